Background: an optimization exercise with open tools, aiming at small area, a short achievable clock period and few clock cycles per item. Do not read the settings as production practice.
Where RTL was checked, it was by simulation tests only, not by an equivalence proof against the original.
Runs are listed by start time; runs that overlapped did not see each other's results, and the first one shown may already differ from the original design.
The series may have gaps, and a smaller design here may also do less where the tests do not look.
No functional check of the RTL was part of runs 2, 4, 5, 10 to 15, 17 to 19, 21 and 26.

$ cat flow/config.mk
export PLATFORM = sky130hd
export DESIGN_NAME = modular_exponentiation_core
export DESIGN_NICKNAME = modular_exponentiation_core
export VERILOG_FILES = /design/flow/design.v
export SDC_FILE = /design/flow/constraint.sdc
export NUM_CORES = 4
export LEC_CHECK = 0
export CAP_MARGIN = 20
export CORE_MARGIN = 2
export CORE_UTILIZATION = 40
export SLEW_MARGIN = 20
$ cat flow/constraint.sdc
create_clock -name core_clock -period 9.0 [get_ports {clk}]
set_input_delay 1.8000 -clock core_clock [delete_from_list [all_inputs] [get_ports {clk}]]
set_output_delay 1.8000 -clock core_clock [all_outputs]
set_load 0.01 [all_outputs]
$ cat flow/design.v
package mexp_pkg;
    localparam int OPERAND_WIDTH_DEF = 32;
    typedef struct packed {
        logic load;         
        logic red_step;     
        logic red_fix;      
        logic mul_load_r;   
        logic mul_load_b;   
        logic mul_step;     
        logic wb_r;         
        logic wb_b;         
        logic finish;       
    } mexp_cmd_t;
    typedef struct packed {
        logic mod_zero;     
        logic exp_lsb;      
    } mexp_stat_t;
endpackage
module mexp_controller #(
    parameter int W = mexp_pkg::OPERAND_WIDTH_DEF
) (
    input  logic                  clk,
    input  logic                  rst_n,
    input  logic                  start,
    output logic                  busy,
    input  mexp_pkg::mexp_stat_t  stat,
    output mexp_pkg::mexp_cmd_t   cmd
);
    localparam int CW = $clog2(W);
    typedef enum logic [10:0] {
        S_IDLE   = 11'b000_0000_0001,
        S_CHECK  = 11'b000_0000_0010,
        S_REDUCE = 11'b000_0000_0100,
        S_FIX    = 11'b000_0000_1000,
        S_SEL    = 11'b000_0001_0000,
        S_MUL_R  = 11'b000_0010_0000,
        S_WB_R   = 11'b000_0100_0000,
        S_SQ     = 11'b000_1000_0000,
        S_MUL_B  = 11'b001_0000_0000,
        S_WB_B   = 11'b010_0000_0000,
        S_DONE   = 11'b100_0000_0000
    } state_t;
    state_t          state_reg;
    state_t          state_next;
    logic [CW-1:0]   cnt_reg;
    logic [CW-1:0]   cnt_next;
    logic [CW-1:0]   ecnt_reg;
    logic [CW-1:0]   ecnt_next;
    always_comb
    begin
        state_next = state_reg;
        cnt_next   = cnt_reg;
        ecnt_next  = ecnt_reg;
        cmd        = '0;
        case (state_reg)
            S_IDLE:
            begin
                if (start)
                begin
                    cmd.load   = 1'b1;
                    state_next = S_CHECK;
                end
            end
            S_CHECK:
            begin
                cnt_next   = CW'(W - 1);
                state_next = stat.mod_zero ? S_DONE : S_REDUCE;
            end
            S_REDUCE:
            begin
                cmd.red_step = 1'b1;
                if (cnt_reg == '0)
                begin
                    state_next = S_FIX;
                end
                else
                begin
                    cnt_next = cnt_reg - CW'(1);
                end
            end
            S_FIX:
            begin
                cmd.red_fix = 1'b1;
                ecnt_next   = CW'(W - 1);
                state_next  = S_SEL;
            end
            S_SEL:
            begin
                cnt_next = CW'(W - 1);
                if (stat.exp_lsb)
                begin
                    cmd.mul_load_r = 1'b1;
                    state_next     = S_MUL_R;
                end
                else
                begin
                    cmd.mul_load_b = 1'b1;
                    state_next     = S_MUL_B;
                end
            end
            S_MUL_R:
            begin
                cmd.mul_step = 1'b1;
                if (cnt_reg == '0)
                begin
                    state_next = S_WB_R;
                end
                else
                begin
                    cnt_next = cnt_reg - CW'(1);
                end
            end
            S_WB_R:
            begin
                cmd.wb_r   = 1'b1;
                state_next = S_SQ;
            end
            S_SQ:
            begin
                cmd.mul_load_b = 1'b1;
                cnt_next       = CW'(W - 1);
                state_next     = S_MUL_B;
            end
            S_MUL_B:
            begin
                cmd.mul_step = 1'b1;
                if (cnt_reg == '0)
                begin
                    state_next = S_WB_B;
                end
                else
                begin
                    cnt_next = cnt_reg - CW'(1);
                end
            end
            S_WB_B:
            begin
                cmd.wb_b = 1'b1;
                if (ecnt_reg == '0)
                begin
                    state_next = S_DONE;
                end
                else
                begin
                    ecnt_next  = ecnt_reg - CW'(1);
                    state_next = S_SEL;
                end
            end
            S_DONE:
            begin
                cmd.finish = 1'b1;
                state_next = S_IDLE;
            end
            default:
            begin
                state_next = S_IDLE;
            end
        endcase
    end
    always_ff @(posedge clk or negedge rst_n)
    begin
        if (!rst_n)
        begin
            state_reg <= S_IDLE;
            cnt_reg   <= '0;
            ecnt_reg  <= '0;
        end
        else
        begin
            state_reg <= state_next;
            cnt_reg   <= cnt_next;
            ecnt_reg  <= ecnt_next;
        end
    end
    assign busy = (state_reg != S_IDLE);
endmodule
module mexp_datapath #(
    parameter int W = mexp_pkg::OPERAND_WIDTH_DEF
) (
    input  logic                      clk,
    input  logic                      rst_n,
    input  mexp_pkg::mexp_cmd_t       cmd,
    output mexp_pkg::mexp_stat_t      stat,
    input  logic signed [W-1:0]       base_value,
    input  logic        [W-1:0]       exponent,
    input  logic        [W-1:0]       modulus,
    output logic        [W-1:0]       power_result,
    output logic                      modulus_zero,
    output logic                      done
);
    logic [W-1:0] mod_reg;
    logic [W-1:0] exp_reg;
    logic         neg_reg;
    logic [W-1:0] r_reg;
    logic [W-1:0] b_reg;
    logic [W-1:0] a_reg;
    logic [W-1:0] mpl_reg;
    logic [W-1:0] acc_reg;
    logic [W-1:0] power_result_reg;
    logic         modulus_zero_reg;
    logic         done_reg;
    logic [W-1:0] base_bits;
    logic [W-1:0] base_mag;
    logic [W:0]   red_trial;
    logic [W-1:0] red_next;
    logic [W:0]   dbl;
    logic [W-1:0] dbl_red;
    logic [W:0]   sum;
    logic [W-1:0] sum_red;
    logic [W-1:0] mul_next;
    logic [W-1:0] neg_fix;
    assign base_bits = base_value;
    assign base_mag  = base_bits[W-1] ? (~base_bits + W'(1)) : base_bits;
    assign red_trial = {acc_reg, mpl_reg[W-1]};
    assign red_next  = (red_trial >= {1'b0, mod_reg}) ?
                       W'(red_trial - {1'b0, mod_reg}) : W'(red_trial);
    assign neg_fix = (neg_reg && (acc_reg != '0)) ? (mod_reg - acc_reg) : acc_reg;
    assign dbl      = {acc_reg, 1'b0};
    assign dbl_red  = (dbl >= {1'b0, mod_reg}) ? W'(dbl - {1'b0, mod_reg}) : W'(dbl);
    assign sum      = {1'b0, dbl_red} + {1'b0, a_reg};
    assign sum_red  = (sum >= {1'b0, mod_reg}) ? W'(sum - {1'b0, mod_reg}) : W'(sum);
    assign mul_next = mpl_reg[W-1] ? sum_red : dbl_red;
    always_ff @(posedge clk)
    begin
        if (cmd.load)
        begin
            mod_reg <= modulus;
            exp_reg <= exponent;
            neg_reg <= base_bits[W-1];
            mpl_reg <= base_mag;
            acc_reg <= '0;
        end
        if (cmd.red_step)
        begin
            acc_reg <= red_next;
            mpl_reg <= {mpl_reg[W-2:0], 1'b0};
        end
        if (cmd.red_fix)
        begin
            b_reg <= neg_fix;
            r_reg <= (mod_reg == W'(1)) ? '0 : W'(1);
        end
        if (cmd.mul_load_r)
        begin
            a_reg   <= r_reg;
            mpl_reg <= b_reg;
            acc_reg <= '0;
        end
        if (cmd.mul_load_b)
        begin
            a_reg   <= b_reg;
            mpl_reg <= b_reg;
            acc_reg <= '0;
        end
        if (cmd.mul_step)
        begin
            acc_reg <= mul_next;
            mpl_reg <= {mpl_reg[W-2:0], 1'b0};
        end
        if (cmd.wb_r)
        begin
            r_reg <= acc_reg;
        end
        if (cmd.wb_b)
        begin
            b_reg   <= acc_reg;
            exp_reg <= {1'b0, exp_reg[W-1:1]};
        end
        if (cmd.finish)
        begin
            power_result_reg <= (mod_reg == '0) ? '0 : r_reg;
            modulus_zero_reg <= (mod_reg == '0);
        end
    end
    always_ff @(posedge clk or negedge rst_n)
    begin
        if (!rst_n)
        begin
            done_reg <= 1'b0;
        end
        else
        begin
            done_reg <= cmd.finish;
        end
    end
    assign stat.mod_zero = (mod_reg == '0);
    assign stat.exp_lsb  = exp_reg[0];
    assign power_result = power_result_reg;
    assign modulus_zero = modulus_zero_reg;
    assign done         = done_reg;
endmodule
module modular_exponentiation_core #(
    parameter int OPERAND_WIDTH = mexp_pkg::OPERAND_WIDTH_DEF
) (
    input  logic                            clk,
    input  logic                            rst_n,
    input  logic                            start,
    output logic                            busy,
    input  logic signed [OPERAND_WIDTH-1:0] base_value,
    input  logic        [OPERAND_WIDTH-1:0] exponent,
    input  logic        [OPERAND_WIDTH-1:0] modulus,
    output logic        [OPERAND_WIDTH-1:0] power_result,
    output logic                            modulus_zero,
    output logic                            done
);
    mexp_pkg::mexp_cmd_t  cmd;
    mexp_pkg::mexp_stat_t stat;
    mexp_controller #(
        .W (OPERAND_WIDTH)
    ) u_ctrl (
        .clk   (clk),
        .rst_n (rst_n),
        .start (start),
        .busy  (busy),
        .stat  (stat),
        .cmd   (cmd)
    );
    mexp_datapath #(
        .W (OPERAND_WIDTH)
    ) u_dp (
        .clk          (clk),
        .rst_n        (rst_n),
        .cmd          (cmd),
        .stat         (stat),
        .base_value   (base_value),
        .exponent     (exponent),
        .modulus      (modulus),
        .power_result (power_result),
        .modulus_zero (modulus_zero),
        .done         (done)
    );
endmodule
$ cat flow/run.sh
#!/bin/bash
# synth_recipe.tcl (not shown) runs the flow's synth.tcl, then flattens the netlist and writes it again
# the make line also repeats each setting of config.mk as NAME=value (left out here)
make -C /OpenROAD-flow-scripts/flow DESIGN_CONFIG=/design/flow/config.mk WORK_HOME=/design/flow/orfs CLKGATE_MAP_FILE= SYNTH_SCRIPT=/design/flow/synth_recipe.tcl finish
==> run notes, run 1 <==
CTS Buffer Depth 3; clock-pin slew on the worst setup and hold paths 60 ps; Yosys warnings 2; top post-synthesis cells by area edfxtp_1 37%, ha_1 8.0%, nand2_1 5.6%; PortBufs 133; CTS tree done; post-synthesis sequential area ratio 40.1%; post-CTS resize count 0; launching point of the worst reg2reg path u_dp.acc_reg[19]; Max transition margin 29.3%; # nets final 2692; Skew-Pair Late Insertion Delay 570 ps; Least-Margin Pin Slew 1060 ps; WP data required 9240 ps; layout cell share with drive strength beyond 1 9.83%; H-Tree Level Count 2; Routed Antenna Nets 0; Tcrit/Tclk final 93.7%; Filler Cell Count 4927; Worst R2R Setup Slack 570 ps; # setup viols final 0; die footprint 53400 um^2; Crit Path Category reg2reg; grt total ovfl 0; Remaining DRCs 0; Max Cap Viol 0; number of I/O pins 134; HPWL Detailed 61500 um; max-slew violations 0; Mean Syn Cell Area 9.11 um^2; FP Rows 83; Area growth, synth to finish 18.9%; initial drt markers 1724; Final Critical Period 8430 ps; CP most frequent cell buf_4; unrepaired setup endpoints after global routing false; vias per std cell 5.90; Arrival @ worst endpoint 8670 ps; Netlist Area Pre-Place 20600 um^2; Crit. Startpoint u_dp.acc_reg[19]; initial core utilization 40.3%; Worst Hold Path EP u_dp.exp_reg[31]; clock skew 42.7 ps; wire per inst 24.9 um; CP top delay family compound AO/OA/AOI/OAI gates; Crit-path slowest cell edfxtp_1; worst hold margin 455 ps; Root Buffer clkbuf_16; Top FF cell, synth edfxtp_1; largest net degree at the start of global routing 68; hold path startpoint u_dp.exp_reg[31]; #FFs+latches synth 280; first-pass GRT wire length 115000 um; routability cong. 0.989; CP endpoint kind flip-flop; hold buffers post-CTS 0; TritonCTS Sinks 280; cell depth of the worst hold path 2; vias in the first global route 18000; fraction of registers with async set/reset 7.86%; status timing/DRC/antenna clean; Final Hold Viols 0; number of CTS-inserted buffers 35; Register-to-Register Path Depth 34; core footprint 51200 um^2; setup bufs post-CTS 0; WP buf/inv 6; area leader, netlist edfxtp_1; worst-path fanout max 21; r2r endpoint u_dp.acc_reg[2]; antenna violations before repair 0; cell count after synthesis 2265; Die X 231 um; final WL 78600 um; CP Launch Type flip-flop; Distinct cells, synth 78; top cell type's share of synthesized area 37.2%; drt first pass iters 5; CP peak stage delay 550 ps; Hold Crit Class reg2reg; Total Neg Setup Slack 0 ps; Max Freq 0.119 GHz; number of synthesized flops with an enable pin 256; Die Ht 231 um; Vias 18700; GRT Total Usage 29.1%
==> cells by family (layout without fill, tap and decap cells) <==
logic type / count (synthesis) / in the layout / share of synthesized area, %
AOI/OAI and AO/OA: 658 / 658 / 19.8
xor gates and xnor gates: 170 / 170 / 7.21
adders and majority gates: 137 / 137 / 8.49
buffers and inverters: 220 / 436 / 4.06
DFF: 280 / 280 / 40.1
muxes: 61 / 61 / 3.20
other: 0 / 1 / 0
and+or+nand+nor: 739 / 739 / 17.1
==> metal layers <==
metal	global-route usage (%)	wire, um
met1	38.3	33400
met2	48.5	36900
met3	3.42	4780
met4	11.9	3630
met5	0	0
==> area by class of cell <==
| type | count | area, um^2 | share of cell area (%) |
|---|---|---|---|
| Clock inverter | 19 | 193 | 0.785 |
| Clock buffer | 43 | 927 | 3.78 |
| Inverter | 122 | 458 | 1.87 |
| Timing Repair Buffer | 252 | 2260 | 9.20 |
| Antenna cell | 1 | 2.50 | 0.0102 |
| Tap cell | 680 | 851 | 3.47 |
| Sequential cell | 280 | 8280 | 33.7 |
| Multi-Input combinational cell | 1765 | 11600 | 47.1 |
==> cells in the mapped netlist, types with 6 or more instances <==
master / n
nor2_1: 131
mux2_2: 39
edfxtp_1: 256
o31ai_1: 17
a211oi_1: 12
o21bai_1: 25
and3_1: 19
dfrtp_1: 21
o221ai_1: 14
ha_1: 132
a22oi_1: 29
clkbuf_1: 78
o21a_1: 24
mux2i_1: 22
or3_1: 13
nand2_1: 306
inv_1: 121
a2111oi_0: 6
nand2b_1: 28
nor2b_1: 45
a21oi_1: 194
nor4_1: 23
o22ai_1: 12
a21boi_0: 7
buf_2: 10
xnor2_1: 125
nor3_1: 26
a21o_1: 52
and2_1: 42
buf_1: 10
or2_2: 8
o211ai_1: 12
nand4_1: 30
nand3_1: 35
xor2_1: 45
o21ai_0: 184
a221o_1: 6
a31oi_1: 15
==> per-stage QoR <==
step | cells | area [um^2] | worst slack [ps] | utilization, %
after floorplan | 2265 | 20600 | 1510 | -
after global placement | 3099 | 23400 | 888 | 45.7
after detailed placement | 3099 | 23400 | 831 | 45.7
after CTS | 3161 | 24500 | 746 | 47.9
after global routing | 3161 | 24500 | 238 | 47.9
final | 3162 | 24500 | 566 | 47.9
==> how the worst max path moves through the flow <==
stage               cells past startpoint          endpoint
global placement                       33  u_dp.acc_reg[30]
global route                           35   u_dp.acc_reg[9]
detailed placement                     33  u_dp.acc_reg[30]
CTS                                    34   u_dp.acc_reg[2]
floorplan                              35  u_dp.acc_reg[30]
finish                                 34   u_dp.acc_reg[2]
==> worst reg2reg max path: cells and delay by family, from the launching register on <==
family | cells | cell delay (ps)
xor+xnor | 1 | 260
flops | 1 | 550
buf+inv | 6 | 1200
fa+ha+maj | 3 | 1240
mux | 1 | 550
compound gates | 17 | 3410
simple gates | 6 | 920
==> cells in the final DEF (no fill, tap or decap), drive strengths merged, types with 17 or more instances in the layout <==
| master | n |
|---|---|
| nor4 | 23 |
| nand2 | 306 |
| clkbuf | 43 |
| edfxtp | 256 |
| o21ai | 188 |
| mux2i | 22 |
| nand4 | 30 |
| buf | 120 |
| ha | 132 |
| nor3 | 27 |
| o21bai | 25 |
| xor2 | 45 |
| a21oi | 194 |
| o31ai | 17 |
| o21a | 24 |
| dfrtp | 21 |
| nand2b | 28 |
| and2 | 42 |
| a21o | 52 |
| clkdlybuf4s50 | 132 |
| nand3 | 35 |
| a22oi | 30 |
| and3 | 19 |
| nor2 | 131 |
| nor2b | 45 |
| inv | 123 |
| mux2 | 39 |
| xnor2 | 125 |
Testbench counts, summed over its fixed seeds: cycles 320,596, items 192.
Power of run 1 is not shown: the default activity estimate is doubtful for this run.
==> run 2: changes to the inputs <==
==> flow/design.v (replaced) <==
package mexp_pkg;
    localparam int OPERAND_WIDTH_DEF = 32;
endpackage
module modular_exponentiation_core #(
    parameter int OPERAND_WIDTH = mexp_pkg::OPERAND_WIDTH_DEF
) (
    input  logic                            clk,
    input  logic                            rst_n,
    input  logic                            start,
    output logic                            busy,
    input  logic signed [OPERAND_WIDTH-1:0] base_value,
    input  logic        [OPERAND_WIDTH-1:0] exponent,
    input  logic        [OPERAND_WIDTH-1:0] modulus,
    output logic        [OPERAND_WIDTH-1:0] power_result,
    output logic                            modulus_zero,
    output logic                            done
);
    localparam int W  = 32;
    localparam int AW = 33;    
    localparam int TB = 26;    
    typedef enum logic [3:0] {
        S_IDLE  = 4'd0,
        S_NORM  = 4'd1,
        S_EXPZ  = 4'd2,
        S_MUL   = 4'd3,
        S_CONV  = 4'd4,
        S_FIX   = 4'd5,
        S_FCONV = 4'd6,
        S_SHR   = 4'd7,
        S_DONE  = 4'd8
    } state_t;
    state_t          st;
    logic [W-1:0]    n_reg;      
    logic [W-1:0]    e_reg;      
    logic [W-1:0]    b_reg;      
    logic [AW-1:0]   r_reg;      
    logic [AW-1:0]   s_reg;      
    logic [AW-1:0]   c_reg;      
    logic [4:0]      sh_reg;     
    logic [4:0]      j_reg;      
    logic [4:0]      ec_reg;     
    logic            first_reg;  
    logic            sq_reg;     
    logic            ybit_reg;   
    logic            mz_reg;     
    logic            fix;
    logic            dh, dl;         
    logic [AW:0]     a34;            
    logic [AW:0]     da;             
    logic            da_cin;
    logic [AW:0]     s2, c2;         
    logic [7:0]      h;              
    logic [6:0]      nt;             
    logic signed [9:0] t3n, t1n;     
    logic signed [8:0] th1, th2, th3, th4;
    logic signed [8:0] hs;
    logic            q1, q2, q3, q4;
    logic            x_zero, x_two, x_inv;
    logic [AW-1:0]   xq;             
    logic [AW-1:0]   r1s, r1c, r2s, r2c;
    assign fix = (st == S_FIX);
    always_comb
    begin
        if (fix)
        begin
            dh = 1'b0;
            dl = 1'b1;
        end
        else if (first_reg)
        begin
            dh = sq_reg ? r_reg[32] : b_reg[31];
            dl = sq_reg ? r_reg[31] : b_reg[31];
        end
        else
        begin
            dh = 1'b0;
            dl = ybit_reg;
        end
    end
    assign a34 = {r_reg[32], r_reg};
    always_comb
    begin
        case ({dh, dl})
            2'b01:   da = a34;
            2'b11:   da = ~a34;
            2'b10:   da = ~{r_reg, 1'b0};
            default: da = '0;
        endcase
    end
    assign da_cin = dh;
    assign s2 = first_reg || fix ? '0 : {s_reg, 1'b0};
    assign c2 = first_reg || fix ? '0 : {c_reg, 1'b0};
    assign h  = s2[33:26] + c2[33:26] + da[33:26];
    assign hs = {h[7], h};
    assign nt = n_reg[31:25];
    assign t1n = $signed({3'b000, nt}) - 10'sd3;
    assign t3n = $signed({2'b00, nt, 1'b0}) + $signed({3'b000, nt}) - 10'sd3;
    always_comb
    begin
        if (fix)
        begin
            th1 = -9'sd256;
            th2 = 9'sd0;
            th3 = 9'sd255;
            th4 = 9'sd255;
        end
        else
        begin
            th1 = 9'((-t3n - 10'sd6) >>> 2);
            th2 = 9'((-t1n - 10'sd6) >>> 2);
            th3 = 9'(t1n >>> 2);
            th4 = 9'(t3n >>> 2);
        end
    end
    assign q1 = (hs >= th1);
    assign q2 = (hs >= th2);
    assign q3 = (hs >= th3);
    assign q4 = (hs >= th4);
    assign x_zero = q2 & ~q3;
    assign x_two  = ~q1 | q4;
    assign x_inv  = q3;
    assign xq = x_zero ? '0 :
                ((x_two ? {n_reg, 1'b0} : {1'b0, n_reg}) ^ {AW{x_inv}});
    assign r1s = s2[AW-1:0] ^ c2[AW-1:0] ^ da[AW-1:0];
    assign r1c = {(s2[AW-2:0] & c2[AW-2:0]) | (s2[AW-2:0] & da[AW-2:0]) |
                  (c2[AW-2:0] & da[AW-2:0]), da_cin};
    assign r2s = r1s ^ r1c ^ xq;
    assign r2c = {(r1s[AW-2:0] & r1c[AW-2:0]) | (r1s[AW-2:0] & xq[AW-2:0]) |
                  (r1c[AW-2:0] & xq[AW-2:0]), x_inv};
    logic [AW-1:0] sum;
    logic [AW-1:0] one_s;
    logic [4:0]    s_end;
    logic          last_step;
    logic [4:0]    jm1;
    logic [31:0]   yw;
    assign sum = s_reg + c_reg;
    always_comb
    begin
        one_s = '0;
        if (sh_reg != 5'd31)
            one_s[sh_reg] = 1'b1;
    end
    assign s_end     = sq_reg ? sh_reg : 5'd0;
    assign last_step = (j_reg == s_end);
    assign jm1       = j_reg - 5'd1;
    assign yw        = {1'b0, (sq_reg ? r_reg[30:0] : b_reg[30:0])};
    always_ff @(posedge clk or negedge rst_n)
    begin
        if (!rst_n)
            st <= S_IDLE;
        else
        begin
            case (st)
                S_IDLE, S_DONE:
                    st <= start ? S_NORM : S_IDLE;
                S_NORM:
                    if (n_reg == '0)
                        st <= S_DONE;
                    else if (n_reg[31])
                        st <= S_EXPZ;
                S_EXPZ:
                    if (e_reg[31])
                        st <= S_MUL;
                    else if (ec_reg == 5'd0)
                        st <= S_FIX;
                S_MUL:
                    if (last_step)
                        st <= S_CONV;
                S_CONV:
                    if ((!sq_reg || !e_reg[31]) && ec_reg == 5'd0)
                        st <= S_FIX;
                    else
                        st <= S_MUL;
                S_FIX:
                    st <= S_FCONV;
                S_FCONV:
                    st <= (sh_reg == 5'd0) ? S_DONE : S_SHR;
                S_SHR:
                    if (sh_reg == 5'd1)
                        st <= S_DONE;
                default:
                    st <= S_IDLE;
            endcase
        end
    end
    always_ff @(posedge clk)
    begin
        s_reg <= r2s;
        c_reg <= r2c;
        case (st)
            S_IDLE, S_DONE:
            begin
                n_reg  <= modulus;
                e_reg  <= exponent;
                b_reg  <= base_value;
                sh_reg <= 5'd0;
            end
            S_NORM:
            begin
                mz_reg <= (n_reg == '0);
                ec_reg <= 5'd31;
                if (!n_reg[31])
                begin
                    n_reg  <= {n_reg[30:0], 1'b0};
                    sh_reg <= sh_reg + 5'd1;
                end
                else
                    r_reg <= one_s;
            end
            S_EXPZ:
            begin
                if (e_reg[31])
                begin
                    sq_reg    <= 1'b0;
                    first_reg <= 1'b1;
                    j_reg     <= 5'd31;
                end
                else
                begin
                    e_reg  <= {e_reg[30:0], 1'b0};
                    ec_reg <= ec_reg - 5'd1;
                end
            end
            S_MUL:
            begin
                first_reg <= 1'b0;
                j_reg     <= jm1;
                ybit_reg  <= yw[jm1];
            end
            S_CONV:
            begin
                r_reg     <= sum;
                first_reg <= 1'b1;
                j_reg     <= 5'd31;
                if (sq_reg && e_reg[31])
                    sq_reg <= 1'b0;
                else
                begin
                    sq_reg <= 1'b1;
                    e_reg  <= {e_reg[30:0], 1'b0};
                    ec_reg <= ec_reg - 5'd1;
                end
            end
            S_FCONV:
                r_reg <= sum;
            S_SHR:
            begin
                r_reg  <= {1'b0, r_reg[AW-1:1]};
                sh_reg <= sh_reg - 5'd1;
            end
            default: ;
        endcase
    end
    assign busy         = (st != S_IDLE) && (st != S_DONE);
    assign done         = (st == S_DONE);
    assign power_result = mz_reg ? '0 : r_reg[W-1:0];
    assign modulus_zero = mz_reg;
endmodule
==> run 2 against run 1 <==
  * Largest cell class unchanged
  * Sequential share of layout area is 1.9 points lower
  * Register-to-register slack better by 310 ps
  * Still clean
  * Design area is 25% lower
  * Highest routed layer unchanged
  * Maximum frequency is 3.8% higher
  * Utilization is 0.41 points lower
==> run notes, run 2 <==
top cell type's share of synthesized area 28.1%; drt first pass iters 5; Crit Path Category reg2reg; area of the multi-input gates 9230 um^2; post-synthesis sequential area ratio 37.0%; CP Launch Type flip-flop; PortBufs 133; top post-synthesis cells by area edfxtp_1 28%, dfxtp_1 8.3%, fa_1 8.2%; Top FF cell, synth edfxtp_1; placed cell count 2153; vias per std cell 5.44; Max transition margin 29.3%; Worst R2R Setup Slack 880 ps; cell count after synthesis 1565; Die X 203 um; WP data required 9500 ps; Hold Crit Class reg2reg; CP top delay family adder cells; launching point of the worst reg2reg path st[1]; wire per inst 19.2 um; Final Critical Period 8120 ps; top post-synthesis cells by count 205 x nand2_1, 148 x edfxtp_1, 112 x inv_1; setup bufs post-CTS 0; grt total ovfl 0; Netlist Area Pre-Place 15800 um^2; Distinct cells, synth 84; Vias 12000; CTS Buffer Depth 3; die footprint 41200 um^2; worst-path fanout max 33; Die Ht 203 um; Least-Margin Pin Slew 1060 ps; Routed Antenna Nets 0; worst hold margin 543 ps; Area growth, synth to finish 16.4%; Max Freq 0.123 GHz; largest net degree at the start of global routing 69; hold path startpoint e_reg[27]; CP peak stage delay 780 ps; cell depth of the worst hold path 1; final WL 42300 um; Filler Cell Count 3607; H-Tree Level Count 1; post-CTS resize count 0; # setup viols final 0; commonest non-fill, non-tap cell in the layout nand2_1; n_diodes 0; max-slew violations 0; Layout Cell Area excl Fill 18400 um^2; number of synthesized flops with an enable pin 148; first-pass GRT wire length 67100 um; antenna violations before repair 0; clock skew 14.2 ps; most numerous cell in the Yosys netlist nand2_1; TritonCTS Sinks 218; CP endpoint kind flip-flop; r2r endpoint s_reg[10]; Root Buffer clkbuf_16; vias in the first global route 12200; Worst Hold Path EP e_reg[28]; Max Cap Viol 0; GRT Total Usage 20.5%; Yosys warnings 1; unrepaired setup endpoints after global routing false; Skew-Pair Late Insertion Delay 550 ps; area leader, netlist edfxtp_1; CTS tree done; Mean Syn Cell Area 10.1 um^2; #FFs+latches synth 218; Reg area 5870 um^2; initial drt markers 959; Crit-path slowest cell dfrtp_1; routability cong. 0.877; Placement Cell Area 17600 um^2; core footprint 38800 um^2; Crit. Startpoint st[1]; clock-pin slew on the worst setup and hold paths 60 ps; Arrival @ worst endpoint 8620 ps; HPWL Detailed 31900 um; number of CTS-inserted buffers 26; FP Rows 72; # nets final 1923; status timing/DRC/antenna clean; Total Neg Setup Slack 0 ps; Layout Cells excl Fill 2202; number of I/O pins 134; layout cell share with drive strength beyond 1 6.47%; Remaining DRCs 0; commonest non-fill, non-tap cells in the layout 204 x nand2_1, 148 x edfxtp_1, 133 x clkdlybuf4s50_1; WP buf/inv 3; hold buffers post-CTS 0; Final Hold Viols 0; Register-to-Register Path Depth 30; initial core utilization 40.8%; Tcrit/Tclk final 90.3%; fraction of registers with async set/reset 1.83%
-- run 2: cell types whose count changed in the layout (fill, tap and decap cells not counted), moves of 28 or more --
cell      change
a21oi_1     -137
a22o_1       +32
and2_1       -28
buf_4       -100
dfxtp_1      +64
edfxtp_1    -108
fa_1         +60
ha_1         -37
mux2_2       -38
mux2i_1      +78
nand2_1     -102
nor2_1       -61
o21ai_0     -119
xnor2_1      -82
-- run 2: cells by family after synthesis --
group,Yosys count,share of synthesized area [%]
simple gates,454,13.6
compound gates,344,15.0
flops,218,37.0
buf+inv,193,5.09
fa+ha+maj,163,15.9
mux,121,9.16
xor+xnor,72,4.15
-- run 2: layout make-up --
| class | instances | area share [%] |
|---|---|---|
| timing repair buffer | 150 | 7.95 |
| sequential | 218 | 31.8 |
| multi-input combinational | 1154 | 50.0 |
| tap | 518 | 3.51 |
| clock inverter | 8 | 0.400 |
| clock buffer | 40 | 3.98 |
| inverter | 114 | 2.32 |
-- run 2: per-layer routing --
metal | track usage (%) | vias to the layer above | wire (um) | share of wire, %
met2 | 36.3 | 216 | 21400 | 51
li1 | - | 5813 | - | -
met4 | 6.26 | 0 | 1230 | 2.9
met5 | 0 | - | 0 | 0
met3 | 2.17 | 67 | 1310 | 3.1
met1 | 26.4 | 5885 | 18400 | 43
-- run 2: worst max path at each step --
stage	cells after the start	slack [ps]	to
3_5_place_dp	30	950	s_reg[23]
6_report	30	880	s_reg[10]
5_1_grt	30	280	s_reg[8]
4_1_cts	30	930	s_reg[22]
2_1_floorplan	32	2080	s_reg[25]
3_3_place_gp	30	1240	s_reg[15]
-- run 2: metrics by stage --
stage               setup WS (ps)  utilization, %
finish                        875            47.5
global route                  284            47.5
CTS                           929            47.5
detailed placement            946            45.4
global placement             1240            45.4
floorplan                    2080               -
Power of run 2 is not shown: default switching activity piles up to over one toggle a cycle in this logic, so the estimate is an artifact.
==> run 3: changes to the inputs <==
--- a/flow/design.v
+++ b/flow/design.v
@@ -17,6 +17,6 @@
 );
     localparam int W  = 32;
-    localparam int AW = 33;    
-    localparam int TB = 26;    
+    localparam int AW = 34;    
+    localparam int RW = 33;    
     typedef enum logic [3:0] {
         S_IDLE  = 4'd0,
@@ -34,5 +34,5 @@
     logic [W-1:0]    e_reg;      
     logic [W-1:0]    b_reg;      
-    logic [AW-1:0]   r_reg;      
+    logic [RW-1:0]   r_reg;      
     logic [AW-1:0]   s_reg;      
     logic [AW-1:0]   c_reg;      
@@ -46,14 +46,13 @@
     logic            fix;
     logic            dh, dl;         
-    logic [AW:0]     a34;            
+    logic [AW:0]     a35;            
     logic [AW:0]     da;             
     logic            da_cin;
     logic [AW:0]     s2, c2;         
-    logic [7:0]      h;              
     logic [6:0]      nt;             
-    logic signed [9:0] t3n, t1n;     
+    logic signed [9:0] t3n, t1n;
     logic signed [8:0] th1, th2, th3, th4;
-    logic signed [8:0] hs;
-    logic            q1, q2, q3, q4;
+    logic [8:0]      e1u, e1v;       
+    logic [3:0]      qq;
     logic            x_zero, x_two, x_inv;
     logic [AW-1:0]   xq;             
@@ -78,11 +77,11 @@
         end
     end
-    assign a34 = {r_reg[32], r_reg};
+    assign a35 = {{2{r_reg[32]}}, r_reg};
     always_comb
     begin
         case ({dh, dl})
-            2'b01:   da = a34;
-            2'b11:   da = ~a34;
-            2'b10:   da = ~{r_reg, 1'b0};
+            2'b01:   da = a35;
+            2'b11:   da = ~a35;
+            2'b10:   da = ~{r_reg[32], r_reg, 1'b0};
             default: da = '0;
         endcase
@@ -91,17 +90,15 @@
     assign s2 = first_reg || fix ? '0 : {s_reg, 1'b0};
     assign c2 = first_reg || fix ? '0 : {c_reg, 1'b0};
-    assign h  = s2[33:26] + c2[33:26] + da[33:26];
-    assign hs = {h[7], h};
     assign nt = n_reg[31:25];
-    assign t1n = $signed({3'b000, nt}) - 10'sd3;
-    assign t3n = $signed({2'b00, nt, 1'b0}) + $signed({3'b000, nt}) - 10'sd3;
+    assign t1n = 10'({3'b000, nt}) - 10'd3;
+    assign t3n = 10'({2'b00, nt, 1'b0}) + 10'({3'b000, nt}) - 10'd3;
     always_comb
     begin
         if (fix)
         begin
-            th1 = -9'sd256;
+            th1 = -9'sd200;
             th2 = 9'sd0;
-            th3 = 9'sd255;
-            th4 = 9'sd255;
+            th3 = 9'sd200;
+            th4 = 9'sd200;
         end
         else
@@ -113,13 +110,25 @@
         end
     end
-    assign q1 = (hs >= th1);
-    assign q2 = (hs >= th2);
-    assign q3 = (hs >= th3);
-    assign q4 = (hs >= th4);
-    assign x_zero = q2 & ~q3;
-    assign x_two  = ~q1 | q4;
-    assign x_inv  = q3;
+    assign e1u = s2[34:26] ^ c2[34:26] ^ da[34:26];
+    assign e1v = {(s2[33:26] & c2[33:26]) | (s2[33:26] & da[33:26]) |
+                  (c2[33:26] & da[33:26]), 1'b0};
+    function automatic logic est_ge(input logic [8:0] u, input logic [8:0] v,
+                                    input logic [8:0] th);
+        logic [8:0] k, u2, v2, z;
+        k  = ~th;       
+        u2 = u ^ v ^ k;
+        v2 = {(u[7:0] & v[7:0]) | (u[7:0] & k[7:0]) | (v[7:0] & k[7:0]), 1'b1};
+        z  = u2 + v2;
+        est_ge = !z[8];
+    endfunction
+    assign qq[0] = est_ge(e1u, e1v, th1);
+    assign qq[1] = est_ge(e1u, e1v, th2);
+    assign qq[2] = est_ge(e1u, e1v, th3);
+    assign qq[3] = est_ge(e1u, e1v, th4);
+    assign x_zero = qq[1] & ~qq[2];
+    assign x_two  = ~qq[0] | qq[3];
+    assign x_inv  = qq[2];
     assign xq = x_zero ? '0 :
-                ((x_two ? {n_reg, 1'b0} : {1'b0, n_reg}) ^ {AW{x_inv}});
+                ((x_two ? {1'b0, n_reg, 1'b0} : {2'b00, n_reg}) ^ {AW{x_inv}});
     assign r1s = s2[AW-1:0] ^ c2[AW-1:0] ^ da[AW-1:0];
     assign r1c = {(s2[AW-2:0] & c2[AW-2:0]) | (s2[AW-2:0] & da[AW-2:0]) |
@@ -128,11 +137,11 @@
     assign r2c = {(r1s[AW-2:0] & r1c[AW-2:0]) | (r1s[AW-2:0] & xq[AW-2:0]) |
                   (r1c[AW-2:0] & xq[AW-2:0]), x_inv};
-    logic [AW-1:0] sum;
-    logic [AW-1:0] one_s;
+    logic [RW-1:0] sum;
+    logic [RW-1:0] one_s;
     logic [4:0]    s_end;
     logic          last_step;
     logic [4:0]    jm1;
     logic [31:0]   yw;
-    assign sum = s_reg + c_reg;
+    assign sum = RW'(s_reg + c_reg);
     always_comb
     begin
@@ -246,5 +255,5 @@
             S_SHR:
             begin
-                r_reg  <= {1'b0, r_reg[AW-1:1]};
+                r_reg  <= {1'b0, r_reg[RW-1:1]};
                 sh_reg <= sh_reg - 5'd1;
             end
==> run 3 against run 2 <==
  * Still clean on timing, DRC and antenna
  * Area after synthesis increased by 4.6%
  * Worst hold slack got worse by 12 ps
  * Utilization decreased by 0.56 points
  * First-iteration DRC count increased by 16%
  * Final cell count increased by 5.0%
  * Highest routed layer unchanged
==> run notes, run 3 <==
Max transition margin 27.6%; Levels on crit path 21; Root Buffer clkbuf_16; CP peak stage delay 900 ps; Top FF cell, synth edfxtp_1; PortBufs 133; Total Neg Setup Slack 0 ps; GRT Total Usage 21.9%; Crit-path slowest cell dfrtp_1; vias in the first global route 13000; Die Ht 208 um; fraction of the mapped netlist area in compound gates 14.8%; post-CTS resize count 0; # nets final 2048; first-pass GRT wire length 74700 um; status timing/DRC/antenna clean; xor and xnor area share after synthesis 4.12%; final WL 47100 um; Max Cap Viol 0; Max Freq 0.140 GHz; Area growth, synth to finish 15.7%; WP data required 9490 ps; vias per std cell 5.49; setup bufs post-CTS 0; TritonCTS Sinks 220; initial drt markers 1114; CTS Buffer Depth 3; launching point of the worst reg2reg path st[0]; Crit. Startpoint st[0]; #FFs+latches synth 220; hold buffers post-CTS 0; fraction of registers with async set/reset 1.82%; Skew-Pair Late Insertion Delay 550 ps; Final Hold Viols 0; Worst R2R Setup Slack 1850 ps; # setup viols final 0; Hold Crit Class reg2reg; post-synthesis sequential area ratio 35.6%; Least-Margin Pin Slew 1080 ps; FP Rows 74; cell count after synthesis 1663; layout cell share with drive strength beyond 1 6.07%; drt first pass iters 5; Arrival @ worst endpoint 7640 ps; Crit Path Category reg2reg; CP Launch Type flip-flop; n_diodes 0; largest net degree at the start of global routing 69; clock skew 13.8 ps; die footprint 43100 um^2; CP Cell Sequence nor4bb_4 > buf_4 > nor2_4 > buf_4 > and2_1 > fa_1 > fa_1 > ha_1 > a21o_1 > a21o_1 > a2111oi_0 > o31ai_1 > xnor2_1 > or3b_1 > a21oi_2 > nor3_4 > buf_4 > mux2i_1 > mux2i_1 > fa_1 > inv_1; Yosys warnings 1; number of synthesized flops with an enable pin 148; simple logic cell fraction of the synthesized area 12.8%; Tcrit/Tclk final 79.4%; clock-pin slew on the worst setup and hold paths 60 ps; CP endpoint s_reg[17]; area leader, netlist edfxtp_1; Routed Antenna Nets 0; Final Critical Period 7150 ps; Remaining DRCs 0; CP endpoint kind flip-flop; initial core utilization 40.6%; unrepaired setup endpoints after global routing false; top post-synthesis cells by count 187 x nand2_1, 148 x edfxtp_1, 147 x inv_1; max-slew violations 0; top cell type's share of synthesized area 26.8%; grt total ovfl 0; commonest non-fill, non-tap cells in the layout 187 x nand2_1, 148 x edfxtp_1, 147 x inv_1; CTS tree done; core footprint 40800 um^2; dominant combinational cell family by area after synthesis adder cells; top post-synthesis cells by area edfxtp_1 27%, fa_1 11%, dfxtp_1 8.2%; most numerous cell in the Yosys netlist nand2_1; CP top delay family adder cells; WP buf/inv 4; HPWL Detailed 35700 um; utilization after layout 46.9%; Netlist Area Pre-Place 16600 um^2; H-Tree Level Count 1; routability cong. 0.865; r2r endpoint s_reg[17]; number of I/O pins 134; Vias 12700; cell depth of the worst hold path 1; post-synthesis mux area share 8.65%; post-synthesis adder-cell area fraction 18.5%; Die X 208 um; Distinct cells, synth 80; wire per inst 20.4 um; Register-to-Register Path Depth 21; number of CTS-inserted buffers 25; worst-path fanout max 54; antenna violations before repair 0; Mean Syn Cell Area 9.96 um^2; commonest non-fill, non-tap cell in the layout nand2_1
-- run 3: worst min-delay path by stage --
stage | endpoint | start
floorplan | e_reg[19] | e_reg[18]
global placement | e_reg[20] | e_reg[19]
detailed placement | e_reg[1] | e_reg[0]
CTS | e_reg[1] | e_reg[0]
global route | e_reg[19] | e_reg[18]
finish | e_reg[13] | e_reg[12]
-- run 3: cell families after synthesis --
| family | after synthesis |
|---|---|
| compound gates | 381 |
| buf+inv | 232 |
| mux | 119 |
| simple gates | 450 |
| fa+ha+maj | 188 |
| flops | 220 |
| xor+xnor | 73 |
-- run 3: cell type report --
cell class,instances,area (um^2)
Inverter,147,552
Sequential cell,220,5910
Fill cell,3835,21700
Clock inverter,10,50.0
Timing Repair Buffer,156,1510
Tap cell,532,666
Clock buffer,36,677
Multi-Input combinational cell,1211,9800
-- run 3: stage by stage --
| step | hold WS, ps | instance area [um^2] | std cells | setup WS (ps) |
|---|---|---|---|---|
| finish | 530 | 19200 | 2312 | 1850 |
| global route | 553 | 19200 | 2312 | 1440 |
| CTS | 536 | 19200 | 2311 | 1930 |
| detailed placement | 523 | 18400 | 2265 | 1960 |
| global placement | 519 | 18400 | 2265 | 2210 |
| floorplan | 512 | 16600 | 1663 | 2600 |
-- run 3: layer usage --
layer / track usage [%] / wire [um]
met5: 0 / 0
met4: 7.88 / 1600
met3: 2.47 / 2030
met2: 38.4 / 23600
met1: 27.8 / 19900
Testbench counts for the RTL of run 3, summed over its fixed seeds: cycles 287,762, items 192.
Power of run 3 is left out for the same reason.
==> run 4: changes to the inputs <==
==> flow/design.v (replaced) <==
package mexp_pkg;
    localparam int OPERAND_WIDTH_DEF = 32;
endpackage
module modular_exponentiation_core #(
    parameter int OPERAND_WIDTH = mexp_pkg::OPERAND_WIDTH_DEF
) (
    input  logic                            clk,
    input  logic                            rst_n,
    input  logic                            start,
    output logic                            busy,
    input  logic signed [OPERAND_WIDTH-1:0] base_value,
    input  logic        [OPERAND_WIDTH-1:0] exponent,
    input  logic        [OPERAND_WIDTH-1:0] modulus,
    output logic        [OPERAND_WIDTH-1:0] power_result,
    output logic                            modulus_zero,
    output logic                            done
);
    localparam int W  = 32;
    localparam int AW = 33;    
    localparam int I_IDLE  = 0;
    localparam int I_NZ    = 1;    
    localparam int I_NORM  = 2;    
    localparam int I_EXPZ  = 3;    
    localparam int I_BUB   = 4;    
    localparam int I_MUL   = 5;    
    localparam int I_CONV  = 6;    
    localparam int I_FIXB  = 7;    
    localparam int I_FIX   = 8;    
    localparam int I_FCONV = 9;    
    localparam int I_SHR   = 10;   
    localparam int I_DONE  = 11;
    localparam int NS      = 12;
    logic [NS-1:0]   st;
    logic [NS-1:0]   st_next;
    logic [W-1:0]    n_reg;      
    logic [W-1:0]    e_reg;      
    logic [W-1:0]    b_reg;      
    logic [AW-1:0]   r_reg;      
    logic [AW-1:0]   s_reg;      
    logic [AW-1:0]   c_reg;      
    logic [4:0]      sh_reg;     
    logic [4:0]      j_reg;      
    logic [5:0]      kc_reg;     
    logic [4:0]      ec_reg;     
    logic            sq_reg;     
    logic            dpos_reg;   
    logic            dneg_reg;   
    logic            dn1_reg;    
    logic            dn2_reg;    
    logic [3:0]      qo_reg;     
    logic [3:0]      qq_reg;     
    logic [8:0]      p_reg [4];  
    logic [8:0]      a3_reg;     
    logic            mz_reg;
    logic            busy_reg;
    logic            done_reg;
    logic            x_inv;
    logic [AW-1:0]   s2, c2, da, xq, n1, n2;
    logic [AW-1:0]   r1s, r1c, r2s, r2c;
    assign n1    = {1'b0, n_reg};
    assign n2    = {n_reg, 1'b0};
    assign x_inv = qo_reg[3] | qo_reg[2];
    assign s2 = {s_reg[AW-2:0], 1'b0};
    assign c2 = {c_reg[AW-2:0], 1'b0};
    assign da = ({AW{dpos_reg}} & r_reg) | ({AW{dneg_reg}} & ~r_reg);
    assign xq = ({AW{qo_reg[0]}} & n2) | ({AW{qo_reg[1]}} & n1) |
                ({AW{qo_reg[2]}} & ~n1) | ({AW{qo_reg[3]}} & ~n2);
    assign r1s = s2 ^ c2 ^ da;
    assign r1c = {(s2[AW-2:0] & c2[AW-2:0]) | (s2[AW-2:0] & da[AW-2:0]) |
                  (c2[AW-2:0] & da[AW-2:0]), dneg_reg};
    assign r2s = r1s ^ r1c ^ xq;
    assign r2c = {(r1s[AW-2:0] & r1c[AW-2:0]) | (r1s[AW-2:0] & xq[AW-2:0]) |
                  (r1c[AW-2:0] & xq[AW-2:0]), x_inv};
    logic [8:0]      s9, c9, qn9, n4_9, n2_9;
    logic [3:0]      qq_next;
    assign s9   = s_reg[32:24];
    assign c9   = c_reg[32:24];
    assign n4_9 = {1'b0, n_reg[31:24]};
    assign n2_9 = {2'b00, n_reg[31:25]};
    assign qn9  = ({9{~qq_reg[0]}} & n4_9) |
                  ({9{qq_reg[0] & ~qq_reg[1]}} & n2_9) |
                  ({9{qq_reg[2] & ~qq_reg[3]}} & ~n2_9) |
                  ({9{qq_reg[3]}} & ~n4_9);
    function automatic logic est_ge(input logic [8:0] a, input logic [8:0] b,
                                    input logic [8:0] p, input logic [8:0] x);
        logic [8:0] u1, v1, u, v;
        logic [7:0] g0, t0, g1, t1, g2, t2, g3;
        u1 = a ^ b ^ p;
        v1 = {(a[7:0] & b[7:0]) | (a[7:0] & p[7:0]) | (b[7:0] & p[7:0]), 1'b0};
        u  = u1 ^ v1 ^ x;
        v  = {(u1[7:0] & v1[7:0]) | (u1[7:0] & x[7:0]) | (v1[7:0] & x[7:0]), 1'b0};
        g0 = u[7:0] & v[7:0];
        t0 = u[7:0] | v[7:0];
        for (int i = 0; i < 8; i++)
        begin
            g1[i] = (i >= 1) ? (g0[i] | (t0[i] & g0[i-1])) : g0[i];
            t1[i] = (i >= 1) ? (t0[i] & t0[i-1]) : t0[i];
        end
        for (int i = 0; i < 8; i++)
        begin
            g2[i] = (i >= 2) ? (g1[i] | (t1[i] & g1[i-2])) : g1[i];
            t2[i] = (i >= 2) ? (t1[i] & t1[i-2]) : t1[i];
        end
        for (int i = 0; i < 8; i++)
            g3[i] = (i >= 4) ? (g2[i] | (t2[i] & g2[i-4])) : g2[i];
        est_ge = !(u[8] ^ v[8] ^ g3[7]);
    endfunction
    assign qq_next[0] = est_ge(s9, c9, p_reg[0], qn9);
    assign qq_next[1] = est_ge(s9, c9, p_reg[1], qn9);
    assign qq_next[2] = est_ge(s9, c9, p_reg[2], qn9);
    assign qq_next[3] = est_ge(s9, c9, p_reg[3], qn9);
    logic [8:0]      a1_9, a2_9, t9;
    logic [11:0]     a3_12;
    logic            y_top, y_t1, y_t2;
    logic [2:0]      msel;       
    assign y_top = sq_reg ? r_reg[32] : b_reg[31];
    assign y_t1  = sq_reg ? r_reg[31] : b_reg[30];
    assign y_t2  = sq_reg ? r_reg[30] : b_reg[29];
    assign msel  = st[I_BUB] ? {y_top, y_top, y_t1} :     
                               {1'b0, dn1_reg, dn2_reg};  
    assign a1_9  = {r_reg[32], r_reg[32], r_reg[32:26]};
    assign a2_9  = {r_reg[32], r_reg[32:25]};
    assign a3_12 = {r_reg[32], r_reg[32], r_reg[32:23]} + {r_reg[32], r_reg[32:22]};
    always_comb
    begin
        case (msel)
            3'b001:  t9 = a1_9;
            3'b010:  t9 = a2_9;
            3'b011:  t9 = a3_reg;
            3'b111:  t9 = ~a1_9;
            3'b110:  t9 = ~a2_9;
            default: t9 = '0;
        endcase
    end
    function automatic logic [35:0] kth_of(input int n);
        int c;
        logic [35:0] r;
        for (int k = 0; k < 4; k++)
        begin
            c = 2 * k - 3;
            r[9*k +: 9] = 9'(-((c * n - 5) >>> 2));
        end
        kth_of = r;
    endfunction
    logic [35:0] kth_tab [64];
    logic [35:0] kth_all;
    for (genvar v = 0; v < 64; v++)
    begin : g_kth
        assign kth_tab[v] = kth_of(64 + v);
    end
    assign kth_all = kth_tab[n_reg[30:25]];
    logic [AW-1:0]   sum;
    logic [AW-1:0]   one_s;
    logic [31:0]     yw;
    assign sum = s_reg + c_reg;
    assign yw  = sq_reg ? r_reg[31:0] : b_reg;
    always_comb
    begin
        one_s = '0;
        if (sh_reg != 5'd31 && !mz_reg)
            one_s[sh_reg] = 1'b1;
    end
    always_comb
    begin
        st_next = '0;
        if (st[I_IDLE] || st[I_DONE])
        begin
            if (start) st_next[I_NZ]   = 1'b1;
            else       st_next[I_IDLE] = 1'b1;
        end
        if (st[I_NZ])
            st_next[I_NORM] = 1'b1;
        if (st[I_NORM])
        begin
            if (mz_reg)          st_next[I_DONE] = 1'b1;
            else if (n_reg[31])  st_next[I_EXPZ] = 1'b1;
            else                 st_next[I_NORM] = 1'b1;
        end
        if (st[I_EXPZ])
        begin
            if (e_reg[31])             st_next[I_BUB]  = 1'b1;
            else if (ec_reg == 5'd0)   st_next[I_FIXB] = 1'b1;
            else                       st_next[I_EXPZ] = 1'b1;
        end
        if (st[I_BUB])
            st_next[I_MUL] = 1'b1;
        if (st[I_MUL])
        begin
            if (kc_reg == 6'd0) st_next[I_CONV] = 1'b1;
            else                st_next[I_MUL]  = 1'b1;
        end
        if (st[I_CONV])
        begin
            if ((!sq_reg || !e_reg[31]) && ec_reg == 5'd0) st_next[I_FIXB] = 1'b1;
            else                                            st_next[I_BUB]  = 1'b1;
        end
        if (st[I_FIXB])
            st_next[I_FIX] = 1'b1;
        if (st[I_FIX])
            st_next[I_FCONV] = 1'b1;
        if (st[I_FCONV])
        begin
            if (sh_reg == 5'd0) st_next[I_DONE] = 1'b1;
            else                st_next[I_SHR]  = 1'b1;
        end
        if (st[I_SHR])
        begin
            if (sh_reg == 5'd1) st_next[I_DONE] = 1'b1;
            else                st_next[I_SHR]  = 1'b1;
        end
    end
    always_ff @(posedge clk or negedge rst_n)
    begin
        if (!rst_n)
        begin
            st       <= NS'(1) << I_IDLE;
            busy_reg <= 1'b0;
            done_reg <= 1'b0;
        end
        else
        begin
            st       <= st_next;
            busy_reg <= !(st_next[I_IDLE] || st_next[I_DONE]);
            done_reg <= st_next[I_DONE];
        end
    end
    always_ff @(posedge clk)
    begin
        s_reg  <= (st[I_BUB] || st[I_FIXB]) ? '0 : r2s;
        c_reg  <= (st[I_BUB] || st[I_FIXB]) ? '0 : r2c;
        qq_reg <= qq_next;
        qo_reg <= {qq_next[3], qq_next[2] & ~qq_next[3],
                   qq_next[0] & ~qq_next[1], ~qq_next[0]};
        for (int k = 0; k < 4; k++)
            p_reg[k] <= t9 + kth_all[9*k +: 9];
        if (st[I_IDLE] || st[I_DONE])
        begin
            n_reg  <= modulus;
            e_reg  <= exponent;
            b_reg  <= base_value;
            sh_reg <= 5'd0;
        end
        if (st[I_NZ])
            mz_reg <= (n_reg == '0);
        if (st[I_NORM])
        begin
            ec_reg <= 5'd31;
            if (n_reg[31] || mz_reg)
                r_reg <= one_s;
            else
            begin
                n_reg  <= {n_reg[30:0], 1'b0};
                sh_reg <= sh_reg + 5'd1;
            end
        end
        if (st[I_EXPZ])
        begin
            if (e_reg[31])
                sq_reg <= 1'b0;
            else
            begin
                e_reg  <= {e_reg[30:0], 1'b0};
                ec_reg <= ec_reg - 5'd1;
            end
        end
        if (st[I_BUB])
        begin
            a3_reg   <= a3_12[11:3];
            dpos_reg <= 1'b0;
            dneg_reg <= y_top;
            dn1_reg  <= y_t1;
            dn2_reg  <= y_t2;
            qq_reg   <= 4'b0011;
            qo_reg   <= 4'b0000;
            j_reg    <= sq_reg ? 5'd29 : 5'd28;
            kc_reg   <= sq_reg ? (6'd32 - {1'b0, sh_reg}) : 6'd31;
        end
        if (st[I_MUL])
        begin
            dpos_reg <= dn1_reg;
            dneg_reg <= 1'b0;
            dn1_reg  <= dn2_reg;
            dn2_reg  <= yw[j_reg];
            j_reg    <= j_reg - 5'd1;
            kc_reg   <= kc_reg - 6'd1;
        end
        if (st[I_CONV])
        begin
            r_reg <= sum;
            if (sq_reg && e_reg[31])
                sq_reg <= 1'b0;
            else
            begin
                sq_reg <= 1'b1;
                e_reg  <= {e_reg[30:0], 1'b0};
                ec_reg <= ec_reg - 5'd1;
            end
        end
        if (st[I_FIXB])
        begin
            dpos_reg <= 1'b1;
            dneg_reg <= 1'b0;
            qo_reg   <= {2'b00, r_reg[32], 1'b0};
        end
        if (st[I_FCONV])
            r_reg <= sum;
        if (st[I_SHR])
        begin
            r_reg  <= {1'b0, r_reg[AW-1:1]};
            sh_reg <= sh_reg - 5'd1;
        end
    end
    assign busy         = busy_reg;
    assign done         = done_reg;
    assign power_result = r_reg[W-1:0];
    assign modulus_zero = mz_reg;
endmodule
--- a/flow/config.mk
+++ b/flow/config.mk
@@ -9,3 +9,4 @@
 export CORE_MARGIN = 2
 export CORE_UTILIZATION = 40
+export SETUP_SLACK_MARGIN = 5
 export SLEW_MARGIN = 20
==> run 4 against run 3 <==
  * Final cell count up 19%
  * Sequential share of layout area down 1.1 points
  * Critical path depth down 9
  * Count of clock-buffer cells in the layout up 18
  * Worst setup slack better by 3400 ps
  * Synthesized cell count up 22%
  * Design area up 18%
==> run notes, run 4 <==
vias per std cell 5.30; commonest non-fill, non-tap cell in the layout inv_1; top post-synthesis cells by area dfxtp_1 19%, edfxtp_1 14%, fa_1 13%; drt first pass iters 5; Routed Antenna Nets 0; H-Tree Level Count 2; fraction of registers with async set/reset 4.51%; max-slew violations 0; final WL 53600 um; routing usage on met2 37.1%; unrepaired setup endpoints after global routing true; Levels on crit path 12; Skew-Pair Late Insertion Delay 560 ps; Remaining DRCs 0; utilization after layout 47.2%; Hold Crit Class reg2reg; Tcrit/Tclk final 41.8%; Crit-path slowest cell dfxtp_1; PortBufs 133; Max Cap Viol 0; first-pass GRT wire length 83200 um; Register-to-Register Path Depth 12; top post-synthesis cells by count 225 x inv_1, 201 x nand2_1, 187 x dfxtp_1; CTS Buffer Depth 3; CP peak stage delay 530 ps; Max transition margin 29.6%; number of I/O pins 134; status timing/DRC/antenna clean; WP buf/inv 2; routability cong. 0.899; most numerous cell in the Yosys netlist inv_1; CP top delay family adder cells; CTS tree done; Yosys warnings 3; number of CTS-inserted buffers 36; initial drt markers 1024; hold buffers post-CTS 0; layout cell share with drive strength beyond 1 7.25%; cell depth of the worst hold path 0; number of synthesized flops with an enable pin 88; Layout Cells excl Fill 2755; CP endpoint kind flip-flop; commonest non-fill, non-tap cells in the layout 224 x inv_1, 200 x nand2_1, 180 x dfxtp_1; Vias 14600; # nets final 2416; Top FF cell, synth dfxtp_1; Least-Margin Pin Slew 1060 ps; clock-pin slew on the worst setup and hold paths 60 ps; Netlist Area Pre-Place 19500 um^2; initial core utilization 40.7%; Die Ht 225 um; CP Launch Type flip-flop; worst-path fanout max 5; area of the multi-input gates 11500 um^2; wire per inst 19.5 um; CP most frequent cell maj3_1; Die X 225 um; GR peak layer met2; worst hold margin 359 ps; Largest register FFs 36; largest net degree at the start of global routing 74; Final Hold Viols 0; FP Rows 80; GRT Total Usage 21.4%; Reg area 6720 um^2; Arrival @ worst endpoint 4190 ps; core footprint 47900 um^2; Mean Syn Cell Area 9.65 um^2; #FFs+latches synth 288; Total Neg Setup Slack 0 ps; Crit Path Category reg2reg; Distinct cells, synth 83; Final Critical Period 3760 ps; Area growth, synth to finish 16.1%; HPWL Detailed 40800 um; WP data required 9430 ps; Max Freq 0.266 GHz; Filler Cell Count 4469; vias in the first global route 14700; placed cell count 2678; post-synthesis sequential area ratio 34.4%; clock skew 27.4 ps; M3 GR Usage 2.78%; antenna violations before repair 0; Root Buffer clkbuf_16; area leader, netlist dfxtp_1; CP Cell Sequence inv_1 > fa_1 > inv_1 > fa_1 > o211ai_1 > o21ai_1 > maj3_1 > maj3_1 > maj3_1 > a2111o_1 > nand3_1 > o31ai_1; top cell type's share of synthesized area 19.2%; cell count after synthesis 2022; grt total ovfl 0; global routing usage on met1 27.0%; TritonCTS Sinks 288; # setup viols final 0; die footprint 50600 um^2
run 4: cell types whose count changed after synthesis, sizes merged, moves of 29 or more:
cell	before	now
mux2i	96	155
xnor2	42	74
fa	94	123
inv	147	225
and2	15	68
dfxtp	68	187
edfxtp	148	88
a22o	31	0
run 4: final timing paths:
| check | start | to | slack [ps] |
|---|---|---|---|
| setup / recovery | c_reg[26] | qo_reg[1] | 5240 |
| hold / removal | st[8] | st[9] | 360 |
| setup reg to reg | c_reg[26] | qo_reg[1] | 5240 |
| hold reg to reg | st[8] | st[9] | 360 |
| max in group asynchronous | rst_n | st[4] | 6850 |
| min in group asynchronous | rst_n | busy_reg | 1650 |
run 4: worst reg2reg max path, stage by stage, from the launching register on:
cell      delay (ps)
dfxtp_1          530
inv_1            160
fa_1             520
inv_1             60
fa_1             500
o211ai_1         180
o21ai_1           80
maj3_1           350
maj3_1           370
maj3_1           380
a2111o_1         320
nand3_1          110
o31ai_1           80
run 4: cells by family (layout without fill, tap and decap cells):
| group | count (synthesis) | after routing | synth area share [%] |
|---|---|---|---|
| other | 0 | 1 | 0 |
| AND/OR/NAND/NOR | 498 | 498 | 12.1 |
| multiplexers | 191 | 191 | 11.2 |
| flip-flops | 288 | 288 | 34.4 |
| adder cells (fa/ha/maj) | 217 | 217 | 18.5 |
| XOR/XNOR | 101 | 101 | 4.53 |
| AO/OA/AOI/OAI | 393 | 393 | 12.6 |
| buffers and inverters | 334 | 451 | 6.63 |
run 4: timing repair:
item	4_1_cts	5_1_grt
setup buffers	2	8
gates resized for setup	3	8
pin swaps	0	0
setup endpoints to repair	18	10
run 4: metal layers:
layer | wire (um) | part of all wire, % | up-vias
li1 | - | - | 7056
met1 | 22700 | 42 | 7097
met2 | 26700 | 50 | 349
met3 | 2280 | 4.3 | 99
met4 | 1960 | 3.7 | 0
met5 | 0 | 0 | -
run 4: cell type report:
type	count	area share (%)
clock buffers	54	4.59
clock inverters	11	0.724
flip-flops and latches	288	29.7
multi-input cells	1400	51.0
repair buffers	159	6.83
diodes	1	0.0111
inverters	227	3.77
well taps	615	3.40
run 4: metrics by stage:
step	instance area (um^2)	worst slack, ps
global route	22600	4990
finish	22600	5240
detailed placement	21300	4580
floorplan	19500	5100
global placement	21300	4730
CTS	22500	5000
Power of run 4 is not shown: the default activity estimate is doubtful for this run.
==> run 5: changes to the inputs <==
==> flow/flow/run.sh (new file) <==
#!/bin/bash
# Standard ORFS layout, with the resizer aiming for more setup slack than
# the design's clock period needs (the constraints are unchanged).
set -euo pipefail
bash standard.sh SETUP_SLACK_MARGIN=6.2 finish > orfs_make.log 2>&1
==> flow/standard.sh (new file) <==
#!/bin/bash
# synth_recipe.tcl (not shown) runs the flow's synth.tcl, then flattens the netlist and writes it again
# the make line also repeats each setting of config.mk as NAME=value (left out here)
make -C /OpenROAD-flow-scripts/flow DESIGN_CONFIG=/design/flow/config.mk WORK_HOME=/design/flow/orfs CLKGATE_MAP_FILE= SYNTH_SCRIPT=/design/flow/synth_recipe.tcl "${@:-finish}"
--- a/flow/config.mk
+++ b/flow/config.mk
@@ -9,4 +9,3 @@
 export CORE_MARGIN = 2
 export CORE_UTILIZATION = 40
-export SETUP_SLACK_MARGIN = 5
 export SLEW_MARGIN = 20
removed: flow/run.sh
==> run 5 against run 4 <==
  * Still clean
  * Worst hold slack gained 1.8 ps
  * Wire length grew 7.6%
  * Die area is the same
  * Global-route usage grew 1.4 points
  * Utilization grew 3.6 points
  * Register-to-register slack gained 220 ps
  * Sequential cell count is the same
  * Via count grew 4.7%
  * Critical endpoint is now qq_reg[1]
  * Largest cell class unchanged
  * Highest routed layer is now met5
==> run notes, run 5 <==
H-Tree Level Count 2; layout cell share with drive strength beyond 1 20.1%; CP Launch Type flip-flop; commonest non-fill, non-tap cells in the layout 219 x inv_1, 197 x nand2_1, 161 x dfxtp_1; Die X 225 um; post-synthesis mux area share 11.2%; Arrival @ worst endpoint 3970 ps; number of CTS-inserted buffers 35; initial core utilization 40.7%; #FFs+latches synth 288; routability cong. 0.898; Final Critical Period 3540 ps; number of synthesized flops with an enable pin 88; status timing/DRC/antenna clean; CP most frequent cell maj3_2; CP endpoint kind flip-flop; CTS tree done; drt first pass iters 5; vias per std cell 5.34; final WL 57700 um; fraction of registers with async set/reset 4.51%; Root Buffer clkbuf_16; top post-synthesis cells by count 225 x inv_1, 201 x nand2_1, 187 x dfxtp_1; WP data required 9430 ps; Yosys warnings 3; Vias 15300; Top FF cell, synth dfxtp_1; unrepaired setup endpoints after global routing true; Max transition margin 37.3%; simple logic cell fraction of the synthesized area 12.1%; GRT Total Usage 22.8%; Netlist Area Pre-Place 19500 um^2; initial drt markers 1019; Remaining DRCs 0; Least-Margin Pin Slew 941 ps; TritonCTS Sinks 288; post-synthesis sequential area ratio 34.4%; Mean Syn Cell Area 9.65 um^2; max-slew violations 0; n_diodes 0; top post-synthesis cells by area dfxtp_1 19%, edfxtp_1 14%, fa_1 13%; HPWL Detailed 40900 um; Max Freq 0.282 GHz; Routed Antenna Nets 0; cell count after synthesis 2022; Crit-path slowest cell fa_1; wire per inst 20.1 um; commonest non-fill, non-tap cell in the layout inv_1; Crit Path Category reg2reg; Total Neg Setup Slack 0 ps; Hold Crit Class reg2reg; Final Hold Viols 0; Max Cap Viol 0; FP Rows 80; Tcrit/Tclk final 39.3%; die footprint 50600 um^2; top cell type's share of synthesized area 19.2%; Distinct cells, synth 83; fraction of the mapped netlist area in compound gates 12.6%; worst-path fanout max 3; largest net degree at the start of global routing 74; area leader, netlist dfxtp_1; dominant combinational cell family by area after synthesis adder cells; CTS Buffer Depth 3; clock-pin slew on the worst setup and hold paths 60 ps; CP Cell Sequence fa_1 > inv_2 > fa_1 > nor2b_1 > o41ai_2 > maj3_2 > maj3_2 > maj3_2 > maj3_2 > a21oi_2 > xnor2_2 > or2_1; Area growth, synth to finish 24.8%; number of I/O pins 134; # nets final 2527; post-synthesis adder-cell area fraction 18.5%; CP peak stage delay 550 ps; vias in the first global route 15400; most numerous cell in the Yosys netlist inv_1; Largest register FFs 36; PortBufs 133; xor and xnor area share after synthesis 4.53%; antenna violations before repair 1; clock skew 29.7 ps; # setup viols final 0; Skew-Pair Late Insertion Delay 570 ps; Die Ht 225 um; core footprint 47900 um^2; first-pass GRT wire length 88400 um; grt total ovfl 0
## run 5: cell counts after synthesis
Identical to the previous run, type by type.
## run 5: logic make-up after synthesis
| kind of cell | count (synthesis) |
|---|---|
| XOR/XNOR | 101 |
| adder cells (fa/ha/maj) | 217 |
| AO/OA/AOI/OAI | 393 |
| multiplexers | 191 |
| buffers and inverters | 334 |
| AND/OR/NAND/NOR | 498 |
| flip-flops | 288 |
## run 5: timing repair
action / CTS / global route
pin swaps: 78 / 56
hold buffers: 0 / 0
setup buffers: 82 / 41
gates resized for setup: 250 / 73
endpoints found under the setup margin: 112 / 89
## run 5: path summary, 6_finish.rpt
kind	start	depth (start not counted)	slack [ps]	end
max	s_reg[25]	12	5460	qq_reg[1]
min	st[8]	0	360	st[9]
max reg2reg	s_reg[25]	12	5460	qq_reg[1]
min reg2reg	st[8]	0	360	st[9]
max in group asynchronous	rst_n	1	6860	st[4]
min in group asynchronous	rst_n	1	1630	busy_reg
## run 5: area by class of cell
type                            count  area [um^2]
Clock inverter                     16          199
Multi-Input combinational cell   1400        12400
Fill cell                        4330        23600
Sequential cell                   288         6780
Timing Repair Buffer              271         2370
Clock buffer                       47          951
Tap cell                          615          769
Inverter                          227          857
## run 5: worst max-delay path, delay by kind of cell (launching register included)
family                     cells  cell delay (ps)
AOI/OAI and AO/OA              2              290
xor gates and xnor gates       1              100
adders and majority gates      6             2250
buffers and inverters          1               50
DFF                            1              360
and+or+nand+nor                2              390
## run 5: metal layers
metal	vias up	global-route usage (%)	wire length, um
li1	7305	-	-
met1	7464	28.3	23900
met2	409	40.3	29300
met3	105	2.99	2450
met4	2	8.40	2000
met5	-	0	11
## run 5: through the flow
step	hold slack (ps)	std cells	cell area [um^2]	setup WS [ps]	utilization, %
2_1_floorplan	331	2022	19800	5700	-
3_5_place_dp	339	2678	21500	5010	44.9
3_3_place_gp	345	2678	21500	5050	44.9
6_report	361	2864	24300	5460	50.8
4_1_cts	361	2823	23600	5440	49.2
5_1_grt	374	2864	24300	5370	50.8
Power of run 5 is not shown: the default activity estimate is doubtful for this run.
==> run 6: changes to the inputs <==
--- a/flow/design.v
+++ b/flow/design.v
@@ -2,4 +2,36 @@
     localparam int OPERAND_WIDTH_DEF = 32;
 endpackage
+module mexp_est (
+    input  logic [8:0] a,
+    input  logic [8:0] b,
+    input  logic [8:0] p,
+    input  logic [8:0] x,
+    output logic       ge
+);
+    logic [8:0] u1, v1, u, v;
+    logic [7:0] g0, t0, g1, t1, g2, t2, g3;
+    assign u1 = a ^ b ^ p;
+    assign v1 = {(a[7:0] & b[7:0]) | (a[7:0] & p[7:0]) | (b[7:0] & p[7:0]), 1'b0};
+    assign u  = u1 ^ v1 ^ x;
+    assign v  = {(u1[7:0] & v1[7:0]) | (u1[7:0] & x[7:0]) | (v1[7:0] & x[7:0]), 1'b0};
+    always_comb
+    begin
+        g0 = u[7:0] & v[7:0];
+        t0 = u[7:0] | v[7:0];
+        for (int i = 0; i < 8; i++)
+        begin
+            g1[i] = (i >= 1) ? (g0[i] | (t0[i] & g0[i-1])) : g0[i];
+            t1[i] = (i >= 1) ? (t0[i] & t0[i-1]) : t0[i];
+        end
+        for (int i = 0; i < 8; i++)
+        begin
+            g2[i] = (i >= 2) ? (g1[i] | (t1[i] & g1[i-2])) : g1[i];
+            t2[i] = (i >= 2) ? (t1[i] & t1[i-2]) : t1[i];
+        end
+        for (int i = 0; i < 8; i++)
+            g3[i] = (i >= 4) ? (g2[i] | (t2[i] & g2[i-4])) : g2[i];
+    end
+    assign ge = !(u[8] ^ v[8] ^ g3[7]);
+endmodule
 module modular_exponentiation_core #(
     parameter int OPERAND_WIDTH = mexp_pkg::OPERAND_WIDTH_DEF
@@ -48,8 +80,9 @@
     logic            dn1_reg;    
     logic            dn2_reg;    
-    logic [3:0]      qo_reg;     
     logic [3:0]      qq_reg;     
+    logic [3:0]      qo;         
     logic [8:0]      p_reg [4];  
     logic [8:0]      a3_reg;     
+    logic [4:0]      mo_reg;     
     logic            mz_reg;
     logic            busy_reg;
@@ -60,10 +93,12 @@
     assign n1    = {1'b0, n_reg};
     assign n2    = {n_reg, 1'b0};
-    assign x_inv = qo_reg[3] | qo_reg[2];
+    assign qo    = {qq_reg[3], qq_reg[2] & ~qq_reg[3],
+                    qq_reg[0] & ~qq_reg[1], ~qq_reg[0]};
+    assign x_inv = qq_reg[2];
     assign s2 = {s_reg[AW-2:0], 1'b0};
     assign c2 = {c_reg[AW-2:0], 1'b0};
     assign da = ({AW{dpos_reg}} & r_reg) | ({AW{dneg_reg}} & ~r_reg);
-    assign xq = ({AW{qo_reg[0]}} & n2) | ({AW{qo_reg[1]}} & n1) |
-                ({AW{qo_reg[2]}} & ~n1) | ({AW{qo_reg[3]}} & ~n2);
+    assign xq = ({AW{qo[0]}} & n2) | ({AW{qo[1]}} & n1) |
+                ({AW{qo[2]}} & ~n1) | ({AW{qo[3]}} & ~n2);
     assign r1s = s2 ^ c2 ^ da;
     assign r1c = {(s2[AW-2:0] & c2[AW-2:0]) | (s2[AW-2:0] & da[AW-2:0]) |
@@ -82,54 +117,46 @@
                   ({9{qq_reg[2] & ~qq_reg[3]}} & ~n2_9) |
                   ({9{qq_reg[3]}} & ~n4_9);
-    function automatic logic est_ge(input logic [8:0] a, input logic [8:0] b,
-                                    input logic [8:0] p, input logic [8:0] x);
-        logic [8:0] u1, v1, u, v;
-        logic [7:0] g0, t0, g1, t1, g2, t2, g3;
-        u1 = a ^ b ^ p;
-        v1 = {(a[7:0] & b[7:0]) | (a[7:0] & p[7:0]) | (b[7:0] & p[7:0]), 1'b0};
-        u  = u1 ^ v1 ^ x;
-        v  = {(u1[7:0] & v1[7:0]) | (u1[7:0] & x[7:0]) | (v1[7:0] & x[7:0]), 1'b0};
-        g0 = u[7:0] & v[7:0];
-        t0 = u[7:0] | v[7:0];
-        for (int i = 0; i < 8; i++)
-        begin
-            g1[i] = (i >= 1) ? (g0[i] | (t0[i] & g0[i-1])) : g0[i];
-            t1[i] = (i >= 1) ? (t0[i] & t0[i-1]) : t0[i];
-        end
-        for (int i = 0; i < 8; i++)
-        begin
-            g2[i] = (i >= 2) ? (g1[i] | (t1[i] & g1[i-2])) : g1[i];
-            t2[i] = (i >= 2) ? (t1[i] & t1[i-2]) : t1[i];
-        end
-        for (int i = 0; i < 8; i++)
-            g3[i] = (i >= 4) ? (g2[i] | (t2[i] & g2[i-4])) : g2[i];
-        est_ge = !(u[8] ^ v[8] ^ g3[7]);
-    endfunction
-    assign qq_next[0] = est_ge(s9, c9, p_reg[0], qn9);
-    assign qq_next[1] = est_ge(s9, c9, p_reg[1], qn9);
-    assign qq_next[2] = est_ge(s9, c9, p_reg[2], qn9);
-    assign qq_next[3] = est_ge(s9, c9, p_reg[3], qn9);
+    for (genvar k = 0; k < 4; k++)
+    begin : g_est
+        mexp_est u_est (
+            .a  (s9),
+            .b  (c9),
+            .p  (p_reg[k]),
+            .x  (qn9),
+            .ge (qq_next[k])
+        );
+    end
     logic [8:0]      a1_9, a2_9, t9;
     logic [11:0]     a3_12;
     logic            y_top, y_t1, y_t2;
-    logic [2:0]      msel;       
+    logic            ybit;
+    logic            sq_next;
+    logic [2:0]      ytop_next;
     assign y_top = sq_reg ? r_reg[32] : b_reg[31];
     assign y_t1  = sq_reg ? r_reg[31] : b_reg[30];
     assign y_t2  = sq_reg ? r_reg[30] : b_reg[29];
-    assign msel  = st[I_BUB] ? {y_top, y_top, y_t1} :     
-                               {1'b0, dn1_reg, dn2_reg};  
+    assign ybit  = yw[j_reg];
+    assign sq_next   = !(sq_reg && e_reg[31]);
+    assign ytop_next = sq_next ? sum[32:30] : b_reg[31:29];
+    function automatic logic [4:0] m_onehot(input logic [2:0] m);
+        case (m)
+            3'b001:  m_onehot = 5'b00001;
+            3'b010:  m_onehot = 5'b00010;
+            3'b011:  m_onehot = 5'b00100;
+            3'b111:  m_onehot = 5'b01000;
+            3'b110:  m_onehot = 5'b10000;
+            default: m_onehot = 5'b00000;
+        endcase
+    endfunction
     assign a1_9  = {r_reg[32], r_reg[32], r_reg[32:26]};
     assign a2_9  = {r_reg[32], r_reg[32:25]};
     assign a3_12 = {r_reg[32], r_reg[32], r_reg[32:23]} + {r_reg[32], r_reg[32:22]};
-    always_comb
-    begin
-        case (msel)
-            3'b001:  t9 = a1_9;
-            3'b010:  t9 = a2_9;
-            3'b011:  t9 = a3_reg;
-            3'b111:  t9 = ~a1_9;
-            3'b110:  t9 = ~a2_9;
-            default: t9 = '0;
-        endcase
+    assign t9 = ({9{mo_reg[0]}} & a1_9) | ({9{mo_reg[1]}} & a2_9) |
+                ({9{mo_reg[2]}} & a3_reg) | ({9{mo_reg[3]}} & ~a1_9) |
+                ({9{mo_reg[4]}} & ~a2_9);
+    logic [8:0] p_next [4];
+    for (genvar k = 0; k < 4; k++)
+    begin : g_padd
+        assign p_next[k] = t9 + kth_all[9*k +: 9];
     end
     function automatic logic [35:0] kth_of(input int n);
@@ -230,8 +257,6 @@
         c_reg  <= (st[I_BUB] || st[I_FIXB]) ? '0 : r2c;
         qq_reg <= qq_next;
-        qo_reg <= {qq_next[3], qq_next[2] & ~qq_next[3],
-                   qq_next[0] & ~qq_next[1], ~qq_next[0]};
         for (int k = 0; k < 4; k++)
-            p_reg[k] <= t9 + kth_all[9*k +: 9];
+            p_reg[k] <= p_next[k];
         if (st[I_IDLE] || st[I_DONE])
         begin
@@ -256,4 +281,5 @@
         if (st[I_EXPZ])
         begin
+            mo_reg <= m_onehot({b_reg[31], b_reg[31], b_reg[30]});
             if (e_reg[31])
                 sq_reg <= 1'b0;
@@ -267,4 +293,5 @@
         begin
             a3_reg   <= a3_12[11:3];
+            mo_reg   <= m_onehot({1'b0, y_t1, y_t2});
             dpos_reg <= 1'b0;
             dneg_reg <= y_top;
@@ -272,5 +299,4 @@
             dn2_reg  <= y_t2;
             qq_reg   <= 4'b0011;
-            qo_reg   <= 4'b0000;
             j_reg    <= sq_reg ? 5'd29 : 5'd28;
             kc_reg   <= sq_reg ? (6'd32 - {1'b0, sh_reg}) : 6'd31;
@@ -281,5 +307,6 @@
             dneg_reg <= 1'b0;
             dn1_reg  <= dn2_reg;
-            dn2_reg  <= yw[j_reg];
+            dn2_reg  <= ybit;
+            mo_reg   <= m_onehot({1'b0, dn2_reg, ybit});
             j_reg    <= j_reg - 5'd1;
             kc_reg   <= kc_reg - 6'd1;
@@ -287,5 +314,6 @@
         if (st[I_CONV])
         begin
-            r_reg <= sum;
+            r_reg  <= sum;
+            mo_reg <= m_onehot({ytop_next[2], ytop_next[2], ytop_next[1]});
             if (sq_reg && e_reg[31])
                 sq_reg <= 1'b0;
@@ -301,5 +329,5 @@
             dpos_reg <= 1'b1;
             dneg_reg <= 1'b0;
-            qo_reg   <= {2'b00, r_reg[32], 1'b0};
+            qq_reg   <= {2'b00, !r_reg[32], 1'b1};
         end
         if (st[I_FCONV])
==> flow/run.sh (new file) <==
#!/bin/bash
# synth_recipe.tcl (not shown) runs the flow's synth.tcl, then flattens the netlist and writes it again
# the make line also repeats each setting of config.mk as NAME=value (left out here)
make -C /OpenROAD-flow-scripts/flow DESIGN_CONFIG=/design/flow/config.mk WORK_HOME=/design/flow/orfs CLKGATE_MAP_FILE= SYNTH_SCRIPT=/design/flow/synth_recipe.tcl finish
--- a/flow/config.mk
+++ b/flow/config.mk
@@ -9,3 +9,6 @@
 export CORE_MARGIN = 2
 export CORE_UTILIZATION = 40
+export SETUP_SLACK_MARGIN = 5
 export SLEW_MARGIN = 20
+export SYNTH_HIERARCHICAL = 1
+export SYNTH_MINIMUM_KEEP_SIZE = 0
removed: flow/flow/run.sh
removed: flow/standard.sh
==> run 6 against run 5 <==
  * Area after synthesis grew 0.31%
  * Die area grew 0.31%
  * Utilization shrank 4.3 points
  * First-iteration DRC count grew 6.2%
  * Design area shrank 7.2%
  * Non-clock buffer count shrank 124
  * Critical path type is now reg2out
==> run notes, run 6 <==
vias in the first global route 15100; number of synthesized flops with an enable pin 93; initial core utilization 40.2%; fraction of registers with async set/reset 4.50%; drt first pass iters 5; Routed Antenna Nets 0; Yosys warnings 14; Register-to-Register Path Depth 11; WP data required 7200 ps; Top FF cell, synth dfxtp_1; Vias 15200; # setup viols final 0; top cell type's share of synthesized area 18.7%; TritonCTS Sinks 289; WP buf/inv 1; final WL 54000 um; Skew-Pair Late Insertion Delay 550 ps; max-slew violations 0; Mean Syn Cell Area 9.31 um^2; number of CTS-inserted buffers 36; Max Cap Viol 0; largest net degree at the start of global routing 77; Die Ht 225 um; status timing/DRC/antenna clean; Final Critical Period 3710 ps; Root Buffer clkbuf_16; Largest register FFs 36; grt total ovfl 0; GRT Total Usage 21.6%; antenna violations before repair 1; cell depth of the worst hold path 0; setup bufs post-CTS 0; hold path startpoint st[8]; cell count after synthesis 2103; commonest non-fill, non-tap cell in the layout inv_1; Max Freq 0.269 GHz; # nets final 2481; Crit-path slowest cell edfxtp_1; CTS tree done; CP endpoint kind output port; Final Hold Viols 0; Hold Crit Class reg2reg; HPWL Detailed 41000 um; wire per inst 19.1 um; vias per std cell 5.38; CP Cell Sequence clkdlybuf4s50_1; Crit Path Category reg2out; Area growth, synth to finish 15.5%; routability cong. 0.860; initial drt markers 1082; die footprint 50700 um^2; top post-synthesis cells by area dfxtp_1 19%, edfxtp_1 14%, fa_1 13%; most numerous cell in the Yosys netlist inv_1; CTS Buffer Depth 3; clock skew 17.8 ps; H-Tree Level Count 2; number of I/O pins 134; launching point of the worst reg2reg path qq_reg[0]; commonest non-fill, non-tap cells in the layout 251 x inv_1, 232 x nand2_1, 181 x dfxtp_1; Total Neg Setup Slack 0 ps; post-synthesis sequential area ratio 34.7%; CP peak stage delay 680 ps; core footprint 48600 um^2; PortBufs 133; Tcrit/Tclk final 41.3%; Placement Cell Area 21300 um^2; Layout Cell Area excl Fill 22600 um^2; Least-Margin Pin Slew 1050 ps; #FFs+latches synth 289; Netlist Area Pre-Place 19600 um^2; top post-synthesis cells by count 251 x inv_1, 233 x nand2_1, 183 x dfxtp_1; area leader, netlist dfxtp_1; worst-path fanout max 10; layout cell share with drive strength beyond 1 5.35%; Max transition margin 29.8%; Worst Hold Path EP st[9]; r2r endpoint qq_reg[0]; first-pass GRT wire length 84800 um; CP top delay family flip-flops; Arrival @ worst endpoint 1910 ps; Worst R2R Setup Slack 5390 ps; clock-pin slew on the worst setup and hold paths 60 ps; Die X 225 um; CP Launch Type flip-flop; hold buffers post-CTS 0; FP Rows 81; unrepaired setup endpoints after global routing false; Distinct cells, synth 71; Remaining DRCs 0
## run 6: repair_timing
item	CTS	global route
pin swaps	0	1
setup endpoints to repair	4	2
resized for setup	4	2
cloned	1	0
## run 6: worst max-delay path by stage
stage          depth (start not counted)  slack [ps]  startpoint                to
4_1_cts                               10        5180   qq_reg[3]         qq_reg[0]
3_3_place_gp                          11        4380   qq_reg[0]         qq_reg[0]
6_report                               1        5290   r_reg[26]  power_result[26]
2_1_floorplan                         11        5950   qq_reg[3]         qq_reg[0]
5_1_grt                               13        5140   r_reg[26]       p_reg[0][8]
3_5_place_dp                          11        4270   qq_reg[0]         qq_reg[0]
## run 6: per-stage QoR
stage                     util, %  hold WS [ps]  worst slack [ps]  std cells
final                        46.5           356              5290       2828
after floorplan                 -           331              5950       2103
after CTS                    46.4           374              5180       2827
after detailed placement     43.9           356              4270       2760
after global routing         46.5           371              5140       2828
after global placement       43.9           339              4380       2760
## run 6: routing by layer
metal	part of all wire [%]	global-route usage, %	vias up
met5	0	0	-
met4	3.0	7.39	0
met3	5.2	3.36	90
met2	46	34.2	418
met1	46	30.1	7423
li1	-	-	7294
## run 6: layout make-up
class                           instances  area [um^2]
Fill cell                            4603        26000
Multi-Input combinational cell       1451        11400
Sequential cell                       289         6790
Timing Repair Buffer                  147         1440
Clock buffer                           48         1050
Inverter                              252          948
Tap cell                              622          778
Clock inverter                         18          178
Antenna cell                            1         2.50
## run 6: kinds of logic after synthesis
kind of cell	synth area share [%]
simple gates	13.4
xor+xnor	5.01
flops	34.7
buf+inv	7.15
fa+ha+maj	18.2
mux	7.38
compound gates	14.2
## run 6: modules after synthesis, one instance, submodules excluded
module / times used / flops+latches / area [um^2]
modular_exponentiation_core: 1 / 289 / 17300
mexp_est: 4 / 0 / 556
Testbench counts for the RTL of run 6, summed over its fixed seeds: cycles 302,768, items 192.
Power of run 6 is not shown: the default activity estimate is doubtful for this run.
==> run 7: changes to the inputs <==
==> flow/flow/run.sh (new file) <==
#!/bin/bash
# Standard ORFS layout, with the resizer aiming for more setup slack than
# the design's clock period needs (the constraints are unchanged).
set -euo pipefail
bash standard.sh SETUP_SLACK_MARGIN=6.5 finish > orfs_make.log 2>&1
==> flow/standard.sh (new file) <==
#!/bin/bash
# synth_recipe.tcl (not shown) runs the flow's synth.tcl, then flattens the netlist and writes it again
# the make line also repeats each setting of config.mk as NAME=value (left out here)
make -C /OpenROAD-flow-scripts/flow DESIGN_CONFIG=/design/flow/config.mk WORK_HOME=/design/flow/orfs CLKGATE_MAP_FILE= SYNTH_SCRIPT=/design/flow/synth_recipe.tcl "${@:-finish}"
removed: flow/run.sh
==> run 7 against run 6 <==
  * Global-route usage rose by 1.6 points
  * First-iteration DRC count up 24%
  * Via count is 5.4% higher
  * Area after synthesis is the same
  * Utilization up 4.9 points
  * Highest routed layer unchanged
  * Critical endpoint is now power_result[16]
  * Worst setup slack improved by 640 ps
  * Die area stayed put
  * Worst hold slack better by 14 ps
  * Sequential cell count unchanged
==> run notes, run 7 <==
top cell type's share of synthesized area 18.7%; CTS tree done; Top FF cell, synth dfxtp_1; # nets final 2638; CP top delay family flip-flops; cell depth of the worst hold path 0; layout cell share with drive strength beyond 1 20.2%; area leader, netlist dfxtp_1; Final Critical Period 3080 ps; n_diodes 0; commonest non-fill, non-tap cell in the layout inv_1; Netlist Area Pre-Place 19600 um^2; Max Cap Viol 0; Register-to-Register Path Depth 9; Total Neg Setup Slack 0 ps; Final WS setup 5920 ps; Skew-Pair Late Insertion Delay 560 ps; wire per inst 19.9 um; TritonCTS Sinks 289; # setup viols final 0; Die X 225 um; PortBufs 133; initial core utilization 40.2%; antenna violations before repair 0; vias per std cell 5.38; CP endpoint kind output port; Root Buffer clkbuf_16; Crit Path Category reg2out; number of CTS-inserted buffers 37; Distinct cells, synth 71; GRT Total Usage 23.2%; Crit-path slowest cell edfxtp_1; Levels on crit path 1; number of synthesized flops with an enable pin 93; #FFs+latches synth 289; worst-path fanout max 2; Routed Antenna Nets 0; Largest register FFs 36; FP Rows 81; top post-synthesis cells by area dfxtp_1 19%, edfxtp_1 14%, fa_1 13%; Hold Crit Class reg2reg; Remaining DRCs 0; WP data required 7200 ps; dpl ws 4800 ps; routability cong. 0.883; Mean Syn Cell Area 9.31 um^2; post-synthesis sequential area ratio 34.7%; first-pass GRT wire length 89900 um; clock-pin slew on the worst setup and hold paths 60 ps; Arrival @ worst endpoint 1280 ps; CP Cell Sequence buf_2; core footprint 48600 um^2; Least-Margin Pin Slew 899 ps; CP peak stage delay 510 ps; HPWL Detailed 40800 um; hold buffers post-CTS 0; Yosys warnings 14; largest net degree at the start of global routing 77; WP buf/inv 1; worst hold margin 370 ps; most numerous cell in the Yosys netlist inv_1; unrepaired setup endpoints after global routing true; die footprint 50700 um^2; top post-synthesis cells by count 251 x inv_1, 233 x nand2_1, 183 x dfxtp_1; clock skew 28.1 ps; Die Ht 225 um; drt first pass iters 5; max-slew violations 0; CTS Buffer Depth 3; CP Launch Type flip-flop; commonest non-fill, non-tap cells in the layout 242 x inv_1, 227 x nand2_1, 154 x dfxtp_1; initial drt markers 1339; Vias 16000; Max Freq 0.325 GHz; final WL 59300 um; Final Hold Viols 0; Max transition margin 39.8%; vias in the first global route 15800; status timing/DRC/antenna clean; grt total ovfl 0; H-Tree Level Count 2; Area growth, synth to finish 27.7%; cell count after synthesis 2103; fraction of registers with async set/reset 4.50%; number of I/O pins 134; Tcrit/Tclk final 34.2%
-- run 7: cell count changes in the layout (fill, tap and decap cells not counted), sizes merged --
| cell | change |
|---|---|
| buf | +190 |
| bufbuf | +1 |
| bufinv | -1 |
| clkbuf | +3 |
| clkdlybuf4s50 | -35 |
| clkinv | -4 |
| clkinvlp | +3 |
| diode | -1 |
| nand2b | +1 |
| nor2b | -1 |
-- run 7: worst paths after layout --
path	startpoint	end	slack (ps)
max	r_reg[16]	power_result[16]	5920
min	st[8]	st[9]	370
max reg2reg	s_reg[25]	qq_reg[0]	6010
max in group asynchronous	rst_n	st[10]	6900
min reg2reg	st[8]	st[9]	370
min in group asynchronous	rst_n	st[7]	1650
-- run 7: routing by layer --
| metal | track usage, % | wire, um | up-vias |
|---|---|---|---|
| li1 | - | - | 7611 |
| met1 | 31.0 | 25500 | 7823 |
| met2 | 37.9 | 27900 | 519 |
| met3 | 4.19 | 4220 | 92 |
| met4 | 7.69 | 1670 | 0 |
| met5 | 0 | 0 | - |
-- run 7: repair_timing --
action,in CTS,in global routing
setup buffers,112,44
resized for setup,315,119
pin swaps,100,74
endpoints found under the setup margin,150,135
cloned,2,0
-- run 7: area by class of cell --
cell class	instances	area [um^2]
fillers	4461	23700
clock buffers	51	1070
inverters	252	958
repair buffers	303	2750
well taps	622	778
multi-input cells	1451	12400
clock inverters	16	166
flip-flops and latches	289	6860
-- run 7: per-stage QoR --
stage	instances	util [%]	cell area [um^2]
finish	2984	51.4	25000
global route	2984	51.4	25000
CTS	2940	49.5	24100
detailed placement	2759	44.1	21400
global placement	2759	44.1	21400
floorplan	2103	-	19700
-- run 7: logic make-up after synthesis --
kind of cell / after synthesis / share of synthesized area (%)
simple gates: 556 / 13.4
mux: 126 / 7.38
compound gates: 447 / 14.2
buf+inv: 364 / 7.15
fa+ha+maj: 209 / 18.2
xor+xnor: 112 / 5.01
flops: 289 / 34.7
-- run 7: modules after synthesis, one instance, submodules excluded --
module                       cell area (um^2)  times used
mexp_est                                  556           4
modular_exponentiation_core             17300           1
Power of run 7 is not shown: the default activity estimate is doubtful for this run.
==> run 8: changes to the inputs <==
--- a/flow/config.mk
+++ b/flow/config.mk
@@ -8,5 +8,7 @@
 export CAP_MARGIN = 20
 export CORE_MARGIN = 2
-export CORE_UTILIZATION = 40
+export CORE_UTILIZATION = 60
+export CTS_BUF_LIST = sky130_fd_sc_hd__clkbuf_4 sky130_fd_sc_hd__clkbuf_8
+export CTS_CLUSTER_SIZE = 30
 export SETUP_SLACK_MARGIN = 5
 export SLEW_MARGIN = 20
==> run 8 against run 7 <==
  * Utilization up 25 points
  * Worst hold slack worse by 9.9 ps
  * Largest cell class unchanged
  * Register-to-register slack worse by 30 ps
  * Critical path depth is 1 higher
  * Synthesized cell count unchanged
  * Sequential cell count is the same
  * Die area shrank 33%
  * Design area shrank 1.9%
  * Wire length is 6.4% lower
  * Non-clock buffer count fell by 11
  * Area after synthesis did not move
==> run notes, run 8 <==
layout cell share with drive strength beyond 1 21.7%; max-slew violations 0; most numerous cell in the Yosys netlist inv_1; Crit Path Category reg2out; Filler Cell Count 2241; CTS tree done; Worst R2R Setup Slack 5980 ps; simple logic cell fraction of the synthesized area 13.4%; CP Launch Type flip-flop; wl on met1 24200 um; largest net degree at the start of global routing 76; grt total ovfl 0; final WL 55400 um; post-synthesis adder-cell area fraction 18.2%; CP endpoint kind output port; Total Neg Setup Slack 0 ps; n_diodes 0; Largest register FFs 36; Final Critical Period 3130 ps; Final Hold Viols 0; Hold Crit Class reg2reg; hold path startpoint st[8]; cell depth of the worst hold path 0; Mean Syn Cell Area 9.31 um^2; fraction of the mapped netlist area in compound gates 14.2%; die footprint 34100 um^2; vias in the first global route 15500; FP Rows 66; worst-path fanout max 2; first-pass GRT wire length 83700 um; Root Buffer clkbuf_8; PortBufs 133; number of CTS-inserted buffers 51; wire per inst 19.7 um; # setup viols final 0; Die Ht 185 um; Worst Hold Path EP st[9]; number of I/O pins 134; unrepaired setup endpoints after global routing true; commonest non-fill, non-tap cell in the layout inv_1; WP data required 7200 ps; WL met3 4610 um; r2r endpoint p_reg[0][8]; xor and xnor area share after synthesis 5.01%; Remaining DRCs 0; clock skew 19.6 ps; Arrival @ worst endpoint 1330 ps; Netlist Area Pre-Place 19600 um^2; WL met2 25100 um; commonest non-fill, non-tap cells in the layout 246 x inv_1, 228 x nand2_1, 149 x dfxtp_1; Max Freq 0.319 GHz; core footprint 32300 um^2; max layer used met4; initial drt markers 1471; #FFs+latches synth 289; post-synthesis sequential area ratio 34.7%; top post-synthesis cells by area dfxtp_1 19%, edfxtp_1 14%, fa_1 13%; status timing/DRC/antenna clean; top post-synthesis cells by count 251 x inv_1, 233 x nand2_1, 183 x dfxtp_1; Max transition margin 45.3%; fraction of registers with async set/reset 4.50%; hold buffers post-CTS 0; routability cong. 0.890; launching point of the worst reg2reg path r_reg[26]; post-synthesis mux area share 7.38%; Area growth, synth to finish 25.3%; Distinct cells, synth 71; drt first pass iters 5; Top FF cell, synth dfxtp_1; initial core utilization 60.6%; TritonCTS Sinks 289; # nets final 2642; area leader, netlist dfxtp_1; Tcrit/Tclk final 34.8%; clock-pin slew on the worst setup and hold paths 60 ps; Max Cap Viol 0; top cell type's share of synthesized area 18.7%; Yosys warnings 14; cell count after synthesis 2103; antenna violations before repair 0; CTS Buffer Depth 3; Skew-Pair Late Insertion Delay 640 ps; dominant combinational cell family by area after synthesis adder cells; Routed Antenna Nets 0; HPWL Detailed 36600 um; vias per std cell 5.79; Vias 16300; Least-Margin Pin Slew 816 ps; Register-to-Register Path Depth 15; number of synthesized flops with an enable pin 93; H-Tree Level Count 2; Die X 185 um; GRT Total Usage 32.1%
-- run 8: cell families (layout without fill, tap and decap cells) --
group | after synthesis | count (layout)
flip-flops | 289 | 289
AO/OA/AOI/OAI | 447 | 447
XOR/XNOR | 112 | 112
buffers and inverters | 364 | 633
adder cells (fa/ha/maj) | 209 | 209
multiplexers | 126 | 126
AND/OR/NAND/NOR | 556 | 558
-- run 8: metrics by stage --
stage,setup WS [ps],hold slack [ps],util (%),area (um^2),cells
2_1_floorplan,6090,331,-,19700,2103
3_3_place_gp,4510,333,65.6,21200,2575
3_5_place_dp,4260,350,65.6,21200,2575
4_1_cts,5860,363,72.7,23500,2769
5_1_grt,5840,365,75.9,24500,2816
6_report,5870,360,75.9,24500,2816
-- run 8: layer usage --
| metal | GRT usage, % | up-vias |
|---|---|---|
| met5 | 0 | - |
| li1 | - | 7617 |
| met4 | 11.1 | 0 |
| met1 | 46.1 | 7864 |
| met3 | 5.43 | 108 |
| met2 | 49.2 | 706 |
-- run 8: layout make-up --
type	instances	area, um^2	share of cell area [%]
clock buffer	77	960	3.91
clock inverter	12	68.8	0.281
inverter	252	951	3.88
multi-input combinational	1452	12500	50.9
sequential	289	6870	28.0
tap	442	553	2.26
timing repair buffer	292	2620	10.7
-- run 8: per-module statistics from Yosys (local to each module, per instance) --
module	cells	flops+latches
modular_exponentiation_core	1859	289
mexp_est	61	0
-- run 8: worst max-delay path, cell delays in order (launching register included) --
cell and delay [ps]:
edfxtp_1 430, buf_6 160, buf_6 110
-- run 8: repair_timing --
item | 4_1_cts | 5_1_grt
setup endpoints to repair | 200 | 98
pin swaps | 87 | 83
resized for setup | 307 | 141
cloned | 2 | 0
setup buffers | 103 | 45
-- run 8: worst max-delay path by stage --
stage	from	endpoint	slack, ps	depth (start not counted)
floorplan	qq_reg[3]	qq_reg[0]	6090	11
global placement	qq_reg[0]	qq_reg[0]	4510	11
detailed placement	qq_reg[0]	qq_reg[0]	4260	11
CTS	r_reg[25]	power_result[25]	5860	1
global route	r_reg[26]	p_reg[0][8]	5840	15
finish	r_reg[26]	power_result[26]	5870	2
Power of run 8 is not shown: the default activity estimate is doubtful for this run.
==> run 9: changes to the inputs <==
==> flow/flow/run.sh (replaced) <==
#!/bin/bash
# Standard ORFS layout with two changes that leave the constraints alone:
# synthesis leaves adders as plain gates for abc to map (no full/half adder
# cells), and the resizer aims for more setup slack than the clock needs.
set -euo pipefail
bash standard.sh ADDER_MAP_FILE= SETUP_SLACK_MARGIN=6.5 finish > orfs_make.log 2>&1
--- a/flow/config.mk
+++ b/flow/config.mk
@@ -8,7 +8,5 @@
 export CAP_MARGIN = 20
 export CORE_MARGIN = 2
-export CORE_UTILIZATION = 60
-export CTS_BUF_LIST = sky130_fd_sc_hd__clkbuf_4 sky130_fd_sc_hd__clkbuf_8
-export CTS_CLUSTER_SIZE = 30
+export CORE_UTILIZATION = 40
 export SETUP_SLACK_MARGIN = 5
 export SLEW_MARGIN = 20
==> run 9 against run 8 <==
  * Still clean on timing, DRC and antenna
  * Utilization down 22 points
  * Worst setup slack better by 51 ps
  * Maximum frequency up 1.7%
  * Register-to-register slack about the same
  * Count of clock-buffer cells in the layout down 21
  * Area after synthesis up 2.3%
  * Critical endpoint is now power_result[27]
==> run notes, run 9 <==
xor and xnor area share after synthesis 15.3%; Mean Syn Cell Area 8.64 um^2; vias in the first global route 17100; CTS Buffer Depth 3; top post-synthesis cells by area dfxtp_1 18%, edfxtp_1 14%, xnor2_1 12%; unrepaired setup endpoints after global routing true; top post-synthesis cells by count 269 x xnor2_1, 250 x nand2_1, 238 x nor2_1; commonest non-fill, non-tap cell in the layout nand2_1; Worst R2R Setup Slack 5970 ps; Final Hold Viols 0; number of CTS-inserted buffers 36; initial core utilization 40.7%; post-synthesis sequential area ratio 33.9%; fraction of registers with async set/reset 4.50%; global routing usage on met1 31.4%; Routed Antenna Nets 0; Remaining DRCs 0; Arrival @ worst endpoint 1280 ps; Tcrit/Tclk final 34.2%; number of synthesized flops with an enable pin 93; Layout Cells excl Fill 3250; dpl ws 5680 ps; PortBufs 133; # nets final 2658; Total Neg Setup Slack 0 ps; clock-pin slew on the worst setup and hold paths 60 ps; GR peak layer met2; Die X 228 um; WP data required 7200 ps; die footprint 51800 um^2; placed cell count 2989; CP most frequent cell buf_6; CP peak stage delay 420 ps; Filler Cell Count 4377; WP buf/inv 2; FP Rows 81; Netlist Area Pre-Place 20000 um^2; Hold Crit Class reg2reg; Max Freq 0.325 GHz; CP Cell Sequence buf_6 > buf_6; Vias 18100; worst-path fanout max 2; wire per inst 20.3 um; Skew-Pair Late Insertion Delay 590 ps; Least-Margin Pin Slew 883 ps; TritonCTS Sinks 289; top cell type's share of synthesized area 18.3%; Die Ht 228 um; post-synthesis mux area share 7.76%; GRT Total Usage 24.8%; final WL 66000 um; Yosys warnings 14; initial drt markers 1514; post-synthesis adder-cell area fraction 5.30%; #FFs+latches synth 289; core footprint 49200 um^2; Final WS setup 5920 ps; routability cong. 0.922; simple logic cell fraction of the synthesized area 15.4%; M3 GR Usage 2.78%; Final Critical Period 3080 ps; number of I/O pins 134; CP Launch Type flip-flop; Max Cap Viol 0; Top FF cell, synth dfxtp_1; dominant combinational cell family by area after synthesis compound AO/OA/AOI/OAI gates; Root Buffer clkbuf_16; Distinct cells, synth 93; cell count after synthesis 2315; Max transition margin 41.1%; fraction of the mapped netlist area in compound gates 18.1%; largest net degree at the start of global routing 73; Layout Cell Area excl Fill 26400 um^2; # setup viols final 0; H-Tree Level Count 2; CP endpoint kind output port; status timing/DRC/antenna clean; Placement Cell Area 21900 um^2; Crit Path Category reg2out; grt total ovfl 0; hold buffers post-CTS 0; Crit-path slowest cell edfxtp_1; vias per std cell 5.56; most numerous cell in the Yosys netlist xnor2_1; n_diodes 0; CTS tree done; drt first pass iters 5; max-slew violations 0; layout cell share with drive strength beyond 1 25.5%; first-pass GRT wire length 99300 um; Largest register FFs 36; antenna violations before repair 0; clock skew 42.7 ps; area leader, netlist dfxtp_1; commonest non-fill, non-tap cells in the layout 236 x nand2_1, 230 x nor2_1, 223 x xnor2_1; routing usage on met2 44.2%; HPWL Detailed 44400 um; CP top delay family flip-flops; Area growth, synth to finish 31.8%
run 9: what timing repair did:
| action | CTS | global route |
|---|---|---|
| setup buffers | 131 | 58 |
| resized for setup | 393 | 144 |
| pin swaps | 124 | 107 |
| cloned | 6 | 1 |
| setup endpoints to repair | 140 | 99 |
run 9: path summary, 6_finish.rpt:
path,start,end,cells past startpoint
worst max-delay path,r_reg[27],power_result[27],2
worst min-delay path,st[8],st[9],0
worst max register to register,r_reg[26],p_reg[0][8],12
worst min register to register,st[8],st[9],0
max in group asynchronous,rst_n,st[10],1
min in group asynchronous,rst_n,busy_reg,1
run 9: final cells by class:
cell class / count / area (um^2) / share of cell area [%]
clock buffers: 56 / 1060 / 4.01
clock inverters: 9 / 115 / 0.436
inverters: 60 / 230 / 0.873
multi-input cells: 1827 / 14000 / 53.2
flip-flops and latches: 289 / 6910 / 26.2
well taps: 664 / 831 / 3.15
repair buffers: 345 / 3210 / 12.2
run 9: stage by stage:
| stage | util, % | hold WS, ps |
|---|---|---|
| CTS | 51.3 | 353 |
| floorplan | - | 331 |
| detailed placement | 44.6 | 340 |
| finish | 53.7 | 352 |
| global route | 53.7 | 365 |
| global placement | 44.6 | 339 |
run 9: cell families after synthesis:
family / Yosys count
fa+ha+maj: 102
xor+xnor: 338
buf+inv: 202
mux: 137
compound gates: 555
flops: 289
simple gates: 692
run 9: per-module statistics from Yosys, one instance, submodules excluded:
module | cells | times used | area, um^2 | flops+latches
modular_exponentiation_core | 2007 | 1 | 17600 | 289
mexp_est | 77 | 4 | 611 | 0
run 9: per-layer routing:
metal  up-vias  share of wire, %
li1       8720                 -
met1      8717                42
met2       528                50
met3       120               4.8
met4         0               3.2
met5         -                 0
Power of run 9 is not shown: the default activity estimate is doubtful for this run.
==> run 10: changes to the inputs <==
--- a/flow/design.v
+++ b/flow/design.v
@@ -3,34 +3,34 @@
 endpackage
 module mexp_est (
-    input  logic [8:0] a,
-    input  logic [8:0] b,
-    input  logic [8:0] p,
-    input  logic [8:0] x,
+    input  logic [7:0] a,
+    input  logic [7:0] b,
+    input  logic [7:0] p,
+    input  logic [7:0] x,
     output logic       ge
 );
-    logic [8:0] u1, v1, u, v;
-    logic [7:0] g0, t0, g1, t1, g2, t2, g3;
+    logic [7:0] u1, v1, u, v;
+    logic [6:0] g0, t0, g1, t1, g2, t2, g3;
     assign u1 = a ^ b ^ p;
-    assign v1 = {(a[7:0] & b[7:0]) | (a[7:0] & p[7:0]) | (b[7:0] & p[7:0]), 1'b0};
+    assign v1 = {(a[6:0] & b[6:0]) | (a[6:0] & p[6:0]) | (b[6:0] & p[6:0]), 1'b0};
     assign u  = u1 ^ v1 ^ x;
-    assign v  = {(u1[7:0] & v1[7:0]) | (u1[7:0] & x[7:0]) | (v1[7:0] & x[7:0]), 1'b0};
+    assign v  = {(u1[6:0] & v1[6:0]) | (u1[6:0] & x[6:0]) | (v1[6:0] & x[6:0]), 1'b0};
     always_comb
     begin
-        g0 = u[7:0] & v[7:0];
-        t0 = u[7:0] | v[7:0];
-        for (int i = 0; i < 8; i++)
+        g0 = u[6:0] & v[6:0];
+        t0 = u[6:0] | v[6:0];
+        for (int i = 0; i < 7; i++)
         begin
             g1[i] = (i >= 1) ? (g0[i] | (t0[i] & g0[i-1])) : g0[i];
             t1[i] = (i >= 1) ? (t0[i] & t0[i-1]) : t0[i];
         end
-        for (int i = 0; i < 8; i++)
+        for (int i = 0; i < 7; i++)
         begin
             g2[i] = (i >= 2) ? (g1[i] | (t1[i] & g1[i-2])) : g1[i];
             t2[i] = (i >= 2) ? (t1[i] & t1[i-2]) : t1[i];
         end
-        for (int i = 0; i < 8; i++)
+        for (int i = 0; i < 7; i++)
             g3[i] = (i >= 4) ? (g2[i] | (t2[i] & g2[i-4])) : g2[i];
     end
-    assign ge = !(u[8] ^ v[8] ^ g3[7]);
+    assign ge = !(u[7] ^ v[7] ^ g3[6]);
 endmodule
 module modular_exponentiation_core #(
@@ -82,6 +82,6 @@
     logic [3:0]      qq_reg;     
     logic [3:0]      qo;         
-    logic [8:0]      p_reg [4];  
-    logic [8:0]      a3_reg;     
+    logic [7:0]      p_reg [4];  
+    logic [7:0]      a3_reg;     
     logic [4:0]      mo_reg;     
     logic            mz_reg;
@@ -107,14 +107,14 @@
     assign r2c = {(r1s[AW-2:0] & r1c[AW-2:0]) | (r1s[AW-2:0] & xq[AW-2:0]) |
                   (r1c[AW-2:0] & xq[AW-2:0]), x_inv};
-    logic [8:0]      s9, c9, qn9, n4_9, n2_9;
+    logic [7:0]      s9, c9, qn9, n4_9, n2_9;
     logic [3:0]      qq_next;
-    assign s9   = s_reg[32:24];
-    assign c9   = c_reg[32:24];
-    assign n4_9 = {1'b0, n_reg[31:24]};
-    assign n2_9 = {2'b00, n_reg[31:25]};
-    assign qn9  = ({9{~qq_reg[0]}} & n4_9) |
-                  ({9{qq_reg[0] & ~qq_reg[1]}} & n2_9) |
-                  ({9{qq_reg[2] & ~qq_reg[3]}} & ~n2_9) |
-                  ({9{qq_reg[3]}} & ~n4_9);
+    assign s9   = s_reg[32:25];
+    assign c9   = c_reg[32:25];
+    assign n4_9 = {1'b0, n_reg[31:25]};
+    assign n2_9 = {2'b00, n_reg[31:26]};
+    assign qn9  = ({8{~qq_reg[0]}} & n4_9) |
+                  ({8{qq_reg[0] & ~qq_reg[1]}} & n2_9) |
+                  ({8{qq_reg[2] & ~qq_reg[3]}} & ~n2_9) |
+                  ({8{qq_reg[3]}} & ~n4_9);
     for (genvar k = 0; k < 4; k++)
     begin : g_est
@@ -127,5 +127,5 @@
         );
     end
-    logic [8:0]      a1_9, a2_9, t9;
+    logic [7:0]      a1_9, a2_9, t9;
     logic [11:0]     a3_12;
     logic            y_top, y_t1, y_t2;
@@ -149,32 +149,32 @@
         endcase
     endfunction
-    assign a1_9  = {r_reg[32], r_reg[32], r_reg[32:26]};
-    assign a2_9  = {r_reg[32], r_reg[32:25]};
+    assign a1_9  = {r_reg[32], r_reg[32], r_reg[32:27]};
+    assign a2_9  = {r_reg[32], r_reg[32:26]};
     assign a3_12 = {r_reg[32], r_reg[32], r_reg[32:23]} + {r_reg[32], r_reg[32:22]};
-    assign t9 = ({9{mo_reg[0]}} & a1_9) | ({9{mo_reg[1]}} & a2_9) |
-                ({9{mo_reg[2]}} & a3_reg) | ({9{mo_reg[3]}} & ~a1_9) |
-                ({9{mo_reg[4]}} & ~a2_9);
-    logic [8:0] p_next [4];
+    assign t9 = ({8{mo_reg[0]}} & a1_9) | ({8{mo_reg[1]}} & a2_9) |
+                ({8{mo_reg[2]}} & a3_reg) | ({8{mo_reg[3]}} & ~a1_9) |
+                ({8{mo_reg[4]}} & ~a2_9);
+    logic [7:0] p_next [4];
     for (genvar k = 0; k < 4; k++)
     begin : g_padd
-        assign p_next[k] = t9 + kth_all[9*k +: 9];
+        assign p_next[k] = t9 + kth_all[8*k +: 8];
     end
-    function automatic logic [35:0] kth_of(input int n);
+    function automatic logic [31:0] kth_of(input int n);
         int c;
-        logic [35:0] r;
+        logic [31:0] r;
         for (int k = 0; k < 4; k++)
         begin
             c = 2 * k - 3;
-            r[9*k +: 9] = 9'(-((c * n - 5) >>> 2));
+            r[8*k +: 8] = 8'(-((c * n - 5) >>> 2));
         end
         kth_of = r;
     endfunction
-    logic [35:0] kth_tab [64];
-    logic [35:0] kth_all;
-    for (genvar v = 0; v < 64; v++)
+    logic [31:0] kth_tab [32];
+    logic [31:0] kth_all;
+    for (genvar v = 0; v < 32; v++)
     begin : g_kth
-        assign kth_tab[v] = kth_of(64 + v);
+        assign kth_tab[v] = kth_of(32 + v);
     end
-    assign kth_all = kth_tab[n_reg[30:25]];
+    assign kth_all = kth_tab[n_reg[30:26]];
     logic [AW-1:0]   sum;
     logic [AW-1:0]   one_s;
@@ -292,5 +292,5 @@
         if (st[I_BUB])
         begin
-            a3_reg   <= a3_12[11:3];
+            a3_reg   <= a3_12[11:4];
             mo_reg   <= m_onehot({1'b0, y_t1, y_t2});
             dpos_reg <= 1'b0;
==> flow/flow/run.sh (replaced) <==
#!/bin/bash
# Standard ORFS layout, with the resizer aiming for more setup slack than
# the design's clock period needs (the constraints are unchanged).
set -euo pipefail
bash standard.sh SETUP_SLACK_MARGIN=6.5 finish > orfs_make.log 2>&1
==> run 10 against run 9 <==
  * Sequential share of layout area rose by 1.8 points
  * Utilization fell by 1.7 points
  * Final cell count fell by 11%
  * Maximum frequency rose by 1.8%
  * Critical path type unchanged
  * Largest cell class unchanged
==> run notes, run 10 <==
vias in the first global route 15300; Distinct cells, synth 73; WP data required 7200 ps; CP Launch Type flip-flop; Mean Syn Cell Area 9.37 um^2; TritonCTS Sinks 284; antenna violations before repair 1; Filler Cell Count 4181; clock-pin slew on the worst setup and hold paths 60 ps; PortBufs 133; vias per std cell 5.30; simple logic cell fraction of the synthesized area 13.8%; initial core utilization 40.5%; Final Critical Period 3020 ps; CP peak stage delay 480 ps; commonest non-fill, non-tap cell in the layout nand2_1; hold buffers post-CTS 0; grt total ovfl 0; Root Buffer clkbuf_16; H-Tree Level Count 2; Remaining DRCs 0; Crit Path Category reg2out; fraction of the mapped netlist area in compound gates 13.7%; GRT Total Usage 22.2%; unrepaired setup endpoints after global routing true; Die Ht 221 um; CP Cell Sequence buf_2; area leader, netlist dfxtp_1; Routed Antenna Nets 0; n_diodes 0; # nets final 2537; xor and xnor area share after synthesis 4.88%; post-synthesis sequential area ratio 35.4%; top post-synthesis cells by count 234 x nand2_1, 233 x inv_1, 179 x dfxtp_1; dominant combinational cell family by area after synthesis adder cells; CTS tree done; Yosys warnings 14; largest net degree at the start of global routing 70; number of CTS-inserted buffers 35; die footprint 48900 um^2; initial drt markers 986; status timing/DRC/antenna clean; Vias 15300; commonest non-fill, non-tap cells in the layout 230 x nand2_1, 228 x inv_1, 141 x o21ai_0; # setup viols final 0; post-synthesis mux area share 7.86%; Arrival @ worst endpoint 1220 ps; FP Rows 79; wire per inst 19.1 um; Max Freq 0.331 GHz; core footprint 46600 um^2; number of synthesized flops with an enable pin 92; Final Hold Viols 0; final WL 54900 um; most numerous cell in the Yosys netlist nand2_1; Least-Margin Pin Slew 1040 ps; Hold Crit Class reg2reg; fraction of registers with async set/reset 4.58%; HPWL Detailed 38300 um; Crit-path slowest cell edfxtp_1; worst-path fanout max 2; CP endpoint kind output port; Skew-Pair Late Insertion Delay 560 ps; worst hold margin 353 ps; Die X 221 um; post-synthesis adder-cell area fraction 17.5%; cell count after synthesis 2013; Netlist Area Pre-Place 18900 um^2; Worst R2R Setup Slack 6300 ps; Max transition margin 30.3%; top cell type's share of synthesized area 19.0%; Max Cap Viol 0; Top FF cell, synth dfxtp_1; max-slew violations 0; number of I/O pins 134; drt first pass iters 5; clock skew 19.9 ps; CP top delay family flip-flops; #FFs+latches synth 284; Total Neg Setup Slack 0 ps; Tcrit/Tclk final 33.6%; CTS Buffer Depth 3; WP buf/inv 1; top post-synthesis cells by area dfxtp_1 19%, edfxtp_1 15%, fa_1 13%; first-pass GRT wire length 85900 um; layout cell share with drive strength beyond 1 21.5%; routability cong. 0.864; Area growth, synth to finish 28.2%
==> run 10: cell types whose count changed in the layout (fill, tap and decap cells not counted), sizes merged, moves of 34 or more <==
cell,previous run,this run
inv,59,235
xnor2,273,78
maj3,102,0
xor2,61,27
ha,0,73
and2,25,68
buf,243,196
a21oi,153,91
fa,0,119
nor2,242,88
==> run 10: final cells by class <==
type	instances	area (um^2)	area share, %
clock buffer	51	1060	4.38
clock inverter	12	120	0.497
inverter	235	885	3.66
multi-input combinational	1396	12000	49.7
sequential	284	6770	28.0
tap	607	759	3.14
timing repair buffer	294	2580	10.7
==> run 10: cell families (layout without fill, tap and decap cells) <==
group | after synthesis | count (layout)
xor+xnor | 105 | 105
mux | 127 | 127
flops | 284 | 284
buf+inv | 335 | 592
compound gates | 421 | 421
simple gates | 549 | 551
fa+ha+maj | 192 | 192
==> run 10: repair_timing <==
action,in CTS,in global routing
setup buffers,104,46
pin swaps,77,96
gates cloned,2,0
endpoints found under the setup margin,218,96
resized for setup,288,122
==> run 10: path summary, 6_finish.rpt <==
path	from	endpoint	depth (start not counted)
min	st[8]	st[9]	0
max reg2reg	r_reg[27]	p_reg[0][6]	13
max in group asynchronous	rst_n	busy_reg	1
min in group asynchronous	rst_n	st[5]	1
max	r_reg[27]	power_result[27]	1
min reg2reg	st[8]	st[9]	0
==> run 10: layer usage <==
layer / wire length, um / track usage (%) / vias to the layer above
li1: - / - / 7286
met1: 24700 / 30.6 / 7400
met2: 24500 / 34.5 / 507
met3: 4620 / 6.59 / 74
met4: 1060 / 5.07 / 2
met5: 13 / 0 / -
==> run 10: per-stage QoR <==
stage / setup WS (ps) / area [um^2] / utilization (%) / cells
after floorplan: 6350 / 19000 / - / 2013
after global placement: 4820 / 20800 / 44.6 / 2664
after detailed placement: 4650 / 20800 / 44.6 / 2664
after CTS: 5950 / 23300 / 50.0 / 2833
after global routing: 5940 / 24200 / 51.9 / 2879
final: 5980 / 24200 / 51.9 / 2879
==> run 10: per-module statistics from Yosys (local to each module, per instance) <==
module                       flip-flops and latches  copies in the design  cell area [um^2]
modular_exponentiation_core                     284                     1             17000
mexp_est                                          0                     4               474
Power of run 10 is not shown: the default activity estimate is doubtful for this run.
==> run 11: changes to the inputs <==
==> flow/flow/run.sh (replaced) <==
#!/bin/bash
# Standard ORFS layout, with the resizer aiming for more setup slack than
# the design's clock period needs (the constraints are unchanged).
set -euo pipefail
bash standard.sh SETUP_SLACK_MARGIN=6.0 finish > orfs_make.log 2>&1
==> run 11 against run 10 <==
  * Wire length down 3.2%
  * Still clean on timing, DRC and antenna
  * Critical path type unchanged
  * Non-clock buffer count decreased by 91
  * Worst hold slack better by 8.7 ps
  * First-iteration DRC count up 9.2%
  * Critical endpoint is now modulus_zero
  * Maximum frequency down 0.15%
  * Final cell count fell by 3.2%
  * Synthesized cell count did not move
  * Utilization shrank 4.0 points
  * Area after synthesis is the same
==> run notes, run 11 <==
status timing/DRC/antenna clean; cell count after synthesis 2013; Routed Antenna Nets 0; post-synthesis adder-cell area fraction 17.5%; Mean Syn Cell Area 9.37 um^2; dominant combinational cell family by area after synthesis adder cells; fraction of registers with async set/reset 4.58%; Crit Path Category reg2out; WP data required 7200 ps; Max transition margin 26.5%; drt first pass iters 9; Area growth, synth to finish 18.4%; final WL 53100 um; Die X 221 um; Placement Cell Area 20600 um^2; CP peak stage delay 490 ps; Die Ht 221 um; Levels on crit path 1; PortBufs 133; r2r endpoint mo_reg[0]; Worst R2R Setup Slack 6080 ps; number of I/O pins 134; Max Freq 0.330 GHz; Layout Cell Area excl Fill 22300 um^2; launching point of the worst reg2reg path c_reg[28]; post-synthesis mux area share 7.86%; CTS Buffer Depth 3; number of CTS-inserted buffers 35; FP Rows 79; simple logic cell fraction of the synthesized area 13.8%; Vias 14800; Yosys warnings 14; number of synthesized flops with an enable pin 92; commonest non-fill, non-tap cell in the layout inv_1; Remaining DRCs 0; Tcrit/Tclk final 33.7%; dpl ws 4650 ps; clock-pin slew on the worst setup and hold paths 60 ps; clock skew 18.2 ps; Netlist Area Pre-Place 18900 um^2; # nets final 2445; Top FF cell, synth dfxtp_1; Final Critical Period 3030 ps; Register-to-Register Path Depth 9; Total Neg Setup Slack 0 ps; n_diodes 0; vias in the first global route 14500; wire per inst 19.1 um; Final WS setup 5970 ps; CP Launch Type flip-flop; xor and xnor area share after synthesis 4.88%; first-pass GRT wire length 82800 um; largest net degree at the start of global routing 68; area leader, netlist dfxtp_1; CP Cell Sequence buf_2; commonest non-fill, non-tap cells in the layout 233 x inv_1, 232 x nand2_1, 162 x dfxtp_1; CTS tree done; max-slew violations 0; # setup viols final 0; Skew-Pair Late Insertion Delay 560 ps; top cell type's share of synthesized area 19.0%; core footprint 46600 um^2; H-Tree Level Count 2; HPWL Detailed 38700 um; layout cell share with drive strength beyond 1 11.8%; post-synthesis sequential area ratio 35.4%; TritonCTS Sinks 284; Crit. Startpoint mz_reg; GRT Total Usage 21.5%; Max Cap Viol 0; initial drt markers 1077; Least-Margin Pin Slew 1090 ps; antenna violations before repair 0; top post-synthesis cells by count 234 x nand2_1, 233 x inv_1, 179 x dfxtp_1; Crit-path slowest cell edfxtp_1; CP endpoint kind output port; die footprint 48900 um^2; top post-synthesis cells by area dfxtp_1 19%, edfxtp_1 15%, fa_1 13%; Arrival @ worst endpoint 1230 ps; Distinct cells, synth 73; initial core utilization 40.5%; vias per std cell 5.33; Final Hold Viols 0; Filler Cell Count 4431; WP buf/inv 1; unrepaired setup endpoints after global routing true; CP endpoint modulus_zero; CP top delay family flip-flops; Root Buffer clkbuf_16; #FFs+latches synth 284; fraction of the mapped netlist area in compound gates 13.7%; Hold Crit Class reg2reg; worst-path fanout max 2; hold buffers post-CTS 0; routability cong. 0.876; grt total ovfl 0; most numerous cell in the Yosys netlist nand2_1
-- run 11: cell counts after synthesis --
No cell type changed its count.
-- run 11: repair_timing --
action	CTS	global route
setup buffers	50	7
gates cloned	1	0
endpoints found under the setup margin	101	37
pin swaps	8	5
resized for setup	168	38
-- run 11: kinds of logic after synthesis --
kind of cell / after synthesis
AND/OR/NAND/NOR: 549
multiplexers: 127
flip-flops: 284
buffers and inverters: 335
AO/OA/AOI/OAI: 421
XOR/XNOR: 105
adder cells (fa/ha/maj): 192
-- run 11: layout make-up --
type	instances	area, um^2	area share, %
multi-input combinational	1395	11100	49.6
sequential	284	6720	30.1
timing repair buffer	203	1740	7.79
clock buffer	49	1020	4.59
inverter	235	885	3.96
tap	607	759	3.40
clock inverter	13	111	0.499
-- run 11: Yosys stat by module, one instance, submodules excluded --
module                       copies in the design  area [um^2]  cells  flip-flops and latches
mexp_est                                        4          474     52                       0
modular_exponentiation_core                     1        17000   1805                     284
-- run 11: how the worst min path moves through the flow --
stage,start,to,slack [ps],depth (start not counted)
2_1_floorplan,st[8],st[9],330,0
3_3_place_gp,st[8],st[9],330,0
3_5_place_dp,st[8],st[9],350,0
4_1_cts,st[8],st[9],360,0
5_1_grt,st[8],st[9],380,0
6_report,st[8],st[9],360,0
-- run 11: per-layer routing --
metal  wire length (um)  global-route usage (%)
met1              25000                    31.2
met2              23000                    32.1
met3               3890                    4.37
met4               1190                    6.26
met5                  0                       0
-- run 11: stage by stage --
stage | hold WS, ps | util (%) | cells
floorplan | 331 | - | 2013
global placement | 333 | 44.3 | 2664
detailed placement | 348 | 44.3 | 2664
CTS | 362 | 47.4 | 2777
global route | 376 | 47.9 | 2786
finish | 361 | 47.9 | 2786
Power of run 11 is not shown: the default activity estimate is doubtful for this run.
==> run 12: changes to the inputs <==
==> flow/flow/run.sh (replaced) <==
#!/bin/bash
# Standard ORFS layout, with the resizer aiming for more setup slack than
# the design's clock period needs (the constraints are unchanged).
set -euo pipefail
bash standard.sh SETUP_SLACK_MARGIN=5.7 finish > orfs_make.log 2>&1
==> run 12 against run 11 <==
  * Still clean
  * Critical path depth unchanged
  * First-iteration DRC count down 4.6%
  * Non-clock buffer count shrank 13
  * Via count decreased by 1.5%
  * Utilization fell by 0.31 points
  * Sequential cell count unchanged
==> run notes, run 12 <==
Register-to-Register Path Depth 10; WL met2 22400 um; layout cell share with drive strength beyond 1 8.22%; CP Launch Type flip-flop; H-Tree Level Count 2; Worst Hold Path EP st[9]; clock-pin slew on the worst setup and hold paths 60 ps; die footprint 48900 um^2; Routed Antenna Nets 0; CP peak stage delay 500 ps; Final Critical Period 3180 ps; post-synthesis sequential area ratio 35.4%; area of the multi-input gates 10900 um^2; Die X 221 um; TritonCTS Sinks 284; Reg area 6690 um^2; Crit Path Category reg2out; number of CTS-inserted buffers 35; Root Buffer clkbuf_16; Worst R2R Setup Slack 5840 ps; Crit-path slowest cell edfxtp_1; Mean Syn Cell Area 9.37 um^2; n_diodes 0; Total Neg Setup Slack 0 ps; cell depth of the worst hold path 0; PortBufs 133; Skew-Pair Late Insertion Delay 560 ps; # nets final 2432; fraction of registers with async set/reset 4.58%; launching point of the worst reg2reg path qq_reg[3]; Top FF cell, synth dfxtp_1; CP top delay family flip-flops; Max Cap Viol 0; Netlist Area Pre-Place 18900 um^2; WP buf/inv 1; drt first pass iters 5; commonest non-fill, non-tap cells in the layout 233 x nand2_1, 233 x inv_1, 171 x dfxtp_1; Hold Crit Class reg2reg; #FFs+latches synth 284; top cell type's share of synthesized area 19.0%; Area growth, synth to finish 17.6%; # setup viols final 0; hold buffers post-CTS 0; GRT Total Usage 21.3%; WP data required 7200 ps; vias per std cell 5.27; CP Cell Sequence dlygate4sd2_1; Layout Cell Area excl Fill 22200 um^2; number of synthesized flops with an enable pin 92; routability cong. 0.876; Die Ht 221 um; Arrival @ worst endpoint 1380 ps; Final WS setup 5820 ps; clock skew 17.5 ps; top post-synthesis cells by area dfxtp_1 19%, edfxtp_1 15%, fa_1 13%; Placement Cell Area 20600 um^2; max-slew violations 0; number of I/O pins 134; largest net degree at the start of global routing 68; first-pass GRT wire length 82300 um; grt total ovfl 0; max layer used met4; initial drt markers 1027; Least-Margin Pin Slew 1110 ps; Final Hold Viols 0; Tcrit/Tclk final 35.3%; Filler Cell Count 4424; HPWL Detailed 38700 um; Yosys warnings 14; CTS tree done; worst-path fanout max 2; initial core utilization 40.5%; wl on met1 25000 um; final WL 52300 um; Vias 14600; wire per inst 18.9 um; most numerous cell in the Yosys netlist nand2_1; WL met3 3790 um; unrepaired setup endpoints after global routing true; top post-synthesis cells by count 234 x nand2_1, 233 x inv_1, 179 x dfxtp_1; hold path startpoint st[8]; area leader, netlist dfxtp_1; Remaining DRCs 0; core footprint 46600 um^2; Max Freq 0.315 GHz; vias in the first global route 14400; CP endpoint kind output port; cell count after synthesis 2013; Max transition margin 25.6%; CTS Buffer Depth 3; dpl ws 4650 ps; FP Rows 79; r2r endpoint qq_reg[0]; antenna violations before repair 0; status timing/DRC/antenna clean; Distinct cells, synth 73
==> run 12: final cells by class <==
cell class,count,area share [%]
clock buffer,49,4.62
clock inverter,13,0.502
inverter,235,3.99
multi-input combinational,1395,49.4
sequential,284,30.2
tap,607,3.43
timing repair buffer,190,7.92
==> run 12: worst max-delay path by stage <==
| stage | startpoint | to | slack (ps) | cells past startpoint |
|---|---|---|---|---|
| detailed placement | qq_reg[0] | qq_reg[0] | 4650 | 9 |
| global placement | qq_reg[0] | qq_reg[0] | 4810 | 9 |
| finish | mz_reg | modulus_zero | 5820 | 1 |
| CTS | qq_reg[3] | qq_reg[0] | 5630 | 9 |
| floorplan | qq_reg[0] | qq_reg[0] | 6160 | 12 |
| global route | n_reg[29] | qq_reg[0] | 5680 | 9 |
==> run 12: per-stage QoR <==
step | hold slack, ps | utilization, % | cells
floorplan | 331 | - | 2013
global placement | 333 | 44.3 | 2664
detailed placement | 348 | 44.3 | 2664
CTS | 362 | 47.3 | 2761
global route | 376 | 47.6 | 2773
finish | 358 | 47.6 | 2773
==> run 12: worst reg2reg max path: cells and delay by family, from the launching register on <==
family	cells	cell delay, ps
AND/OR/NAND/NOR	3	550
AO/OA/AOI/OAI	3	920
flip-flops	1	440
buffers and inverters	2	390
adder cells (fa/ha/maj)	1	600
XOR/XNOR	1	130
==> run 12: kinds of logic (layout without fill, tap and decap cells) <==
| kind of cell | Yosys count | count (layout) | synth area share [%] |
|---|---|---|---|
| buf+inv | 335 | 487 | 6.89 |
| flops | 284 | 284 | 35.4 |
| xor+xnor | 105 | 105 | 4.88 |
| compound gates | 421 | 421 | 13.7 |
| fa+ha+maj | 192 | 192 | 17.5 |
| mux | 127 | 127 | 7.86 |
| simple gates | 549 | 550 | 13.8 |
==> run 12: routing by layer <==
| layer | vias to the layer above | GRT usage (%) |
|---|---|---|
| met5 | - | 0 |
| met4 | 0 | 5.91 |
| met3 | 76 | 4.24 |
| met2 | 456 | 32.0 |
| met1 | 7019 | 31.2 |
| li1 | 7073 | - |
==> run 12: per-module statistics from Yosys (local to each module, per instance) <==
module                       area, um^2  cells  times used
modular_exponentiation_core       17000   1805           1
mexp_est                            474     52           4
==> run 12: timing repair <==
item,CTS,global route
setup buffers,34,10
gates resized for setup,37,15
cloned,1,0
pin swaps,0,4
setup endpoints to repair,51,20
Power of run 12 is not shown: the default activity estimate is doubtful for this run.
==> run 13: changes to the inputs <==
==> flow/flow/run.sh (replaced) <==
#!/bin/bash
# Standard ORFS layout with two changes that leave the constraints alone:
# the port buffers are the smallest buffer cell, and the resizer aims for
# more setup slack than the clock period needs.
set -euo pipefail
bash standard.sh "BUFFER_PORTS_ARGS=-buffer_cell sky130_fd_sc_hd__buf_1" SETUP_SLACK_MARGIN=6.0 finish > orfs_make.log 2>&1
==> run 13 against run 12 <==
  * Die area is the same
  * Count of clock-buffer cells in the layout grew 2
  * Maximum frequency grew 3.8%
  * Synthesized cell count is the same
  * Sequential share of layout area grew 0.95 points
  * Critical path depth is the same
==> run notes, run 13 <==
Tcrit/Tclk final 34.0%; Max transition margin 19.2%; # nets final 2447; top cell type's share of synthesized area 19.0%; n_diodes 0; Die X 221 um; most numerous cell in the Yosys netlist nand2_1; number of I/O pins 134; FP Rows 79; #FFs+latches synth 284; Die Ht 221 um; unrepaired setup endpoints after global routing true; initial core utilization 40.5%; commonest non-fill, non-tap cells in the layout 233 x inv_1, 232 x nand2_1, 162 x dfxtp_1; initial drt markers 1000; top post-synthesis cells by count 234 x nand2_1, 233 x inv_1, 179 x dfxtp_1; grt total ovfl 0; Hold Crit Class reg2reg; CP Launch Type flip-flop; Total Neg Setup Slack 0 ps; Max Freq 0.327 GHz; Area growth, synth to finish 14.4%; # setup viols final 0; hold buffers post-CTS 0; Layout Cells excl Fill 2790; status timing/DRC/antenna clean; max-slew violations 0; Netlist Area Pre-Place 18900 um^2; Vias 14700; Skew-Pair Late Insertion Delay 560 ps; H-Tree Level Count 2; cell count after synthesis 2013; CTS tree done; WP buf/inv 1; Distinct cells, synth 73; Remaining DRCs 0; Max Cap Viol 0; clock-pin slew on the worst setup and hold paths 60 ps; largest net degree at the start of global routing 68; vias per std cell 5.27; Crit Path Category reg2out; drt first pass iters 5; wl on met1 25400 um; worst-path fanout max 2; commonest non-fill, non-tap cell in the layout inv_1; area leader, netlist dfxtp_1; final WL 52200 um; core footprint 46600 um^2; number of CTS-inserted buffers 35; max layer used met4; Final Hold Viols 0; fraction of registers with async set/reset 4.58%; CP Cell Sequence buf_1; number of synthesized flops with an enable pin 92; PortBufs 133; Root Buffer clkbuf_16; first-pass GRT wire length 82700 um; vias in the first global route 14600; CP peak stage delay 520 ps; CP endpoint kind output port; CP top delay family flip-flops; placed cell count 2665; Top FF cell, synth dfxtp_1; layout cell share with drive strength beyond 1 9.85%; WL met2 22500 um; Least-Margin Pin Slew 1210 ps; Arrival @ worst endpoint 1260 ps; CTS Buffer Depth 3; antenna violations before repair 1; Yosys warnings 14; clock skew 32.1 ps; wire per inst 18.7 um; WP data required 7200 ps; GRT Total Usage 21.4%; routability cong. 0.873; WL met3 3350 um; Crit-path slowest cell edfxtp_1; die footprint 48900 um^2; top post-synthesis cells by area dfxtp_1 19%, edfxtp_1 15%, fa_1 13%; Final Critical Period 3060 ps; HPWL Detailed 38700 um; Mean Syn Cell Area 9.37 um^2; post-synthesis sequential area ratio 35.4%; TritonCTS Sinks 284; Routed Antenna Nets 0
==> run 13: cell types whose count changed in the layout (fill, tap and decap cells not counted), sizes merged <==
cell	before	now
dlymetal6s2s	2	0
buf	57	204
clkbuf	49	52
inv	236	237
clkdlybuf4s50	98	0
clkinvlp	2	0
bufinv	1	2
dlygate4sd2	33	0
==> run 13: final cells by class <==
| cell class | count | area (um^2) |
|---|---|---|
| fillers | 4446 | 25000 |
| multi-input cells | 1395 | 11100 |
| flip-flops and latches | 284 | 6710 |
| repair buffers | 205 | 1080 |
| clock buffers | 51 | 946 |
| inverters | 235 | 885 |
| well taps | 607 | 759 |
| clock inverters | 13 | 129 |
==> run 13: worst paths after layout <==
check	startpoint	to	slack (ps)	depth (start not counted)
max in group asynchronous	rst_n	st[11]	7010	1
setup / recovery	mz_reg	modulus_zero	5940	1
hold / removal	st[8]	st[9]	360	0
min in group asynchronous	rst_n	st[3]	1360	1
hold reg to reg	st[8]	st[9]	360	0
setup reg to reg	sh_reg[0]	r_reg[31]	6090	11
==> run 13: per-module statistics from Yosys (local to each module, per instance) <==
module	times used	flops+latches
modular_exponentiation_core	1	284
mexp_est	4	0
==> run 13: routing by layer <==
metal,vias to the layer above,track usage (%)
met1,7091,31.8
met5,-,0
li1,7109,-
met2,431,32.0
met3,60,4.02
met4,0,5.30
==> run 13: cells by family (layout without fill, tap and decap cells) <==
group                      after synthesis  after routing  share of synthesized area, %
muxes                                  127            127                          7.86
DFF                                    284            284                          35.4
adders and majority gates              192            192                          17.5
xor gates and xnor gates               105            105                          4.88
buffers and inverters                  335            504                          6.89
AOI/OAI and AO/OA                      421            421                          13.7
and+or+nand+nor                        549            550                          13.8
==> run 13: repair_timing <==
action,in CTS,in global routing
endpoints found under the setup margin,70,39
gates cloned,1,0
pin swaps,7,8
gates resized for setup,25,38
setup buffers,47,13
==> run 13: through the flow <==
stage               utilization (%)  area [um^2]  worst slack, ps  hold WS [ps]
finish                         46.3        21600             5940           365
global route                   46.3        21600             5900           365
CTS                            45.8        21300             5870           362
detailed placement             42.5        19800             4990           335
global placement               42.5        19800             4700           335
floorplan                         -        18900             6160           331
Power of run 13 is not shown: the default activity estimate is doubtful for this run.
==> run 14: changes to the inputs <==
==> flow/flow/run.sh (replaced) <==
#!/bin/bash
# Standard ORFS layout, with the resizer aiming for more setup slack than
# the design's clock period needs (the constraints are unchanged).
set -euo pipefail
bash standard.sh SETUP_SLACK_MARGIN=6.0 finish > orfs_make.log 2>&1
--- a/flow/config.mk
+++ b/flow/config.mk
@@ -9,4 +9,6 @@
 export CORE_MARGIN = 2
 export CORE_UTILIZATION = 40
+export CTS_CLUSTER_DIAMETER = 150
+export CTS_CLUSTER_SIZE = 24
 export SETUP_SLACK_MARGIN = 5
 export SLEW_MARGIN = 20
==> run 14 against run 13 <==
  * Maximum frequency is 1.4% higher
  * Register-to-register slack hardly changed
  * Area after synthesis stayed put
  * Sequential share of layout area is 0.091 points higher
  * Final cell count is 1.6% lower
  * Worst setup slack better by 42 ps
  * Worst hold slack better by 5.4 ps
  * Via count is 0.96% lower
  * Clock skew is 14 ps lower
  * Design area is 0.18% lower
  * Critical endpoint unchanged
==> run notes, run 14 <==
Hold Crit Class reg2reg; largest net degree at the start of global routing 68; routability cong. 0.876; initial core utilization 40.5%; number of CTS-inserted buffers 15; max-slew violations 0; Worst R2R Setup Slack 6100 ps; Area growth, synth to finish 14.2%; number of I/O pins 134; n_diodes 0; CTS tree done; CP Cell Sequence buf_2; Root Buffer clkbuf_16; H-Tree Level Count 1; top cell type's share of synthesized area 19.0%; cell count after synthesis 2013; Final WS setup 5980 ps; Max Cap Viol 0; Max Freq 0.331 GHz; Register-to-Register Path Depth 9; HPWL Detailed 38700 um; WP data required 7200 ps; WL met3 3580 um; first-pass GRT wire length 81700 um; Levels on crit path 1; max layer used met4; CP Launch Type flip-flop; top post-synthesis cells by area dfxtp_1 19%, edfxtp_1 15%, fa_1 13%; Routed Antenna Nets 0; fraction of registers with async set/reset 4.58%; top post-synthesis cells by count 234 x nand2_1, 233 x inv_1, 179 x dfxtp_1; wl on met1 25100 um; Top FF cell, synth dfxtp_1; clock skew 17.6 ps; Arrival @ worst endpoint 1220 ps; FP Rows 79; Die X 221 um; Distinct cells, synth 73; antenna violations before repair 0; post-synthesis sequential area ratio 35.4%; dpl ws 4650 ps; Mean Syn Cell Area 9.37 um^2; final WL 52300 um; CP endpoint modulus_zero; number of synthesized flops with an enable pin 92; worst-path fanout max 2; drt first pass iters 5; unrepaired setup endpoints after global routing true; Yosys warnings 14; initial drt markers 1087; #FFs+latches synth 284; Netlist Area Pre-Place 18900 um^2; commonest non-fill, non-tap cell in the layout inv_1; Final Critical Period 3020 ps; clock-pin slew on the worst setup and hold paths 100 ps; most numerous cell in the Yosys netlist nand2_1; # setup viols final 0; Remaining DRCs 0; wire per inst 19.1 um; Crit Path Category reg2out; CP endpoint kind output port; Crit-path slowest cell edfxtp_1; vias in the first global route 14300; area leader, netlist dfxtp_1; launching point of the worst reg2reg path c_reg[25]; WL met2 22700 um; WP buf/inv 1; layout cell share with drive strength beyond 1 10.1%; Final Hold Viols 0; CTS Buffer Depth 3; CP peak stage delay 510 ps; status timing/DRC/antenna clean; grt total ovfl 0; Crit. Startpoint mz_reg; Least-Margin Pin Slew 1190 ps; PortBufs 133; Total Neg Setup Slack 0 ps; Tcrit/Tclk final 33.5%; commonest non-fill, non-tap cells in the layout 233 x inv_1, 232 x nand2_1, 160 x dfxtp_1; Skew-Pair Late Insertion Delay 520 ps; # nets final 2423; Max transition margin 20.8%; vias per std cell 5.30; GRT Total Usage 21.0%; core footprint 46600 um^2; Die Ht 221 um; CP top delay family flip-flops; Vias 14600; die footprint 48900 um^2; TritonCTS Sinks 284; r2r endpoint mo_reg[0]
## run 14: cell counts after synthesis
Identical to the previous run, type by type.
## run 14: timing repair
item | CTS | global route
hold buffers | 0 | 0
setup buffers | 50 | 7
resized for setup | 153 | 48
endpoints found under the setup margin | 101 | 43
cloned | 1 | 0
pin swaps | 6 | 7
## run 14: modules after synthesis, one instance, submodules excluded
module	cells	area, um^2	times used	flops+latches
modular_exponentiation_core	1805	17000	1	284
mexp_est	52	474	4	0
## run 14: area by class of cell
cell class                      instances  area [um^2]
Clock buffer                           21          398
Clock inverter                          1         30.0
Fill cell                            4515        25000
Inverter                              235          885
Multi-Input combinational cell       1395        11100
Sequential cell                       284         6720
Tap cell                              607          759
Timing Repair Buffer                  201         1670
## run 14: metrics by stage
| stage | hold WS, ps | instances | util, % | instance area (um^2) |
|---|---|---|---|---|
| 2_1_floorplan | 331 | 2013 | - | 18900 |
| 3_3_place_gp | 333 | 2664 | 44.3 | 20600 |
| 3_5_place_dp | 348 | 2664 | 44.3 | 20600 |
| 4_1_cts | 372 | 2737 | 45.9 | 21400 |
| 5_1_grt | 387 | 2744 | 46.2 | 21500 |
| 6_report | 370 | 2744 | 46.2 | 21500 |
## run 14: worst min-delay path by stage
stage	start	end	depth (start not counted)
floorplan	st[8]	st[9]	0
global placement	st[8]	st[9]	0
detailed placement	st[8]	st[9]	0
CTS	st[8]	st[9]	0
global route	st[8]	st[9]	0
finish	st[8]	st[9]	0
## run 14: worst reg2reg max path, delay by kind of cell, from the launching register on
kind	cells	cell delay, ps
compound gates	7	1320
fa+ha+maj	1	390
flops	1	470
simple gates	1	470
## run 14: per-layer routing
layer  GRT usage [%]  vias up
li1                -     7028
met5               0        -
met3            3.76       45
met4            4.05        0
met1            30.9     7049
met2            32.2      428
## run 14: cells by family after synthesis
kind of cell | count (synthesis) | share of synthesized area [%]
multiplexers | 127 | 7.86
adder cells (fa/ha/maj) | 192 | 17.5
XOR/XNOR | 105 | 4.88
AND/OR/NAND/NOR | 549 | 13.8
flip-flops | 284 | 35.4
buffers and inverters | 335 | 6.89
AO/OA/AOI/OAI | 421 | 13.7
Power of run 14 is not shown: the default activity estimate is doubtful for this run.
==> run 15: changes to the inputs <==
--- a/flow/design.v
+++ b/flow/design.v
@@ -86,4 +86,6 @@
     logic [4:0]      mo_reg;     
     logic            mz_reg;
+    logic [W-1:0]    pr_reg;     
+    logic [AW-1:0]   r_d;        
     logic            busy_reg;
     logic            done_reg;
@@ -190,4 +192,14 @@
     always_comb
     begin
+        r_d = r_reg;
+        if (st[I_NORM] && (n_reg[31] || mz_reg))
+            r_d = one_s;
+        if (st[I_CONV] || st[I_FCONV])
+            r_d = sum;
+        if (st[I_SHR])
+            r_d = {1'b0, r_reg[AW-1:1]};
+    end
+    always_comb
+    begin
         st_next = '0;
         if (st[I_IDLE] || st[I_DONE])
@@ -266,12 +278,11 @@
             sh_reg <= 5'd0;
         end
-        if (st[I_NZ])
-            mz_reg <= (n_reg == '0);
+        mz_reg <= (n_reg == '0);
+        r_reg  <= r_d;
+        pr_reg <= {W{st_next[I_DONE]}} & r_d[W-1:0];
         if (st[I_NORM])
         begin
             ec_reg <= 5'd31;
-            if (n_reg[31] || mz_reg)
-                r_reg <= one_s;
-            else
+            if (!(n_reg[31] || mz_reg))
             begin
                 n_reg  <= {n_reg[30:0], 1'b0};
@@ -314,5 +325,4 @@
         if (st[I_CONV])
         begin
-            r_reg  <= sum;
             mo_reg <= m_onehot({ytop_next[2], ytop_next[2], ytop_next[1]});
             if (sq_reg && e_reg[31])
@@ -331,15 +341,10 @@
             qq_reg   <= {2'b00, !r_reg[32], 1'b1};
         end
-        if (st[I_FCONV])
-            r_reg <= sum;
         if (st[I_SHR])
-        begin
-            r_reg  <= {1'b0, r_reg[AW-1:1]};
             sh_reg <= sh_reg - 5'd1;
-        end
     end
     assign busy         = busy_reg;
     assign done         = done_reg;
-    assign power_result = r_reg[W-1:0];
+    assign power_result = pr_reg;
     assign modulus_zero = mz_reg;
 endmodule
==> flow/flow/run.sh (replaced) <==
#!/bin/bash
# Standard ORFS layout with two changes that leave the constraints alone:
# the port buffers are the smallest buffer cell, and the resizer aims for
# more setup slack than the clock period needs.
set -euo pipefail
bash standard.sh "BUFFER_PORTS_ARGS=-buffer_cell sky130_fd_sc_hd__buf_1" SETUP_SLACK_MARGIN=6.3 finish > orfs_make.log 2>&1
==> run 15 against run 14 <==
  * Maximum frequency grew 6.1%
  * Die area rose by 4.1%
  * Worst setup slack gained 170 ps
  * Via count grew 4.7%
  * Sequential cell count rose by 32
  * Count of clock-buffer cells in the layout is 1 higher
  * Critical path type unchanged
  * Critical endpoint is now done
  * Largest cell class unchanged
==> run notes, run 15 <==
clock skew 46.5 ps; Least-Margin Pin Slew 1270 ps; number of CTS-inserted buffers 17; Die X 226 um; Tcrit/Tclk final 31.6%; first-pass GRT wire length 83500 um; GRT Total Usage 21.1%; grt total ovfl 0; Final Hold Viols 0; Total Neg Setup Slack 0 ps; PortBufs 133; hold path startpoint st[8]; cell count after synthesis 2108; cell depth of the worst hold path 0; Max Freq 0.352 GHz; fraction of registers with async set/reset 4.11%; Mean Syn Cell Area 9.32 um^2; Area growth, synth to finish 14.5%; post-synthesis sequential area ratio 35.5%; clock-pin slew on the worst setup and hold paths 110 ps; Vias 15200; worst-path fanout max 2; # setup viols final 0; top cell type's share of synthesized area 24.9%; vias per std cell 5.26; vias in the first global route 14900; top post-synthesis cells by area dfxtp_1 25%, fa_1 12%, edfxtp_1 9.0%; initial drt markers 968; Routed Antenna Nets 0; commonest non-fill, non-tap cells in the layout 231 x inv_1, 221 x nand2_1, 191 x dfxtp_1; H-Tree Level Count 1; # nets final 2516; antenna violations before repair 1; Final Critical Period 2840 ps; largest net degree at the start of global routing 67; Distinct cells, synth 80; Remaining DRCs 0; CP top delay family flip-flops; HPWL Detailed 40700 um; die footprint 50900 um^2; number of I/O pins 134; Crit-path slowest cell dfrtp_1; wire per inst 18.7 um; #FFs+latches synth 316; layout cell share with drive strength beyond 1 13.5%; r2r endpoint qq_reg[0]; Worst Hold Path EP st[9]; Netlist Area Pre-Place 19700 um^2; FP Rows 81; Hold Crit Class reg2reg; WP buf/inv 1; Top FF cell, synth dfxtp_1; Max transition margin 15.0%; CTS tree done; Max Cap Viol 0; initial core utilization 40.3%; Root Buffer clkbuf_16; unrepaired setup endpoints after global routing true; core footprint 48700 um^2; CTS Buffer Depth 3; Die Ht 226 um; final WL 54000 um; CP endpoint kind output port; Skew-Pair Late Insertion Delay 530 ps; routability cong. 0.893; CP Cell Sequence clkbuf_2; Arrival @ worst endpoint 1040 ps; Yosys warnings 14; Levels on crit path 1; number of synthesized flops with an enable pin 59; drt first pass iters 6; Crit Path Category reg2out; launching point of the worst reg2reg path s_reg[31]; WP data required 7200 ps; CP peak stage delay 390 ps; hold buffers post-CTS 0; CP Launch Type flip-flop; commonest non-fill, non-tap cell in the layout inv_1; top post-synthesis cells by count 244 x dfxtp_1, 238 x inv_1, 224 x nand2_1; Filler Cell Count 4685; most numerous cell in the Yosys netlist dfxtp_1; Worst R2R Setup Slack 6320 ps; TritonCTS Sinks 316; Register-to-Register Path Depth 9; max-slew violations 0; area leader, netlist dfxtp_1; status timing/DRC/antenna clean
-- run 15: metal layers --
metal,part of all wire (%),global-route usage (%),vias to the layer above
li1,-,-,7339
met1,47,30.3,7339
met2,44,33.0,474
met3,6.2,3.59,76
met4,2.6,5.23,0
met5,0,0,-
-- run 15: worst register-to-register path: stages, from the launching register on --
cell	delay [ps]
dfxtp_1	460
inv_1	100
fa_1	540
inv_1	70
fa_1	480
nand2b_1	200
a21oi_1	140
o211ai_1	130
xnor2_1	140
or3_1	300
-- run 15: what timing repair did --
item / in CTS / in global routing
cloned: 3 / 1
endpoints found under the setup margin: 194 / 140
gates resized for setup: 144 / 111
setup buffers: 33 / 24
pin swaps: 21 / 29
-- run 15: modules after synthesis, one instance, submodules excluded --
module | area (um^2) | copies in the design | flip-flops and latches | cells inside
modular_exponentiation_core | 17800 | 1 | 316 | 1900
mexp_est | 474 | 4 | 0 | 52
-- run 15: how the worst max path moves through the flow --
| stage | startpoint | to | slack [ps] |
|---|---|---|---|
| 2_1_floorplan | qq_reg[0] | qq_reg[0] | 6240 |
| 3_3_place_gp | qq_reg[0] | qq_reg[0] | 4920 |
| 3_5_place_dp | qq_reg[0] | qq_reg[0] | 4740 |
| 4_1_cts | st[11] | done | 6130 |
| 5_1_grt | st[11] | done | 6120 |
| 6_report | st[11] | done | 6160 |
-- run 15: kinds of logic after synthesis --
| logic type | share of synthesized area [%] |
|---|---|
| and+or+nand+nor | 13.5 |
| AOI/OAI and AO/OA | 15.1 |
| buffers and inverters | 6.82 |
| DFF | 35.5 |
| adders and majority gates | 16.8 |
| muxes | 7.56 |
| xor gates and xnor gates | 4.76 |
-- run 15: cell type report --
cell class	instances	area [um^2]	share of cell area [%]
repair inverters	2	12.5	0.0556
clock inverters	1	20.0	0.0889
repair buffers	202	1230	5.46
flip-flops and latches	316	7090	31.5
clock buffers	22	444	1.97
well taps	664	831	3.69
multi-input cells	1447	12000	53.2
diodes	1	2.50	0.0111
inverters	239	911	4.05
-- run 15: through the flow --
stage / util (%) / worst slack, ps / cells / area, um^2 / hold WS (ps)
2_1_floorplan: - / 6240 / 2108 / 19700 / 331
3_3_place_gp: 42.4 / 4920 / 2809 / 20700 / 340
3_5_place_dp: 42.4 / 4740 / 2809 / 20700 / 338
4_1_cts: 44.8 / 6130 / 2868 / 21800 / 368
5_1_grt: 46.2 / 6120 / 2893 / 22500 / 387
6_report: 46.2 / 6160 / 2894 / 22500 / 368
Power of run 15 is not shown: the default activity estimate is doubtful for this run.
==> run 16: changes to the inputs <==
--- a/flow/design.v
+++ b/flow/design.v
@@ -86,6 +86,4 @@
     logic [4:0]      mo_reg;     
     logic            mz_reg;
-    logic [W-1:0]    pr_reg;     
-    logic [AW-1:0]   r_d;        
     logic            busy_reg;
     logic            done_reg;
@@ -192,14 +190,4 @@
     always_comb
     begin
-        r_d = r_reg;
-        if (st[I_NORM] && (n_reg[31] || mz_reg))
-            r_d = one_s;
-        if (st[I_CONV] || st[I_FCONV])
-            r_d = sum;
-        if (st[I_SHR])
-            r_d = {1'b0, r_reg[AW-1:1]};
-    end
-    always_comb
-    begin
         st_next = '0;
         if (st[I_IDLE] || st[I_DONE])
@@ -279,10 +267,10 @@
         end
         mz_reg <= (n_reg == '0);
-        r_reg  <= r_d;
-        pr_reg <= {W{st_next[I_DONE]}} & r_d[W-1:0];
         if (st[I_NORM])
         begin
             ec_reg <= 5'd31;
-            if (!(n_reg[31] || mz_reg))
+            if (n_reg[31] || mz_reg)
+                r_reg <= one_s;
+            else
             begin
                 n_reg  <= {n_reg[30:0], 1'b0};
@@ -325,4 +313,5 @@
         if (st[I_CONV])
         begin
+            r_reg  <= sum;
             mo_reg <= m_onehot({ytop_next[2], ytop_next[2], ytop_next[1]});
             if (sq_reg && e_reg[31])
@@ -341,10 +330,15 @@
             qq_reg   <= {2'b00, !r_reg[32], 1'b1};
         end
+        if (st[I_FCONV])
+            r_reg <= sum;
         if (st[I_SHR])
+        begin
+            r_reg  <= {1'b0, r_reg[AW-1:1]};
             sh_reg <= sh_reg - 5'd1;
+        end
     end
     assign busy         = busy_reg;
     assign done         = done_reg;
-    assign power_result = pr_reg;
+    assign power_result = r_reg[W-1:0];
     assign modulus_zero = mz_reg;
 endmodule
==> flow/flow/run.sh (replaced) <==
#!/bin/bash
# Standard ORFS layout with two changes that leave the constraints alone:
# the port buffers are the smallest buffer cell, and the resizer aims for
# more setup slack than the clock period needs.
set -euo pipefail
bash standard.sh "BUFFER_PORTS_ARGS=-buffer_cell sky130_fd_sc_hd__buf_1" SETUP_SLACK_MARGIN=6.0 finish > orfs_make.log 2>&1
==> run 16 against run 15 <==
  * Design area down 7.1%
  * Non-clock buffer count unchanged
  * Register-to-register slack worse by 260 ps
  * Count of clock-buffer cells in the layout is 2 lower
  * Area after synthesis is 4.1% lower
  * Critical path depth unchanged
  * Worst setup slack worse by 140 ps
==> run notes, run 16 <==
Max Cap Viol 0; TritonCTS Sinks 284; Final Hold Viols 0; H-Tree Level Count 1; Hold Crit Class reg2reg; antenna violations before repair 2; post-synthesis sequential area ratio 35.4%; initial drt markers 1112; largest net degree at the start of global routing 70; top cell type's share of synthesized area 19.1%; # nets final 2425; # setup viols final 0; Max Freq 0.335 GHz; drt first pass iters 5; core footprint 46600 um^2; Area growth, synth to finish 10.9%; CP endpoint kind output port; Max transition margin 23.9%; unrepaired setup endpoints after global routing true; top post-synthesis cells by count 234 x nand2_1, 233 x inv_1, 180 x dfxtp_1; Top FF cell, synth dfxtp_1; Die X 221 um; commonest non-fill, non-tap cells in the layout 233 x inv_1, 232 x nand2_1, 162 x dfxtp_1; vias in the first global route 14300; Final Critical Period 2980 ps; first-pass GRT wire length 80700 um; status timing/DRC/antenna clean; WP data required 7200 ps; Routed Antenna Nets 0; Distinct cells, synth 73; area of the multi-input gates 11100 um^2; Root Buffer clkbuf_16; vias per std cell 5.31; grt total ovfl 0; cell count after synthesis 2013; commonest non-fill, non-tap cell in the layout inv_1; Die Ht 221 um; CP Cell Sequence clkbuf_2; Yosys warnings 14; CTS Buffer Depth 3; WP buf/inv 1; top post-synthesis cells by area dfxtp_1 19%, edfxtp_1 14%, fa_1 13%; die footprint 48900 um^2; CTS tree done; Crit Path Category reg2out; Mean Syn Cell Area 9.36 um^2; number of I/O pins 134; n_diodes 0; CP top delay family flip-flops; number of synthesized flops with an enable pin 91; Tcrit/Tclk final 33.1%; Total Neg Setup Slack 0 ps; clock-pin slew on the worst setup and hold paths 100 ps; fraction of registers with async set/reset 4.58%; worst-path fanout max 2; dpl ws 4690 ps; #FFs+latches synth 284; Crit-path slowest cell edfxtp_1; max-slew violations 0; Netlist Area Pre-Place 18800 um^2; clock skew 15.6 ps; CP Launch Type flip-flop; Filler Cell Count 4491; Reg area 6710 um^2; Remaining DRCs 0; HPWL Detailed 38400 um; area leader, netlist dfxtp_1; layout cell share with drive strength beyond 1 8.51%; final WL 51700 um; GRT Total Usage 20.7%; Least-Margin Pin Slew 1140 ps; wire per inst 18.8 um; CP peak stage delay 490 ps; initial core utilization 40.5%; FP Rows 79; most numerous cell in the Yosys netlist nand2_1; Arrival @ worst endpoint 1180 ps; Vias 14600; Skew-Pair Late Insertion Delay 520 ps; number of CTS-inserted buffers 15; PortBufs 133; Final WS setup 6020 ps; routability cong. 0.885
==> run 16: cell count changes in the layout (fill, tap and decap cells not counted), moves of 20 or more <==
| cell | previous run | this run |
|---|---|---|
| edfxtp_1 | 59 | 91 |
| buf_6 | 25 | 1 |
| buf_1 | 98 | 131 |
| and2_1 | 89 | 67 |
| dfxtp_1 | 191 | 162 |
| ha_4 | 20 | 0 |
| dfxtp_2 | 35 | 8 |
==> run 16: layout make-up <==
class                           instances  area share, %
Clock buffer                           20           1.89
Clock inverter                          1          0.144
Inverter                              235           4.23
Multi-Input combinational cell       1396           53.0
Sequential cell                       284           32.1
Tap cell                              607           3.63
Timing Repair Buffer                  202           5.01
==> run 16: worst paths after layout <==
path / start / endpoint / slack [ps] / cells after the start
max in group asynchronous: rst_n / st[10] / 7210 / 1
worst min-delay path: st[8] / st[9] / 380 / 0
worst min register to register: st[8] / st[9] / 380 / 0
worst max-delay path: r_reg[28] / power_result[28] / 6020 / 1
worst max register to register: s_reg[28] / mo_reg[0] / 6060 / 9
min in group asynchronous: rst_n / st[11] / 1320 / 1
==> run 16: stage by stage <==
| step | util [%] | cells | instance area (um^2) | hold slack [ps] |
|---|---|---|---|---|
| after global routing | 44.9 | 2745 | 20900 | 387 |
| after global placement | 42.5 | 2663 | 19800 | 336 |
| after floorplan | - | 2013 | 18800 | 331 |
| after CTS | 44.3 | 2723 | 20600 | 377 |
| final | 44.9 | 2745 | 20900 | 378 |
| after detailed placement | 42.5 | 2663 | 19800 | 348 |
==> run 16: cell families after synthesis <==
logic type / Yosys count / share of synthesized area [%]
adders and majority gates: 192 / 17.5
AOI/OAI and AO/OA: 421 / 13.8
muxes: 127 / 7.86
DFF: 284 / 35.4
xor gates and xnor gates: 105 / 4.88
buffers and inverters: 335 / 6.89
and+or+nand+nor: 549 / 13.8
==> run 16: Yosys stat by module, one instance, submodules excluded <==
| module | flip-flops and latches | copies in the design |
|---|---|---|
| modular_exponentiation_core | 284 | 1 |
| mexp_est | 0 | 4 |
==> run 16: per-layer routing <==
layer / up-vias / GRT usage, % / part of all wire [%]
met5: - / 0 / 0.025
met4: 2 / 3.90 / 1.7
met3: 52 / 3.59 / 6.5
met2: 430 / 31.7 / 44
met1: 7072 / 30.8 / 48
li1: 7024 / - / -
==> run 16: repair_timing <==
action	in CTS	in global routing
endpoints found under the hold margin	0	0
pin swaps	5	6
setup buffers	38	21
resized for setup	30	34
hold buffers	0	0
gates cloned	1	1
endpoints found under the setup margin	92	33
Testbench counts for the RTL of run 16, summed over its fixed seeds: cycles 302,768, items 192.
Power of run 16 is not shown: the default activity estimate is doubtful for this run.
==> run 17: changes to the inputs <==
--- a/flow/design.v
+++ b/flow/design.v
@@ -3,20 +3,17 @@
 endpackage
 module mexp_est (
-    input  logic [7:0] a,
-    input  logic [7:0] b,
-    input  logic [7:0] p,
-    input  logic [7:0] x,
+    input  logic [7:0] u,
+    input  logic [7:0] v,
+    input  logic [7:0] k,
     output logic       ge
 );
-    logic [7:0] u1, v1, u, v;
+    logic [7:0] a, b;
     logic [6:0] g0, t0, g1, t1, g2, t2, g3;
-    assign u1 = a ^ b ^ p;
-    assign v1 = {(a[6:0] & b[6:0]) | (a[6:0] & p[6:0]) | (b[6:0] & p[6:0]), 1'b0};
-    assign u  = u1 ^ v1 ^ x;
-    assign v  = {(u1[6:0] & v1[6:0]) | (u1[6:0] & x[6:0]) | (v1[6:0] & x[6:0]), 1'b0};
+    assign a = u ^ v ^ k;
+    assign b = {(u[6:0] & v[6:0]) | (u[6:0] & k[6:0]) | (v[6:0] & k[6:0]), 1'b0};
     always_comb
     begin
-        g0 = u[6:0] & v[6:0];
-        t0 = u[6:0] | v[6:0];
+        g0 = a[6:0] & b[6:0];
+        t0 = a[6:0] | b[6:0];
         for (int i = 0; i < 7; i++)
         begin
@@ -32,5 +29,5 @@
             g3[i] = (i >= 4) ? (g2[i] | (t2[i] & g2[i-4])) : g2[i];
     end
-    assign ge = !(u[7] ^ v[7] ^ g3[6]);
+    assign ge = !(a[7] ^ b[7] ^ g3[6]);
 endmodule
 module modular_exponentiation_core #(
@@ -82,5 +79,5 @@
     logic [3:0]      qq_reg;     
     logic [3:0]      qo;         
-    logic [7:0]      p_reg [4];  
+    logic [7:0]      t_reg;      
     logic [7:0]      a3_reg;     
     logic [4:0]      mo_reg;     
@@ -117,11 +114,15 @@
                   ({8{qq_reg[2] & ~qq_reg[3]}} & ~n2_9) |
                   ({8{qq_reg[3]}} & ~n4_9);
+    logic [7:0]      e1u, e1v, e2u, e2v;
+    assign e1u = s9 ^ c9 ^ t_reg;
+    assign e1v = {(s9[6:0] & c9[6:0]) | (s9[6:0] & t_reg[6:0]) | (c9[6:0] & t_reg[6:0]), 1'b0};
+    assign e2u = e1u ^ e1v ^ qn9;
+    assign e2v = {(e1u[6:0] & e1v[6:0]) | (e1u[6:0] & qn9[6:0]) | (e1v[6:0] & qn9[6:0]), 1'b0};
     for (genvar k = 0; k < 4; k++)
     begin : g_est
         mexp_est u_est (
-            .a  (s9),
-            .b  (c9),
-            .p  (p_reg[k]),
-            .x  (qn9),
+            .u  (e2u),
+            .v  (e2v),
+            .k  (kth_all[8*k +: 8]),
             .ge (qq_next[k])
         );
@@ -155,9 +156,4 @@
                 ({8{mo_reg[2]}} & a3_reg) | ({8{mo_reg[3]}} & ~a1_9) |
                 ({8{mo_reg[4]}} & ~a2_9);
-    logic [7:0] p_next [4];
-    for (genvar k = 0; k < 4; k++)
-    begin : g_padd
-        assign p_next[k] = t9 + kth_all[8*k +: 8];
-    end
     function automatic logic [31:0] kth_of(input int n);
         int c;
@@ -257,6 +253,5 @@
         c_reg  <= (st[I_BUB] || st[I_FIXB]) ? '0 : r2c;
         qq_reg <= qq_next;
-        for (int k = 0; k < 4; k++)
-            p_reg[k] <= p_next[k];
+        t_reg <= t9;
         if (st[I_IDLE] || st[I_DONE])
         begin
==> run 17 against run 16 <==
  * Worst setup slack got worse by 280 ps
  * Sequential share of layout area fell by 0.12 points
  * Non-clock buffer count rose by 13
  * Clock skew rose by 6.1 ps
  * Register-to-register slack got worse by 320 ps
  * Worst hold slack improved by 5.7 ps
  * First-iteration DRC count fell by 9.3%
  * Critical path depth rose by 10
  * Final cell count fell by 6.9%
  * Via count fell by 6.5%
  * Largest cell class unchanged
==> run notes, run 17 <==
status timing/DRC/antenna clean; #FFs+latches synth 260; post-synthesis adder-cell area fraction 15.8%; Arrival @ worst endpoint 3670 ps; drt first pass iters 5; Die Ht 212 um; worst hold margin 383 ps; layout cell share with drive strength beyond 1 11.7%; Layout Cells excl Fill 2555; Total Neg Setup Slack 0 ps; Routed Antenna Nets 0; fraction of registers with async set/reset 5.00%; Worst Hold Path EP st[9]; H-Tree Level Count 1; Die X 212 um; area leader, netlist dfxtp_1; number of synthesized flops with an enable pin 91; wire per inst 18.8 um; worst-path fanout max 4; antenna violations before repair 0; Vias 13600; post-synthesis sequential area ratio 35.9%; post-synthesis mux area share 9.15%; Netlist Area Pre-Place 17200 um^2; Least-Margin Pin Slew 1020 ps; launching point of the worst reg2reg path t_reg[2]; fraction of the mapped netlist area in compound gates 15.1%; Area growth, synth to finish 13.1%; Root Buffer clkbuf_16; Max transition margin 32.1%; n_diodes 0; HPWL Detailed 34900 um; Crit Path Category reg2reg; number of I/O pins 134; PortBufs 133; hold buffers post-CTS 0; final WL 48100 um; max-slew violations 0; xor and xnor area share after synthesis 3.76%; number of CTS-inserted buffers 14; Yosys warnings 9; clock skew 21.7 ps; # nets final 2256; CP Launch Type flip-flop; first-pass GRT wire length 74000 um; Tcrit/Tclk final 36.2%; Remaining DRCs 0; clock-pin slew on the worst setup and hold paths 120 ps; commonest non-fill, non-tap cell in the layout inv_1; vias per std cell 5.33; Top FF cell, synth dfxtp_1; most numerous cell in the Yosys netlist inv_1; TritonCTS Sinks 260; CTS Buffer Depth 3; Register-to-Register Path Depth 11; Final Hold Viols 0; Filler Cell Count 4178; CP endpoint kind flip-flop; top cell type's share of synthesized area 18.1%; GRT Total Usage 21.4%; commonest non-fill, non-tap cells in the layout 232 x inv_1, 157 x nand2_1, 145 x o21ai_0; core footprint 42800 um^2; initial drt markers 1009; placed cell count 2460; CTS tree done; hold path startpoint st[8]; largest net degree at the start of global routing 75; dominant combinational cell family by area after synthesis adder cells; Hold Crit Class reg2reg; Skew-Pair Late Insertion Delay 520 ps; Distinct cells, synth 75; Max Cap Viol 0; Worst R2R Setup Slack 5740 ps; FP Rows 76; top post-synthesis cells by count 236 x inv_1, 160 x nand2_1, 156 x dfxtp_1; die footprint 44800 um^2; unrepaired setup endpoints after global routing true; WP data required 9410 ps; # setup viols final 0; r2r endpoint qq_reg[0]; cell count after synthesis 1860; simple logic cell fraction of the synthesized area 12.7%; top post-synthesis cells by area dfxtp_1 18%, edfxtp_1 16%, fa_1 12%; Final Critical Period 3260 ps; Mean Syn Cell Area 9.27 um^2; cell depth of the worst hold path 0; vias in the first global route 13200; routability cong. 0.861; grt total ovfl 0; initial core utilization 40.3%; Max Freq 0.307 GHz
[run 17: cell count changes in the layout (fill, tap and decap cells not counted), moves of 26 or more]
| cell | delta |
|---|---|
| a21oi_1 | +42 |
| nand2_1 | -75 |
| xnor2_1 | -29 |
| fa_1 | -26 |
| o211ai_1 | -40 |
| dfxtp_1 | -32 |
| nor2_1 | +27 |
[run 17: worst max-delay path: stages (launching register included)]
cell      delay (ps)
dfxtp_2          340
inv_2             40
fa_1             540
inv_2             60
fa_2             630
fa_1             450
or2b_4           260
a31oi_2          160
o221ai_2         130
a22oi_2          160
xnor2_1           80
or3_1            300
[run 17: how the worst max path moves through the flow]
stage	end	start
4_1_cts	qq_reg[0]	n_reg[26]
2_1_floorplan	qq_reg[0]	c_reg[27]
3_5_place_dp	qq_reg[0]	qq_reg[0]
6_report	qq_reg[0]	t_reg[2]
5_1_grt	qq_reg[0]	t_reg[2]
3_3_place_gp	qq_reg[0]	qq_reg[0]
[run 17: metal layers]
metal  GRT usage [%]  wire length, um  up-vias
met2            35.9            23400      383
met5               0                0        -
li1                -                -     6587
met3            2.66             2540       67
met4            7.31             1550        0
met1            28.5            20700     6590
[run 17: repair_timing]
item | in CTS | in global routing
gates resized for setup | 49 | 45
setup buffers | 42 | 28
pin swaps | 19 | 28
cloned | 2 | 1
endpoints found under the setup margin | 49 | 36
hold endpoints to repair | 0 | 0
[run 17: modules after synthesis, one instance, submodules excluded]
module | copies in the design | area [um^2]
mexp_est | 4 | 304
modular_exponentiation_core | 1 | 16000
[run 17: cell families after synthesis]
kind of cell,count (synthesis)
other,2
xor gates and xnor gates,74
muxes,134
DFF,260
buffers and inverters,342
AOI/OAI and AO/OA,425
adders and majority gates,158
and+or+nand+nor,465
[run 17: area by class of cell]
cell class                 count  area [um^2]  area share, %
tap                          546          683           3.50
sequential                   260         6230           32.0
clock buffer                  22          423           2.17
inverter                     239          900           4.61
timing repair buffer         215         1180           6.07
multi-input combinational   1273        10100           51.7
[run 17: metrics by stage]
step                      worst slack (ps)  utilization [%]  cell area (um^2)
after global placement                4240             42.5             18200
final                                 5740             45.6             19500
after CTS                             5730             44.6             19100
after floorplan                       5910                -             17300
after global routing                  5630             45.6             19500
after detailed placement              4560             42.5             18200
Power of run 17 is not shown: default switching activity piles up to over one toggle a cycle in this logic, so the estimate is an artifact.
==> run 18: changes to the inputs <==
--- a/flow/design.v
+++ b/flow/design.v
@@ -79,5 +79,7 @@
     logic [3:0]      qq_reg;     
     logic [3:0]      qo;         
-    logic [7:0]      t_reg;      
+    logic [7:0]      e1u_reg;    
+    logic [7:0]      e1v_reg;    
+    logic            first_reg;  
     logic [7:0]      a3_reg;     
     logic [4:0]      mo_reg;     
@@ -90,7 +92,9 @@
     assign n1    = {1'b0, n_reg};
     assign n2    = {n_reg, 1'b0};
-    assign qo    = {qq_reg[3], qq_reg[2] & ~qq_reg[3],
-                    qq_reg[0] & ~qq_reg[1], ~qq_reg[0]};
-    assign x_inv = qq_reg[2];
+    logic [3:0]      qqe;
+    assign qqe   = st[I_FIX] ? {2'b00, !r_reg[32], 1'b1} :
+                   first_reg ? 4'b0011 : qq_reg;
+    assign qo    = {qqe[3], qqe[2] & ~qqe[3], qqe[0] & ~qqe[1], ~qqe[0]};
+    assign x_inv = qqe[2];
     assign s2 = {s_reg[AW-2:0], 1'b0};
     assign c2 = {c_reg[AW-2:0], 1'b0};
@@ -104,19 +108,20 @@
     assign r2c = {(r1s[AW-2:0] & r1c[AW-2:0]) | (r1s[AW-2:0] & xq[AW-2:0]) |
                   (r1c[AW-2:0] & xq[AW-2:0]), x_inv};
-    logic [7:0]      s9, c9, qn9, n4_9, n2_9;
+    logic [7:0]      qn9, n4_9, n2_9;
     logic [3:0]      qq_next;
-    assign s9   = s_reg[32:25];
-    assign c9   = c_reg[32:25];
     assign n4_9 = {1'b0, n_reg[31:25]};
     assign n2_9 = {2'b00, n_reg[31:26]};
-    assign qn9  = ({8{~qq_reg[0]}} & n4_9) |
-                  ({8{qq_reg[0] & ~qq_reg[1]}} & n2_9) |
-                  ({8{qq_reg[2] & ~qq_reg[3]}} & ~n2_9) |
-                  ({8{qq_reg[3]}} & ~n4_9);
+    assign qn9  = ({8{qo[0]}} & n4_9) | ({8{qo[1]}} & n2_9) |
+                  ({8{qo[2]}} & ~n2_9) | ({8{qo[3]}} & ~n4_9);
     logic [7:0]      e1u, e1v, e2u, e2v;
-    assign e1u = s9 ^ c9 ^ t_reg;
-    assign e1v = {(s9[6:0] & c9[6:0]) | (s9[6:0] & t_reg[6:0]) | (c9[6:0] & t_reg[6:0]), 1'b0};
-    assign e2u = e1u ^ e1v ^ qn9;
-    assign e2v = {(e1u[6:0] & e1v[6:0]) | (e1u[6:0] & qn9[6:0]) | (e1v[6:0] & qn9[6:0]), 1'b0};
+    logic [AW-1:0]   s_d, c_d;
+    assign s_d = (st[I_BUB] || st[I_FIXB]) ? '0 : r2s;
+    assign c_d = (st[I_BUB] || st[I_FIXB]) ? '0 : r2c;
+    assign e1u = s_d[32:25] ^ c_d[32:25] ^ t9;
+    assign e1v = {(s_d[31:25] & c_d[31:25]) | (s_d[31:25] & t9[6:0]) |
+                  (c_d[31:25] & t9[6:0]), 1'b0};
+    assign e2u = e1u_reg ^ e1v_reg ^ qn9;
+    assign e2v = {(e1u_reg[6:0] & e1v_reg[6:0]) | (e1u_reg[6:0] & qn9[6:0]) |
+                  (e1v_reg[6:0] & qn9[6:0]), 1'b0};
     for (genvar k = 0; k < 4; k++)
     begin : g_est
@@ -250,8 +255,9 @@
     always_ff @(posedge clk)
     begin
-        s_reg  <= (st[I_BUB] || st[I_FIXB]) ? '0 : r2s;
-        c_reg  <= (st[I_BUB] || st[I_FIXB]) ? '0 : r2c;
-        qq_reg <= qq_next;
-        t_reg <= t9;
+        s_reg   <= s_d;
+        c_reg   <= c_d;
+        e1u_reg <= e1u;
+        e1v_reg <= e1v;
+        qq_reg  <= qq_next;
         if (st[I_IDLE] || st[I_DONE])
         begin
@@ -292,5 +298,5 @@
             dn1_reg  <= y_t1;
             dn2_reg  <= y_t2;
-            qq_reg   <= 4'b0011;
+            first_reg <= 1'b1;
             j_reg    <= sq_reg ? 5'd29 : 5'd28;
             kc_reg   <= sq_reg ? (6'd32 - {1'b0, sh_reg}) : 6'd31;
@@ -298,4 +304,5 @@
         if (st[I_MUL])
         begin
+            first_reg <= 1'b0;
             dpos_reg <= dn1_reg;
             dneg_reg <= 1'b0;
@@ -323,5 +330,4 @@
             dpos_reg <= 1'b1;
             dneg_reg <= 1'b0;
-            qq_reg   <= {2'b00, !r_reg[32], 1'b1};
         end
         if (st[I_FCONV])
==> run 18 against run 17 <==
  * Count of clock-buffer cells in the layout rose by 1
  * First-iteration DRC count hardly changed
  * Via count down 2.3%
  * Synthesized cell count is 0.75% lower
  * Largest cell class unchanged
  * Wire length down 4.3%
  * Non-clock buffer count decreased by 7
  * Utilization is 0.085 points lower
  * Register-to-register slack lost 50 ps
  * Area after synthesis barely moved
  * Critical path type unchanged
  * Clock skew rose by 18 ps
  * Worst setup slack got worse by 53 ps
  * Maximum frequency decreased by 1.6%
==> run notes, run 18 <==
status timing/DRC/antenna clean; CTS tree done; CTS Buffer Depth 3; Crit Path Category reg2reg; fraction of registers with async set/reset 4.85%; Levels on crit path 14; Mean Syn Cell Area 9.33 um^2; wire per inst 18.2 um; Max transition margin 30.8%; layout cell share with drive strength beyond 1 11.3%; Vias 13300; worst-path fanout max 5; clock skew 39.3 ps; largest net degree at the start of global routing 79; post-synthesis adder-cell area fraction 15.7%; most numerous cell in the Yosys netlist inv_1; Final Hold Viols 0; grt total ovfl 0; #FFs+latches synth 268; CP endpoint kind flip-flop; post-synthesis sequential area ratio 36.8%; cell depth of the worst hold path 2; CP Launch Type flip-flop; top cell type's share of synthesized area 19.1%; Distinct cells, synth 70; launching point of the worst reg2reg path st[8]; number of CTS-inserted buffers 15; # setup viols final 0; first-pass GRT wire length 72200 um; number of I/O pins 134; xor and xnor area share after synthesis 3.86%; Max Cap Viol 0; CP most frequent cell fa_2; Die X 212 um; Hold Crit Class reg2reg; simple logic cell fraction of the synthesized area 13.0%; Final Critical Period 3310 ps; vias per std cell 5.25; top post-synthesis cells by area dfxtp_1 19%, edfxtp_1 16%, fa_1 12%; max-slew violations 0; WP buf/inv 4; Register-to-Register Path Depth 14; clock-pin slew on the worst setup and hold paths 110 ps; routability cong. 0.920; Yosys warnings 9; Skew-Pair Late Insertion Delay 520 ps; final WL 46100 um; FP Rows 76; number of synthesized flops with an enable pin 91; # nets final 2233; CP top delay family adder cells; Max Freq 0.302 GHz; Tcrit/Tclk final 36.8%; PortBufs 133; fraction of the mapped netlist area in compound gates 14.4%; Root Buffer clkbuf_16; unrepaired setup endpoints after global routing true; cell count after synthesis 1846; hold buffers post-CTS 0; hold path startpoint e_reg[23]; HPWL Detailed 33200 um; Routed Antenna Nets 0; commonest non-fill, non-tap cells in the layout 226 x inv_1, 222 x nand2_1, 158 x dfxtp_1; TritonCTS Sinks 268; Netlist Area Pre-Place 17200 um^2; Crit-path slowest cell fa_2; post-synthesis mux area share 8.58%; Total Neg Setup Slack 0 ps; Worst R2R Setup Slack 5690 ps; Area growth, synth to finish 13.0%; H-Tree Level Count 1; area leader, netlist dfxtp_1; initial core utilization 40.2%; CP Cell Sequence nor2_4 > buf_4 > and2_4 > buf_8 > nor2_2 > a21oi_2 > a211oi_2 > inv_1 > fa_2 > inv_2 > fa_2 > a222oi_1 > a22oi_2 > xnor2_1; Crit. Startpoint st[8]; Least-Margin Pin Slew 1040 ps; CP peak stage delay 650 ps; die footprint 44700 um^2; Remaining DRCs 0; top post-synthesis cells by count 233 x inv_1, 228 x nand2_1, 164 x dfxtp_1; commonest non-fill, non-tap cell in the layout inv_1; dominant combinational cell family by area after synthesis adder cells; WP data required 9430 ps; Top FF cell, synth dfxtp_1; antenna violations before repair 1; GRT Total Usage 20.5%; drt first pass iters 5; core footprint 42800 um^2; Arrival @ worst endpoint 3740 ps; Die Ht 212 um; vias in the first global route 12900; initial drt markers 1010
## run 18: path summary, 6_finish.rpt
check                            end
min reg2reg                e_reg[24]
max in group asynchronous      st[8]
max reg2reg                qq_reg[1]
min in group asynchronous      st[5]
min                        e_reg[24]
max                        qq_reg[1]
## run 18: cell families (layout without fill, tap and decap cells)
group	count (synthesis)	after routing
DFF	268	268
other	2	16
and+or+nand+nor	485	487
muxes	122	122
xor gates and xnor gates	76	76
adders and majority gates	157	157
buffers and inverters	339	466
AOI/OAI and AO/OA	397	397
## run 18: cell type report
cell class / instances / area (um^2)
Inverter: 234 / 886
Fill cell: 4056 / 23300
Antenna cell: 1 / 2.50
Sequential cell: 268 / 6350
Clock inverter: 1 / 20.0
Tap cell: 546 / 683
Clock buffer: 23 / 405
Multi-Input combinational cell: 1254 / 10000
Timing Repair Buffer: 208 / 1100
## run 18: tightest hold or removal path: cells and delay by family, from the launching register on
kind / cells / cell delay (ps)
and+or+nand+nor: 1 / 40
AOI/OAI and AO/OA: 1 / 60
DFF: 1 / 330
## run 18: timing repair
action / 4_1_cts / 5_1_grt
cloned: 3 / 1
setup buffers: 34 / 24
gates resized for setup: 48 / 51
setup endpoints to repair: 49 / 38
pin swaps: 9 / 35
endpoints found under the hold margin: 0 / 0
## run 18: per-layer routing
metal | part of all wire (%) | vias to the layer above | global-route usage [%]
met2 | 44 | 383 | 31.7
li1 | - | 6492 | -
met5 | 0 | - | 0
met4 | 1.6 | 0 | 3.42
met1 | 47 | 6393 | 30.3
met3 | 7.0 | 47 | 3.81
## run 18: modules after synthesis (local to each module, per instance)
| module | times used | cells |
|---|---|---|
| modular_exponentiation_core | 1 | 1698 |
| mexp_est | 4 | 37 |
## run 18: per-stage QoR
stage,utilization [%],cell area (um^2),hold WS (ps),worst slack (ps),std cells
final,45.5,19500,440,5690,2535
after floorplan,-,17300,413,5760,1859
after global placement,42.5,18200,423,5320,2448
after CTS,44.5,19100,448,5790,2509
after detailed placement,42.5,18200,419,5180,2448
after global routing,45.5,19500,461,5530,2534
Power of run 18 is not shown: the default activity estimate is doubtful for this run.
==> run 19: changes to the inputs <==
==> flow/flow/run.sh (replaced) <==
#!/bin/bash
# Standard ORFS layout with two changes that leave the constraints alone:
# the port buffers are the smallest buffer cell, and the resizer aims for
# more setup slack than the clock period needs.
set -euo pipefail
bash standard.sh "BUFFER_PORTS_ARGS=-buffer_cell sky130_fd_sc_hd__buf_1" SETUP_SLACK_MARGIN=6.2 finish > orfs_make.log 2>&1
==> run 19 against run 18 <==
  * Still clean
  * Area after synthesis did not move
  * Worst setup slack got worse by 7.7 ps
  * Synthesized cell count did not move
  * Global-route usage rose by 0.25 points
  * Non-clock buffer count rose by 20
  * Register-to-register slack barely moved
  * Utilization rose by 1.2 points
  * Clock skew fell by 3.5 ps
  * Worst hold slack improved by 3.8 ps
  * Largest cell class unchanged
==> run notes, run 19 <==
initial drt markers 1037; Max transition margin 32.3%; routability cong. 0.903; CTS tree done; Max Cap Viol 0; die footprint 44700 um^2; Final Critical Period 3320 ps; Die X 212 um; r2r endpoint qq_reg[3]; Routed Antenna Nets 0; vias in the first global route 13100; CP peak stage delay 570 ps; Total Neg Setup Slack 0 ps; utilization after layout 46.6%; antenna violations before repair 2; worst-path fanout max 7; Worst Hold Path EP e_reg[24]; H-Tree Level Count 1; drt first pass iters 5; # setup viols final 0; PortBufs 133; fraction of registers with async set/reset 4.85%; unrepaired setup endpoints after global routing true; Filler Cell Count 4056; Least-Margin Pin Slew 1020 ps; status timing/DRC/antenna clean; #FFs+latches synth 268; Mean Syn Cell Area 9.33 um^2; # nets final 2253; hold path startpoint e_reg[23]; Layout Cell Area excl Fill 20000 um^2; HPWL Detailed 33300 um; Crit Path Category reg2reg; Distinct cells, synth 70; Hold Crit Class reg2reg; Area growth, synth to finish 15.9%; area leader, netlist dfxtp_1; Skew-Pair Late Insertion Delay 520 ps; clock-pin slew on the worst setup and hold paths 110 ps; Vias 13400; Crit-path slowest cell fa_2; wire per inst 18.2 um; cell count after synthesis 1846; initial core utilization 40.2%; Root Buffer clkbuf_16; CP endpoint kind flip-flop; Max Freq 0.301 GHz; Tcrit/Tclk final 36.9%; Netlist Area Pre-Place 17200 um^2; cell depth of the worst hold path 2; number of CTS-inserted buffers 15; max-slew violations 0; grt total ovfl 0; Top FF cell, synth dfxtp_1; commonest non-fill, non-tap cells in the layout 229 x inv_1, 224 x nand2_1, 151 x dfxtp_1; final WL 46500 um; Register-to-Register Path Depth 11; WP data required 9460 ps; first-pass GRT wire length 73100 um; Reg area 6370 um^2; FP Rows 76; number of I/O pins 134; CP Cell Sequence nor2_4 > nand2_4 > or2_4 > o211ai_1 > fa_2 > fa_1 > or2b_4 > a31oi_4 > o221ai_2 > a22oi_2 > xnor2_1; Die Ht 212 um; clock skew 35.8 ps; post-synthesis sequential area ratio 36.8%; top cell type's share of synthesized area 19.1%; CTS Buffer Depth 3; number of synthesized flops with an enable pin 91; top post-synthesis cells by area dfxtp_1 19%, edfxtp_1 16%, fa_1 12%; Final Hold Viols 0; top post-synthesis cells by count 233 x inv_1, 228 x nand2_1, 164 x dfxtp_1; launching point of the worst reg2reg path st[8]; most numerous cell in the Yosys netlist inv_1; TritonCTS Sinks 268; GRT Total Usage 20.8%; vias per std cell 5.26; Placement Cell Area 18200 um^2; core footprint 42800 um^2; Worst R2R Setup Slack 5680 ps; commonest non-fill, non-tap cell in the layout inv_1; Yosys warnings 9; Remaining DRCs 0; area of the multi-input gates 10200 um^2; CP Launch Type flip-flop; Arrival @ worst endpoint 3780 ps; largest net degree at the start of global routing 79; worst hold margin 444 ps; layout cell share with drive strength beyond 1 14.9%
[run 19: cell count changes in the layout (fill, tap and decap cells not counted), sizes merged]
cell / previous run / this run
clkinvlp: 0 / 1
bufbuf: 0 / 1
inv: 234 / 233
clkbuf: 25 / 44
[run 19: per-module statistics from Yosys, one instance, submodules excluded]
module | flops+latches | times used | cells inside | area (um^2)
mexp_est | 0 | 4 | 37 | 304
modular_exponentiation_core | 268 | 1 | 1698 | 16000
[run 19: cell type report]
type / instances / share of cell area (%)
multi-input combinational: 1254 / 51.1
sequential: 268 / 31.9
antenna: 1 / 0.0125
clock inverter: 1 / 0.100
clock buffer: 23 / 2.03
inverter: 234 / 4.46
tap: 546 / 3.42
timing repair buffer: 228 / 6.94
[run 19: repair_timing]
action,in CTS,in global routing
setup buffers,55,22
pin swaps,32,34
gates cloned,3,1
gates resized for setup,100,85
hold buffers,0,0
setup endpoints to repair,72,71
[run 19: critical path: cells and delay by family, from the launching register on]
kind,cells,cell delay [ps]
xor+xnor,1,130
compound gates,4,720
flops,1,470
simple gates,4,900
fa+ha+maj,2,1050
[run 19: how the worst max path moves through the flow]
stage          startpoint         to  slack (ps)  cells after the start
2_1_floorplan       st[8]  qq_reg[0]        5760                     13
3_3_place_gp        st[8]  qq_reg[1]        5260                     11
3_5_place_dp        st[8]  qq_reg[0]        5110                     11
4_1_cts             st[8]  qq_reg[3]        5790                     11
5_1_grt         qq_reg[0]  qq_reg[3]        5580                     12
6_report            st[8]  qq_reg[3]        5680                     11
[run 19: metal layers]
metal	vias to the layer above	part of all wire [%]	wire [um]	track usage, %
li1	6542	-	-	-
met1	6482	48	22500	31.3
met2	367	44	20300	31.7
met3	44	6.4	2960	3.58
met4	2	1.5	718	3.30
met5	-	0.028	13	0
[run 19: stage by stage]
| step | setup slack, ps | std cells |
|---|---|---|
| after floorplan | 5760 | 1859 |
| after global placement | 5260 | 2449 |
| after detailed placement | 5110 | 2449 |
| after CTS | 5790 | 2531 |
| after global routing | 5580 | 2554 |
| final | 5680 | 2555 |
[run 19: cell families (layout without fill, tap and decap cells)]
family,after synthesis,after routing,share of synthesized area [%]
and+or+nand+nor,485,487,13.0
AOI/OAI and AO/OA,397,397,14.4
buffers and inverters,339,486,7.59
DFF,268,268,36.8
xor gates and xnor gates,76,76,3.86
adders and majority gates,157,157,15.7
other,2,16,0.0436
muxes,122,122,8.58
Power of run 19 is not shown: the default activity estimate is doubtful for this run.
==> run 20: changes to the inputs <==
--- a/flow/design.v
+++ b/flow/design.v
@@ -81,5 +81,6 @@
     logic [7:0]      e1u_reg;    
     logic [7:0]      e1v_reg;    
-    logic            first_reg;  
+    logic            fany_reg;   
+    logic            fm_reg;     
     logic [7:0]      a3_reg;     
     logic [4:0]      mo_reg;     
@@ -92,9 +93,9 @@
     assign n1    = {1'b0, n_reg};
     assign n2    = {n_reg, 1'b0};
-    logic [3:0]      qqe;
-    assign qqe   = st[I_FIX] ? {2'b00, !r_reg[32], 1'b1} :
-                   first_reg ? 4'b0011 : qq_reg;
-    assign qo    = {qqe[3], qqe[2] & ~qqe[3], qqe[0] & ~qqe[1], ~qqe[0]};
-    assign x_inv = qqe[2];
+    assign qo    = {qq_reg[3] & ~fany_reg,
+                    qq_reg[2] & ~qq_reg[3] & ~fany_reg,
+                    (qq_reg[0] & ~qq_reg[1] & ~fany_reg) | fm_reg,
+                    ~qq_reg[0] & ~fany_reg};
+    assign x_inv = qq_reg[2] & ~fany_reg;
     assign s2 = {s_reg[AW-2:0], 1'b0};
     assign c2 = {c_reg[AW-2:0], 1'b0};
@@ -298,5 +299,6 @@
             dn1_reg  <= y_t1;
             dn2_reg  <= y_t2;
-            first_reg <= 1'b1;
+            fany_reg <= 1'b1;
+            fm_reg   <= 1'b0;
             j_reg    <= sq_reg ? 5'd29 : 5'd28;
             kc_reg   <= sq_reg ? (6'd32 - {1'b0, sh_reg}) : 6'd31;
@@ -304,5 +306,6 @@
         if (st[I_MUL])
         begin
-            first_reg <= 1'b0;
+            fany_reg <= 1'b0;
+            fm_reg   <= 1'b0;
             dpos_reg <= dn1_reg;
             dneg_reg <= 1'b0;
@@ -328,4 +331,6 @@
         if (st[I_FIXB])
         begin
+            fany_reg <= 1'b1;
+            fm_reg   <= r_reg[32];
             dpos_reg <= 1'b1;
             dneg_reg <= 1'b0;
==> flow/flow/run.sh (replaced) <==
#!/bin/bash
# Standard ORFS layout with two changes that leave the constraints alone:
# the port buffers are the smallest buffer cell, and the resizer aims for
# more setup slack than the clock period needs.
set -euo pipefail
bash standard.sh "BUFFER_PORTS_ARGS=-buffer_cell sky130_fd_sc_hd__buf_1" SETUP_SLACK_MARGIN=6.0 finish > orfs_make.log 2>&1
==> run 20 against run 19 <==
  * Worst setup slack improved by 270 ps
  * Sequential cell count rose by 1
  * Maximum frequency rose by 9.0%
  * Worst hold slack got worse by 56 ps
==> run notes, run 20 <==
placed cell count 2483; wire per inst 18.9 um; max-slew violations 0; vias per std cell 5.31; CTS tree done; Die Ht 212 um; # nets final 2238; Reg area 6410 um^2; Distinct cells, synth 72; CP top delay family adder cells; Total Neg Setup Slack 0 ps; CTS Buffer Depth 3; largest net degree at the start of global routing 74; Top FF cell, synth dfxtp_1; vias in the first global route 13300; number of synthesized flops with an enable pin 92; Crit Path Category reg2reg; Max Cap Viol 0; final WL 48800 um; CP Launch Type flip-flop; worst-path fanout max 5; Layout Cells excl Fill 2577; HPWL Detailed 35100 um; number of I/O pins 134; antenna violations before repair 1; clock-pin slew on the worst setup and hold paths 110 ps; FP Rows 76; Remaining DRCs 0; Least-Margin Pin Slew 1020 ps; number of CTS-inserted buffers 15; # setup viols final 0; routability cong. 0.904; first-pass GRT wire length 75900 um; TritonCTS Sinks 269; GRT Total Usage 21.9%; area of the multi-input gates 10100 um^2; die footprint 44900 um^2; top post-synthesis cells by area dfxtp_1 19%, edfxtp_1 16%, fa_1 12%; hold buffers post-CTS 0; core footprint 42900 um^2; layout cell share with drive strength beyond 1 12.3%; Layout Cell Area excl Fill 19600 um^2; clock skew 38.0 ps; post-synthesis sequential area ratio 36.9%; Final Critical Period 3050 ps; status timing/DRC/antenna clean; WP buf/inv 0; most numerous cell in the Yosys netlist nand2_1; initial drt markers 1254; Placement Cell Area 18300 um^2; Hold Crit Class reg2reg; Skew-Pair Late Insertion Delay 520 ps; commonest non-fill, non-tap cells in the layout 228 x nand2_1, 212 x inv_1, 148 x dfxtp_1; drt first pass iters 5; WP data required 9460 ps; Max Freq 0.328 GHz; CP peak stage delay 670 ps; Final Hold Viols 0; Max transition margin 31.8%; cell count after synthesis 1841; top cell type's share of synthesized area 19.0%; initial core utilization 40.3%; Tcrit/Tclk final 33.8%; Crit-path slowest cell fa_2; PortBufs 133; Yosys warnings 9; Die X 212 um; top post-synthesis cells by count 229 x nand2_1, 216 x inv_1, 164 x dfxtp_1; Vias 13700; Area growth, synth to finish 13.5%; #FFs+latches synth 269; unrepaired setup endpoints after global routing true; H-Tree Level Count 1; Arrival @ worst endpoint 3500 ps; grt total ovfl 0; area leader, netlist dfxtp_1; Mean Syn Cell Area 9.39 um^2; CP endpoint kind flip-flop; commonest non-fill, non-tap cell in the layout nand2_1; Root Buffer clkbuf_16; fraction of registers with async set/reset 4.83%; Netlist Area Pre-Place 17300 um^2; Routed Antenna Nets 0; Filler Cell Count 4124; CP Cell Sequence nor3b_4 > or2_4 > nand2_1 > o211ai_1 > fa_2 > fa_1 > or2b_4 > a31oi_4 > o221ai_2 > a22oi_2 > xnor2_1
## run 20: cell types whose count changed after synthesis, moves of 10 or more
cell and change:
mux2_2 +10, a21oi_1 -13, a221oi_1 -14, o22ai_1 +13, nor2_1 -10, nor3_1 +15
inv_1 -17
## run 20: worst reg2reg max path: stages, from the launching register on
cell      delay [ps]
dfxtp_4          360
nor3b_4          150
or2_4            280
nand2_1           80
o211ai_1         140
fa_2             670
fa_1             460
or2b_4           280
a31oi_4          160
o221ai_2         110
a22oi_2          160
xnor2_1          130
## run 20: repair_timing
action                                  4_1_cts  5_1_grt
pin swaps                                    38       30
cloned                                        4        0
endpoints found under the setup margin       88       40
setup buffers                                50       16
resized for setup                            71       30
## run 20: Yosys stat by module (local to each module, per instance)
module                       area, um^2  copies in the design
mexp_est                            304                     4
modular_exponentiation_core       16100                     1
## run 20: stage by stage
step | util (%) | setup slack (ps) | hold WS, ps
floorplan | - | 5940 | 331
global placement | 42.7 | 5300 | 333
detailed placement | 42.7 | 5160 | 349
CTS | 45.2 | 5900 | 383
global route | 45.7 | 5820 | 411
finish | 45.8 | 5950 | 388
## run 20: metal layers
| metal | vias to the layer above | track usage [%] | routed length (um) |
|---|---|---|---|
| met3 | 51 | 3.69 | 3890 |
| met5 | - | 0 | 0 |
| met1 | 6695 | 32.9 | 22900 |
| li1 | 6510 | - | - |
| met4 | 0 | 4.59 | 993 |
| met2 | 425 | 33.0 | 21100 |
## run 20: path summary, 6_finish.rpt
check,endpoint,cells after the start,slack (ps),startpoint
max reg2reg,qq_reg[1],11,5950,qq_reg[0]
min,st[9],0,390,st[8]
max in group asynchronous,st[10],1,6900,rst_n
min in group asynchronous,st[8],1,1420,rst_n
min reg2reg,st[9],0,390,st[8]
max,qq_reg[1],11,5950,qq_reg[0]
## run 20: final cells by class
cell class                      instances  share of cell area, %
Antenna cell                            1                 0.0128
Clock buffer                           21                   2.03
Clock inverter                          2                  0.108
Inverter                              217                   4.18
Multi-Input combinational cell       1270                   51.5
Sequential cell                       269                   32.6
Tap cell                              585                   3.73
Timing Repair Buffer                  212                   5.76
## run 20: cells by family (layout without fill, tap and decap cells)
group / after synthesis / in the layout / share of synthesized area [%]
other cells: 2 / 16 / 0.0434
xor+xnor: 74 / 74 / 3.75
simple gates: 504 / 508 / 13.8
fa+ha+maj: 158 / 158 / 15.7
buf+inv: 319 / 452 / 7.09
mux: 132 / 132 / 9.05
flops: 269 / 269 / 36.9
compound gates: 383 / 383 / 13.7
Testbench counts for the RTL of run 20, summed over its fixed seeds: cycles 302,768, items 192.
Power of run 20 is not shown: the default activity estimate is doubtful for this run.
==> run 21: changes to the inputs <==
--- a/flow/design.v
+++ b/flow/design.v
@@ -86,4 +86,6 @@
     logic [4:0]      mo_reg;     
     logic            mz_reg;
+    logic [W-1:0]    pr_reg;     
+    logic [AW-1:0]   r_d;        
     logic            busy_reg;
     logic            done_reg;
@@ -192,4 +194,14 @@
     always_comb
     begin
+        r_d = r_reg;
+        if (st[I_NORM] && (n_reg[31] || mz_reg))
+            r_d = one_s;
+        if (st[I_CONV] || st[I_FCONV])
+            r_d = sum;
+        if (st[I_SHR])
+            r_d = {1'b0, r_reg[AW-1:1]};
+    end
+    always_comb
+    begin
         st_next = '0;
         if (st[I_IDLE] || st[I_DONE])
@@ -269,10 +281,10 @@
         end
         mz_reg <= (n_reg == '0);
+        r_reg  <= r_d;
+        pr_reg <= {W{st_next[I_DONE]}} & r_d[W-1:0];
         if (st[I_NORM])
         begin
             ec_reg <= 5'd31;
-            if (n_reg[31] || mz_reg)
-                r_reg <= one_s;
-            else
+            if (!(n_reg[31] || mz_reg))
             begin
                 n_reg  <= {n_reg[30:0], 1'b0};
@@ -318,5 +330,4 @@
         if (st[I_CONV])
         begin
-            r_reg  <= sum;
             mo_reg <= m_onehot({ytop_next[2], ytop_next[2], ytop_next[1]});
             if (sq_reg && e_reg[31])
@@ -336,15 +347,10 @@
             dneg_reg <= 1'b0;
         end
-        if (st[I_FCONV])
-            r_reg <= sum;
         if (st[I_SHR])
-        begin
-            r_reg  <= {1'b0, r_reg[AW-1:1]};
             sh_reg <= sh_reg - 5'd1;
-        end
     end
     assign busy         = busy_reg;
     assign done         = done_reg;
-    assign power_result = r_reg[W-1:0];
+    assign power_result = pr_reg;
     assign modulus_zero = mz_reg;
 endmodule
==> flow/flow/run.sh (replaced) <==
#!/bin/bash
# Standard ORFS layout with two changes that leave the constraints alone:
# the port buffers are the smallest buffer cell, and the resizer aims for
# more setup slack than the clock period needs.
set -euo pipefail
bash standard.sh "BUFFER_PORTS_ARGS=-buffer_cell sky130_fd_sc_hd__buf_1" SETUP_SLACK_MARGIN=6.2 finish > orfs_make.log 2>&1
==> run 21 against run 20 <==
  * Wire length is 2.9% higher
  * Sequential cell count is 32 higher
  * Design area is 6.0% higher
  * Sequential share of layout area is 0.16 points lower
  * Critical endpoint unchanged
==> run notes, run 21 <==
status timing/DRC/antenna clean; Die X 218 um; Remaining DRCs 0; Tcrit/Tclk final 33.7%; number of CTS-inserted buffers 16; Yosys warnings 9; Layout Cell Area excl Fill 20800 um^2; Netlist Area Pre-Place 18300 um^2; Worst R2R Setup Slack 5960 ps; #FFs+latches synth 301; Arrival @ worst endpoint 3490 ps; cell count after synthesis 1971; first-pass GRT wire length 80000 um; n_diodes 0; TritonCTS Sinks 301; Total Neg Setup Slack 0 ps; dpl ws 5510 ps; core footprint 45300 um^2; PortBufs 133; Distinct cells, synth 91; Crit Path Category reg2reg; Max Freq 0.329 GHz; hold path startpoint st[8]; post-synthesis sequential area ratio 36.6%; die footprint 47500 um^2; r2r endpoint qq_reg[1]; top post-synthesis cells by area dfxtp_1 25%, fa_1 11%, edfxtp_1 9.8%; GRT Total Usage 21.3%; top cell type's share of synthesized area 24.9%; launching point of the worst reg2reg path fany_reg; Filler Cell Count 4377; drt first pass iters 5; routability cong. 0.868; number of I/O pins 134; Register-to-Register Path Depth 10; Routed Antenna Nets 0; Root Buffer clkbuf_16; layout cell share with drive strength beyond 1 14.5%; final WL 50300 um; initial drt markers 1181; vias in the first global route 14300; clock skew 27.3 ps; Max Cap Viol 0; Least-Margin Pin Slew 1110 ps; clock-pin slew on the worst setup and hold paths 100 ps; Top FF cell, synth dfxtp_1; Final Hold Viols 0; H-Tree Level Count 1; area leader, netlist dfxtp_1; CTS Buffer Depth 3; HPWL Detailed 37700 um; Final Critical Period 3040 ps; Die Ht 218 um; Hold Crit Class reg2reg; fraction of registers with async set/reset 4.32%; CP Launch Type flip-flop; top post-synthesis cells by count 229 x nand2_1, 228 x dfxtp_1, 225 x inv_1; antenna violations before repair 0; WP data required 9460 ps; Vias 14200; Final WS setup 5960 ps; Skew-Pair Late Insertion Delay 540 ps; unrepaired setup endpoints after global routing true; cell depth of the worst hold path 0; CP endpoint kind flip-flop; Mean Syn Cell Area 9.29 um^2; most numerous cell in the Yosys netlist nand2_1; # setup viols final 0; Area growth, synth to finish 13.6%; grt total ovfl 0; worst-path fanout max 7; Max transition margin 25.7%; vias per std cell 5.29; FP Rows 78; Worst Hold Path EP st[9]; number of synthesized flops with an enable pin 60; Placement Cell Area 19300 um^2; commonest non-fill, non-tap cells in the layout 227 x nand2_1, 221 x inv_1, 192 x dfxtp_1; initial core utilization 40.4%; # nets final 2326; CTS tree done; largest net degree at the start of global routing 69; wire per inst 18.7 um; commonest non-fill, non-tap cell in the layout nand2_1; max-slew violations 0
run 21: repair_timing:
item | CTS | global route
gates resized for setup | 139 | 73
gates cloned | 5 | 0
setup buffers | 19 | 15
endpoints found under the setup margin | 112 | 77
pin swaps | 20 | 26
hold buffers | 0 | 0
run 21: per-module statistics from Yosys (local to each module, per instance):
module	cells	cell area [um^2]
mexp_est	37	304
modular_exponentiation_core	1823	17100
run 21: worst max-delay path, stage by stage (launching register included):
cell,delay (ps)
dfxtp_4,390
nand2b_4,150
or2_4,280
o211ai_1,260
fa_2,550
fa_1,470
or2b_4,270
a31oi_4,160
o221ai_2,120
a22oi_2,190
xnor2_1,130
run 21: area by class of cell:
| type | count | area [um^2] | share of cell area [%] |
|---|---|---|---|
| Clock buffer | 23 | 448 | 2.15 |
| Sequential cell | 301 | 6760 | 32.5 |
| Timing Repair Buffer | 182 | 1020 | 4.89 |
| Timing Repair inverter | 1 | 7.51 | 0.0361 |
| Inverter | 227 | 862 | 4.15 |
| Clock inverter | 2 | 15.0 | 0.0722 |
| Tap cell | 600 | 751 | 3.61 |
| Multi-Input combinational cell | 1345 | 10900 | 52.6 |
run 21: kinds of logic (layout without fill, tap and decap cells):
family	count (synthesis)	count (layout)	share of synthesized area, %
and+or+nand+nor	538	541	14.2
buffers and inverters	341	435	7.25
adders and majority gates	157	157	14.8
muxes	123	123	7.88
other	2	15	0.0410
DFF	301	301	36.6
AOI/OAI and AO/OA	437	437	15.8
xor gates and xnor gates	72	72	3.45
run 21: worst max path at each step:
stage	to	from	slack, ps	cells after the start
global placement	e1u_reg[5]	dneg_reg	5580	8
finish	qq_reg[1]	fany_reg	5960	10
CTS	qq_reg[1]	qq_reg[0]	5970	11
detailed placement	e1u_reg[5]	dneg_reg	5510	8
global route	qq_reg[2]	fany_reg	5830	10
floorplan	qq_reg[0]	fany_reg	5940	12
run 21: layer usage:
layer,global-route usage [%],vias to the layer above,part of all wire (%)
met2,34.4,405,45
met5,0,-,0
met3,4.02,65,6.4
met4,5.53,0,2.5
met1,29.3,6812,46
li1,-,6909,-
run 21: per-stage QoR:
stage	hold slack, ps	utilization, %	cells
finish	359	45.9	2681
global route	380	45.9	2681
CTS	359	45.0	2666
detailed placement	336	42.6	2617
global placement	334	42.6	2617
floorplan	331	-	1984
Power of run 21 is not shown: the default activity estimate is doubtful for this run.
==> run 22: changes to the inputs <==
--- a/flow/design.v
+++ b/flow/design.v
@@ -86,6 +86,4 @@
     logic [4:0]      mo_reg;     
     logic            mz_reg;
-    logic [W-1:0]    pr_reg;     
-    logic [AW-1:0]   r_d;        
     logic            busy_reg;
     logic            done_reg;
@@ -194,14 +192,4 @@
     always_comb
     begin
-        r_d = r_reg;
-        if (st[I_NORM] && (n_reg[31] || mz_reg))
-            r_d = one_s;
-        if (st[I_CONV] || st[I_FCONV])
-            r_d = sum;
-        if (st[I_SHR])
-            r_d = {1'b0, r_reg[AW-1:1]};
-    end
-    always_comb
-    begin
         st_next = '0;
         if (st[I_IDLE] || st[I_DONE])
@@ -281,10 +269,10 @@
         end
         mz_reg <= (n_reg == '0);
-        r_reg  <= r_d;
-        pr_reg <= {W{st_next[I_DONE]}} & r_d[W-1:0];
         if (st[I_NORM])
         begin
             ec_reg <= 5'd31;
-            if (!(n_reg[31] || mz_reg))
+            if (n_reg[31] || mz_reg)
+                r_reg <= one_s;
+            else
             begin
                 n_reg  <= {n_reg[30:0], 1'b0};
@@ -330,4 +318,5 @@
         if (st[I_CONV])
         begin
+            r_reg  <= sum;
             mo_reg <= m_onehot({ytop_next[2], ytop_next[2], ytop_next[1]});
             if (sq_reg && e_reg[31])
@@ -347,10 +336,15 @@
             dneg_reg <= 1'b0;
         end
+        if (st[I_FCONV])
+            r_reg <= sum;
         if (st[I_SHR])
+        begin
+            r_reg  <= {1'b0, r_reg[AW-1:1]};
             sh_reg <= sh_reg - 5'd1;
+        end
     end
     assign busy         = busy_reg;
     assign done         = done_reg;
-    assign power_result = pr_reg;
+    assign power_result = r_reg[W-1:0];
     assign modulus_zero = mz_reg;
 endmodule
==> flow/flow/run.sh (replaced) <==
#!/bin/bash
# Standard ORFS layout with two changes that leave the constraints alone:
# the port buffers are the smallest buffer cell, and the resizer aims for
# more setup slack than the clock period needs.
set -euo pipefail
bash standard.sh "BUFFER_PORTS_ARGS=-buffer_cell sky130_fd_sc_hd__buf_1" SETUP_SLACK_MARGIN=6.0 finish > orfs_make.log 2>&1
--- a/flow/config.mk
+++ b/flow/config.mk
@@ -8,5 +8,5 @@
 export CAP_MARGIN = 20
 export CORE_MARGIN = 2
-export CORE_UTILIZATION = 40
+export CORE_UTILIZATION = 55
 export CTS_CLUSTER_DIAMETER = 150
 export CTS_CLUSTER_SIZE = 24
==> run 22 against run 21 <==
  * Synthesized cell count shrank 6.6%
  * Count of clock-buffer cells in the layout stayed put
  * Global-route usage grew 7.3 points
  * Critical path type unchanged
==> run notes, run 22 <==
final WL 46500 um; top cell type's share of synthesized area 19.0%; number of I/O pins 134; Filler Cell Count 2668; vias in the first global route 13100; area leader, netlist dfxtp_1; status timing/DRC/antenna clean; simple logic cell fraction of the synthesized area 13.8%; layout cell share with drive strength beyond 1 11.6%; worst-path fanout max 7; cell count after synthesis 1841; CP Cell Sequence nand2b_4 > or2_4 > o211ai_1 > fa_2 > fa_1 > or2b_4 > a31oi_4 > o221ai_2 > a22oi_2 > xnor2_1; Crit. Startpoint fany_reg; largest net degree at the start of global routing 74; top post-synthesis cells by count 229 x nand2_1, 216 x inv_1, 164 x dfxtp_1; PortBufs 133; max layer used met4; wl on met1 20400 um; n_diodes 0; Worst R2R Setup Slack 5860 ps; Total Neg Setup Slack 0 ps; Area growth, synth to finish 12.1%; Crit Path Category reg2reg; Max Cap Viol 0; number of synthesized flops with an enable pin 92; drt first pass iters 5; first-pass GRT wire length 73800 um; CP top delay family adder cells; Final Hold Viols 0; antenna violations before repair 0; fraction of the mapped netlist area in compound gates 13.7%; xor and xnor area share after synthesis 3.75%; die footprint 32900 um^2; clock-pin slew on the worst setup and hold paths 110 ps; Distinct cells, synth 72; CP endpoint kind flip-flop; #FFs+latches synth 269; vias per std cell 5.66; Final WS setup 5860 ps; core footprint 30700 um^2; Mean Syn Cell Area 9.39 um^2; grt total ovfl 0; CTS tree done; hold path startpoint st[8]; Routed Antenna Nets 0; HPWL Detailed 32700 um; Register-to-Register Path Depth 10; FP Rows 64; Yosys warnings 9; WL met3 2910 um; Tcrit/Tclk final 34.9%; most numerous cell in the Yosys netlist nand2_1; fraction of registers with async set/reset 4.83%; WL met2 22200 um; Arrival @ worst endpoint 3570 ps; # nets final 2238; CTS Buffer Depth 3; r2r endpoint qq_reg[3]; Max transition margin 28.3%; Die X 181 um; initial drt markers 1067; WP data required 9440 ps; CP Launch Type flip-flop; top post-synthesis cells by area dfxtp_1 19%, edfxtp_1 16%, fa_1 12%; Worst Hold Path EP st[9]; initial core utilization 56.2%; Hold Crit Class reg2reg; Skew-Pair Late Insertion Delay 520 ps; Max Freq 0.319 GHz; Vias 13500; launching point of the worst reg2reg path fany_reg; dpl ws 5050 ps; commonest non-fill, non-tap cell in the layout nand2_1; post-synthesis mux area share 9.05%; WP buf/inv 0; Root Buffer clkbuf_16; Least-Margin Pin Slew 1080 ps; routability cong. 0.915; Die Ht 181 um; worst hold margin 366 ps; GRT Total Usage 28.6%; utilization after layout 63.0%; clock skew 38.3 ps; H-Tree Level Count 1; Final Critical Period 3140 ps; wire per inst 19.5 um; number of CTS-inserted buffers 15; max-slew violations 0; # setup viols final 0; cell depth of the worst hold path 0; Crit-path slowest cell fa_2; Top FF cell, synth dfxtp_1; unrepaired setup endpoints after global routing true; Remaining DRCs 0; Netlist Area Pre-Place 17300 um^2; TritonCTS Sinks 269; commonest non-fill, non-tap cells in the layout 227 x nand2_1, 215 x inv_1, 148 x dfxtp_1; CP peak stage delay 580 ps; dominant combinational cell family by area after synthesis adder cells; post-synthesis sequential area ratio 36.9%; post-synthesis adder-cell area fraction 15.7%
run 22: layer usage:
layer | vias to the layer above | track usage [%]
li1 | 6513 | -
met3 | 50 | 3.59
met4 | 0 | 5.98
met1 | 6545 | 40.2
met5 | - | 0
met2 | 406 | 47.8
run 22: worst max path at each step:
stage,to,slack (ps),cells past startpoint
after floorplan,qq_reg[0],5940,12
after global placement,e1u_reg[5],5210,8
after detailed placement,e1u_reg[5],5050,8
after CTS,qq_reg[3],5880,10
after global routing,qq_reg[1],5780,10
final,qq_reg[3],5860,10
run 22: per-module statistics from Yosys (local to each module, per instance):
module	flops+latches	cells	cell area, um^2
modular_exponentiation_core	269	1693	16100
mexp_est	0	37	304
run 22: cell families after synthesis:
logic type               count (synthesis)
flip-flops                             269
multiplexers                           132
buffers and inverters                  319
XOR/XNOR                                74
AO/OA/AOI/OAI                          383
adder cells (fa/ha/maj)                158
other                                    2
AND/OR/NAND/NOR                        504
run 22: final cells by class:
class | count | area, um^2 | share of cell area (%)
Tap cell | 396 | 495 | 2.56
Sequential cell | 269 | 6410 | 33.1
Clock inverter | 1 | 20.0 | 0.103
Inverter | 217 | 818 | 4.22
Multi-Input combinational cell | 1270 | 10100 | 52.2
Clock buffer | 23 | 405 | 2.09
Timing Repair Buffer | 212 | 1110 | 5.73
run 22: repair_timing:
item                       in CTS  in global routing
hold buffers                    0                  0
pin swaps                      25                 36
resized for setup              46                 44
setup buffers                  49                 21
gates cloned                    4                  0
setup endpoints to repair      86                 35
run 22: per-stage QoR:
| step | instance area [um^2] | std cells |
|---|---|---|
| floorplan | 17400 | 1854 |
| global placement | 18000 | 2290 |
| detailed placement | 18000 | 2290 |
| CTS | 19000 | 2367 |
| global route | 19400 | 2388 |
| finish | 19400 | 2388 |
Testbench counts for the RTL of run 22, summed over its fixed seeds: cycles 302,768, items 192.
Power of run 22 is not shown: the default activity estimate is doubtful for this run.
==> run 23: changes to the inputs <==
==> flow/flow/run.sh (replaced) <==
#!/bin/bash
# Standard ORFS layout with two changes that leave the constraints alone:
# the port buffers are the smallest buffer cell, and the resizer aims for
# more setup slack than the clock period needs.
set -euo pipefail
bash standard.sh "BUFFER_PORTS_ARGS=-buffer_cell sky130_fd_sc_hd__buf_1" SETUP_SLACK_MARGIN=5.85 finish > orfs_make.log 2>&1
--- a/flow/config.mk
+++ b/flow/config.mk
@@ -8,5 +8,5 @@
 export CAP_MARGIN = 20
 export CORE_MARGIN = 2
-export CORE_UTILIZATION = 55
+export CORE_UTILIZATION = 40
 export CTS_CLUSTER_DIAMETER = 150
 export CTS_CLUSTER_SIZE = 24
==> run 23 against run 22 <==
  * Still clean on timing, DRC and antenna
  * Non-clock buffer count fell by 33
  * Wire length rose by 1.2%
  * Die area rose by 37%
  * Via count fell by 0.50%
==> run notes, run 23 <==
wire per inst 18.5 um; number of synthesized flops with an enable pin 92; WP data required 9290 ps; commonest non-fill, non-tap cell in the layout nand2_1; number of I/O pins 134; max-slew violations 0; CP Launch Type flip-flop; Vias 13400; Area growth, synth to finish 11.1%; Final Hold Viols 0; fraction of the mapped netlist area in compound gates 13.7%; xor and xnor area share after synthesis 3.75%; clock skew 29.1 ps; fraction of registers with async set/reset 4.83%; Die Ht 212 um; CP endpoint kind flip-flop; clock-pin slew on the worst setup and hold paths 110 ps; dominant combinational cell family by area after synthesis adder cells; TritonCTS Sinks 269; post-synthesis sequential area ratio 36.9%; Max Freq 0.312 GHz; Filler Cell Count 4196; Hold Crit Class reg2reg; post-synthesis mux area share 9.05%; status timing/DRC/antenna clean; cell count after synthesis 1841; launching point of the worst reg2reg path c_reg[0]; die footprint 44900 um^2; layout cell share with drive strength beyond 1 9.35%; H-Tree Level Count 1; # nets final 2205; #FFs+latches synth 269; Max transition margin 39.1%; top post-synthesis cells by area dfxtp_1 19%, edfxtp_1 16%, fa_1 12%; initial core utilization 40.3%; r2r endpoint r_reg[16]; Final Critical Period 3200 ps; core footprint 42900 um^2; unrepaired setup endpoints after global routing true; CTS Buffer Depth 3; CP endpoint r_reg[16]; Crit. Startpoint c_reg[0]; commonest non-fill, non-tap cells in the layout 228 x nand2_1, 215 x inv_1, 152 x dfxtp_1; final WL 47100 um; most numerous cell in the Yosys netlist nand2_1; antenna violations before repair 1; # setup viols final 0; Worst R2R Setup Slack 5800 ps; top post-synthesis cells by count 229 x nand2_1, 216 x inv_1, 164 x dfxtp_1; hold buffers post-CTS 0; first-pass GRT wire length 74000 um; simple logic cell fraction of the synthesized area 13.8%; Distinct cells, synth 72; Die X 212 um; Root Buffer clkbuf_16; vias in the first global route 13100; GRT Total Usage 21.2%; Remaining DRCs 0; vias per std cell 5.29; FP Rows 76; PortBufs 133; Total Neg Setup Slack 0 ps; grt total ovfl 0; Yosys warnings 9; number of CTS-inserted buffers 15; post-synthesis adder-cell area fraction 15.7%; initial drt markers 1116; drt first pass iters 5; Top FF cell, synth dfxtp_1; CTS tree done; routability cong. 0.899; Netlist Area Pre-Place 17300 um^2; Tcrit/Tclk final 35.6%; Max Cap Viol 0; Crit Path Category reg2reg; Skew-Pair Late Insertion Delay 520 ps; Least-Margin Pin Slew 913 ps; Mean Syn Cell Area 9.39 um^2; HPWL Detailed 35100 um; area leader, netlist dfxtp_1; worst-path fanout max 4; Register-to-Register Path Depth 11; largest net degree at the start of global routing 73; Arrival @ worst endpoint 3490 ps; Routed Antenna Nets 0; top cell type's share of synthesized area 19.0%
[run 23: how the worst min path moves through the flow]
stage,startpoint,end,slack [ps],cells after the start
floorplan,st[8],st[9],330,0
global placement,st[8],st[9],330,0
detailed placement,st[8],st[9],340,0
CTS,st[8],st[9],370,0
global route,st[8],st[9],370,0
finish,st[8],st[9],370,0
[run 23: kinds of logic (layout without fill, tap and decap cells)]
kind of cell               Yosys count  after routing
AOI/OAI and AO/OA                  383            383
xor gates and xnor gates            74             74
adders and majority gates          158            158
buffers and inverters              319            418
DFF                                269            269
muxes                              132            132
other                                2             16
and+or+nand+nor                    504            508
[run 23: routing by layer]
layer  global-route usage (%)  share of wire [%]  vias up
li1                         -                  -     6450
met1                     32.0                 49     6548
met2                     32.2                 43      406
met3                     3.10                6.3       42
met4                     4.69                1.8        0
met5                        0                  0        -
[run 23: modules after synthesis (local to each module, per instance)]
module                       cells  flip-flops and latches  copies in the design  cell area (um^2)
modular_exponentiation_core   1693                     269                     1             16100
mexp_est                        37                       0                     4               304
[run 23: repair_timing]
action | 4_1_cts | 5_1_grt
pin swaps | 16 | 28
gates resized for setup | 27 | 31
endpoints found under the setup margin | 41 | 21
setup buffers | 20 | 15
gates cloned | 4 | 0
[run 23: layout make-up]
| class | instances | area, um^2 | share of cell area [%] |
|---|---|---|---|
| Multi-Input combinational cell | 1270 | 9990 | 52.0 |
| Sequential cell | 269 | 6390 | 33.3 |
| Timing Repair Buffer | 179 | 853 | 4.44 |
| Inverter | 217 | 818 | 4.26 |
| Tap cell | 585 | 732 | 3.81 |
| Clock buffer | 21 | 398 | 2.07 |
| Clock inverter | 1 | 20.0 | 0.104 |
| Antenna cell | 1 | 2.50 | 0.0130 |
[run 23: metrics by stage]
stage	std cells	hold slack [ps]	cell area, um^2	utilization, %	setup slack, ps
floorplan	1854	331	17400	-	5850
global placement	2481	333	18300	42.6	5380
detailed placement	2481	342	18300	42.6	5140
CTS	2527	367	19000	44.2	5850
global route	2543	373	19200	44.8	5680
finish	2543	368	19200	44.8	5800
[run 23: worst max-delay path: stages, from the launching register on]
cell and delay [ps]:
dfxtp_2 360, ha_4 160, fa_2 390, a21o_1 220, a221oi_2 310, o21ai_2 170
a31oi_2 250, o21ai_2 120, a221oi_2 280, xor2_1 290, o22ai_1 150, mux2_4 280
Power of run 23 is not shown: the default activity estimate is doubtful for this run.
==> run 24: changes to the inputs <==
==> flow/flow/run.sh (replaced) <==
#!/bin/bash
# Standard ORFS layout with two changes that leave the constraints alone:
# the port buffers are the smallest buffer cell, and the resizer aims for
# more setup slack than the clock period needs.
set -euo pipefail
bash standard.sh "BUFFER_PORTS_ARGS=-buffer_cell sky130_fd_sc_hd__buf_1" SETUP_SLACK_MARGIN=6.15 finish > orfs_make.log 2>&1
==> run 24 against run 23 <==
  * Utilization rose by 2.2 points
  * Count of clock-buffer cells in the layout is 1 higher
  * Maximum frequency grew 4.3%
  * Die area unchanged
  * Design area grew 4.8%
  * Worst setup slack improved by 130 ps
  * First-iteration DRC count up 9.9%
  * Via count grew 1.8%
  * Register-to-register slack better by 130 ps
==> run notes, run 24 <==
post-synthesis sequential area ratio 36.9%; top post-synthesis cells by area dfxtp_1 19%, edfxtp_1 16%, fa_1 12%; grt total ovfl 0; fraction of registers with async set/reset 4.83%; Netlist Area Pre-Place 17300 um^2; Remaining DRCs 0; Worst R2R Setup Slack 5930 ps; Layout Cells excl Fill 2600; FP Rows 76; vias in the first global route 13300; Crit-path slowest cell fa_2; area of the multi-input gates 10400 um^2; HPWL Detailed 34900 um; WP buf/inv 0; Yosys warnings 9; CTS tree done; status timing/DRC/antenna clean; Vias 13700; Least-Margin Pin Slew 1030 ps; Routed Antenna Nets 0; clock skew 29.3 ps; Levels on crit path 10; number of I/O pins 134; vias per std cell 5.27; Max Freq 0.326 GHz; commonest non-fill, non-tap cell in the layout nand2_1; die footprint 44900 um^2; Reg area 6410 um^2; Arrival @ worst endpoint 3540 ps; TritonCTS Sinks 269; CP Launch Type flip-flop; area leader, netlist dfxtp_1; Hold Crit Class reg2reg; Final Critical Period 3070 ps; # setup viols final 0; routability cong. 0.909; #FFs+latches synth 269; Register-to-Register Path Depth 10; Area growth, synth to finish 16.5%; largest net degree at the start of global routing 74; Crit Path Category reg2reg; worst-path fanout max 7; clock-pin slew on the worst setup and hold paths 110 ps; Mean Syn Cell Area 9.39 um^2; Die Ht 212 um; wire per inst 18.8 um; Root Buffer clkbuf_16; layout cell share with drive strength beyond 1 16.2%; unrepaired setup endpoints after global routing true; drt first pass iters 6; CTS Buffer Depth 3; CP peak stage delay 580 ps; CP endpoint kind flip-flop; antenna violations before repair 0; core footprint 42900 um^2; launching point of the worst reg2reg path fany_reg; max-slew violations 0; most numerous cell in the Yosys netlist nand2_1; Top FF cell, synth dfxtp_1; GRT Total Usage 21.9%; Die X 212 um; number of CTS-inserted buffers 15; Distinct cells, synth 72; WP data required 9460 ps; Total Neg Setup Slack 0 ps; placed cell count 2480; final WL 48900 um; initial core utilization 40.3%; Max Cap Viol 0; Tcrit/Tclk final 34.1%; H-Tree Level Count 1; CP top delay family adder cells; CP Cell Sequence nand2b_4 > or2_4 > o211ai_1 > fa_2 > fa_1 > or2b_4 > a31oi_4 > o221ai_2 > a22oi_2 > xnor2_1; initial drt markers 1227; r2r endpoint qq_reg[1]; Final Hold Viols 0; cell count after synthesis 1841; PortBufs 133; worst hold margin 367 ps; Max transition margin 31.3%; number of synthesized flops with an enable pin 92; Crit. Startpoint fany_reg; commonest non-fill, non-tap cells in the layout 228 x nand2_1, 212 x inv_1, 143 x dfxtp_1; Skew-Pair Late Insertion Delay 530 ps; top post-synthesis cells by count 229 x nand2_1, 216 x inv_1, 164 x dfxtp_1; first-pass GRT wire length 76100 um; Filler Cell Count 4123; CP endpoint qq_reg[1]; top cell type's share of synthesized area 19.0%; # nets final 2260
==> run 24: worst min-delay path by stage <==
stage / start / to / cells past startpoint
after detailed placement: st[8] / st[9] / 0
after floorplan: st[8] / st[9] / 0
after global placement: st[8] / st[9] / 0
final: st[8] / st[9] / 0
after global routing: st[8] / st[9] / 0
after CTS: st[8] / st[9] / 0
==> run 24: metal layers <==
metal / up-vias / global-route usage [%] / routed length (um)
li1: 6553 / - / -
met1: 6657 / 32.1 / 22700
met2: 433 / 33.8 / 21400
met3: 50 / 4.61 / 4010
met4: 0 / 3.35 / 762
met5: - / 0 / 0
==> run 24: cell type report <==
cell class,count,share of cell area [%]
antenna,1,0.0124
clock inverter,2,0.143
multi-input combinational,1270,51.4
inverter,217,4.07
timing repair buffer,234,6.89
sequential,269,31.8
tap,585,3.64
clock buffer,22,1.99
==> run 24: cells by family after synthesis <==
family	Yosys count	share of synthesized area (%)
other	2	0.0434
AND/OR/NAND/NOR	504	13.8
XOR/XNOR	74	3.75
adder cells (fa/ha/maj)	158	15.7
multiplexers	132	9.05
flip-flops	269	36.9
AO/OA/AOI/OAI	383	13.7
buffers and inverters	319	7.09
==> run 24: what timing repair did <==
action | CTS | global route
resized for setup | 79 | 108
pin swaps | 49 | 46
setup buffers | 67 | 24
setup endpoints to repair | 97 | 69
hold buffers | 0 | 0
cloned | 4 | 0
==> run 24: worst register-to-register path: cells and delay by family, from the launching register on <==
kind	cells	cell delay (ps)
adders and majority gates	2	1090
xor gates and xnor gates	1	140
and+or+nand+nor	3	680
DFF	1	380
AOI/OAI and AO/OA	4	710
==> run 24: metrics by stage <==
stage	setup slack [ps]	utilization [%]	cell area [um^2]
floorplan	5940	-	17400
global placement	5440	42.7	18300
detailed placement	5290	42.7	18300
CTS	5930	45.5	19500
global route	5780	46.9	20100
finish	5930	46.9	20100
==> run 24: Yosys stat by module, one instance, submodules excluded <==
module | copies in the design | area, um^2
modular_exponentiation_core | 1 | 16100
mexp_est | 4 | 304
Power of run 24 is not shown: the default activity estimate is doubtful for this run.
==> run 25: changes to the inputs <==
==> flow/flow/run.sh (replaced) <==
#!/bin/bash
# Standard ORFS layout with two changes that leave the constraints alone:
# the port buffers are the smallest buffer cell, and the resizer aims for
# more setup slack than the clock period needs.
set -euo pipefail
bash standard.sh "BUFFER_PORTS_ARGS=-buffer_cell sky130_fd_sc_hd__buf_1" SETUP_SLACK_MARGIN=6.0 finish > orfs_make.log 2>&1
--- a/flow/config.mk
+++ b/flow/config.mk
@@ -6,5 +6,5 @@
 export NUM_CORES = 4
 export LEC_CHECK = 0
-export CAP_MARGIN = 20
+export CAP_MARGIN = 5
 export CORE_MARGIN = 2
 export CORE_UTILIZATION = 40
@@ -12,5 +12,5 @@
 export CTS_CLUSTER_SIZE = 24
 export SETUP_SLACK_MARGIN = 5
-export SLEW_MARGIN = 20
+export SLEW_MARGIN = 5
 export SYNTH_HIERARCHICAL = 1
 export SYNTH_MINIMUM_KEEP_SIZE = 0
==> run 25 against run 24 <==
  * Count of clock-buffer cells in the layout fell by 1
  * Design area fell by 2.6%
  * Non-clock buffer count fell by 22
  * First-iteration DRC count fell by 0.73%
  * Area after synthesis did not move
  * Global-route usage barely moved
  * Via count fell by 0.10%
  * Utilization fell by 1.2 points
  * Critical path depth rose by 1
  * Register-to-register slack improved by 30 ps
==> run notes, run 25 <==
post-synthesis mux area share 9.05%; Distinct cells, synth 72; post-synthesis sequential area ratio 36.9%; Die Ht 212 um; Total Neg Setup Slack 0 ps; dominant combinational cell family by area after synthesis adder cells; TritonCTS Sinks 269; CP Launch Type flip-flop; unrepaired setup endpoints after global routing true; number of I/O pins 134; Max Cap Viol 0; CP Cell Sequence nor3b_4 > or2_4 > buf_6 > a211oi_4 > inv_1 > fa_2 > inv_1 > fa_2 > a222oi_1 > a22oi_2 > xnor2_1; Max transition margin 30.1%; PortBufs 133; Arrival @ worst endpoint 3460 ps; H-Tree Level Count 1; CTS tree done; Remaining DRCs 0; post-synthesis adder-cell area fraction 15.7%; number of CTS-inserted buffers 15; initial drt markers 1218; core footprint 42900 um^2; vias in the first global route 13300; CP top delay family adder cells; fraction of registers with async set/reset 4.83%; Least-Margin Pin Slew 1040 ps; # nets final 2238; simple logic cell fraction of the synthesized area 13.8%; Netlist Area Pre-Place 17300 um^2; FP Rows 76; vias per std cell 5.31; Mean Syn Cell Area 9.39 um^2; most numerous cell in the Yosys netlist nand2_1; largest net degree at the start of global routing 74; Die X 212 um; #FFs+latches synth 269; worst-path fanout max 5; layout cell share with drive strength beyond 1 12.3%; area leader, netlist dfxtp_1; Crit-path slowest cell fa_2; Tcrit/Tclk final 33.8%; xor and xnor area share after synthesis 3.75%; max-slew violations 0; Final Critical Period 3040 ps; Crit Path Category reg2reg; Yosys warnings 9; die footprint 44900 um^2; final WL 48800 um; Layout Cells excl Fill 2577; Area growth, synth to finish 13.5%; clock skew 40.9 ps; Max Freq 0.328 GHz; CP endpoint kind flip-flop; initial core utilization 40.3%; CP peak stage delay 590 ps; top post-synthesis cells by count 229 x nand2_1, 216 x inv_1, 164 x dfxtp_1; routability cong. 0.904; CTS Buffer Depth 3; # setup viols final 0; grt total ovfl 0; cell count after synthesis 1841; drt first pass iters 6; Routed Antenna Nets 0; utilization after layout 45.7%; top post-synthesis cells by area dfxtp_1 19%, edfxtp_1 16%, fa_1 12%; Root Buffer clkbuf_16; commonest non-fill, non-tap cell in the layout nand2_1; Vias 13700; placed cell count 2483; Worst R2R Setup Slack 5960 ps; WP buf/inv 3; WP data required 9420 ps; clock-pin slew on the worst setup and hold paths 110 ps; commonest non-fill, non-tap cells in the layout 228 x nand2_1, 212 x inv_1, 148 x dfxtp_1; Hold Crit Class reg2reg; status timing/DRC/antenna clean; fraction of the mapped netlist area in compound gates 13.7%; top cell type's share of synthesized area 19.0%; number of synthesized flops with an enable pin 92; HPWL Detailed 35100 um; first-pass GRT wire length 75900 um; wire per inst 18.9 um; Final Hold Viols 0; GRT Total Usage 21.9%; Top FF cell, synth dfxtp_1; antenna violations before repair 1; Skew-Pair Late Insertion Delay 520 ps
## run 25: cells by family (layout without fill, tap and decap cells)
group | Yosys count | after routing
and+or+nand+nor | 504 | 508
AOI/OAI and AO/OA | 383 | 383
buffers and inverters | 319 | 452
DFF | 269 | 269
adders and majority gates | 158 | 158
muxes | 132 | 132
xor gates and xnor gates | 74 | 74
other | 2 | 16
## run 25: path summary, 6_finish.rpt
check / from / end / depth (start not counted)
setup / recovery: qq_reg[0] / qq_reg[3] / 11
hold / removal: st[8] / st[9] / 0
setup reg to reg: qq_reg[0] / qq_reg[3] / 11
hold reg to reg: st[8] / st[9] / 0
max in group asynchronous: rst_n / st[10] / 1
min in group asynchronous: rst_n / st[8] / 1
## run 25: stage by stage
| step | hold WS, ps | setup slack [ps] | area, um^2 |
|---|---|---|---|
| 4_1_cts | 383 | 5900 | 19400 |
| 3_5_place_dp | 349 | 5160 | 18300 |
| 5_1_grt | 411 | 5820 | 19600 |
| 6_report | 388 | 5960 | 19600 |
| 3_3_place_gp | 333 | 5300 | 18300 |
| 2_1_floorplan | 331 | 5940 | 17400 |
## run 25: worst reg2reg max path, cell delays in order, from the launching register on
cell and delay, ps:
dfxtp_4 360, nor3b_4 150, or2_4 280, buf_6 140
a211oi_4 220, inv_1 90, fa_2 590, inv_1 70
fa_2 440, a222oi_1 350, a22oi_2 110, xnor2_1 140
## run 25: routing by layer
layer | up-vias | part of all wire [%] | track usage, %
met1 | 6699 | 47 | 32.9
met4 | 0 | 1.9 | 4.59
met2 | 418 | 43 | 33.0
met5 | - | 0 | 0
met3 | 47 | 7.7 | 3.69
li1 | 6515 | - | -
## run 25: per-module statistics from Yosys, one instance, submodules excluded
module                       cells inside  flops+latches
mexp_est                               37              0
modular_exponentiation_core          1693            269
## run 25: final cells by class
class                      instances  area [um^2]
antenna                            1         2.50
clock buffer                      21          398
clock inverter                     2         21.3
fill                            4125        23300
inverter                         217          820
multi-input combinational       1270        10100
sequential                       269         6410
tap                              585          732
timing repair buffer             212         1130
## run 25: timing repair
action / CTS / global route
hold endpoints to repair: 0 / 0
hold buffers: 0 / 0
endpoints found under the setup margin: 88 / 40
pin swaps: 38 / 30
gates resized for setup: 71 / 30
setup buffers: 50 / 16
gates cloned: 4 / 0
Power of run 25 is not shown: the default activity estimate is doubtful for this run.
==> run 26: changes to the inputs <==
--- a/flow/design.v
+++ b/flow/design.v
@@ -83,5 +83,4 @@
     logic            fany_reg;   
     logic            fm_reg;     
-    logic [7:0]      a3_reg;     
     logic [4:0]      mo_reg;     
     logic            mz_reg;
@@ -135,5 +134,5 @@
     end
     logic [7:0]      a1_9, a2_9, t9;
-    logic [11:0]     a3_12;
+    logic [11:0]     a3_12;      
     logic            y_top, y_t1, y_t2;
     logic            ybit;
@@ -160,5 +159,5 @@
     assign a3_12 = {r_reg[32], r_reg[32], r_reg[32:23]} + {r_reg[32], r_reg[32:22]};
     assign t9 = ({8{mo_reg[0]}} & a1_9) | ({8{mo_reg[1]}} & a2_9) |
-                ({8{mo_reg[2]}} & a3_reg) | ({8{mo_reg[3]}} & ~a1_9) |
+                ({8{mo_reg[2]}} & a3_12[11:4]) | ({8{mo_reg[3]}} & ~a1_9) |
                 ({8{mo_reg[4]}} & ~a2_9);
     function automatic logic [31:0] kth_of(input int n);
@@ -293,5 +292,4 @@
         if (st[I_BUB])
         begin
-            a3_reg   <= a3_12[11:4];
             mo_reg   <= m_onehot({1'b0, y_t1, y_t2});
             dpos_reg <= 1'b0;
--- a/flow/config.mk
+++ b/flow/config.mk
@@ -6,5 +6,5 @@
 export NUM_CORES = 4
 export LEC_CHECK = 0
-export CAP_MARGIN = 5
+export CAP_MARGIN = 20
 export CORE_MARGIN = 2
 export CORE_UTILIZATION = 40
@@ -12,5 +12,5 @@
 export CTS_CLUSTER_SIZE = 24
 export SETUP_SLACK_MARGIN = 5
-export SLEW_MARGIN = 5
+export SLEW_MARGIN = 20
 export SYNTH_HIERARCHICAL = 1
 export SYNTH_MINIMUM_KEEP_SIZE = 0
==> run 26 against run 25 <==
  * Count of clock-buffer cells in the layout up 1
  * Worst setup slack got worse by 88 ps
  * Maximum frequency is 2.8% lower
==> run notes, run 26 <==
clock skew 23.4 ps; CP endpoint kind flip-flop; commonest non-fill, non-tap cell in the layout nand2_1; Die Ht 211 um; initial core utilization 40.7%; cell count after synthesis 1839; Mean Syn Cell Area 9.31 um^2; commonest non-fill, non-tap cells in the layout 231 x nand2_1, 226 x inv_1, 152 x dfxtp_1; HPWL Detailed 34100 um; initial drt markers 1073; Register-to-Register Path Depth 10; first-pass GRT wire length 73400 um; Yosys warnings 9; Vias 13500; CP top delay family adder cells; dpl ws 5300 ps; number of synthesized flops with an enable pin 84; antenna violations before repair 1; # setup viols final 0; drt first pass iters 6; PortBufs 133; top post-synthesis cells by count 233 x nand2_1, 227 x inv_1, 164 x dfxtp_1; wire per inst 18.7 um; worst-path fanout max 7; status timing/DRC/antenna clean; Netlist Area Pre-Place 17100 um^2; vias in the first global route 13200; area leader, netlist dfxtp_1; Max Cap Viol 0; core footprint 42100 um^2; WP buf/inv 0; CP endpoint qq_reg[0]; #FFs+latches synth 261; Final Hold Viols 0; Max transition margin 30.3%; top post-synthesis cells by area dfxtp_1 19%, edfxtp_1 15%, fa_1 12%; Distinct cells, synth 75; H-Tree Level Count 1; hold buffers post-CTS 0; Die X 211 um; Crit-path slowest cell fa_2; most numerous cell in the Yosys netlist nand2_1; CP Cell Sequence nand2b_4 > or2_4 > o211ai_1 > fa_2 > fa_1 > or2b_4 > a31oi_4 > o221ai_2 > a22oi_2 > xnor2_1; clock-pin slew on the worst setup and hold paths 100 ps; FP Rows 75; Routed Antenna Nets 0; routability cong. 0.885; Top FF cell, synth dfxtp_1; Hold Crit Class reg2reg; n_diodes 0; Max Freq 0.319 GHz; WP data required 9430 ps; Crit Path Category reg2reg; Crit. Startpoint fany_reg; Final WS setup 5870 ps; CTS tree done; Total Neg Setup Slack 0 ps; layout cell share with drive strength beyond 1 10.3%; max-slew violations 0; Remaining DRCs 0; vias per std cell 5.34; Final Critical Period 3130 ps; GRT Total Usage 21.2%; Least-Margin Pin Slew 1040 ps; Arrival @ worst endpoint 3560 ps; TritonCTS Sinks 261; CP Launch Type flip-flop; die footprint 44500 um^2; grt total ovfl 0; post-synthesis sequential area ratio 35.8%; Filler Cell Count 4032; utilization after layout 45.7%; worst hold margin 368 ps; Root Buffer clkbuf_16; number of CTS-inserted buffers 14; Skew-Pair Late Insertion Delay 510 ps; number of I/O pins 134; r2r endpoint qq_reg[0]; fraction of registers with async set/reset 4.98%; unrepaired setup endpoints after global routing true; Tcrit/Tclk final 34.8%; Worst R2R Setup Slack 5870 ps; # nets final 2237; launching point of the worst reg2reg path fany_reg; top cell type's share of synthesized area 19.2%; CTS Buffer Depth 3; Levels on crit path 10; CP peak stage delay 580 ps; final WL 47300 um; largest net degree at the start of global routing 71; Area growth, synth to finish 12.4%
-- run 26: cell count changes after synthesis, moves of 6 or more --
cell	delta
a21o_1	-6
a22oi_1	+7
a31oi_1	-6
a32oi_1	+9
edfxtp_1	-8
inv_1	+11
mux2_2	-6
nor2_1	+6
nor2b_1	-10
nor3_1	-18
o211ai_1	+6
o21ai_1	+8
o22ai_1	-10
-- run 26: cell families after synthesis --
| kind of cell | synth area share (%) |
|---|---|
| AND/OR/NAND/NOR | 13.2 |
| AO/OA/AOI/OAI | 14.4 |
| buffers and inverters | 7.54 |
| flip-flops | 35.8 |
| adder cells (fa/ha/maj) | 15.9 |
| multiplexers | 9.22 |
| XOR/XNOR | 3.99 |
| other | 0.0438 |
-- run 26: worst min path at each step --
stage / startpoint / to / slack [ps] / cells after the start
4_1_cts: st[8] / st[9] / 370 / 0
2_1_floorplan: st[8] / st[9] / 330 / 0
3_5_place_dp: st[8] / st[9] / 340 / 0
6_report: st[8] / st[9] / 370 / 0
3_3_place_gp: st[8] / st[9] / 330 / 0
5_1_grt: st[8] / st[9] / 370 / 0
-- run 26: per-module statistics from Yosys (local to each module, per instance) --
module	times used	area, um^2
modular_exponentiation_core	1	15900
mexp_est	4	304
-- run 26: area by class of cell --
class / instances / area (um^2) / area share (%)
multi-input combinational: 1267 / 10000 / 52.0
sequential: 261 / 6160 / 32.0
clock buffer: 22 / 402 / 2.09
tap: 539 / 674 / 3.50
timing repair buffer: 210 / 1130 / 5.87
inverter: 230 / 867 / 4.50
clock inverter: 1 / 5.00 / 0.0260
-- run 26: metal layers --
metal / up-vias / routed length, um / track usage, %
li1: 6512 / - / -
met1: 6584 / 20300 / 28.6
met2: 351 / 23200 / 36.2
met3: 55 / 2790 / 2.90
met4: 2 / 912 / 4.74
met5: - / 13 / 0
-- run 26: what timing repair did --
action | 4_1_cts | 5_1_grt
pin swaps | 17 | 20
setup endpoints to repair | 56 | 39
resized for setup | 44 | 32
endpoints found under the hold margin | 0 | 0
setup buffers | 46 | 21
cloned | 4 | 0
-- run 26: stage by stage --
step           cells  instance area, um^2
6_report        2530                19300
5_1_grt         2530                19300
4_1_cts         2509                19000
3_5_place_dp    2436                18000
3_3_place_gp    2436                18000
2_1_floorplan   1852                17200
Power of run 26 is not shown: the default activity estimate is doubtful for this run.
==> run 27: changes to the inputs <==
--- a/flow/design.v
+++ b/flow/design.v
@@ -83,4 +83,5 @@
     logic            fany_reg;   
     logic            fm_reg;     
+    logic [7:0]      a3_reg;     
     logic [4:0]      mo_reg;     
     logic            mz_reg;
@@ -134,5 +135,5 @@
     end
     logic [7:0]      a1_9, a2_9, t9;
-    logic [11:0]     a3_12;      
+    logic [11:0]     a3_12;
     logic            y_top, y_t1, y_t2;
     logic            ybit;
@@ -159,5 +160,5 @@
     assign a3_12 = {r_reg[32], r_reg[32], r_reg[32:23]} + {r_reg[32], r_reg[32:22]};
     assign t9 = ({8{mo_reg[0]}} & a1_9) | ({8{mo_reg[1]}} & a2_9) |
-                ({8{mo_reg[2]}} & a3_12[11:4]) | ({8{mo_reg[3]}} & ~a1_9) |
+                ({8{mo_reg[2]}} & a3_reg) | ({8{mo_reg[3]}} & ~a1_9) |
                 ({8{mo_reg[4]}} & ~a2_9);
     function automatic logic [31:0] kth_of(input int n);
@@ -292,4 +293,5 @@
         if (st[I_BUB])
         begin
+            a3_reg   <= a3_12[11:4];
             mo_reg   <= m_onehot({1'b0, y_t1, y_t2});
             dpos_reg <= 1'b0;
--- a/flow/config.mk
+++ b/flow/config.mk
@@ -11,4 +11,6 @@
 export CTS_CLUSTER_DIAMETER = 150
 export CTS_CLUSTER_SIZE = 24
+export GPL_ROUTABILITY_DRIVEN = 0
+export PLACE_DENSITY = 0.75
 export SETUP_SLACK_MARGIN = 5
 export SLEW_MARGIN = 20
==> run 27 against run 26 <==
  * Via count rose by 3.3%
  * Sequential share of layout area grew 0.47 points
  * Largest cell class unchanged
  * Final cell count is 2.2% higher
  * Worst setup slack improved by 33 ps
  * Maximum frequency grew 1.1%
  * Wire length decreased by 0.62%
  * Critical path type unchanged
  * Still clean on timing, DRC and antenna
  * Worst hold slack worse by 9.5 ps
==> run notes, run 27 <==
WP data required 9420 ps; layout cell share with drive strength beyond 1 13.1%; clock skew 39.9 ps; Vias 13900; commonest non-fill, non-tap cells in the layout 228 x nand2_1, 213 x inv_1, 147 x dfxtp_1; number of I/O pins 134; top cell type's share of synthesized area 19.0%; WP buf/inv 0; Register-to-Register Path Depth 10; Tcrit/Tclk final 34.4%; Netlist Area Pre-Place 17300 um^2; HPWL Detailed 32800 um; cell depth of the worst hold path 0; H-Tree Level Count 1; number of synthesized flops with an enable pin 92; Levels on crit path 10; Die Ht 212 um; TritonCTS Sinks 269; Final Hold Viols 0; most numerous cell in the Yosys netlist nand2_1; CP peak stage delay 570 ps; PortBufs 133; Filler Cell Count 3977; Hold Crit Class reg2reg; Crit Path Category reg2reg; CP Launch Type flip-flop; final WL 47000 um; Yosys warnings 9; GRT Total Usage 21.1%; die footprint 44900 um^2; number of CTS-inserted buffers 15; fraction of registers with async set/reset 4.83%; Final Critical Period 3100 ps; Crit-path slowest cell fa_2; # nets final 2243; #FFs+latches synth 269; Least-Margin Pin Slew 1030 ps; FP Rows 76; core footprint 42900 um^2; vias in the first global route 13800; cell count after synthesis 1841; CTS tree done; clock-pin slew on the worst setup and hold paths 110 ps; initial core utilization 40.3%; Die X 212 um; Area growth, synth to finish 14.2%; Skew-Pair Late Insertion Delay 530 ps; CP top delay family adder cells; Top FF cell, synth dfxtp_1; Max Freq 0.323 GHz; Remaining DRCs 0; status timing/DRC/antenna clean; unrepaired setup endpoints after global routing true; vias per std cell 5.39; Routed Antenna Nets 0; max-slew violations 0; area leader, netlist dfxtp_1; CP endpoint kind flip-flop; Max transition margin 31.1%; top post-synthesis cells by area dfxtp_1 19%, edfxtp_1 16%, fa_1 12%; commonest non-fill, non-tap cell in the layout nand2_1; grt total ovfl 0; wire per inst 18.2 um; antenna violations before repair 2; Arrival @ worst endpoint 3520 ps; CP Cell Sequence nand2b_4 > or2_4 > o211ai_1 > fa_2 > fa_1 > or2b_4 > a31oi_4 > o221ai_2 > a22oi_2 > xnor2_1; Distinct cells, synth 72; post-synthesis sequential area ratio 36.9%; largest net degree at the start of global routing 73; initial drt markers 1379; Root Buffer clkbuf_16; Mean Syn Cell Area 9.39 um^2; # setup viols final 0; worst-path fanout max 6; Total Neg Setup Slack 0 ps; drt first pass iters 6; CTS Buffer Depth 3; first-pass GRT wire length 74700 um; top post-synthesis cells by count 229 x nand2_1, 216 x inv_1, 164 x dfxtp_1; Max Cap Viol 0
-- run 27: changes by cell type after synthesis, moves of 7 or more --
cell / previous run / this run
a32oi_1: 9 / 0
o21ai_1: 8 / 0
o22ai_1: 11 / 21
a22oi_1: 10 / 3
edfxtp_1: 84 / 92
nor2b_1: 8 / 18
inv_1: 227 / 216
nor3_1: 19 / 37
-- run 27: cell families (layout without fill, tap and decap cells) --
| group | after synthesis | in the layout | synth area share [%] |
|---|---|---|---|
| other | 2 | 17 | 0.0434 |
| buffers and inverters | 319 | 461 | 7.09 |
| multiplexers | 132 | 132 | 9.05 |
| AO/OA/AOI/OAI | 383 | 383 | 13.7 |
| AND/OR/NAND/NOR | 504 | 507 | 13.8 |
| flip-flops | 269 | 269 | 36.9 |
| adder cells (fa/ha/maj) | 158 | 158 | 15.7 |
| XOR/XNOR | 74 | 74 | 3.75 |
-- run 27: final cells by class --
type / instances / area [um^2] / share of cell area (%)
multi-input cells: 1269 / 10100 / 51.4
clock inverters: 3 / 30.0 / 0.152
flip-flops and latches: 269 / 6410 / 32.5
well taps: 585 / 732 / 3.71
inverters: 217 / 818 / 4.14
diodes: 2 / 5.00 / 0.0253
clock buffers: 23 / 405 / 2.05
repair buffers: 218 / 1200 / 6.08
-- run 27: metrics by stage --
stage          instance area [um^2]  utilization [%]  hold WS, ps  setup WS (ps)  instances
2_1_floorplan                 17400                -          331           5940       1854
3_3_place_gp                  18300             42.6          338           5400       2481
3_5_place_dp                  18300             42.6          346           5260       2481
4_1_cts                       19400             45.2          358           5920       2563
5_1_grt                       19700             46.0          376           5790       2584
6_report                      19700             46.0          358           5900       2586
-- run 27: worst paths after layout --
check | start | to | slack, ps
min in group asynchronous | rst_n | st[7] | 1420
worst min-delay path | st[8] | st[9] | 360
worst max register to register | fany_reg | qq_reg[2] | 5900
worst max-delay path | fany_reg | qq_reg[2] | 5900
worst min register to register | st[8] | st[9] | 360
max in group asynchronous | rst_n | st[10] | 6890
-- run 27: worst register-to-register path, stage by stage, from the launching register on --
cell and delay (ps):
dfxtp_4 400, nand2b_4 150, or2_4 290, o211ai_1 290
fa_2 570, fa_1 470, or2b_4 270, a31oi_4 160
o221ai_2 120, a22oi_2 150, xnor2_1 140
-- run 27: timing repair --
| action | in CTS | in global routing |
|---|---|---|
| hold buffers | 0 | 0 |
| gates cloned | 4 | 0 |
| setup buffers | 52 | 21 |
| hold endpoints to repair | 0 | 0 |
| setup endpoints to repair | 75 | 44 |
| pin swaps | 24 | 32 |
| resized for setup | 57 | 63 |
-- run 27: Yosys stat by module (local to each module, per instance) --
module / copies in the design / area (um^2) / cells inside / flip-flops and latches
mexp_est: 4 / 304 / 37 / 0
modular_exponentiation_core: 1 / 16100 / 1693 / 269
-- run 27: layer usage --
layer  GRT usage [%]  wire, um
met1            29.8     20400
met5               0        13
met2            33.4     20900
met3            4.39      4630
met4            4.49       976
Testbench counts for the RTL of run 27, summed over its fixed seeds: cycles 302,768, items 192.
Power of run 27 is not shown: the default activity estimate is doubtful for this run.

## afterwards: timing with drivers on the ports
No port has a modelled driver above. Below, the same layouts with a new extraction and two added sets of constraints.
Step 1: set_driving_cell puts a clkbuf_16 on clk and a buf_2 on each other input, an assumption about the parent block.
Step 2 also shifts input and output timing later by t, the mid clock arrival at the registers, as if the neighbouring blocks saw the same clock.
Three values: no drivers, after step 1, after step 2; two values: the first two.
| run | t, ns | slack for setup (ns) | worst hold slack (ns) |
|---|---|---|---|
| run 1 | 0.607 | 0.566 / 0.566 / 0.566 | 0.455 / 0.455 / 0.455 |
| run 2 | 0.603 | 0.875 / 0.875 / 0.875 | 0.543 / 0.543 / 0.543 |
| run 3 | 0.593 | 1.854 / 1.854 / 1.854 | 0.530 / 0.530 / 0.530 |
| run 4 | 0.609 | 5.238 / 5.181 / 5.238 | 0.359 / 0.359 / 0.359 |
| run 5 | 0.613 | 5.459 / 5.459 / 5.459 | 0.361 / 0.361 / 0.361 |
| run 6 | 0.596 | 5.286 / 5.226 / 5.392 | 0.356 / 0.356 / 0.356 |
| run 7 | 0.607 | 5.923 / 5.865 / 6.013 | 0.370 / 0.370 / 0.370 |
| run 8 | 0.681 | 5.870 / 5.820 / 5.976 | 0.360 / 0.360 / 0.360 |
| run 9 | 0.631 | 5.921 / 5.860 / 5.966 | 0.352 / 0.352 / 0.352 |
| run 10 | 0.603 | 5.975 / 5.918 / 6.205 | 0.353 / 0.353 / 0.353 |
| run 11 | 0.605 | 5.970 / 5.917 / 6.083 | 0.361 / 0.361 / 0.361 |
| run 12 | 0.603 | 5.824 / 5.771 / 5.836 | 0.358 / 0.358 / 0.358 |
| run 13 | 0.595 | 5.941 / 5.886 / 6.087 | 0.365 / 0.365 / 0.365 |
| run 14 | 0.564 | 5.983 / 5.927 / 6.100 | 0.370 / 0.370 / 0.370 |
| run 15 | 0.567 | 6.156 / 6.100 / 6.320 | 0.368 / 0.368 / 0.368 |
| run 16 | 0.571 | 6.017 / 5.960 / 6.061 | 0.378 / 0.378 / 0.378 |
| run 17 | 0.565 | 5.740 / 5.740 / 5.740 | 0.383 / 0.383 / 0.383 |
| run 18 | 0.558 | 5.688 / 5.688 / 5.688 | 0.440 / 0.440 / 0.440 |
| run 19 | 0.558 | 5.680 / 5.680 / 5.680 | 0.444 / 0.444 / 0.444 |
| run 20 | 0.554 | 5.955 / 5.930 / 5.955 | 0.388 / 0.388 / 0.388 |
| run 21 | 0.577 | 5.963 / 5.963 / 5.963 | 0.359 / 0.359 / 0.359 |
| run 22 | 0.557 | 5.861 / 5.861 / 5.861 | 0.366 / 0.366 / 0.366 |
| run 23 | 0.559 | 5.796 / 5.796 / 5.796 | 0.368 / 0.368 / 0.368 |
| run 24 | 0.573 | 5.930 / 5.930 / 5.930 | 0.367 / 0.367 / 0.367 |
| run 25 | 0.555 | 5.956 / 5.937 / 5.956 | 0.388 / 0.388 / 0.388 |
| run 26 | 0.556 | 5.868 / 5.868 / 5.868 | 0.368 / 0.368 / 0.368 |
| run 27 | 0.562 | 5.901 / 5.901 / 5.901 | 0.358 / 0.358 / 0.358 |
After both steps setup and hold are still met in every run listed. The worst setup slack also covers recovery checks on asynchronous resets.
